From an optimization exercise on the open Yosys and OpenROAD flow, aimed at small area; shortcuts taken in it are not production practice.
RTL that was checked went through simulation tests only; none was proved equivalent to the original.
The runs stand in the order in which they began. Some may have run side by side, so a run need not build on the results above it, and the first need not be the original design.
The series may have gaps, and a smaller design here may also do less where the tests do not look.
Only the layout flow was run in runs 3 to 11; the RTL was not checked for function there.
Power and IR drop assume default switching activity.

File: config.mk
export PLATFORM = sky130hd
export DESIGN_NAME = pifo_top
export DESIGN_NICKNAME = pifo_top
export VERILOG_FILES = /design/flow/design.v
export SDC_FILE = /design/flow/constraint.sdc
export NUM_CORES = 4
export LEC_CHECK = 0
export CAP_MARGIN = 20
export CORE_MARGIN = 2
export CORE_UTILIZATION = 40
export SLEW_MARGIN = 20
File: constraint.sdc
create_clock -name core_clock -period 12.0 [get_ports {i_clk}]
set_input_delay 2.4000 -clock core_clock [delete_from_list [all_inputs] [get_ports {i_clk}]]
set_output_delay 2.4000 -clock core_clock [all_outputs]
set_load 0.01 [all_outputs]
File: design.v
package pifo_geom_pkg;
    localparam int NUM_LEVELS = 3;
    localparam int FANOUT     = 4;       
    localparam int NODE_IDX_W = 4;       
    localparam int NUM_NODES  = 21;      
    localparam int MEM_ADDR_W = 5;
    localparam logic [NUM_LEVELS*MEM_ADDR_W-1:0] LEVEL_BASE = {
        5'd5,
        5'd1,
        5'd0
    };
    localparam int CAPACITY = 84;        
    localparam int OCC_W    = 7;
    localparam int CMD_GAP = NUM_LEVELS;
endpackage
package pifo_node_pkg;
    localparam int PRIO_W  = 12;
    localparam int TAG_W   = 4;                  
    localparam int ENTRY_W = TAG_W + PRIO_W;     
    localparam int CNT_W   = 5;                  
    localparam int SLOT_W  = CNT_W + ENTRY_W;    
    localparam int NODE_W     = 4 * SLOT_W;
    localparam int SLOT_IDX_W = 2;
    localparam logic [PRIO_W-1:0]  EMPTY_PRIO  = '1;
    localparam logic [ENTRY_W-1:0] EMPTY_ENTRY = {{TAG_W{1'b0}}, EMPTY_PRIO};
    localparam logic [1:0] OP_NONE = 2'd0;
    localparam logic [1:0] OP_PUSH = 2'd1;
    localparam logic [1:0] OP_POP  = 2'd2;
    localparam logic [1:0] ST_IDLE   = 2'd0;
    localparam logic [1:0] ST_SELECT = 2'd1;      
    localparam logic [1:0] ST_COMMIT = 2'd2;      
endpackage
`timescale 1ns/10ps
import pifo_geom_pkg::*;
import pifo_node_pkg::*;
module pifo_min_select
(
    input  logic [NODE_W-1:0]     i_node,
    output logic [SLOT_IDX_W-1:0] o_min_cnt_slot,    
    output logic [SLOT_IDX_W-1:0] o_min_prio_slot    
);
    logic [CNT_W-1:0]  best_cnt;
    logic [PRIO_W-1:0] best_prio;
    logic [CNT_W-1:0]  cur_cnt;
    logic [PRIO_W-1:0] cur_prio;
    always_comb begin
        best_cnt        = i_node[ENTRY_W +: CNT_W];
        best_prio       = i_node[0 +: PRIO_W];
        o_min_cnt_slot  = '0;
        o_min_prio_slot = '0;
        cur_cnt         = '0;
        cur_prio        = '0;
        for (int i = 1; i < FANOUT; i++) begin
            cur_cnt  = i_node[i*SLOT_W + ENTRY_W +: CNT_W];
            cur_prio = i_node[i*SLOT_W +: PRIO_W];
            if (cur_cnt < best_cnt) begin
                best_cnt       = cur_cnt;
                o_min_cnt_slot = SLOT_IDX_W'(i);
            end
            if (cur_prio < best_prio) begin
                best_prio       = cur_prio;
                o_min_prio_slot = SLOT_IDX_W'(i);
            end
        end
    end
endmodule
`timescale 1ns/10ps
import pifo_geom_pkg::*;
import pifo_node_pkg::*;
module pifo_level_engine
#(
    parameter int LEVEL_IDX = 0
) (
    input  logic                  i_clk,
    input  logic                  i_arst_n,
    input  logic [1:0]               i_cmd,
    input  logic [ENTRY_W-1:0]    i_cmd_entry,
    input  logic [NODE_IDX_W-1:0] i_node_idx,
    output logic [1:0]               o_child_cmd,
    output logic [ENTRY_W-1:0]    o_child_entry,
    output logic [NODE_IDX_W-1:0] o_child_idx,
    input  logic [ENTRY_W-1:0]    i_refill_entry,
    output logic [ENTRY_W-1:0]    o_refill_entry,
    output logic                  o_rd_req,
    output logic [MEM_ADDR_W-1:0] o_rd_addr,
    input  logic [NODE_W-1:0]     i_rd_node,
    output logic                  o_wr_req,
    output logic [MEM_ADDR_W-1:0] o_wr_addr,
    output logic [NODE_W-1:0]     o_wr_node
);
    localparam logic [MEM_ADDR_W-1:0] BASE = LEVEL_BASE[LEVEL_IDX*MEM_ADDR_W +: MEM_ADDR_W];
    localparam bit IS_LAST = (LEVEL_IDX == NUM_LEVELS - 1);    
    logic [1:0]                  state_q;
    logic [1:0]                 cmd_q;
    logic [ENTRY_W-1:0]      entry_q;
    logic [NODE_IDX_W-1:0]   idx_q;
    logic [NODE_W-1:0]       node_q;
    logic [SLOT_IDX_W-1:0]   slot_q;
    logic                    accept;
    logic [SLOT_IDX_W-1:0]   min_cnt_slot;
    logic [SLOT_IDX_W-1:0]   min_prio_slot;
    logic [SLOT_IDX_W-1:0]   sel_slot;
    logic [ENTRY_W-1:0]      sel_entry;
    logic [ENTRY_W-1:0]      min_entry;
    logic                    slot_empty;
    logic                    keep_new;
    logic [CNT_W-1:0]        old_cnt;
    logic [ENTRY_W-1:0]      old_entry;
    logic [CNT_W-1:0]        new_cnt;
    logic [ENTRY_W-1:0]      new_entry;
    pifo_min_select u_min_select (
        .i_node          (i_rd_node),
        .o_min_cnt_slot  (min_cnt_slot),
        .o_min_prio_slot (min_prio_slot)
    );
    assign accept = (i_cmd != OP_NONE) && (state_q != ST_SELECT);
    always_ff @(posedge i_clk or negedge i_arst_n) begin
        if (!i_arst_n) begin
            state_q <= ST_IDLE;
            cmd_q   <= OP_NONE;
        end else begin
            case (state_q)
                ST_SELECT: state_q <= ST_COMMIT;
                default:   state_q <= accept ? ST_SELECT : ST_IDLE;
            endcase
            if (accept) begin
                cmd_q <= i_cmd;
            end
        end
    end
    always_ff @(posedge i_clk) begin
        if (accept) begin
            entry_q <= i_cmd_entry;
            idx_q   <= i_node_idx;
        end
        if (state_q == ST_SELECT) begin
            node_q <= i_rd_node;     
            slot_q <= sel_slot;
        end
    end
    assign sel_slot   = (cmd_q == OP_PUSH) ? min_cnt_slot : min_prio_slot;
    assign sel_entry  = i_rd_node[sel_slot*SLOT_W +: ENTRY_W];
    assign min_entry  = i_rd_node[min_prio_slot*SLOT_W +: ENTRY_W];
    assign slot_empty = (sel_entry[PRIO_W-1:0] == EMPTY_PRIO);
    assign keep_new   = (entry_q[PRIO_W-1:0] < sel_entry[PRIO_W-1:0]);
    always_comb begin
        o_child_cmd = OP_NONE;
        if (state_q == ST_SELECT && !IS_LAST) begin
            if (cmd_q == OP_POP) begin
                o_child_cmd = OP_POP;
            end else if (!slot_empty) begin
                o_child_cmd = OP_PUSH;           
            end
        end
    end
    assign o_child_entry = keep_new ? sel_entry : entry_q;
    assign o_child_idx   = {idx_q[NODE_IDX_W-SLOT_IDX_W-1:0], sel_slot};   
    assign o_refill_entry = (state_q == ST_SELECT) ? min_entry : EMPTY_ENTRY;
    always_comb begin
        old_cnt   = node_q[slot_q*SLOT_W + ENTRY_W +: CNT_W];
        old_entry = node_q[slot_q*SLOT_W +: ENTRY_W];
        if (cmd_q == OP_PUSH) begin
            new_cnt   = old_cnt + 1'b1;
            new_entry = (entry_q[PRIO_W-1:0] < old_entry[PRIO_W-1:0]) ? entry_q : old_entry;
        end else begin
            new_cnt   = (old_cnt != '0) ? old_cnt - 1'b1 : old_cnt;
            new_entry = i_refill_entry;          
        end
        o_wr_node = node_q;
        o_wr_node[slot_q*SLOT_W +: SLOT_W] = {new_cnt, new_entry};
    end
    assign o_rd_req  = accept;
    assign o_rd_addr = BASE + MEM_ADDR_W'(i_node_idx);
    assign o_wr_req  = (state_q == ST_COMMIT);
    assign o_wr_addr = BASE + MEM_ADDR_W'(idx_q);
endmodule
`timescale 1ns/10ps
import pifo_geom_pkg::*;
import pifo_node_pkg::*;
module pifo_node_store
(
    input  logic                             i_clk,
    input  logic                             i_arst_n,
    input  logic [NUM_LEVELS-1:0]            i_rd_req,
    input  logic [NUM_LEVELS*MEM_ADDR_W-1:0] i_rd_addr,
    output logic [NODE_W-1:0]                o_rd_node,
    input  logic [NUM_LEVELS-1:0]            i_wr_req,
    input  logic [NUM_LEVELS*MEM_ADDR_W-1:0] i_wr_addr,
    input  logic [NUM_LEVELS*NODE_W-1:0]     i_wr_node
);
    localparam logic [SLOT_W-1:0] EMPTY_SLOT = {{CNT_W{1'b0}}, EMPTY_ENTRY};
    localparam logic [NODE_W-1:0] EMPTY_NODE = {FANOUT{EMPTY_SLOT}};
    logic [NODE_W-1:0]     mem [NUM_NODES];
    logic                  rd_any;
    logic [MEM_ADDR_W-1:0] rd_addr;
    logic                  wr_any;
    logic [MEM_ADDR_W-1:0] wr_addr;
    logic [NODE_W-1:0]     wr_node;
    always_comb begin
        rd_any  = 1'b0;
        rd_addr = '0;
        wr_any  = 1'b0;
        wr_addr = '0;
        wr_node = '0;
        for (int i = NUM_LEVELS - 1; i >= 0; i--) begin
            if (i_rd_req[i]) begin
                rd_any  = 1'b1;
                rd_addr = i_rd_addr[i*MEM_ADDR_W +: MEM_ADDR_W];
            end
            if (i_wr_req[i]) begin
                wr_any  = 1'b1;
                wr_addr = i_wr_addr[i*MEM_ADDR_W +: MEM_ADDR_W];
                wr_node = i_wr_node[i*NODE_W +: NODE_W];
            end
        end
    end
    always_ff @(posedge i_clk or negedge i_arst_n) begin
        if (!i_arst_n) begin
            for (int n = 0; n < NUM_NODES; n++) begin
                mem[n] <= EMPTY_NODE;
            end
        end else if (wr_any) begin
            mem[wr_addr] <= wr_node;
        end
    end
    always_ff @(posedge i_clk) begin
        if (rd_any) begin
            o_rd_node <= mem[rd_addr];   
        end
    end
endmodule
`timescale 1ns/10ps
import pifo_geom_pkg::*;
import pifo_node_pkg::*;
module pifo_top
(
    input  logic               i_clk,
    input  logic               i_arst_n,
    input  logic               i_push,
    input  logic [ENTRY_W-1:0] i_push_data,
    input  logic               i_pop,
    output logic               o_pop_valid,
    output logic [ENTRY_W-1:0] o_pop_data
);
    logic [1:0]                         root_cmd;
    logic [OCC_W-1:0]                occ_q;
    logic                            pop_pend_q;     
    logic [1:0]                         lvl_cmd    [NUM_LEVELS+1];
    logic [ENTRY_W-1:0]              lvl_entry  [NUM_LEVELS+1];
    logic [NODE_IDX_W-1:0]           lvl_idx    [NUM_LEVELS+1];
    logic [ENTRY_W-1:0]              lvl_refill [NUM_LEVELS+1];
    logic [NUM_LEVELS-1:0]           rd_req;
    logic [NUM_LEVELS*MEM_ADDR_W-1:0] rd_addr;
    logic [NODE_W-1:0]               rd_node;
    logic [NUM_LEVELS-1:0]           wr_req;
    logic [NUM_LEVELS*MEM_ADDR_W-1:0] wr_addr;
    logic [NUM_LEVELS*NODE_W-1:0]    wr_node;
    always_comb begin
        root_cmd = OP_NONE;
        if (i_push && !i_pop && (occ_q < OCC_W'(CAPACITY))) begin
            root_cmd = OP_PUSH;
        end else if (i_pop && !i_push) begin
            root_cmd = OP_POP;
        end
    end
    always_ff @(posedge i_clk or negedge i_arst_n) begin
        if (!i_arst_n) begin
            occ_q       <= '0;
            pop_pend_q  <= 1'b0;
            o_pop_valid <= 1'b0;
        end else begin
            if (root_cmd == OP_PUSH) begin
                occ_q <= occ_q + 1'b1;
            end else if (root_cmd == OP_POP && occ_q != '0) begin
                occ_q <= occ_q - 1'b1;
            end
            pop_pend_q  <= (root_cmd == OP_POP);
            o_pop_valid <= pop_pend_q;
        end
    end
    always_ff @(posedge i_clk) begin
        if (pop_pend_q) begin
            o_pop_data <= lvl_refill[0];     
        end
    end
    assign lvl_cmd[0]             = root_cmd;
    assign lvl_entry[0]           = i_push_data;
    assign lvl_idx[0]             = '0;
    assign lvl_refill[NUM_LEVELS] = EMPTY_ENTRY;     
    for (genvar k = 0; k < NUM_LEVELS; k++) begin : g_level
        pifo_level_engine #(
            .LEVEL_IDX (k)
        ) u_engine (
            .i_clk          (i_clk),
            .i_arst_n       (i_arst_n),
            .i_cmd          (lvl_cmd[k]),
            .i_cmd_entry    (lvl_entry[k]),
            .i_node_idx     (lvl_idx[k]),
            .o_child_cmd    (lvl_cmd[k+1]),
            .o_child_entry  (lvl_entry[k+1]),
            .o_child_idx    (lvl_idx[k+1]),
            .i_refill_entry (lvl_refill[k+1]),
            .o_refill_entry (lvl_refill[k]),
            .o_rd_req       (rd_req[k]),
            .o_rd_addr      (rd_addr[k*MEM_ADDR_W +: MEM_ADDR_W]),
            .i_rd_node      (rd_node),
            .o_wr_req       (wr_req[k]),
            .o_wr_addr      (wr_addr[k*MEM_ADDR_W +: MEM_ADDR_W]),
            .o_wr_node      (wr_node[k*NODE_W +: NODE_W])
        );
    end
    pifo_node_store u_store (
        .i_clk     (i_clk),
        .i_arst_n  (i_arst_n),
        .i_rd_req  (rd_req),
        .i_rd_addr (rd_addr),
        .o_rd_node (rd_node),
        .i_wr_req  (wr_req),
        .i_wr_addr (wr_addr),
        .i_wr_node (wr_node)
    );
endmodule
File: run.sh
#!/bin/bash
# synth_recipe.tcl (not shown) runs the flow's synth.tcl, then flattens the netlist and writes it again
# the make line also repeats each setting of config.mk as NAME=value (left out here)
make -C /OpenROAD-flow-scripts/flow DESIGN_CONFIG=/design/flow/config.mk WORK_HOME=/design/flow/orfs CLKGATE_MAP_FILE= SYNTH_SCRIPT=/design/flow/synth_recipe.tcl finish
==> metrics.md, run 1 <==
| Metric | Value |
|---|---|
| Root Buffer | clkbuf_16 |
| DIE HEIGHT | approximately 510 microns |
| Top cells by area, synth | dfstp_2 (26%), dfrtp_1 (19%), edfxtp_1 (12%) |
| Post-synthesis async set-or-reset flop share | roughly 81% |
| Via count | around 82000 |
| Synth Cell Area | between 100000 and 150000 sq um |
| Maxcap violations | 0 |
| Post-synth EDFFs | roughly 410 |
| Cells after synthesis | between 9000 and 10000 |
| Share of post-route cells with drive strength above 1 | between 20 and 30% |
| Xor and xnor area share after synthesis | less than 1% |
| Hold WC Path Type | reg2reg |
| Final Hold Viols | 0 |
| Remaining DRCs | 0 |
| Fmax | approximately 0.089 GHz |
| Antenna violations before repair | 26 |
| Largest stage delay, worst path | roughly 0.88 ns |
| Critical Path AT | between 10 and 15 ns |
| First-pass GRT wire length | ~590000 microns |
| HPWL Detailed | ~280000 microns |
| IO Port Bufs | 36 |
| Slew Viols, Final | 0 |
| Adder-cell area share of the yosys netlist | under 10% |
| CTS Buf Count | around 220 |
| Via density | around 6.4 |
| Compound-Gate Fraction of Synth Area | 19.0% |
| DIE WIDTH | ~500 microns |
| Worst Path Required | ~13 ns |
| Largest net degree at the start of global routing | ~200 |
| Placer Congestion | between 0.9 and 1 |
| Grt ovf | 0 |
| Measured slew at the worst slew-check pin | roughly 1.2 ns |
| Mux cell area share after synthesis | 7.84% |
| Antenna Violating Nets Remaining | 0 |
| Top cell type's share of synthesized area | 26.2% |
| Final setup fails | 0 |
| Register area share after synthesis | 57.6% |
| RSZ-0062 raised after global routing | no |
| Post-CTS Hold Fix Bufs | 0 |
| P&R area growth vs syn | 14.4% |
| Fin Setup TNS | 0 ns |
| Crit-path max FO | 26 |
| Most frequent cells in the layout | nand2_1 (1459), o21ai_0 (1114), dfstp_2 (1008), dfrtp_1 (777), nor2_1 (492) |
| DRT Pass-1 Iters | 14 |
| Post-CTS sizing | 0 |
| CTS H-tree depth | 4 |
| Nature of the critical path endpoint | register |
| CP Class | reg2reg |
| Tcrit/Tclk final | 93.3% |
| Most common cell after layout, fill and taps aside | nand2_1 |
| Syn_nets | 9497 |
| Critical path's slowest cell | a2111oi_1 |
| Period minus WS final | approximately 11 ns |
| Final wirelength | 417000 microns |
| Layout net count | 9400 |
| Layout Skew | 0.0769 ns |
| Library cells used by synthesis | roughly 110 |
| Clock latency at the later pin of the worst-skew pair | 0.94 ns |
| Core region area | ~250000 sq um |
| Clock Sinks | between 2000 and 2500 |
| Startpoint Class | register |
| Number of synthesized register bits | 2197 |
| Largest family of logic cells by synthesized area | compound AO/OA/AOI/OAI gates |
| Initial Utilization | 40.3% |
| CTS Buffer Depth | 3 |
| Outcome | complete, no violations |
| Crit-path most repeated cell | buf_4 |
| Simple-Gate Fraction of Synth Area | under 10% |
| Vias in the first global route | 77418 |
| Rows | around 180 |
| TritonCTS clock tree | built |
| GRT Resource Usage Total | between 30% and 40% |
| Syn avg cell area | between 10 and 15 sq um |
| Reg clk slew, reported paths | 0.06 ns |
| Die area | about 260000 sq um |
| IO Pins | 37 |
| Yosys warns | 15 |
| Synth area leader | dfstp_2 |
| WL/cell | 32.6 microns |
| DRT iter0 DRCs | 12001 |
| Leading register cell type out of synthesis | dfstp_2 |
| Slew HR | around 17% |
| Postcts setup bufs | 0 |
final timing paths:
check	start	end	slack, ns	depth (start not counted)
setup / recovery	u_store.o_rd_node[11]	u_store.o_rd_node[11]	0.80	38
hold / removal	u_store.mem[1][64]	u_store.mem[1][64]	0.48	2
setup reg to reg	u_store.o_rd_node[11]	u_store.o_rd_node[11]	0.80	38
hold reg to reg	u_store.mem[1][64]	u_store.mem[1][64]	0.48	2
max in group asynchronous	i_arst_n	u_store.mem[3][23]	7.89	3
min in group asynchronous	i_arst_n	u_store.mem[13][38]	1.48	1
registers in the layout, indices dropped and copies added (netlist names):
signal / flops
o_pop_valid: 1
pop_pend_q: 1
g_level.u_engine.node_q: 252
u_store.mem: 1764
g_level.u_engine.idx_q: 6
o_pop_data: 16
g_level.u_engine.state_q: 6
g_level.u_engine.cmd_q: 6
occ_q: 7
u_store.o_rd_node: 84
g_level.u_engine.slot_q: 6
g_level.u_engine.entry_q: 48
area by class of cell:
type | count | area [sq um]
multi-input combinational | 6132 | 40100
fill | 22965 | 136000
sequential | 2197 | 58300
inverter | 170 | 643
clock buffer | 324 | 6460
timing repair buffer | 526 | 4840
clock inverter | 101 | 1220
tap | 3348 | 4190
antenna | 9 | 22.5
metal layers:
| layer | GRT usage [%] | share of wire [%] |
|---|---|---|
| met1 | 43.9 | 40 |
| met2 | 47.4 | 43 |
| met3 | 7.29 | 11 |
| met4 | 14.4 | 5.2 |
| met5 | 0 | 0.018 |
kinds of logic after synthesis:
family	count (synthesis)
DFF	2197
buffers and inverters	1017
AOI/OAI and AO/OA	2937
muxes	648
and+or+nand+nor	2395
adders and majority gates	131
xor gates and xnor gates	21
worst max-delay path, delay by kind of cell (launching register included):
family                     cells  cell delay [ns]
AOI/OAI and AO/OA             17             4.56
adders and majority gates      3             1.01
DFF                            1             0.64
buffers and inverters          7             1.42
and+or+nand+nor               11             3.24
metrics by stage:
step	instances	instance area, sq um	utilization (%)	setup WS (ns)	hold WS [ns]
floorplan	9346	101000	-	2.54	0.442
global route	12804	116000	46.1	0.342	0.491
finish	12807	116000	46.1	0.805	0.478
detailed placement	12370	108000	43.0	0.971	0.468
CTS	12795	116000	46.0	0.923	0.478
global placement	12366	108000	42.9	0.472	0.456
cells in the mapped netlist (39+ instances only):
cell type	number
a221o_1	84
and3_1	39
a22o_1	138
edfxtp_1	412
inv_1	166
ha_1	130
dfrtp_1	777
nand3_1	109
dfstp_2	1008
a21oi_1	424
buf_2	74
o21ai_0	1115
mux2_2	455
buf_1	41
a222oi_1	64
nand2_1	1476
a22oi_1	396
a31oi_1	53
nor2_1	517
clkbuf_1	727
nand4_1	52
o31ai_1	64
mux4_2	70
a221oi_1	252
o22ai_1	71
mux2i_1	121
Power of run 1 is not shown: the default activity estimate is doubtful for this run.
==> inputs of run 2 (changes only) <==
==> design.v (replaced) <==
package pifo_geom_pkg;
    localparam int NUM_RINGS = 28;
    localparam int RING_LEN  = 3;
    localparam int NUM_SLOTS = NUM_RINGS * RING_LEN;    
    localparam int CAPACITY  = 84;
    localparam int OCC_W     = 7;
endpackage
package pifo_node_pkg;
    localparam int PRIO_W  = 12;
    localparam int TAG_W   = 4;                  
    localparam int ENTRY_W = TAG_W + PRIO_W;     
    localparam int HALF_W  = 8;
    localparam int WIN_W   = 6;
    localparam logic [ENTRY_W-1:0] EMPTY_ENTRY = 16'h0FFF;
endpackage
`timescale 1ns/10ps
import pifo_geom_pkg::*;
import pifo_node_pkg::*;
module pifo_top
(
    input  logic               i_clk,
    input  logic               i_arst_n,
    input  logic               i_push,
    input  logic [ENTRY_W-1:0] i_push_data,
    input  logic               i_pop,
    output logic               o_pop_valid,
    output logic [ENTRY_W-1:0] o_pop_data
);
    localparam int NS = NUM_SLOTS;
    logic [2*HALF_W-1:0] slot_q [NS];    
    logic [NS-1:0]       valid_q;
    logic [NS-1:0]       cand_q;         
    logic [ENTRY_W-1:0]  pend_q;         
    logic                pend_v_q;
    logic                pend_c_q;       
    logic                pcmp_q;         
    logic [PRIO_W-1:0]   min_prio_q;
    logic [OCC_W-1:0]    occ_q;
    logic                phase_q;
    logic                pop_q;          
    logic                empty_q;        
    logic                wait_q;         
    logic                run2_q;         
    logic push_acc;
    logic pop_cmd;
    assign push_acc = i_push && !i_pop && (occ_q != OCC_W'(CAPACITY));
    assign pop_cmd  = i_pop && !i_push;
    always_ff @(posedge i_clk or negedge i_arst_n) begin
        if (!i_arst_n) begin
            occ_q       <= '0;
            pop_q       <= 1'b0;
            o_pop_valid <= 1'b0;
            pcmp_q      <= 1'b0;
            phase_q     <= 1'b0;
            wait_q      <= 1'b0;
            run2_q      <= 1'b0;
        end else begin
            if (push_acc) begin
                occ_q <= occ_q + 1'b1;
            end else if (pop_cmd && occ_q != '0) begin
                occ_q <= occ_q - 1'b1;
            end
            pop_q       <= pop_cmd;
            o_pop_valid <= pop_q;
            pcmp_q      <= push_acc;
            phase_q     <= !phase_q;
            wait_q      <= pop_q && phase_q;
            run2_q      <= search_start;
        end
    end
    always_ff @(posedge i_clk) begin
        empty_q <= (occ_q == '0);
        if (push_acc) begin
            pend_q <= i_push_data;
        end
    end
    logic [NUM_RINGS-1:0] ring_ins;
    logic                 ins_any;
    logic                 new_min;
    logic [2*HALF_W-1:0]  pend_word;
    always_comb begin
        logic taken;
        taken = 1'b0;
        for (int r = 0; r < NUM_RINGS; r++) begin
            ring_ins[r] = pend_v_q && !valid_q[r*RING_LEN + RING_LEN-1] && !taken;
            taken       = taken || !valid_q[r*RING_LEN + RING_LEN-1];
        end
        ins_any = pend_v_q && taken;
    end
    assign new_min = pcmp_q && (pend_q[PRIO_W-1:0] < min_prio_q);
    assign pend_word = phase_q ?
        {pend_q[11:6], pend_q[15:14], pend_q[5:0], pend_q[13:12]} :
        {pend_q[5:0], pend_q[13:12], pend_q[11:6], pend_q[15:14]};
    always_ff @(posedge i_clk or negedge i_arst_n) begin
        if (!i_arst_n) begin
            pend_v_q <= 1'b0;
        end else begin
            pend_v_q <= push_acc || (pend_v_q && !ins_any);
        end
    end
    always_ff @(posedge i_clk) begin
        if (pcmp_q) begin
            pend_c_q <= new_min;
        end
    end
    logic              search_start;
    logic [NS-1:0]     c_stage [WIN_W+1];
    logic [WIN_W-1:0]  z;
    logic [NS-1:0]     s_res;
    logic [NS-1:0]     s_one;
    assign search_start = !phase_q && (pop_q || wait_q);
    always_comb begin
        for (int s = 0; s < NS; s++) begin
            c_stage[WIN_W][s] = search_start ? (valid_q[s] && !cand_q[s]) : cand_q[s];
        end
        for (int j = WIN_W-1; j >= 0; j--) begin
            logic [NS-1:0] t;
            for (int s = 0; s < NS; s++) begin
                t[s] = c_stage[j+1][s] && !slot_q[s][2*HALF_W-WIN_W+j];
            end
            z[j]       = |t;
            c_stage[j] = z[j] ? t : c_stage[j+1];
        end
        s_res = c_stage[0];
    end
    localparam int GRP = 12;
    localparam int NG  = NS / GRP;
    logic [NG-1:0] g_any;
    always_comb begin
        logic seen;
        for (int g = 0; g < NG; g++) begin
            g_any[g] = |s_res[g*GRP +: GRP];
        end
        seen = 1'b0;
        for (int g = 0; g < NG; g++) begin
            logic in_seen;
            in_seen = seen;
            for (int i = 0; i < GRP; i++) begin
                s_one[g*GRP+i] = s_res[g*GRP+i] && !in_seen;
                in_seen        = in_seen || s_res[g*GRP+i];
            end
            seen = seen || g_any[g];
        end
    end
    always_ff @(posedge i_clk or negedge i_arst_n) begin
        if (!i_arst_n) begin
            min_prio_q <= '1;
        end else begin
            if (search_start) begin
                min_prio_q[11:6] <= ~z;
            end else if (run2_q) begin
                min_prio_q[5:0] <= ~z;
            end else if (new_min) begin
                min_prio_q <= pend_q[PRIO_W-1:0];
            end
        end
    end
    always_ff @(posedge i_clk or negedge i_arst_n) begin
        if (!i_arst_n) begin
            valid_q <= '0;
        end else begin
            for (int r = 0; r < NUM_RINGS; r++) begin
                for (int k = 0; k < RING_LEN; k++) begin
                    int s, src;
                    s   = r*RING_LEN + k;
                    src = (k == 0) ? r*RING_LEN + RING_LEN-1 : s - 1;
                    if (k == 0 && ring_ins[r]) begin
                        valid_q[s] <= 1'b1;
                    end else begin
                        valid_q[s] <= valid_q[src] && !(pop_q && cand_q[src]);
                    end
                end
            end
        end
    end
    always_ff @(posedge i_clk) begin
        for (int r = 0; r < NUM_RINGS; r++) begin
            for (int k = 0; k < RING_LEN; k++) begin
                int s, src;
                s   = r*RING_LEN + k;
                src = (k == 0) ? r*RING_LEN + RING_LEN-1 : s - 1;
                if (k == 0 && ring_ins[r]) begin
                    slot_q[s] <= pend_word;
                    cand_q[s] <= pcmp_q ? new_min : pend_c_q;
                end else begin
                    slot_q[s] <= {slot_q[src][HALF_W-1:0], slot_q[src][2*HALF_W-1:HALF_W]};
                    if (run2_q) begin
                        cand_q[s] <= s_one[src];
                    end else if (search_start) begin
                        cand_q[s] <= s_res[src];
                    end else begin
                        cand_q[s] <= cand_q[src] && !new_min;
                    end
                end
            end
        end
    end
    logic [1:0] tag_up;
    logic [1:0] tag_lo;
    always_comb begin
        tag_up = '0;
        tag_lo = '0;
        for (int s = 0; s < NS; s++) begin
            tag_up = tag_up | ({2{cand_q[s]}} & slot_q[s][HALF_W+1:HALF_W]);
            tag_lo = tag_lo | ({2{cand_q[s]}} & slot_q[s][1:0]);
        end
    end
    always_ff @(posedge i_clk) begin
        if (pop_q) begin
            if (empty_q) begin
                o_pop_data <= EMPTY_ENTRY;
            end else begin
                o_pop_data <= {(phase_q ? {tag_lo, tag_up} : {tag_up, tag_lo}), min_prio_q};
            end
        end
    end
endmodule
--- a/config.mk
+++ b/config.mk
@@ -6,4 +6,5 @@
 export NUM_CORES = 4
 export LEC_CHECK = 0
+export ABC_AREA = 1
 export CAP_MARGIN = 20
 export CORE_MARGIN = 2
==> metrics.md, run 2 <==
| Metric | Value |
|---|---|
| Crit-path max FO | 44 (+69%) |
| TritonCTS clock tree | built |
| Syn avg cell area | 7.97 sq um (-26%) |
| Fill count | 13592 (-41%) |
| Leakage | ~0.032 uW |
| Design area | 68300 sq um (-41%) |
| Largest stage delay, worst path | 0.42 ns (-0.46 ns) |
| Synth cell count leaders | nand2_1 (2405), dfxtp_1 (1430), inv_1 (823), o21ai_0 (539), nand3_1 (439) |
| Mux cell area share after synthesis | 0.0739% (-7.8 points) |
| Yosys warns | 2 (-13) |
| Design Power | around 18000 uW |
| Slew HR | 26.7% (+10 points) |
| Core region area | 139000 sq um (-45%) |
| Top cells by area, synth | dfxtp_1 (51%), nand2_1 (16%), inv_1 (5.5%) |
| Final Hold Viols | 0 (unchanged) |
| GRT Resource Usage Total | 30.3% (-1.4 points) |
| Outcome | complete, no violations |
| Initial Utilization | 40.2% (-0.10 points) |
| Max reg flops | 1344 (-24%) |
| Placer Congestion | 1.05 (+7.0%) |
| Most common cell after layout, fill and taps aside | nand2_1 |
| Hold_ws | 0.295 ns (-0.183 ns) |
| DP Cell Count | 9290 (-25%) |
| Die area | 143000 sq um (-44%) |
| Ant. Diodes | 0 (-9) |
| Post-synth EDFFs | 32 (-92%) |
| Clock Sinks | 1572 (-28%) |
| Slew Viols, Final | 0 (unchanged) |
| Layout net count | 7614 (-19%) |
| Antenna Violating Nets Remaining | 0 (unchanged) |
| Adder-cell area share of the yosys netlist | 0.394% (-1.2 points) |
| WL/cell | 22.8 microns (-30%) |
| IO Pins | 37 (unchanged) |
| Register area share after synthesis | 57.9% (+0.28 points) |
| P&R area growth vs syn | 22.2% |
| Biggest regs | slot_q: 1344 flops, cand_q: 84 flops, valid_q: 84 flops |
| Via count | 49207 (-40%) |
| Crit-path most repeated cell | nand2_1 |
| Cells after synthesis | 7009 (-25%) |
| Measured slew at the worst slew-check pin | 1.10 ns (-0.141 ns) |
| CTS H-tree depth | 4 (unchanged) |
| Fmax | 0.0855 GHz (-4.2%) |
| CTS Buffer Depth | 3 (unchanged) |
| IO Port Bufs | 36 (unchanged) |
| Reg clk slew, reported paths | 0.07 ns (about the same) |
| Largest family of logic cells by synthesized area | simple AND/OR/NAND/NOR gates |
| Remaining DRCs | 0 (unchanged) |
| Syn_nets | 7046 (-26%) |
| Startpoint Class | register |
| Grt ovf | 0 (unchanged) |
| Worst Path Required | 12.65 ns (about the same) |
| Rows | 137 (-26%) |
| HPWL Detailed | 171000 microns (-38%) |
| Xor and xnor area share after synthesis | 0.0783% (-0.10 points) |
| Critical path's slowest cell | dfrtp_2 |
| CP Class | reg2reg |
| First-pass GRT wire length | 311000 microns (-47%) |
| Most numerous cell in the Yosys netlist | nand2_1 |
| Hold WC Path Type | reg2reg |
| Critical Path AT | 12.34 ns (+0.48 ns) |
| Number of synthesized register bits | 1572 (-28%) |
| DIE WIDTH | 378 microns (-25%) |
| Compound-Gate Fraction of Synth Area | 9.69% (-9.3 points) |
| Area of the multi-input gates | 19400 sq um (-52%) |
| Most frequent cells in the layout | nand2_1 (2391), dfxtp_1 (1430), inv_1 (821), buf_4 (614), o21ai_0 (533) |
| Largest Register | slot_q |
| Maxcap violations | 0 (unchanged) |
| DIE HEIGHT | 378 microns (-25%) |
| Leading register cell type out of synthesis | dfxtp_1 |
| Largest net degree at the start of global routing | 76 (-61%) |
| Period minus WS final | 11.69 ns (+0.496 ns) |
| Final setup fails | 0 (unchanged) |
| Share of post-route cells with drive strength above 1 | 13.5% (-14 points) |
| Clock latency at the later pin of the worst-skew pair | 0.82 ns (-0.12 ns) |
| PwrDens | approximately 260 nW/um^2 |
| Peak VDD IR | between 0.2 and 0.25 mV |
| DRT iter0 DRCs | 5028 (-58%) |
| Antenna violations before repair | 3 (-88%) |
| DRT Pass-1 Iters | 8 (-6) |
| Library cells used by synthesis | 59 (-44%) |
| Final std cells w/o fill | 9589 (-25%) |
| Top cell type's share of synthesized area | 51.2% (+25 points) |
| Post-synthesis async set-or-reset flop share | 7.00% (-74 points) |
| Final wirelength | 219000 microns (-47%) |
| Via density | 5.13 (-19%) |
| Placed Area | 62600 sq um (-42%) |
| Synth area leader | dfxtp_1 |
| Simple-Gate Fraction of Synth Area | 24.0% (+14 points) |
| Nature of the critical path endpoint | register |
| Root Buffer | clkbuf_16 |
| Post-layout util | 49.1% (+3.0 points) |
| CTS Buf Count | 157 (-29%) |
| Tcrit/Tclk final | 97.4% (+4.1 points) |
| Vias in the first global route | 45805 (-41%) |
| Synth Cell Area | 55900 sq um (-45%) |
| Layout Skew | 0.0462 ns (-0.0307 ns) |
| Seq. cell area | 32400 sq um (-44%) |
run 2: cell types whose count changed after synthesis, moves of 190 or more:
cell and change:
a221oi_1 -238, clkbuf_1 -545, o21ai_0 -576, a22oi_1 -383
nand2_1 +929, nand3_1 +330, dfrtp_1 -679, mux2_2 -454
a21oi_1 -288, nor2_1 -190, dfstp_2 -996, dfxtp_1 +1430
edfxtp_1 -380, inv_1 +657
run 2: layout make-up:
type | count | share of cell area, %
Clock buffer | 209 | 6.47
Clock inverter | 86 | 1.50
Inverter | 850 | 4.69
Multi-Input combinational cell | 4314 | 28.4
Sequential cell | 1572 | 47.4
Tap cell | 1876 | 3.44
Timing Repair Buffer | 682 | 8.11
run 2: logic make-up (layout without fill, tap and decap cells):
logic type,count (synthesis),count (layout)
AND/OR/NAND/NOR,3318,3318
buffers and inverters,1123,1827
AO/OA/AOI/OAI,970,970
flip-flops,1572,1572
XOR/XNOR,5,5
adder cells (fa/ha/maj),17,17
multiplexers,4,4
run 2: routing by layer:
metal	up-vias	wire length [microns]	track usage, %
met2	2386	92400	45.3
li1	23231	-	-
met1	23158	96900	42.6
met5	-	0	0
met4	0	11100	14.3
met3	432	18500	4.88
run 2: power by group:
part	internal, uW	switching (uW)	total [uW]	leakage, uW
Combinational	2270	4120	6390	0.0159
Sequential	5780	291	6070	0.0134
Clock	2940	2190	5130	0.00268
run 2: worst paths after layout:
kind                                start              to  slack, ns  depth (start not counted)
min reg2reg                slot_q[2][180]  slot_q[2][204]       0.29                          0
min                        slot_q[2][180]  slot_q[2][204]       0.29                          0
max reg2reg                         pop_q      cand_q[51]       0.31                         82
max in group asynchronous        i_arst_n     valid_q[67]       9.04                          2
min in group asynchronous        i_arst_n        occ_q[2]       1.65                          1
max                                 pop_q      cand_q[51]       0.31                         82
run 2: worst max-delay path, delay by kind of cell (launching register included):
kind                   cells  cell delay, ns
AO/OA/AOI/OAI              4            0.92
buffers and inverters     19            2.93
flip-flops                 1            0.42
AND/OR/NAND/NOR           59            7.12
run 2: per-stage QoR:
step	TNS, ns	setup WS (ns)
global route	-0.0376	-0.0271
floorplan	0	3.79
detailed placement	-3.16	-0.220
finish	0	0.309
global placement	-5.75	-0.271
CTS	0	0.0448
run 2: what timing repair did:
action | 4_1_cts | 5_1_grt
hold buffers | 0 | 0
setup buffers | 0 | 3
cloned | 0 | 0
setup endpoints to repair | 43 | 63
endpoints found under the hold margin | 0 | 0
pin swaps | 0 | 4
gates resized for setup | 6 | 58
==> inputs of run 3 (changes only) <==
--- a/design.v
+++ b/design.v
@@ -12,6 +12,31 @@
     localparam int HALF_W  = 8;
     localparam int WIN_W   = 6;
+    localparam logic [2*HALF_W-1:0] INV_MASK = 16'hA8A8;
     localparam logic [ENTRY_W-1:0] EMPTY_ENTRY = 16'h0FFF;
 endpackage
+`timescale 1ns/10ps
+module pifo_min_select
+(
+    input  logic i_cand,
+    input  logic i_bit_n,
+    input  logic i_z_n,
+    output logic o_t_n,
+    output logic o_cand_n
+);
+    assign o_t_n    = ~(i_cand & i_bit_n);
+    assign o_cand_n = ~(i_cand & (i_bit_n | i_z_n));
+endmodule
+`timescale 1ns/10ps
+module pifo_level_engine
+(
+    input  logic i_cand_n,
+    input  logic i_bit,
+    input  logic i_z,
+    output logic o_t,
+    output logic o_cand
+);
+    assign o_t    = ~(i_cand_n | i_bit);
+    assign o_cand = ~(i_cand_n | (i_bit & i_z));
+endmodule
 `timescale 1ns/10ps
 import pifo_geom_pkg::*;
@@ -89,7 +114,7 @@
     end
     assign new_min = pcmp_q && (pend_q[PRIO_W-1:0] < min_prio_q);
-    assign pend_word = phase_q ?
+    assign pend_word = INV_MASK ^ (phase_q ?
         {pend_q[11:6], pend_q[15:14], pend_q[5:0], pend_q[13:12]} :
-        {pend_q[5:0], pend_q[13:12], pend_q[11:6], pend_q[15:14]};
+        {pend_q[5:0], pend_q[13:12], pend_q[11:6], pend_q[15:14]});
     always_ff @(posedge i_clk or negedge i_arst_n) begin
         if (!i_arst_n) begin
@@ -105,23 +130,43 @@
     end
     logic              search_start;
+    logic              searching;
     logic [NS-1:0]     c_stage [WIN_W+1];
     logic [WIN_W-1:0]  z;
     logic [NS-1:0]     s_res;
-    logic [NS-1:0]     s_one;
+    logic [NS-1:0]     s_keep;
     assign search_start = !phase_q && (pop_q || wait_q);
+    assign searching    = search_start || run2_q;
+    logic [NS-1:0] t_st [WIN_W];
     always_comb begin
         for (int s = 0; s < NS; s++) begin
             c_stage[WIN_W][s] = search_start ? (valid_q[s] && !cand_q[s]) : cand_q[s];
         end
-        for (int j = WIN_W-1; j >= 0; j--) begin
-            logic [NS-1:0] t;
-            for (int s = 0; s < NS; s++) begin
-                t[s] = c_stage[j+1][s] && !slot_q[s][2*HALF_W-WIN_W+j];
-            end
-            z[j]       = |t;
-            c_stage[j] = z[j] ? t : c_stage[j+1];
-        end
-        s_res = c_stage[0];
-    end
+    end
+    for (genvar j = 0; j < WIN_W; j++) begin : g_stage
+        if (j % 2 == 1) begin : g_a
+            assign z[j] = searching && !(&t_st[j]);
+            for (genvar s = 0; s < NS; s++) begin : g_slot
+                pifo_min_select u_bit (
+                    .i_cand   (c_stage[j+1][s]),
+                    .i_bit_n  (slot_q[s][2*HALF_W-WIN_W+j]),
+                    .i_z_n    (!z[j]),
+                    .o_t_n    (t_st[j][s]),
+                    .o_cand_n (c_stage[j][s])
+                );
+            end
+        end else begin : g_b
+            assign z[j] = searching && (|t_st[j]);
+            for (genvar s = 0; s < NS; s++) begin : g_slot
+                pifo_level_engine u_bit (
+                    .i_cand_n (c_stage[j+1][s]),
+                    .i_bit    (slot_q[s][2*HALF_W-WIN_W+j]),
+                    .i_z      (z[j]),
+                    .o_t      (t_st[j][s]),
+                    .o_cand   (c_stage[j][s])
+                );
+            end
+        end
+    end
+    assign s_res = c_stage[0];
     localparam int GRP = 12;
     localparam int NG  = NS / GRP;
@@ -137,6 +182,6 @@
             in_seen = seen;
             for (int i = 0; i < GRP; i++) begin
-                s_one[g*GRP+i] = s_res[g*GRP+i] && !in_seen;
-                in_seen        = in_seen || s_res[g*GRP+i];
+                s_keep[g*GRP+i] = !(run2_q && in_seen) && !new_min;
+                in_seen         = in_seen || s_res[g*GRP+i];
             end
             seen = seen || g_any[g];
@@ -185,11 +230,5 @@
                 end else begin
                     slot_q[s] <= {slot_q[src][HALF_W-1:0], slot_q[src][2*HALF_W-1:HALF_W]};
-                    if (run2_q) begin
-                        cand_q[s] <= s_one[src];
-                    end else if (search_start) begin
-                        cand_q[s] <= s_res[src];
-                    end else begin
-                        cand_q[s] <= cand_q[src] && !new_min;
-                    end
+                    cand_q[s] <= s_res[src] && s_keep[src];
                 end
             end
--- a/config.mk
+++ b/config.mk
@@ -9,4 +9,7 @@
 export CAP_MARGIN = 20
 export CORE_MARGIN = 2
-export CORE_UTILIZATION = 40
+export CORE_UTILIZATION = 65
+export CTS_BUF_LIST = sky130_fd_sc_hd__clkbuf_4 sky130_fd_sc_hd__clkbuf_8
 export SLEW_MARGIN = 20
+export SYNTH_HIERARCHICAL = 1
+export SYNTH_MINIMUM_KEEP_SIZE = 0
==> metrics.md, run 3 <==
| Metric | Value |
|---|---|
| Grt ovf | 0 (unchanged) |
| Critical path's slowest cell | nand4_1 |
| Design area | 66300 sq um (-2.9%) |
| Syn avg cell area | 9.61 sq um (+20%) |
| Antenna violations before repair | 5 (+2) |
| Share of post-route cells with drive strength above 1 | 29.8% (+16 points) |
| Hold Path Stages | 0 (unchanged) |
| Violated checks | negative setup slack |
| Setup slack, reg-to-reg | -1.84 ns (-2.15 ns) |
| Clock Sinks | 1572 (unchanged) |
| Leading register cell type out of synthesis | dfxtp_1 |
| DP Cell Count | 6902 (-26%) |
| Leakage | 0.0275 uW (-14%) |
| Routed wl met2 | 75700 microns (-18%) |
| Hold Crit Start | slot_q[3][20] |
| Tcrit/Tclk final | 115% (+18 points) |
| Measured slew at the worst slew-check pin | 1.09 ns (-0.0108 ns) |
| Synth cell count leaders | dfxtp_1 (1430), nand2_1 (1117), o21ai_0 (548), nor2_1 (360), o21ai_1 (332) |
| Outcome | complete, but fails checks |
| CTS H-tree depth | 4 (unchanged) |
| Cells after synthesis | 5254 (-25%) |
| Vias in the first global route | 41049 (-10%) |
| Final std cells w/o fill | 7413 (-23%) |
| Reg2reg path depth | 84 (+2.4%) |
| Most frequent cells in the layout | dfxtp_1 (1430), nand2_1 (1097), buf_4 (736), o21ai_0 (454), clkbuf_8 (304) |
| Die area | 79900 sq um (-44%) |
| Maxcap violations | 0 (unchanged) |
| Yosys warns | 514 (+512) |
| DRT Pass-1 Iters | 6 (-2) |
| Core region area | 77200 sq um (-45%) |
| Remaining DRCs | 0 (unchanged) |
| Synth area leader | dfxtp_1 |
| Final setup fails | 86 (+86) |
| Crit-path most repeated cell | buf_12 |
| Critical Path AT | 14.60 ns (+2.26 ns) |
| Reg2reg start | pop_q |
| Area of the multi-input gates | 18800 sq um (-3.1%) |
| Max layer used | met5 |
| Fmax | 0.0723 GHz (-16%) |
| CTS Buffer Depth | 3 (unchanged) |
| GRT Resource Usage Total | 39.8% (+9.5 points) |
| End of the worst hold path | slot_q[3][44] |
| Antenna Violating Nets Remaining | 0 (unchanged) |
| Root Buffer | clkbuf_8 |
| Top cell type's share of synthesized area | 56.7% (+5.5 points) |
| Fill count | 4151 (-69%) |
| Hold WC Path Type | reg2reg |
| Post-route setup slack | -1.84 ns (-2.15 ns) |
| Most common cell after layout, fill and taps aside | dfxtp_1 |
| Peak VDD IR | 0.184 mV (-25%) |
| HPWL Detailed | 104000 microns (-39%) |
| Layout net count | 6227 (-18%) |
| Max reg flops | 1344 (unchanged) |
| Dpl ws | -2.86 ns (-2.64 ns) |
| Slew Viols, Final | 0 (unchanged) |
| Post-CTS Hold Fix Bufs | 0 (unchanged) |
| TritonCTS clock tree | built |
| Largest Register | slot_q |
| Initial Utilization | 65.4% (+25 points) |
| Clock latency at the later pin of the worst-skew pair | 0.90 ns (+0.08 ns) |
| CP Class | reg2reg |
| Slew HR | 27.5% (+0.80 points) |
| CTS Buf Count | 223 (+42%) |
| Startpoint Class | register |
| Nature of the critical path endpoint | register |
| PwrDens | 208 nW/um^2 (-19%) |
| Met1 wire length | 66900 microns (-31%) |
| Worst R2R End | cand_q[63] |
| Library cells used by synthesis | 53 (-10%) |
| Layout Skew | 0.0524 ns (+0.00615 ns) |
| Largest stage delay, worst path | 0.54 ns (+0.12 ns) |
| Register area share after synthesis | 64.1% (+6.2 points) |
| Reg clk slew, reported paths | 0.06 ns (about the same) |
| Syn_nets | 5291 (-25%) |
| Synth Cell Area | 50500 sq um (-9.7%) |
| Worst Path Required | 12.76 ns (+0.11 ns) |
| Seq. cell area | 32400 sq um (about the same) |
| Crit-path max FO | 14 (-68%) |
| RSZ-0062 raised after global routing | yes |
| IO Port Bufs | 36 (unchanged) |
| Most numerous cell in the Yosys netlist | dfxtp_1 |
| Via count | 43617 (-11%) |
| DRT iter0 DRCs | 4856 (-3.4%) |
| Via density | 5.88 (+15%) |
| Biggest regs | slot_q: 1344 flops, cand_q: 84 flops, valid_q: 84 flops |
| Placed Area | 57500 sq um (-8.2%) |
| Met3 Routed Length | 15800 microns (-14%) |
| Rows | 102 (-26%) |
| Number of synthesized register bits | 1572 (unchanged) |
| Largest net degree at the start of global routing | 76 (unchanged) |
| Placer Congestion | 0.926 (-12%) |
| WL/cell | 22.8 microns (about the same) |
| Post-synthesis async set-or-reset flop share | 7.00% (unchanged) |
| Top cells by area, synth | dfxtp_1 (57%), nand2_1 (8.3%), o21ai_0 (5.4%) |
| Fin Setup TNS | -130.51 ns (-130.51 ns) |
| DIE HEIGHT | 283 microns (-25%) |
| Period minus WS final | 13.84 ns (+2.15 ns) |
| Final wirelength | 169000 microns (-23%) |
| Post-synth EDFFs | 32 (unchanged) |
| DIE WIDTH | 283 microns (-25%) |
| IO Pins | 37 (unchanged) |
| First-pass GRT wire length | 239000 microns (-23%) |
| P&R area growth vs syn | 31.4% |
| Final Hold Viols | 0 (unchanged) |
-- run 3: critical path: cells and delay by family, from the launching register on --
kind | cells | cell delay (ns)
and+or+nand+nor | 40 | 6.30
buffers and inverters | 31 | 4.46
AOI/OAI and AO/OA | 13 | 2.38
DFF | 1 | 0.42
-- run 3: modules after synthesis (local to each module, per instance) --
module,cells inside,copies in the design,flip-flops and latches
pifo_level_engine,2,252,0
pifo_min_select,2,252,0
pifo_top,4246,1,1572
-- run 3: worst max-delay path by stage --
stage	startpoint	end	slack, ns	cells after the start
global placement	pop_q	cand_q[82]	-2.48	76
global route	pop_q	cand_q[63]	-2.00	86
finish	pop_q	cand_q[63]	-1.84	84
detailed placement	pop_q	cand_q[82]	-2.86	76
CTS	pop_q	cand_q[82]	-1.04	81
floorplan	phase_q	cand_q[45]	-2.25	68
-- run 3: per-stage QoR --
stage | total power [uW] | util, % | hold WS [ns]
2_1_floorplan | 6980 | - | 0.310
3_3_place_gp | 8200 | 74.5 | 0.309
3_5_place_dp | 8260 | 74.5 | 0.312
4_1_cts | 13300 | 83.5 | 0.292
5_1_grt | 14200 | 85.9 | 0.304
6_report | 13800 | 85.9 | 0.306
-- run 3: metal layers --
metal	up-vias	GRT usage, %
met5	-	0
met4	2	21.2
met3	618	8.02
met2	2256	61.8
met1	20987	52.6
li1	19754	-
-- run 3: area by class of cell --
class / count / share of cell area (%)
flip-flops and latches: 1572 / 48.8
repair inverters: 1 / 0.0170
repair buffers: 881 / 12.0
clock buffers: 371 / 7.07
well taps: 1040 / 1.96
inverters: 225 / 1.32
clock inverters: 34 / 0.509
multi-input cells: 3286 / 28.4
diodes: 3 / 0.0113
-- run 3: what timing repair did --
item	4_1_cts	5_1_grt
gates resized for setup	234	281
setup buffers	40	40
cloned	17	12
pin swaps	20	145
endpoints found under the setup margin	86	86
-- run 3: power breakdown --
group	switching (uW)	total, uW	internal, uW
combinational	1990	3380	1390
clock	2060	4570	2510
sequential	213	5840	5630
-- run 3: cell families after synthesis --
group / Yosys count / share of synthesized area [%]
simple gates: 1932 / 16.4
fa+ha+maj: 17 / 0.436
mux: 5 / 0.102
flops: 1572 / 64.1
xor+xnor: 4 / 0.0694
buf+inv: 396 / 3.05
compound gates: 1328 / 15.9
==> inputs of run 4 (changes only) <==
--- a/config.mk
+++ b/config.mk
@@ -9,6 +9,5 @@
 export CAP_MARGIN = 20
 export CORE_MARGIN = 2
-export CORE_UTILIZATION = 65
-export CTS_BUF_LIST = sky130_fd_sc_hd__clkbuf_4 sky130_fd_sc_hd__clkbuf_8
+export CORE_UTILIZATION = 40
 export SLEW_MARGIN = 20
 export SYNTH_HIERARCHICAL = 1
==> metrics.md, run 4 <==
| Metric | Value |
|---|---|
| TritonCTS clock tree | built |
| DRT Pass-1 Iters | 6 (unchanged) |
| Synth Cell Area | 50500 sq um (unchanged) |
| Setup slack, reg-to-reg | -1.73 ns (+0.11 ns) |
| Vias in the first global route | 39557 (-3.6%) |
| Root Buffer | clkbuf_16 |
| Grt ovf | 0 (unchanged) |
| Worst R2R End | cand_q[33] |
| Hold Path Stages | 0 (unchanged) |
| First-pass GRT wire length | 239000 microns (about the same) |
| Post-synth EDFFs | 32 (unchanged) |
| Nature of the critical path endpoint | register |
| Via density | 5.18 (-12%) |
| Hold WC Path Type | reg2reg |
| Cells after synthesis | 5254 (unchanged) |
| Synth cell count leaders | dfxtp_1 (1430), nand2_1 (1117), o21ai_0 (548), nor2_1 (360), o21ai_1 (332) |
| IO Port Bufs | 36 (unchanged) |
| Syn avg cell area | 9.61 sq um (unchanged) |
| WL/cell | 20.7 microns (-9.5%) |
| Most numerous cell in the Yosys netlist | dfxtp_1 |
| Layout net count | 6222 (-0.080%) |
| Leading register cell type out of synthesis | dfxtp_1 |
| Antenna violations before repair | 10 (+5) |
| Post-synthesis async set-or-reset flop share | 7.00% (unchanged) |
| Top cells by area, synth | dfxtp_1 (57%), nand2_1 (8.3%), o21ai_0 (5.4%) |
| Final Hold Viols | 0 (unchanged) |
| Leakage | 0.0279 uW (+1.3%) |
| CP Class | reg2reg |
| Reg2reg path depth | 82 (-2.4%) |
| Antenna Violating Nets Remaining | 0 (unchanged) |
| Rows | 130 (+27%) |
| Most common cell after layout, fill and taps aside | dfxtp_1 |
| Post-route setup slack | -1.73 ns (+0.109 ns) |
| Final wirelength | 165000 microns (-2.8%) |
| HPWL Detailed | 108000 microns (+4.5%) |
| Crit-path max FO | 8 (-6) |
| Slew Viols, Final | 0 (unchanged) |
| Measured slew at the worst slew-check pin | 1.14 ns (+0.0568 ns) |
| Area of the multi-input gates | 19100 sq um (+1.6%) |
| Fmax | 0.0728 GHz (+0.79%) |
| Biggest regs | slot_q: 1344 flops, cand_q: 84 flops, valid_q: 84 flops |
| Die area | 129000 sq um (+62%) |
| Library cells used by synthesis | 53 (unchanged) |
| Layout Skew | 0.0353 ns (-0.0171 ns) |
| Tcrit/Tclk final | 114% (-0.91 points) |
| Final setup fails | 86 (unchanged) |
| Top cell type's share of synthesized area | 56.7% (unchanged) |
| Placed Area | 58800 sq um (+2.2%) |
| Startpoint Class | register |
| Max reg flops | 1344 (unchanged) |
| Remaining DRCs | 0 (unchanged) |
| Seq. cell area | 32400 sq um (about the same) |
| Clock latency at the later pin of the worst-skew pair | 0.79 ns (-0.11 ns) |
| Global routing's busiest layer | met2 |
| Core region area | 125000 sq um (+62%) |
| Grt met1 use | 32.3% (-20 points) |
| Fill count | 10829 (+160%) |
| Largest Register | slot_q |
| Worst Path Required | 12.64 ns (-0.12 ns) |
| CP endpoint | cand_q[33] |
| CTS Buf Count | 153 (-31%) |
| PwrDens | 212 nW/um^2 (+1.9%) |
| Placer Congestion | 0.901 (-2.7%) |
| Reg2reg start | pop_q |
| Maxcap violations | 0 (unchanged) |
| DRT iter0 DRCs | 3410 (-30%) |
| DP Cell Count | 7562 (+9.6%) |
| Synth area leader | dfxtp_1 |
| Largest net degree at the start of global routing | 76 (unchanged) |
| Syn_nets | 5291 (unchanged) |
| Design Power | 14500 uW (+5.0%) |
| IO Pins | 37 (unchanged) |
| RSZ-0062 raised after global routing | yes |
| Largest stage delay, worst path | 0.49 ns (-0.05 ns) |
| Slew HR | 22.1% (-5.4 points) |
| P&R area growth vs syn | 35.4% |
| Yosys warns | 514 (unchanged) |
| Most frequent cells in the layout | dfxtp_1 (1430), nand2_1 (1086), buf_4 (786), o21ai_0 (442), nor2_1 (307) |
| GR Util met2 | 39.6% (-22 points) |
| Reg clk slew, reported paths | 0.07 ns (about the same) |
| Initial Utilization | 40.2% (-25 points) |
| Share of post-route cells with drive strength above 1 | 28.7% (-1.1 points) |
| Via count | 41305 (-5.3%) |
| Register area share after synthesis | 64.1% (unchanged) |
| CP Launch Point | pop_q |
| DIE WIDTH | 359 microns (+27%) |
| Peak VDD IR | 0.174 mV (-5.3%) |
| Period minus WS final | 13.73 ns (-0.109 ns) |
| CTS Buffer Depth | 3 (unchanged) |
| M3 GR Usage | 3.70% (-4.3 points) |
| Clock Sinks | 1572 (unchanged) |
| Critical path's slowest cell | nand4_1 |
| DIE HEIGHT | 359 microns (+27%) |
| Critical Path AT | 14.37 ns (-0.23 ns) |
| Violated checks | negative setup slack |
| Final std cells w/o fill | 7967 (+7.5%) |
| CTS H-tree depth | 4 (unchanged) |
| Crit-path most repeated cell | nand4_1 |
| Number of synthesized register bits | 1572 (unchanged) |
| Outcome | complete, but fails checks |
| GRT Resource Usage Total | 24.0% (-16 points) |
| Design area | 68300 sq um (+3.0%) |
-- run 4: cell types whose count changed in the layout (fill, tap and decap cells not counted), sizes merged --
cell / before / now
clkbuf: 382 / 235
buf: 834 / 894
clkinv: 25 / 40
bufinv: 2 / 16
clkinvlp: 5 / 12
inv: 228 / 225
bufbuf: 1 / 0
diode: 3 / 2
-- run 4: layer usage --
| metal | up-vias | share of wire, % |
|---|---|---|
| li1 | 19730 | - |
| met2 | 1225 | 47 |
| met4 | 4 | 3.2 |
| met5 | - | 0.016 |
| met3 | 309 | 6.0 |
| met1 | 20037 | 44 |
-- run 4: timing repair --
| item | 4_1_cts | 5_1_grt |
|---|---|---|
| cloned | 13 | 18 |
| pin swaps | 46 | 147 |
| resized for setup | 185 | 423 |
| setup endpoints to repair | 86 | 86 |
| hold buffers | 0 | 0 |
| setup buffers | 40 | 57 |
-- run 4: layout make-up --
class	instances	area share, %
antenna	2	0.00733
clock buffer	219	6.53
clock inverter	66	1.29
inverter	225	1.31
multi-input combinational	3286	28.0
sequential	1572	47.4
tap	1650	3.02
timing repair buffer	945	12.5
timing repair inverter	2	0.0256
-- run 4: worst max-delay path, delay by kind of cell (launching register included) --
family	cells	cell delay (ns)
and+or+nand+nor	41	6.68
buffers and inverters	26	4.28
AOI/OAI and AO/OA	15	2.09
DFF	1	0.42
-- run 4: through the flow --
stage                     setup TNS, ns  utilization [%]  setup slack (ns)  hold WS (ns)
after floorplan                 -167.39                -             -2.25         0.310
after global placement          -239.95             46.8             -3.18         0.310
after detailed placement        -254.41             46.9             -3.35         0.312
after CTS                        -97.57             52.5             -1.42         0.311
after global routing            -144.11             54.5             -2.03         0.320
final                           -118.62             54.5             -1.73         0.314
-- run 4: how the worst min path moves through the flow --
stage                   start              to  slack, ns
2_1_floorplan   slot_q[0][98]  slot_q[0][122]       0.31
3_3_place_gp   slot_q[4][183]  slot_q[4][207]       0.31
3_5_place_dp     slot_q[0][2]   slot_q[0][26]       0.31
4_1_cts        slot_q[1][151]  slot_q[1][175]       0.31
5_1_grt         slot_q[5][38]   slot_q[5][62]       0.32
6_report        slot_q[3][50]   slot_q[3][74]       0.31
-- run 4: report_power, final --
part           switching [uW]  internal [uW]
logic                    2080           1530
clock network            2090           2940
registers                 215           5630
-- run 4: logic make-up (layout without fill, tap and decap cells) --
group | Yosys count | count (layout) | share of synthesized area (%)
xor gates and xnor gates | 4 | 4 | 0.0694
AOI/OAI and AO/OA | 1328 | 1328 | 15.9
other | 0 | 2 | 0
and+or+nand+nor | 1932 | 1932 | 16.4
muxes | 5 | 5 | 0.102
adders and majority gates | 17 | 17 | 0.436
DFF | 1572 | 1572 | 64.1
buffers and inverters | 396 | 1457 | 3.05
-- run 4: Yosys stat by module (local to each module, per instance) --
module             flops+latches  area (sq um)  copies in the design
pifo_min_select                0          8.76                   252
pifo_level_engine              0          12.5                   252
pifo_top                    1572         45100                     1
==> inputs of run 5 (changes only) <==
--- a/design.v
+++ b/design.v
@@ -12,5 +12,5 @@
     localparam int HALF_W  = 8;
     localparam int WIN_W   = 6;
-    localparam logic [2*HALF_W-1:0] INV_MASK = 16'hA8A8;
+    localparam logic [2*HALF_W-1:0] INV_MASK = 16'hCCCC;
     localparam logic [ENTRY_W-1:0] EMPTY_ENTRY = 16'h0FFF;
 endpackage
@@ -19,11 +19,17 @@
 (
     input  logic i_cand,
-    input  logic i_bit_n,
-    input  logic i_z_n,
-    output logic o_t_n,
+    input  logic i_b1_n,
+    input  logic i_b0_n,
+    input  logic i_z1_n,
+    input  logic i_z0_n,
+    output logic o_t0x_n,
+    output logic o_t00_n,
+    output logic o_t10_n,
     output logic o_cand_n
 );
-    assign o_t_n    = ~(i_cand & i_bit_n);
-    assign o_cand_n = ~(i_cand & (i_bit_n | i_z_n));
+    assign o_t0x_n  = ~(i_cand & i_b1_n);
+    assign o_t00_n  = ~(i_cand & i_b1_n & i_b0_n);
+    assign o_t10_n  = ~(i_cand & ~i_b1_n & i_b0_n);
+    assign o_cand_n = ~(i_cand & (i_b1_n | i_z1_n) & (i_b0_n | i_z0_n));
 endmodule
 `timescale 1ns/10ps
@@ -31,11 +37,17 @@
 (
     input  logic i_cand_n,
-    input  logic i_bit,
-    input  logic i_z,
-    output logic o_t,
+    input  logic i_b1,
+    input  logic i_b0,
+    input  logic i_z1,
+    input  logic i_z0,
+    output logic o_t0x,
+    output logic o_t00,
+    output logic o_t10,
     output logic o_cand
 );
-    assign o_t    = ~(i_cand_n | i_bit);
-    assign o_cand = ~(i_cand_n | (i_bit & i_z));
+    assign o_t0x  = ~(i_cand_n | i_b1);
+    assign o_t00  = ~(i_cand_n | i_b1 | i_b0);
+    assign o_t10  = ~(i_cand_n | ~i_b1 | i_b0);
+    assign o_cand = ~(i_cand_n | (i_b1 & i_z1) | (i_b0 & i_z0));
 endmodule
 `timescale 1ns/10ps
@@ -131,5 +143,4 @@
     logic              search_start;
     logic              searching;
-    logic [NS-1:0]     c_stage [WIN_W+1];
     logic [WIN_W-1:0]  z;
     logic [NS-1:0]     s_res;
@@ -137,36 +148,52 @@
     assign search_start = !phase_q && (pop_q || wait_q);
     assign searching    = search_start || run2_q;
-    logic [NS-1:0] t_st [WIN_W];
+    logic [NS-1:0] c_step [4];           
+    logic [NS-1:0] t0x [3];
+    logic [NS-1:0] t00 [3];
+    logic [NS-1:0] t10 [3];
     always_comb begin
         for (int s = 0; s < NS; s++) begin
-            c_stage[WIN_W][s] = search_start ? (valid_q[s] && !cand_q[s]) : cand_q[s];
-        end
-    end
-    for (genvar j = 0; j < WIN_W; j++) begin : g_stage
-        if (j % 2 == 1) begin : g_a
-            assign z[j] = searching && !(&t_st[j]);
+            c_step[3][s] = search_start ? (valid_q[s] && !cand_q[s]) : cand_q[s];
+        end
+    end
+    for (genvar p = 0; p < 3; p++) begin : g_step
+        logic z1, z0;
+        if (p % 2 == 0) begin : g_y
+            assign z1 = searching && !(&t0x[p]);
+            assign z0 = searching && (z1 ? !(&t00[p]) : !(&t10[p]));
             for (genvar s = 0; s < NS; s++) begin : g_slot
-                pifo_min_select u_bit (
-                    .i_cand   (c_stage[j+1][s]),
-                    .i_bit_n  (slot_q[s][2*HALF_W-WIN_W+j]),
-                    .i_z_n    (!z[j]),
-                    .o_t_n    (t_st[j][s]),
-                    .o_cand_n (c_stage[j][s])
+                pifo_min_select u_bits (
+                    .i_cand   (c_step[p+1][s]),
+                    .i_b1_n   (slot_q[s][2*HALF_W-WIN_W+2*p+1]),
+                    .i_b0_n   (slot_q[s][2*HALF_W-WIN_W+2*p]),
+                    .i_z1_n   (!z1),
+                    .i_z0_n   (!z0),
+                    .o_t0x_n  (t0x[p][s]),
+                    .o_t00_n  (t00[p][s]),
+                    .o_t10_n  (t10[p][s]),
+                    .o_cand_n (c_step[p][s])
                 );
             end
-        end else begin : g_b
-            assign z[j] = searching && (|t_st[j]);
+        end else begin : g_x
+            assign z1 = searching && (|t0x[p]);
+            assign z0 = searching && (z1 ? (|t00[p]) : (|t10[p]));
             for (genvar s = 0; s < NS; s++) begin : g_slot
-                pifo_level_engine u_bit (
-                    .i_cand_n (c_stage[j+1][s]),
-                    .i_bit    (slot_q[s][2*HALF_W-WIN_W+j]),
-                    .i_z      (z[j]),
-                    .o_t      (t_st[j][s]),
-                    .o_cand   (c_stage[j][s])
+                pifo_level_engine u_bits (
+                    .i_cand_n (c_step[p+1][s]),
+                    .i_b1     (slot_q[s][2*HALF_W-WIN_W+2*p+1]),
+                    .i_b0     (slot_q[s][2*HALF_W-WIN_W+2*p]),
+                    .i_z1     (z1),
+                    .i_z0     (z0),
+                    .o_t0x    (t0x[p][s]),
+                    .o_t00    (t00[p][s]),
+                    .o_t10    (t10[p][s]),
+                    .o_cand   (c_step[p][s])
                 );
             end
         end
-    end
-    assign s_res = c_stage[0];
+        assign z[2*p+1] = z1;
+        assign z[2*p]   = z0;
+    end
+    assign s_res = ~c_step[0];
     localparam int GRP = 12;
     localparam int NG  = NS / GRP;
--- a/config.mk
+++ b/config.mk
@@ -11,4 +11,2 @@
 export CORE_UTILIZATION = 40
 export SLEW_MARGIN = 20
-export SYNTH_HIERARCHICAL = 1
-export SYNTH_MINIMUM_KEEP_SIZE = 0
==> metrics.md, run 5 <==
| Metric | Value |
|---|---|
| Outcome | complete, no violations |
| PwrDens | 236 nW/um^2 (+12%) |
| Dpl ws | 0.831 ns (+4.18 ns) |
| Most numerous cell in the Yosys netlist | nand2_1 |
| CP Class | reg2reg |
| Post-CTS sizing | 0 (-100%) |
| Antenna violations before repair | 4 (-6) |
| Layout net count | 7220 (+16%) |
| Syn avg cell area | 8.09 sq um (-16%) |
| CTS Buffer Depth | 3 (unchanged) |
| Fmax | 0.0865 GHz (+19%) |
| Leakage | 0.0296 uW (+6.3%) |
| Final setup fails | 0 (-100%) |
| DIE HEIGHT | 384 microns (+7.0%) |
| Final wirelength | 233000 microns (+41%) |
| Critical path's slowest cell | nor2_1 |
| Post-synth EDFFs | 32 (unchanged) |
| Reg2reg path depth | 49 (-40%) |
| CTS Buf Count | 164 (+7.2%) |
| Via count | 50414 (+22%) |
| Vias in the first global route | 45065 (+14%) |
| Clock Sinks | 1572 (unchanged) |
| DRT iter0 DRCs | 6855 (+100%) |
| Remaining DRCs | 0 (unchanged) |
| Most common cell after layout, fill and taps aside | nand2_1 |
| Antenna Violating Nets Remaining | 0 (unchanged) |
| Biggest regs | slot_q: 1344 flops, cand_q: 84 flops, valid_q: 84 flops |
| DP Cell Count | 8920 (+18%) |
| Postcts setup bufs | 0 (-100%) |
| Final std cells w/o fill | 9223 (+16%) |
| Largest stage delay, worst path | 0.63 ns (+0.14 ns) |
| Root Buffer | clkbuf_16 |
| Clock latency at the later pin of the worst-skew pair | 0.82 ns (+0.03 ns) |
| Slew Viols, Final | 0 (unchanged) |
| IO Port Bufs | 36 (unchanged) |
| Worst Path Required | 12.75 ns (+0.11 ns) |
| Number of synthesized register bits | 1572 (unchanged) |
| Layout Skew | 0.0275 ns (-0.00781 ns) |
| Library cells used by synthesis | 57 (+7.5%) |
| Post-CTS Hold Fix Bufs | 0 (unchanged) |
| Period minus WS final | 11.56 ns (-2.17 ns) |
| Peak VDD IR | 0.276 mV (+58%) |
| HPWL Detailed | 180000 microns (+66%) |
| Rows | 139 (+6.9%) |
| Nature of the critical path endpoint | register |
| Via density | 5.47 (+5.4%) |
| Post-synthesis async set-or-reset flop share | 7.00% (unchanged) |
| Fin Setup TNS | 0 ns (+118.62 ns) |
| Top cell type's share of synthesized area | 49.5% (-7.3 points) |
| Crit-path most repeated cell | nand2_1 |
| Die area | 148000 sq um (+15%) |
| Largest net degree at the start of global routing | 117 (+54%) |
| Grt ovf | 0 (unchanged) |
| DIE WIDTH | 384 microns (+7.0%) |
| Synth Cell Area | 57900 sq um (+15%) |
| Hold Path Stages | 0 (unchanged) |
| Hold_ws | 0.304 ns (-0.0103 ns) |
| Tcrit/Tclk final | 96.3% (-18 points) |
| Register area share after synthesis | 55.9% (-8.2 points) |
| IO Pins | 37 (unchanged) |
| First-pass GRT wire length | 327000 microns (+37%) |
| WL/cell | 25.2 microns (+22%) |
| Synth cell count leaders | nand2_1 (1767), dfxtp_1 (1430), inv_1 (801), o21ai_0 (682), nand3_1 (559) |
| GRT Resource Usage Total | 30.9% (+6.9 points) |
| Critical Path AT | 12.31 ns (-2.06 ns) |
| Startpoint Class | register |
| Leading register cell type out of synthesis | dfxtp_1 |
| Placer Congestion | 1.08 (+20%) |
| CTS H-tree depth | 4 (unchanged) |
| Maxcap violations | 0 (unchanged) |
| Max reg flops | 1344 (unchanged) |
| TritonCTS clock tree | built |
| Syn_nets | 7191 (+36%) |
| Cells after synthesis | 7154 (+36%) |
| Most frequent cells in the layout | nand2_1 (1764), dfxtp_1 (1430), inv_1 (799), o21ai_0 (676), nand3_1 (558) |
| Slew HR | 25.2% (+3.1 points) |
| Crit-path max FO | 84 (+76) |
| P&R area growth vs syn | 14.2% |
| Share of post-route cells with drive strength above 1 | 6.55% (-22 points) |
| Core region area | 144000 sq um (+15%) |
| Largest Register | slot_q |
| DRT Pass-1 Iters | 17 (+11) |
| Design area | 66100 sq um (-3.2%) |
| Placed Area | 60500 sq um (+2.9%) |
| RSZ-0062 raised after global routing | no |
| Initial Utilization | 40.3% (+0.050 points) |
| Hold WC Path Type | reg2reg |
| Reg clk slew, reported paths | 0.06 ns (about the same) |
| Final Hold Viols | 0 (unchanged) |
| Measured slew at the worst slew-check pin | 1.12 ns (-0.0216 ns) |
| Post-route setup slack | 0.441 ns (+2.17 ns) |
| Top cells by area, synth | dfxtp_1 (49%), nand2_1 (11%), o21ai_0 (5.9%) |
| Synth area leader | dfxtp_1 |
| Yosys warns | 258 (-50%) |
run 5: changes by cell type after synthesis, moves of 74 or more:
| cell | delta |
|---|---|
| nand3_1 | +402 |
| nor2_1 | +108 |
| o21ai_1 | -263 |
| nand4_1 | +364 |
| nand2_1 | +650 |
| inv_1 | +587 |
| a21oi_2 | -252 |
| o21ai_0 | +134 |
| nor4_1 | -74 |
run 5: path summary, 6_finish.rpt:
kind / slack (ns) / endpoint / from
setup / recovery: 0.44 / cand_q[51] / pop_q
hold / removal: 0.30 / slot_q[1][109] / slot_q[1][85]
setup reg to reg: 0.44 / cand_q[51] / pop_q
hold reg to reg: 0.30 / slot_q[1][109] / slot_q[1][85]
max in group asynchronous: 9.01 / valid_q[31] / i_arst_n
min in group asynchronous: 1.68 / occ_q[6] / i_arst_n
run 5: kinds of logic (layout without fill, tap and decap cells):
logic type	after synthesis	count (layout)	synth area share (%)
xor gates and xnor gates	5	5	0.0756
buffers and inverters	1101	1265	7.50
and+or+nand+nor	3394	3394	25.8
AOI/OAI and AO/OA	1052	1052	10.1
other	0	2	0
adders and majority gates	17	17	0.380
muxes	13	13	0.227
DFF	1572	1572	55.9
run 5: routing by layer:
metal	GRT usage, %	up-vias	routed length (microns)
met1	46.8	23804	109000
met3	6.58	388	22900
met5	0	-	0
met2	40.6	2544	88100
met4	15.6	0	12800
li1	-	23678	-
run 5: worst max-delay path, delay by kind of cell, from the launching register on:
kind | cells | cell delay, ns
AND/OR/NAND/NOR | 38 | 8.13
AO/OA/AOI/OAI | 5 | 1.39
buffers and inverters | 6 | 1.32
flip-flops | 1 | 0.42
run 5: final cells by class:
| class | count | area, sq um |
|---|---|---|
| fillers | 14329 | 77500 |
| diodes | 2 | 5.00 |
| inverters | 821 | 3090 |
| multi-input cells | 4481 | 21400 |
| well taps | 1903 | 2380 |
| repair buffers | 143 | 1290 |
| clock inverters | 69 | 796 |
| clock buffers | 232 | 4840 |
| flip-flops and latches | 1572 | 32400 |
run 5: power by group:
group          leakage, uW  internal [uW]  switching [uW]
logic               0.0135           1010            3260
clock network      0.00276           3030            2210
registers           0.0134           5710             406
run 5: stage by stage:
| stage | power, uW | utilization [%] |
|---|---|---|
| detailed placement | 10300 | 42.1 |
| floorplan | 8710 | - |
| finish | 15600 | 46.0 |
| global placement | 10300 | 42.1 |
| CTS | 15500 | 46.0 |
| global route | 16200 | 46.0 |
==> inputs of run 6 (changes only) <==
--- a/config.mk
+++ b/config.mk
@@ -11,2 +11,4 @@
 export CORE_UTILIZATION = 40
 export SLEW_MARGIN = 20
+export SYNTH_HIERARCHICAL = 1
+export SYNTH_MINIMUM_KEEP_SIZE = 0
==> metrics.md, run 6 <==
| Metric | Value |
|---|---|
| Outcome | complete, no violations |
| Peak VDD IR | 0.262 mV (-4.9%) |
| Layout net count | 7049 (-2.4%) |
| Hold WC Path Type | reg2reg |
| CTS H-tree depth | 4 (unchanged) |
| RSZ-0062 raised after global routing | no |
| Final wirelength | 185000 microns (-21%) |
| Power Internal | 9320 uW (-4.5%) |
| Most frequent cells in the layout | nand2_1 (1701), dfxtp_1 (1430), inv_1 (1058), nand3_1 (656), o21ai_0 (544) |
| Switching Share | 31.9% (-5.7 points) |
| Leakage | 0.0291 uW (-1.7%) |
| IO Pins | 37 (unchanged) |
| TritonCTS clock tree | built |
| Max reg flops | 1344 (unchanged) |
| HPWL Detailed | 132000 microns (-27%) |
| Cells after synthesis | 6913 (-3.4%) |
| CP Launch Point | pop_q |
| CTS Buf Count | 155 (-5.5%) |
| Top cells by area, synth | dfxtp_1 (51%), nand2_1 (11%), inv_1 (7.1%) |
| Period minus WS final | 11.50 ns (-0.0625 ns) |
| Reg clk slew, reported paths | 0.06 ns (about the same) |
| Die area | 143000 sq um (-3.0%) |
| Placed Area | 59100 sq um (-2.3%) |
| Largest Register | slot_q |
| Reg2reg start | pop_q |
| DP Cell Count | 8729 (-2.1%) |
| Syn_nets | 6950 (-3.4%) |
| DRT iter0 DRCs | 4543 (-34%) |
| Nature of the critical path endpoint | register |
| Biggest regs | slot_q: 1344 flops, cand_q: 84 flops, valid_q: 84 flops |
| Root Buffer | clkbuf_16 |
| WL/cell | 20.5 microns (-19%) |
| Critical path's slowest cell | nor4_2 |
| Slew HR | 21.3% (-3.9 points) |
| Library cells used by synthesis | 58 (+1.8%) |
| Largest stage delay, worst path | 0.83 ns (+0.20 ns) |
| Placer Congestion | 1.00 (-7.6%) |
| Critical Path AT | 12.20 ns (-0.11 ns) |
| Clock Power Share | 36.8% (+3.3 points) |
| Final std cells w/o fill | 9017 (-2.2%) |
| PwrDens | 212 nW/um^2 (-10%) |
| P&R area growth vs syn | 14.8% |
| Core region area | 139000 sq um (-3.0%) |
| Switching power | 4360 uW (-26%) |
| Met1 wire length | 81000 microns (-26%) |
| Measured slew at the worst slew-check pin | 1.17 ns (+0.0484 ns) |
| Post-CTS Hold Fix Bufs | 0 (unchanged) |
| Grt ovf | 0 (unchanged) |
| Slew Viols, Final | 0 (unchanged) |
| Met3 Routed Length | 12900 microns (-44%) |
| Number of synthesized register bits | 1572 (unchanged) |
| Yosys warns | 264 (+2.3%) |
| Vias in the first global route | 43114 (-4.3%) |
| Antenna Violating Nets Remaining | 0 (unchanged) |
| Most numerous cell in the Yosys netlist | nand2_1 |
| Register area share after synthesis | 57.6% (+1.7 points) |
| Max layer used | met5 |
| Maxcap violations | 0 (unchanged) |
| Post-synth EDFFs | 32 (unchanged) |
| Synth area leader | dfxtp_1 |
| Clock Sinks | 1572 (unchanged) |
| Via density | 5.13 (-6.1%) |
| Leading register cell type out of synthesis | dfxtp_1 |
| Flop pwr share | 43.2% (+4.1 points) |
| Most common cell after layout, fill and taps aside | nand2_1 |
| Hold Crit Start | slot_q[31][2] |
| Remaining DRCs | 0 (unchanged) |
| Final setup fails | 0 (unchanged) |
| Syn avg cell area | 8.12 sq um (+0.37%) |
| Antenna violations before repair | 5 (+1) |
| Crit-path max FO | 52 (-38%) |
| Routed wl met2 | 83200 microns (-5.6%) |
| Startpoint Class | register |
| DIE WIDTH | 379 microns (-1.5%) |
| Share of post-route cells with drive strength above 1 | 6.16% (-0.38 points) |
| Worst Path Required | 12.70 ns (-0.05 ns) |
| DRT Pass-1 Iters | 7 (-10) |
| Clock latency at the later pin of the worst-skew pair | 0.80 ns (-0.02 ns) |
| Layout Skew | 0.0349 ns (+0.00737 ns) |
| Fmax | 0.0870 GHz (+0.54%) |
| Synth cell count leaders | nand2_1 (1704), dfxtp_1 (1430), inv_1 (1064), nand3_1 (658), o21ai_0 (544) |
| Largest net degree at the start of global routing | 64 (-45%) |
| DIE HEIGHT | 379 microns (-1.5%) |
| Design Power | 13700 uW (-13%) |
| GRT Resource Usage Total | 25.6% (-5.3 points) |
| CP Class | reg2reg |
| Design area | 64500 sq um (-2.5%) |
| Rows | 137 (-1.4%) |
| CTS Buffer Depth | 3 (unchanged) |
| Initial Utilization | 40.3% (about the same) |
| Top cell type's share of synthesized area | 51.0% (+1.5 points) |
| Via count | 46263 (-8.2%) |
| First-pass GRT wire length | 275000 microns (-16%) |
| Final Hold Viols | 0 (unchanged) |
| Synth Cell Area | 56100 sq um (-3.0%) |
| IO Port Bufs | 36 (unchanged) |
| Tcrit/Tclk final | 95.8% (-0.52 points) |
| Power share of the combinational group | 20.0% (-7.3 points) |
| Crit-path most repeated cell | nand2_1 |
| Post-synthesis async set-or-reset flop share | 7.00% (unchanged) |
## run 6: changes by cell type in the layout (fill, tap and decap cells not counted), moves of 49 or more
cell and delta:
nand4_1 -299, o21ai_0 -132, inv_1 +259, a21boi_0 +55
nor3_1 +88, nand2_1 -63, nor4_1 +65, a21oi_1 -49
o21bai_1 -67, nand3_1 +98, nor2_1 -49
## run 6: worst paths after layout
path	to	slack, ns	cells after the start
worst max-delay path	cand_q[57]	0.50	54
worst min-delay path	slot_q[32][10]	0.30	0
worst max register to register	cand_q[57]	0.50	54
worst min register to register	slot_q[32][10]	0.30	0
max in group asynchronous	valid_q[5]	9.05	2
min in group asynchronous	o_pop_valid	1.62	1
## run 6: routing by layer
metal  vias up  track usage (%)
li1      22384                -
met1     21740             34.0
met2      1727             41.2
met3       410             4.54
met4         2             10.4
met5         -                0
## run 6: critical path: cells and delay by family (launching register included)
kind                   cells  cell delay, ns
AND/OR/NAND/NOR           38            6.91
flip-flops                 1            0.40
buffers and inverters     11            2.67
AO/OA/AOI/OAI              5            1.28
## run 6: logic make-up (layout without fill, tap and decap cells)
kind of cell / Yosys count / in the layout / share of synthesized area, %
AOI/OAI and AO/OA: 829 / 829 / 8.27
xor gates and xnor gates: 5 / 5 / 0.0780
adders and majority gates: 17 / 17 / 0.392
buffers and inverters: 1242 / 1468 / 8.36
DFF: 1572 / 1572 / 57.6
muxes: 3 / 3 / 0.0557
other: 0 / 1 / 0
and+or+nand+nor: 3245 / 3246 / 25.2
## run 6: power groups by stage
stage                     Combinational (uW)  Clock (uW)  Sequential [uW]
after CTS                               2680        5090             5900
after global routing                    3000        5310             5940
after detailed placement                2670           0             6010
after floorplan                         1730           0             5890
after global placement                  2650           0             6010
final                                   2740        5030             5910
## run 6: cell type report
cell class / count / area, sq um
Clock buffer: 224 / 4570
Tap cell: 1876 / 2350
Clock inverter: 61 / 729
Fill cell: 13511 / 74900
Multi-Input combinational cell: 4100 / 19400
Timing Repair Buffer: 109 / 1010
Sequential cell: 1572 / 32400
Antenna cell: 1 / 2.50
Inverter: 1074 / 4040
## run 6: modules after synthesis, one instance, submodules excluded
module             times used  flip-flops and latches  area [sq um]  cells
pifo_min_select           168                       0          41.3     10
pifo_top                    1                    1572         46000   4393
pifo_level_engine          84                       0          38.8     10
## run 6: metrics by stage
stage / util, % / TNS (ns) / hold WS [ns] / setup WS, ns
floorplan: - / 0 / 0.310 / 0.242
global placement: 42.4 / -0.996 / 0.310 / -0.138
detailed placement: 42.4 / 0 / 0.312 / 0.495
CTS: 46.2 / 0 / 0.300 / 0.449
global route: 46.2 / 0 / 0.316 / 0.0233
finish: 46.2 / 0 / 0.301 / 0.503
## run 6: repair_timing
item / in CTS / in global routing
setup buffers: 0 / 0
endpoints found under the setup margin: 0 / 32
resized for setup: 0 / 7
==> inputs of run 7 (changes only) <==
--- a/design.v
+++ b/design.v
@@ -12,5 +12,5 @@
     localparam int HALF_W  = 8;
     localparam int WIN_W   = 6;
-    localparam logic [2*HALF_W-1:0] INV_MASK = 16'hCCCC;
+    localparam logic [2*HALF_W-1:0] INV_MASK = 16'hA8A8;
     localparam logic [ENTRY_W-1:0] EMPTY_ENTRY = 16'h0FFF;
 endpackage
@@ -19,17 +19,11 @@
 (
     input  logic i_cand,
-    input  logic i_b1_n,
-    input  logic i_b0_n,
-    input  logic i_z1_n,
-    input  logic i_z0_n,
-    output logic o_t0x_n,
-    output logic o_t00_n,
-    output logic o_t10_n,
+    input  logic i_bit_n,
+    input  logic i_z_n,
+    output logic o_t_n,
     output logic o_cand_n
 );
-    assign o_t0x_n  = ~(i_cand & i_b1_n);
-    assign o_t00_n  = ~(i_cand & i_b1_n & i_b0_n);
-    assign o_t10_n  = ~(i_cand & ~i_b1_n & i_b0_n);
-    assign o_cand_n = ~(i_cand & (i_b1_n | i_z1_n) & (i_b0_n | i_z0_n));
+    assign o_t_n    = ~(i_cand & i_bit_n);
+    assign o_cand_n = ~(i_cand & (i_bit_n | i_z_n));
 endmodule
 `timescale 1ns/10ps
@@ -37,17 +31,11 @@
 (
     input  logic i_cand_n,
-    input  logic i_b1,
-    input  logic i_b0,
-    input  logic i_z1,
-    input  logic i_z0,
-    output logic o_t0x,
-    output logic o_t00,
-    output logic o_t10,
+    input  logic i_bit,
+    input  logic i_z,
+    output logic o_t,
     output logic o_cand
 );
-    assign o_t0x  = ~(i_cand_n | i_b1);
-    assign o_t00  = ~(i_cand_n | i_b1 | i_b0);
-    assign o_t10  = ~(i_cand_n | ~i_b1 | i_b0);
-    assign o_cand = ~(i_cand_n | (i_b1 & i_z1) | (i_b0 & i_z0));
+    assign o_t    = ~(i_cand_n | i_bit);
+    assign o_cand = ~(i_cand_n | (i_bit & i_z));
 endmodule
 `timescale 1ns/10ps
@@ -102,5 +90,5 @@
             pcmp_q      <= push_acc;
             phase_q     <= !phase_q;
-            wait_q      <= pop_q && phase_q;
+            wait_q      <= pop_q && phase_q && !multi;
             run2_q      <= search_start;
         end
@@ -143,65 +131,49 @@
     logic              search_start;
     logic              searching;
+    logic [NS-1:0]     c_stage [WIN_W+1];
     logic [WIN_W-1:0]  z;
     logic [NS-1:0]     s_res;
-    logic [NS-1:0]     s_keep;
-    assign search_start = !phase_q && (pop_q || wait_q);
+    assign search_start = !phase_q && ((pop_q && !multi) || wait_q);
     assign searching    = search_start || run2_q;
-    logic [NS-1:0] c_step [4];           
-    logic [NS-1:0] t0x [3];
-    logic [NS-1:0] t00 [3];
-    logic [NS-1:0] t10 [3];
+    logic [NS-1:0] t_st [WIN_W];
     always_comb begin
         for (int s = 0; s < NS; s++) begin
-            c_step[3][s] = search_start ? (valid_q[s] && !cand_q[s]) : cand_q[s];
-        end
-    end
-    for (genvar p = 0; p < 3; p++) begin : g_step
-        logic z1, z0;
-        if (p % 2 == 0) begin : g_y
-            assign z1 = searching && !(&t0x[p]);
-            assign z0 = searching && (z1 ? !(&t00[p]) : !(&t10[p]));
+            c_stage[WIN_W][s] = search_start ? (valid_q[s] && !cand_q[s]) : cand_q[s];
+        end
+    end
+    for (genvar j = 0; j < WIN_W; j++) begin : g_stage
+        if (j % 2 == 1) begin : g_a
+            assign z[j] = searching && !(&t_st[j]);
             for (genvar s = 0; s < NS; s++) begin : g_slot
-                pifo_min_select u_bits (
-                    .i_cand   (c_step[p+1][s]),
-                    .i_b1_n   (slot_q[s][2*HALF_W-WIN_W+2*p+1]),
-                    .i_b0_n   (slot_q[s][2*HALF_W-WIN_W+2*p]),
-                    .i_z1_n   (!z1),
-                    .i_z0_n   (!z0),
-                    .o_t0x_n  (t0x[p][s]),
-                    .o_t00_n  (t00[p][s]),
-                    .o_t10_n  (t10[p][s]),
-                    .o_cand_n (c_step[p][s])
+                pifo_min_select u_bit (
+                    .i_cand   (c_stage[j+1][s]),
+                    .i_bit_n  (slot_q[s][2*HALF_W-WIN_W+j]),
+                    .i_z_n    (!z[j]),
+                    .o_t_n    (t_st[j][s]),
+                    .o_cand_n (c_stage[j][s])
                 );
             end
-        end else begin : g_x
-            assign z1 = searching && (|t0x[p]);
-            assign z0 = searching && (z1 ? (|t00[p]) : (|t10[p]));
+        end else begin : g_b
+            assign z[j] = searching && (|t_st[j]);
             for (genvar s = 0; s < NS; s++) begin : g_slot
-                pifo_level_engine u_bits (
-                    .i_cand_n (c_step[p+1][s]),
-                    .i_b1     (slot_q[s][2*HALF_W-WIN_W+2*p+1]),
-                    .i_b0     (slot_q[s][2*HALF_W-WIN_W+2*p]),
-                    .i_z1     (z1),
-                    .i_z0     (z0),
-                    .o_t0x    (t0x[p][s]),
-                    .o_t00    (t00[p][s]),
-                    .o_t10    (t10[p][s]),
-                    .o_cand   (c_step[p][s])
+                pifo_level_engine u_bit (
+                    .i_cand_n (c_stage[j+1][s]),
+                    .i_bit    (slot_q[s][2*HALF_W-WIN_W+j]),
+                    .i_z      (z[j]),
+                    .o_t      (t_st[j][s]),
+                    .o_cand   (c_stage[j][s])
                 );
             end
         end
-        assign z[2*p+1] = z1;
-        assign z[2*p]   = z0;
-    end
-    assign s_res = ~c_step[0];
+    end
+    assign s_res = c_stage[0];
     localparam int GRP = 12;
     localparam int NG  = NS / GRP;
-    logic [NG-1:0] g_any;
+    logic [NS-1:0] seen_before;
+    logic [NS-1:0] first;
+    logic          multi;
+    logic          multi_pop;
     always_comb begin
         logic seen;
-        for (int g = 0; g < NG; g++) begin
-            g_any[g] = |s_res[g*GRP +: GRP];
-        end
         seen = 1'b0;
         for (int g = 0; g < NG; g++) begin
@@ -209,10 +181,13 @@
             in_seen = seen;
             for (int i = 0; i < GRP; i++) begin
-                s_keep[g*GRP+i] = !(run2_q && in_seen) && !new_min;
-                in_seen         = in_seen || s_res[g*GRP+i];
-            end
-            seen = seen || g_any[g];
-        end
-    end
+                seen_before[g*GRP+i] = in_seen;
+                in_seen              = in_seen || cand_q[g*GRP+i];
+            end
+            seen = seen || (|cand_q[g*GRP +: GRP]);
+        end
+        first = cand_q & ~seen_before;
+        multi = |(cand_q & seen_before);
+    end
+    assign multi_pop = pop_q && multi;
     always_ff @(posedge i_clk or negedge i_arst_n) begin
         if (!i_arst_n) begin
@@ -240,5 +215,5 @@
                         valid_q[s] <= 1'b1;
                     end else begin
-                        valid_q[s] <= valid_q[src] && !(pop_q && cand_q[src]);
+                        valid_q[s] <= valid_q[src] && !(pop_q && first[src]);
                     end
                 end
@@ -257,5 +232,5 @@
                 end else begin
                     slot_q[s] <= {slot_q[src][HALF_W-1:0], slot_q[src][2*HALF_W-1:HALF_W]};
-                    cand_q[s] <= s_res[src] && s_keep[src];
+                    cand_q[s] <= multi_pop ? (cand_q[src] && seen_before[src]) : (s_res[src] && !new_min);
                 end
             end
@@ -268,6 +243,6 @@
         tag_lo = '0;
         for (int s = 0; s < NS; s++) begin
-            tag_up = tag_up | ({2{cand_q[s]}} & slot_q[s][HALF_W+1:HALF_W]);
-            tag_lo = tag_lo | ({2{cand_q[s]}} & slot_q[s][1:0]);
+            tag_up = tag_up | ({2{first[s]}} & slot_q[s][HALF_W+1:HALF_W]);
+            tag_lo = tag_lo | ({2{first[s]}} & slot_q[s][1:0]);
         end
     end
==> metrics.md, run 7 <==
| Metric | Value |
|---|---|
| Clock latency at the later pin of the worst-skew pair | 0.80 ns (about the same) |
| Core region area | 132000 sq um (-5.3%) |
| Post-synthesis async set-or-reset flop share | 7.00% (unchanged) |
| Largest stage delay, worst path | 0.45 ns (-0.38 ns) |
| Violated checks | negative setup slack |
| Syn avg cell area | 8.88 sq um (+9.3%) |
| Placed Area | 62600 sq um (+5.8%) |
| Vias in the first global route | 43183 (+0.16%) |
| Most common cell after layout, fill and taps aside | nand2_1 |
| Largest net degree at the start of global routing | 69 (+7.8%) |
| PwrDens | 205 nW/um^2 (-3.4%) |
| DIE HEIGHT | 369 microns (-2.5%) |
| Via density | 5.06 (-1.4%) |
| Via count | 44782 (-3.2%) |
| Synth cell count leaders | nand2_1 (1581), dfxtp_1 (1430), o21ai_0 (547), nor2_1 (511), inv_1 (333) |
| DRT Pass-1 Iters | 6 (-1) |
| Top cells by area, synth | dfxtp_1 (54%), nand2_1 (11%), o21ai_0 (5.1%) |
| Synth area leader | dfxtp_1 |
| Leading register cell type out of synthesis | dfxtp_1 |
| Antenna violations before repair | 7 (+2) |
| Reg2reg start | cand_q[3] |
| Register area share after synthesis | 60.7% (+3.1 points) |
| Post-synth EDFFs | 32 (unchanged) |
| Peak VDD IR | 0.148 mV (-44%) |
| CP Launch Point | cand_q[3] |
| Clock Sinks | 1572 (unchanged) |
| Top cell type's share of synthesized area | 53.7% (+2.7 points) |
| Tcrit/Tclk final | 126% (+30 points) |
| Rows | 133 (-2.9%) |
| Period minus WS final | 15.15 ns (+3.65 ns) |
| Initial Utilization | 40.4% (+0.12 points) |
| WL/cell | 20.2 microns (-1.7%) |
| Post-route setup slack | -3.15 ns (-3.65 ns) |
| Largest Register | slot_q |
| Root Buffer | clkbuf_16 |
| Critical Path AT | 15.88 ns (+3.68 ns) |
| Reg clk slew, reported paths | 0.07 ns (about the same) |
| Fmax | 0.0660 GHz (-24%) |
| Measured slew at the worst slew-check pin | 1.10 ns (-0.0694 ns) |
| Library cells used by synthesis | 52 (-10%) |
| CTS Buffer Depth | 3 (unchanged) |
| Placer Congestion | 0.959 (-4.2%) |
| CP Class | reg2reg |
| Crit-path max FO | 37 (-29%) |
| Post-layout util | 52.6% (+6.4 points) |
| Yosys warns | 514 (+95%) |
| DIE WIDTH | 369 microns (-2.5%) |
| Final setup fails | 88 (+88) |
| Final wirelength | 178000 microns (-3.5%) |
| TritonCTS clock tree | built |
| Remaining DRCs | 0 (unchanged) |
| CTS Buf Count | 160 (+3.2%) |
| Biggest regs | slot_q: 1344 flops, cand_q: 84 flops, valid_q: 84 flops |
| Synth Cell Area | 53300 sq um (-5.0%) |
| Cells after synthesis | 6007 (-13%) |
| CTS H-tree depth | 4 (unchanged) |
| HPWL Detailed | 128000 microns (-3.1%) |
| RSZ-0062 raised after global routing | yes |
| IO Port Bufs | 36 (unchanged) |
| Critical path's slowest cell | nand4_1 |
| Design area | 69500 sq um (+7.8%) |
| IO Pins | 37 (unchanged) |
| Max reg flops | 1344 (unchanged) |
| Die area | 136000 sq um (-5.0%) |
| Outcome | complete, but fails checks |
| Most frequent cells in the layout | nand2_1 (1565), dfxtp_1 (1430), buf_4 (884), o21ai_0 (489), nor2_1 (485) |
| DRT iter0 DRCs | 4105 (-9.6%) |
| GRT Resource Usage Total | 25.9% (+0.32 points) |
| DP Cell Count | 8510 (-2.5%) |
| Ant. Diodes | 0 (-1) |
| Startpoint Class | register |
| Layout net count | 6996 (-0.75%) |
| Design Power | 14200 uW (+4.1%) |
| Layout Skew | 0.0472 ns (+0.0123 ns) |
| Worst Path Required | 12.73 ns (+0.03 ns) |
| Hold WC Path Type | reg2reg |
| Share of post-route cells with drive strength above 1 | 23.8% (+18 points) |
| P&R area growth vs syn | 30.3% |
| First-pass GRT wire length | 268000 microns (-2.5%) |
| Slew HR | 26.0% (+4.8 points) |
| Number of synthesized register bits | 1572 (unchanged) |
| Final Hold Viols | 0 (unchanged) |
| Slew Viols, Final | 0 (unchanged) |
| Grt ovf | 0 (unchanged) |
| Fill count | 11947 (-12%) |
| Final std cells w/o fill | 8849 (-1.9%) |
| Syn_nets | 6044 (-13%) |
| Leakage | 0.0292 uW (+0.34%) |
| Most numerous cell in the Yosys netlist | nand2_1 |
| Nature of the critical path endpoint | register |
| Maxcap violations | 0 (unchanged) |
| Hold Crit Start | slot_q[0][292] |
| Antenna Violating Nets Remaining | 0 (unchanged) |
## run 7: layout make-up
class                           instances  area [sq um]  share of cell area (%)
Sequential cell                      1572         32400                    46.6
Timing Repair Buffer                  977          8050                    11.6
Tap cell                             1755          2200                    3.16
Clock inverter                         60           840                    1.21
Clock buffer                          237          4770                    6.87
Multi-Input combinational cell       3911         20000                    28.8
Inverter                              337          1260                    1.82
## run 7: through the flow
| step | worst slack, ns | setup TNS (ns) | hold WS [ns] |
|---|---|---|---|
| 2_1_floorplan | -2.89 | -240.55 | 0.310 |
| 3_3_place_gp | -5.02 | -421.52 | 0.310 |
| 3_5_place_dp | -5.08 | -428.13 | 0.312 |
| 4_1_cts | -3.12 | -257.63 | 0.298 |
| 5_1_grt | -3.78 | -315.41 | 0.319 |
| 6_report | -3.15 | -261.62 | 0.300 |
## run 7: kinds of logic (layout without fill, tap and decap cells)
logic type	Yosys count	in the layout	synth area share (%)
buffers and inverters	525	1611	3.97
AND/OR/NAND/NOR	2622	2623	20.7
multiplexers	1	1	0.0211
adder cells (fa/ha/maj)	17	17	0.413
AO/OA/AOI/OAI	1265	1265	14.1
XOR/XNOR	5	5	0.0821
flip-flops	1572	1572	60.7
## run 7: final timing paths
check	endpoint	slack, ns	cells after the start
setup / recovery	cand_q[12]	-3.15	87
hold / removal	slot_q[0][316]	0.30	0
setup reg to reg	cand_q[12]	-3.15	87
hold reg to reg	slot_q[0][316]	0.30	0
max in group asynchronous	valid_q[23]	9.12	2
min in group asynchronous	valid_q[50]	1.63	1
## run 7: per-layer routing
layer | global-route usage, % | up-vias | share of wire, %
li1 | - | 21796 | -
met1 | 36.0 | 21292 | 45
met2 | 41.8 | 1397 | 46
met3 | 3.78 | 295 | 6.2
met4 | 7.66 | 2 | 2.7
met5 | 0 | - | 0.0073
## run 7: worst max-delay path: cells and delay by family, from the launching register on
| kind | cells | cell delay, ns |
|---|---|---|
| and+or+nand+nor | 55 | 9.28 |
| AOI/OAI and AO/OA | 12 | 1.91 |
| buffers and inverters | 20 | 3.28 |
| DFF | 1 | 0.32 |
## run 7: where the power goes
group | total (uW) | internal (uW) | switching [uW]
logic | 3000 | 1380 | 1610
registers | 6010 | 5740 | 271
clock network | 5230 | 3060 | 2160
## run 7: modules after synthesis (local to each module, per instance)
module	cells	flip-flops and latches	area [sq um]	copies in the design
pifo_top	4999	1572	48000	1
pifo_level_engine	2	0	12.5	252
pifo_min_select	2	0	8.76	252
## run 7: timing repair
item                       in CTS  in global routing
cloned                          5                  0
setup buffers                  32                  3
setup endpoints to repair      90                 88
pin swaps                      58                 32
hold buffers                    0                  0
gates resized for setup       120                 45
==> inputs of run 8 (changes only) <==
==> design.v: back to that of run 5 <==
--- a/config.mk
+++ b/config.mk
@@ -10,4 +10,5 @@
 export CORE_MARGIN = 2
 export CORE_UTILIZATION = 40
+export CTS_BUF_LIST = sky130_fd_sc_hd__clkbuf_4 sky130_fd_sc_hd__clkbuf_8
 export SLEW_MARGIN = 20
 export SYNTH_HIERARCHICAL = 1
==> metrics.md, run 8 <==
| Metric | Value |
|---|---|
| Outcome | complete, no violations |
| Die area | 143000 sq um (+5.2%) |
| CP Launch Point | pop_q |
| DRT iter0 DRCs | 4460 (+8.6%) |
| RSZ-0062 raised after global routing | no |
| Vias in the first global route | 43915 (+1.7%) |
| Worst Path Required | 12.85 ns (+0.12 ns) |
| Clock Power Share | 35.8% (-0.9 points) |
| Remaining DRCs | 0 (unchanged) |
| Most common cell after layout, fill and taps aside | nand2_1 |
| Rows | 137 (+3.0%) |
| Reg2reg path depth | 51 (-41%) |
| Leading register cell type out of synthesis | dfxtp_1 |
| Startpoint Class | register |
| Cells after synthesis | 6913 (+15%) |
| TritonCTS clock tree | built |
| Layout net count | 7135 (+2.0%) |
| DP Cell Count | 8729 (+2.6%) |
| Flop pwr share | 43.8% (+1.6 points) |
| Largest stage delay, worst path | 0.64 ns (+0.19 ns) |
| GRT Resource Usage Total | 25.7% (-0.18 points) |
| Clock latency at the later pin of the worst-skew pair | 0.99 ns (+0.19 ns) |
| Design Power | 13500 uW (-5.2%) |
| P&R area growth vs syn | 15.0% |
| Final wirelength | 186000 microns (+4.1%) |
| CTS Buffer Depth | 3 (unchanged) |
| HPWL Detailed | 132000 microns (+3.2%) |
| Critical path's slowest cell | nor4_1 |
| Core region area | 139000 sq um (+5.6%) |
| Slew Viols, Final | 0 (unchanged) |
| Final setup fails | 0 (-100%) |
| Post-layout util | 46.3% (-6.3 points) |
| Root Buffer | clkbuf_8 |
| Top cell type's share of synthesized area | 51.0% (-2.7 points) |
| Measured slew at the worst slew-check pin | 1.15 ns (+0.0493 ns) |
| CTS H-tree depth | 4 (unchanged) |
| Placed Area | 59100 sq um (-5.5%) |
| Fin Setup TNS | 0 ns (+261.62 ns) |
| Initial Utilization | 40.3% (-0.12 points) |
| Antenna violations before repair | 8 (+1) |
| Final Hold Viols | 0 (unchanged) |
| Post-synth EDFFs | 32 (unchanged) |
| Clock Sinks | 1572 (unchanged) |
| Post-synthesis async set-or-reset flop share | 7.00% (unchanged) |
| Nature of the critical path endpoint | register |
| Syn_nets | 6950 (+15%) |
| Via density | 5.10 (+0.73%) |
| DIE WIDTH | 379 microns (+2.6%) |
| First-pass GRT wire length | 277000 microns (+3.2%) |
| Postcts setup bufs | 0 (-100%) |
| Placer Congestion | 1.00 (+4.4%) |
| Power share of the combinational group | 20.4% (-0.7 points) |
| Hold Path Stages | 0 (unchanged) |
| Critical Path AT | 12.21 ns (-3.67 ns) |
| Most numerous cell in the Yosys netlist | nand2_1 |
| CTS Buf Count | 241 (+51%) |
| Peak VDD IR | 0.286 mV (+94%) |
| End of the worst hold path | slot_q[70][15] |
| Library cells used by synthesis | 58 (+12%) |
| Synth cell count leaders | nand2_1 (1704), dfxtp_1 (1430), inv_1 (1064), nand3_1 (658), o21ai_0 (544) |
| Reg clk slew, reported paths | 0.06 ns (about the same) |
| Power Internal | 9070 uW (-11%) |
| Syn avg cell area | 8.12 sq um (-8.5%) |
| Register area share after synthesis | 57.6% (-3.1 points) |
| Synth Cell Area | 56100 sq um (+5.3%) |
| Design area | 64500 sq um (-7.1%) |
| Leakage | 0.0294 uW (+0.63%) |
| Largest Register | slot_q |
| Fill count | 13618 (+14%) |
| Final std cells w/o fill | 9177 (+3.7%) |
| Setup slack, reg-to-reg | 0.64 ns (+3.79 ns) |
| Crit-path most repeated cell | nand2_1 |
| Switching Share | 32.7% (+4.3 points) |
| Switching power | 4420 uW (+9.1%) |
| Layout Skew | 0.0713 ns (+0.0241 ns) |
| Via count | 46780 (+4.5%) |
| WL/cell | 20.2 microns (+0.36%) |
| Worst R2R End | cand_q[42] |
| Hold WC Path Type | reg2reg |
| Worst path bufs/invs | 10 (-50%) |
| Maxcap violations | 0 (unchanged) |
| Crit-path max FO | 52 (+41%) |
| Tcrit/Tclk final | 94.6% (-32 points) |
| PwrDens | 209 nW/um^2 (+2.0%) |
| Slew HR | 23.0% (-3.0 points) |
| Hold Crit Start | slot_q[69][7] |
| CP Class | reg2reg |
| Top cells by area, synth | dfxtp_1 (51%), nand2_1 (11%), inv_1 (7.1%) |
| Number of synthesized register bits | 1572 (unchanged) |
| Fmax | 0.0881 GHz (+33%) |
| Antenna Violating Nets Remaining | 0 (unchanged) |
| IO Pins | 37 (unchanged) |
| DIE HEIGHT | 379 microns (+2.6%) |
| IO Port Bufs | 36 (unchanged) |
| Max reg flops | 1344 (unchanged) |
| Largest net degree at the start of global routing | 64 (-7.2%) |
| Yosys warns | 264 (-49%) |
| Critical path's top delay family | simple AND/OR/NAND/NOR gates |
| DRT Pass-1 Iters | 9 (+3) |
| Grt ovf | 0 (unchanged) |
| Synth area leader | dfxtp_1 |
| Most frequent cells in the layout | nand2_1 (1701), dfxtp_1 (1430), inv_1 (1058), nand3_1 (656), o21ai_0 (544) |
| Reg2reg start | pop_q |
| Share of post-route cells with drive strength above 1 | 8.59% (-15 points) |
| Biggest regs | slot_q: 1344 flops, cand_q: 84 flops, valid_q: 84 flops |
| Period minus WS final | 11.36 ns (-3.79 ns) |
run 8: power groups by stage:
stage	combinational, uW	clock, uW	sequential [uW]
3_3_place_gp	2650	0	6010
4_1_cts	2680	4900	5900
2_1_floorplan	1730	0	5890
3_5_place_dp	2670	0	6010
6_report	2750	4830	5910
5_1_grt	3000	5150	5940
run 8: logic make-up after synthesis:
family / count (synthesis) / synth area share, %
flip-flops: 1572 / 57.6
AO/OA/AOI/OAI: 829 / 8.27
AND/OR/NAND/NOR: 3245 / 25.2
XOR/XNOR: 5 / 0.0780
adder cells (fa/ha/maj): 17 / 0.392
multiplexers: 3 / 0.0557
buffers and inverters: 1242 / 8.36
run 8: per-module statistics from Yosys, one instance, submodules excluded:
module	cells inside	area, sq um
pifo_level_engine	10	38.8
pifo_min_select	10	41.3
pifo_top	4393	46000
run 8: area by class of cell:
| cell class | instances | area (sq um) | share of cell area (%) |
|---|---|---|---|
| timing repair buffer | 109 | 1020 | 1.58 |
| inverter | 1074 | 4040 | 6.26 |
| antenna | 4 | 10.0 | 0.0155 |
| clock inverter | 61 | 583 | 0.903 |
| clock buffer | 381 | 4780 | 7.41 |
| tap | 1876 | 2350 | 3.64 |
| multi-input combinational | 4100 | 19400 | 30.1 |
| sequential | 1572 | 32400 | 50.1 |
run 8: repair_timing:
| action | in CTS | in global routing |
|---|---|---|
| setup endpoints to repair | 0 | 38 |
| hold buffers | 0 | 0 |
| resized for setup | 0 | 7 |
run 8: metal layers:
layer / wire length, microns / global-route usage, % / share of wire [%]
met2: 82400 / 40.9 / 44
met4: 8920 / 12.4 / 4.8
met1: 81100 / 33.9 / 44
met5: 15 / 0 / 0.0081
met3: 13200 / 4.57 / 7.1
run 8: worst max-delay path by stage:
stage                      end  cells after the start
global route        cand_q[42]                     52
detailed placement  cand_q[57]                     54
floorplan           cand_q[54]                     52
global placement    cand_q[57]                     53
CTS                 cand_q[66]                     54
finish              cand_q[42]                     51
run 8: stage by stage:
stage	setup WS [ns]	hold WS (ns)
floorplan	0.242	0.310
global placement	-0.138	0.310
detailed placement	0.495	0.312
CTS	0.473	0.301
global route	0.102	0.295
finish	0.644	0.292
==> inputs of run 9 (changes only) <==
--- a/design.v
+++ b/design.v
@@ -12,5 +12,5 @@
     localparam int HALF_W  = 8;
     localparam int WIN_W   = 6;
-    localparam logic [2*HALF_W-1:0] INV_MASK = 16'hCCCC;
+    localparam logic [2*HALF_W-1:0] INV_MASK = 16'hFCFC;
     localparam logic [ENTRY_W-1:0] EMPTY_ENTRY = 16'h0FFF;
 endpackage
@@ -25,29 +25,28 @@
     output logic o_t0x_n,
     output logic o_t00_n,
-    output logic o_t10_n,
-    output logic o_cand_n
-);
-    assign o_t0x_n  = ~(i_cand & i_b1_n);
-    assign o_t00_n  = ~(i_cand & i_b1_n & i_b0_n);
-    assign o_t10_n  = ~(i_cand & ~i_b1_n & i_b0_n);
-    assign o_cand_n = ~(i_cand & (i_b1_n | i_z1_n) & (i_b0_n | i_z0_n));
-endmodule
-`timescale 1ns/10ps
-module pifo_level_engine
-(
-    input  logic i_cand_n,
-    input  logic i_b1,
-    input  logic i_b0,
-    input  logic i_z1,
-    input  logic i_z0,
-    output logic o_t0x,
-    output logic o_t00,
-    output logic o_t10,
+    output logic o_tx0_n,
     output logic o_cand
 );
-    assign o_t0x  = ~(i_cand_n | i_b1);
-    assign o_t00  = ~(i_cand_n | i_b1 | i_b0);
-    assign o_t10  = ~(i_cand_n | ~i_b1 | i_b0);
-    assign o_cand = ~(i_cand_n | (i_b1 & i_z1) | (i_b0 & i_z0));
+    logic drop0_n;       
+    logic drop1;         
+    pifo_g_nand2 u_t0x (.a(i_cand), .b(i_b1_n), .y(o_t0x_n));
+    pifo_g_nand3 u_t00 (.a(i_cand), .b(i_b1_n), .c(i_b0_n), .y(o_t00_n));
+    pifo_g_nand2 u_tx0 (.a(i_cand), .b(i_b0_n), .y(o_tx0_n));
+    pifo_g_o21ai u_k0 (.a1(i_b0_n), .a2(i_z0_n), .b1(i_cand), .y(drop0_n));
+    pifo_g_nor2  u_d1 (.a(i_b1_n), .b(i_z1_n), .y(drop1));
+    pifo_g_nor2  u_k1 (.a(drop0_n), .b(drop1), .y(o_cand));
+endmodule
+`timescale 1ns/10ps
+module pifo_g_nand2 (input logic a, b, output logic y);
+    assign y = ~(a & b);
+endmodule
+module pifo_g_nand3 (input logic a, b, c, output logic y);
+    assign y = ~(a & b & c);
+endmodule
+module pifo_g_nor2 (input logic a, b, output logic y);
+    assign y = ~(a | b);
+endmodule
+module pifo_g_o21ai (input logic a1, a2, b1, output logic y);
+    assign y = ~((a1 | a2) & b1);
 endmodule
 `timescale 1ns/10ps
@@ -102,6 +101,6 @@
             pcmp_q      <= push_acc;
             phase_q     <= !phase_q;
-            wait_q      <= pop_q && phase_q;
-            run2_q      <= search_start;
+            wait_q      <= pop_q && phase_q && !multi;
+            run2_q      <= search_start && !multi_pop;
         end
     end
@@ -145,11 +144,10 @@
     logic [WIN_W-1:0]  z;
     logic [NS-1:0]     s_res;
-    logic [NS-1:0]     s_keep;
     assign search_start = !phase_q && (pop_q || wait_q);
     assign searching    = search_start || run2_q;
-    logic [NS-1:0] c_step [4];           
+    logic [NS-1:0] c_step [4];
     logic [NS-1:0] t0x [3];
     logic [NS-1:0] t00 [3];
-    logic [NS-1:0] t10 [3];
+    logic [NS-1:0] tx0 [3];
     always_comb begin
         for (int s = 0; s < NS; s++) begin
@@ -159,49 +157,31 @@
     for (genvar p = 0; p < 3; p++) begin : g_step
         logic z1, z0;
-        if (p % 2 == 0) begin : g_y
-            assign z1 = searching && !(&t0x[p]);
-            assign z0 = searching && (z1 ? !(&t00[p]) : !(&t10[p]));
-            for (genvar s = 0; s < NS; s++) begin : g_slot
-                pifo_min_select u_bits (
-                    .i_cand   (c_step[p+1][s]),
-                    .i_b1_n   (slot_q[s][2*HALF_W-WIN_W+2*p+1]),
-                    .i_b0_n   (slot_q[s][2*HALF_W-WIN_W+2*p]),
-                    .i_z1_n   (!z1),
-                    .i_z0_n   (!z0),
-                    .o_t0x_n  (t0x[p][s]),
-                    .o_t00_n  (t00[p][s]),
-                    .o_t10_n  (t10[p][s]),
-                    .o_cand_n (c_step[p][s])
-                );
-            end
-        end else begin : g_x
-            assign z1 = searching && (|t0x[p]);
-            assign z0 = searching && (z1 ? (|t00[p]) : (|t10[p]));
-            for (genvar s = 0; s < NS; s++) begin : g_slot
-                pifo_level_engine u_bits (
-                    .i_cand_n (c_step[p+1][s]),
-                    .i_b1     (slot_q[s][2*HALF_W-WIN_W+2*p+1]),
-                    .i_b0     (slot_q[s][2*HALF_W-WIN_W+2*p]),
-                    .i_z1     (z1),
-                    .i_z0     (z0),
-                    .o_t0x    (t0x[p][s]),
-                    .o_t00    (t00[p][s]),
-                    .o_t10    (t10[p][s]),
-                    .o_cand   (c_step[p][s])
-                );
-            end
+        assign z1 = searching && !(&t0x[p]);
+        assign z0 = searching && (z1 ? !(&t00[p]) : !(&tx0[p]));
+        for (genvar s = 0; s < NS; s++) begin : g_slot
+            pifo_min_select u_bits (
+                .i_cand  (c_step[p+1][s]),
+                .i_b1_n  (slot_q[s][2*HALF_W-WIN_W+2*p+1]),
+                .i_b0_n  (slot_q[s][2*HALF_W-WIN_W+2*p]),
+                .i_z1_n  (!z1),
+                .i_z0_n  (!z0),
+                .o_t0x_n (t0x[p][s]),
+                .o_t00_n (t00[p][s]),
+                .o_tx0_n (tx0[p][s]),
+                .o_cand  (c_step[p][s])
+            );
         end
         assign z[2*p+1] = z1;
         assign z[2*p]   = z0;
     end
-    assign s_res = ~c_step[0];
+    assign s_res = c_step[0];
     localparam int GRP = 12;
     localparam int NG  = NS / GRP;
-    logic [NG-1:0] g_any;
+    logic [NS-1:0] seen_before;
+    logic [NS-1:0] first;
+    logic          multi;
+    logic          multi_pop;
     always_comb begin
         logic seen;
-        for (int g = 0; g < NG; g++) begin
-            g_any[g] = |s_res[g*GRP +: GRP];
-        end
         seen = 1'b0;
         for (int g = 0; g < NG; g++) begin
@@ -209,15 +189,18 @@
             in_seen = seen;
             for (int i = 0; i < GRP; i++) begin
-                s_keep[g*GRP+i] = !(run2_q && in_seen) && !new_min;
-                in_seen         = in_seen || s_res[g*GRP+i];
-            end
-            seen = seen || g_any[g];
-        end
-    end
+                seen_before[g*GRP+i] = in_seen;
+                in_seen              = in_seen || cand_q[g*GRP+i];
+            end
+            seen = seen || (|cand_q[g*GRP +: GRP]);
+        end
+        first = cand_q & ~seen_before;
+        multi = |(cand_q & seen_before);
+    end
+    assign multi_pop = pop_q && multi;
     always_ff @(posedge i_clk or negedge i_arst_n) begin
         if (!i_arst_n) begin
             min_prio_q <= '1;
         end else begin
-            if (search_start) begin
+            if (search_start && !multi_pop) begin
                 min_prio_q[11:6] <= ~z;
             end else if (run2_q) begin
@@ -240,5 +223,5 @@
                         valid_q[s] <= 1'b1;
                     end else begin
-                        valid_q[s] <= valid_q[src] && !(pop_q && cand_q[src]);
+                        valid_q[s] <= valid_q[src] && !(pop_q && first[src]);
                     end
                 end
@@ -257,5 +240,5 @@
                 end else begin
                     slot_q[s] <= {slot_q[src][HALF_W-1:0], slot_q[src][2*HALF_W-1:HALF_W]};
-                    cand_q[s] <= s_res[src] && s_keep[src];
+                    cand_q[s] <= multi_pop ? (cand_q[src] && seen_before[src]) : (s_res[src] && !new_min);
                 end
             end
@@ -268,6 +251,6 @@
         tag_lo = '0;
         for (int s = 0; s < NS; s++) begin
-            tag_up = tag_up | ({2{cand_q[s]}} & slot_q[s][HALF_W+1:HALF_W]);
-            tag_lo = tag_lo | ({2{cand_q[s]}} & slot_q[s][1:0]);
+            tag_up = tag_up | ({2{first[s]}} & slot_q[s][HALF_W+1:HALF_W]);
+            tag_lo = tag_lo | ({2{first[s]}} & slot_q[s][1:0]);
         end
     end
--- a/config.mk
+++ b/config.mk
@@ -10,5 +10,4 @@
 export CORE_MARGIN = 2
 export CORE_UTILIZATION = 40
-export CTS_BUF_LIST = sky130_fd_sc_hd__clkbuf_4 sky130_fd_sc_hd__clkbuf_8
 export SLEW_MARGIN = 20
 export SYNTH_HIERARCHICAL = 1
==> metrics.md, run 9 <==
| Metric | Value |
|---|---|
| Outcome | complete, no violations |
| Flop pwr share | 44.4% (+0.6 points) |
| HPWL Detailed | 135000 microns (+2.7%) |
| Antenna violations before repair | 5 (-3) |
| IO Pins | 37 (unchanged) |
| Post-synth EDFFs | 32 (unchanged) |
| Switching Share | 31.9% (-0.88 points) |
| Most numerous cell in the Yosys netlist | nand2_1 |
| Max reg flops | 1344 (unchanged) |
| DIE HEIGHT | 374 microns (-1.1%) |
| Worst Path Required | 12.73 ns (-0.12 ns) |
| Leakage | 0.0261 uW (-11%) |
| Nature of the critical path endpoint | register |
| Final std cells w/o fill | 8543 (-6.9%) |
| GRT Resource Usage Total | 25.8% (about the same) |
| Reg clk slew, reported paths | 0.06 ns (about the same) |
| Clock Sinks | 1572 (unchanged) |
| Slew HR | 18.2% (-4.9 points) |
| Crit-path most repeated cell | nor2_1 |
| Maxcap violations | 0 (unchanged) |
| Remaining DRCs | 0 (unchanged) |
| Biggest regs | slot_q: 1344 flops, cand_q: 84 flops, valid_q: 84 flops |
| Power share of the combinational group | 19.3% (-1.1 points) |
| Library cells used by synthesis | 53 (-8.6%) |
| Share of post-route cells with drive strength above 1 | 6.97% (-1.6 points) |
| Fmax | 0.0889 GHz (+0.90%) |
| Clock Power Share | 36.3% (+0.5 points) |
| IO Port Bufs | 36 (unchanged) |
| Largest Register | slot_q |
| Layout Skew | 0.0405 ns (-0.0308 ns) |
| TritonCTS clock tree | built |
| Tcrit/Tclk final | 93.8% (-0.84 points) |
| Top cells by area, synth | dfxtp_1 (52%), nand2_1 (11%), nor2_1 (5.4%) |
| Post-synthesis async set-or-reset flop share | 7.00% (unchanged) |
| Measured slew at the worst slew-check pin | 1.22 ns (+0.0726 ns) |
| Final setup fails | 0 (unchanged) |
| Syn avg cell area | 8.37 sq um (+3.0%) |
| Final Hold Viols | 0 (unchanged) |
| First-pass GRT wire length | 273000 microns (-1.4%) |
| Postcts setup bufs | 0 (unchanged) |
| Startpoint Class | register |
| Rows | 135 (-1.5%) |
| Root Buffer | clkbuf_16 |
| Hold_ws | 0.315 ns (+0.0222 ns) |
| Syn_nets | 6598 (-5.1%) |
| CTS Buffer Depth | 3 (unchanged) |
| Power Internal | 9320 uW (+2.7%) |
| Initial Utilization | 40.4% (+0.13 points) |
| CTS Buf Count | 156 (-35%) |
| Switching power | 4360 uW (-1.4%) |
| Peak VDD IR | 0.170 mV (-41%) |
| DP Cell Count | 8255 (-5.4%) |
| Cells after synthesis | 6561 (-5.1%) |
| Synth Cell Area | 54900 sq um (-2.2%) |
| Slew Viols, Final | 0 (unchanged) |
| Clock latency at the later pin of the worst-skew pair | 0.80 ns (-0.19 ns) |
| Dpl ws | 0.642 ns (+0.148 ns) |
| Core region area | 136000 sq um (-2.6%) |
| Layout net count | 6672 (-6.5%) |
| DRT Pass-1 Iters | 8 (-1) |
| RSZ-0062 raised after global routing | no |
| Post-route setup slack | 0.745 ns (+0.101 ns) |
| Period minus WS final | 11.25 ns (-0.101 ns) |
| Yosys warns | 264 (unchanged) |
| Synth area leader | dfxtp_1 |
| Hold WC Path Type | reg2reg |
| Vias in the first global route | 42739 (-2.7%) |
| Placed Area | 57500 sq um (-2.7%) |
| Most common cell after layout, fill and taps aside | nand2_1 |
| Design Power | 13700 uW (+1.4%) |
| Final wirelength | 184000 microns (-0.85%) |
| Design area | 62800 sq um (-2.7%) |
| Number of synthesized register bits | 1572 (unchanged) |
| P&R area growth vs syn | 14.4% |
| Via count | 45569 (-2.6%) |
| Critical Path AT | 11.98 ns (-0.23 ns) |
| Top cell type's share of synthesized area | 52.1% (+1.2 points) |
| PwrDens | 218 nW/um^2 (+4.2%) |
| Crit-path max FO | 85 (+63%) |
| Register area share after synthesis | 58.9% (+1.3 points) |
| Antenna Violating Nets Remaining | 0 (unchanged) |
| Largest net degree at the start of global routing | 86 (+34%) |
| DRT iter0 DRCs | 4917 (+10%) |
| Largest stage delay, worst path | 0.59 ns (-0.05 ns) |
| Post-CTS Hold Fix Bufs | 0 (unchanged) |
| Synth cell count leaders | nand2_1 (1640), dfxtp_1 (1430), nor2_1 (797), o21ai_0 (580), nand3_1 (536) |
| Via density | 5.33 (+4.6%) |
| Grt ovf | 0 (unchanged) |
| Critical path's slowest cell | nor4_4 |
| Die area | 140000 sq um (-2.2%) |
| CTS H-tree depth | 4 (unchanged) |
| CP Class | reg2reg |
| WL/cell | 21.5 microns (+6.5%) |
| Leading register cell type out of synthesis | dfxtp_1 |
| Most frequent cells in the layout | nand2_1 (1630), dfxtp_1 (1430), nor2_1 (796), o21ai_0 (579), nand3_1 (535) |
| Placer Congestion | 0.977 (-2.4%) |
| DIE WIDTH | 374 microns (-1.1%) |
==> run 9: cell count changes after synthesis, sizes merged, moves of 35 or more <==
| cell | delta |
|---|---|
| nor2 | +373 |
| nand4 | +35 |
| nand3 | -90 |
| nand2 | -71 |
| o21ai | +287 |
| nor4 | -54 |
| nor3 | -67 |
| inv | -716 |
==> run 9: power by group through the flow <==
| stage | combinational [uW] | sequential (uW) | clock (uW) |
|---|---|---|---|
| 2_1_floorplan | 1630 | 6020 | 0 |
| 3_3_place_gp | 2570 | 6170 | 0 |
| 3_5_place_dp | 2580 | 6170 | 0 |
| 4_1_cts | 2600 | 6060 | 5020 |
| 5_1_grt | 2870 | 6120 | 5230 |
| 6_report | 2630 | 6080 | 4960 |
==> run 9: logic make-up after synthesis <==
family,after synthesis,synth area share [%]
buf+inv,549,3.96
fa+ha+maj,17,0.401
simple gates,3400,26.9
mux,1,0.0205
compound gates,1017,9.74
xor+xnor,5,0.0798
flops,1572,58.9
==> run 9: modules after synthesis, one instance, submodules excluded, a selection <==
| module | cells inside | flip-flops and latches | area (sq um) |
|---|---|---|---|
| pifo_top | 5049 | 1572 | 48600 |
| pifo_g_nand3 | 1 | 0 | 5.00 |
| pifo_g_o21ai | 1 | 0 | 5.00 |
| pifo_g_nand2 | 1 | 0 | 3.75 |
| pifo_g_nor2 | 1 | 0 | 3.75 |
==> run 9: critical path, delay by kind of cell (launching register included) <==
kind | cells | cell delay (ns)
buf+inv | 5 | 1.68
simple gates | 34 | 7.02
flops | 1 | 0.46
compound gates | 8 | 1.75
==> run 9: repair_timing <==
item,in CTS,in global routing
endpoints found under the hold margin,0,0
setup endpoints to repair,0,54
resized for setup,0,3
==> run 9: final timing paths <==
path                                from             end  slack, ns  cells past startpoint
min reg2reg                slot_q[64][6]  slot_q[65][14]       0.31                      0
max reg2reg                        pop_q      cand_q[15]       0.75                     47
min                        slot_q[64][6]  slot_q[65][14]       0.31                      0
max in group asynchronous       i_arst_n           pop_q       8.91                      2
max                                pop_q      cand_q[15]       0.75                     47
min in group asynchronous       i_arst_n     o_pop_valid       1.71                      1
==> run 9: final cells by class <==
| cell class | count | area, sq um |
|---|---|---|
| antenna | 3 | 7.51 |
| clock inverter | 40 | 472 |
| clock buffer | 242 | 4740 |
| tap | 1781 | 2230 |
| inverter | 358 | 1350 |
| sequential | 1572 | 32400 |
| timing repair buffer | 107 | 1020 |
| multi-input combinational | 4440 | 20600 |
| fill | 13236 | 73000 |
==> run 9: metal layers <==
metal / global-route usage [%] / up-vias / routed length (microns)
met4: 11.2 / 0 / 8120
met3: 4.00 / 333 / 12500
met5: 0 / - / 0
met1: 35.2 / 21691 / 81500
met2: 40.4 / 1654 / 81900
li1: - / 21891 / -
==> run 9: metrics by stage <==
stage / util [%] / TNS [ns]
6_report: 46.2 / 0
5_1_grt: 46.2 / 0
4_1_cts: 46.2 / 0
3_5_place_dp: 42.3 / 0
3_3_place_gp: 42.3 / -0.00651
2_1_floorplan: - / 0
==> inputs of run 10 (changes only) <==
--- a/design.v
+++ b/design.v
@@ -12,5 +12,5 @@
     localparam int HALF_W  = 8;
     localparam int WIN_W   = 6;
-    localparam logic [2*HALF_W-1:0] INV_MASK = 16'hFCFC;
+    localparam logic [2*HALF_W-1:0] INV_MASK = 16'hA8A8;
     localparam logic [ENTRY_W-1:0] EMPTY_ENTRY = 16'h0FFF;
 endpackage
@@ -19,21 +19,17 @@
 (
     input  logic i_cand,
-    input  logic i_b1_n,
-    input  logic i_b0_n,
+    input  logic i_b1_n,         
+    input  logic i_b0,           
     input  logic i_z1_n,
-    input  logic i_z0_n,
-    output logic o_t0x_n,
-    output logic o_t00_n,
-    output logic o_tx0_n,
+    input  logic i_z0,
+    output logic o_t1_n,
+    output logic o_t0,
     output logic o_cand
 );
-    logic drop0_n;       
-    logic drop1;         
-    pifo_g_nand2 u_t0x (.a(i_cand), .b(i_b1_n), .y(o_t0x_n));
-    pifo_g_nand3 u_t00 (.a(i_cand), .b(i_b1_n), .c(i_b0_n), .y(o_t00_n));
-    pifo_g_nand2 u_tx0 (.a(i_cand), .b(i_b0_n), .y(o_tx0_n));
-    pifo_g_o21ai u_k0 (.a1(i_b0_n), .a2(i_z0_n), .b1(i_cand), .y(drop0_n));
-    pifo_g_nor2  u_d1 (.a(i_b1_n), .b(i_z1_n), .y(drop1));
-    pifo_g_nor2  u_k1 (.a(drop0_n), .b(drop1), .y(o_cand));
+    logic c_mid_n;
+    pifo_g_nand2 u_t1 (.a(i_cand), .b(i_b1_n), .y(o_t1_n));
+    pifo_g_o21ai u_c1 (.a1(i_b1_n), .a2(i_z1_n), .b1(i_cand), .y(c_mid_n));
+    pifo_g_nor2  u_t0 (.a(c_mid_n), .b(i_b0), .y(o_t0));
+    pifo_g_a21oi u_c0 (.a1(i_b0), .a2(i_z0), .b1(c_mid_n), .y(o_cand));
 endmodule
 `timescale 1ns/10ps
@@ -49,4 +45,7 @@
 module pifo_g_o21ai (input logic a1, a2, b1, output logic y);
     assign y = ~((a1 | a2) & b1);
+endmodule
+module pifo_g_a21oi (input logic a1, a2, b1, output logic y);
+    assign y = ~((a1 & a2) | b1);
 endmodule
 `timescale 1ns/10ps
@@ -72,4 +71,6 @@
     logic                pcmp_q;         
     logic [PRIO_W-1:0]   min_prio_q;
+    logic [WIN_W-1:0]    z_hi_q;         
+    logic [TAG_W-1:0]    pop_tag_q;
     logic [OCC_W-1:0]    occ_q;
     logic                phase_q;
@@ -146,27 +147,24 @@
     assign search_start = !phase_q && (pop_q || wait_q);
     assign searching    = search_start || run2_q;
-    logic [NS-1:0] c_step [4];
-    logic [NS-1:0] t0x [3];
-    logic [NS-1:0] t00 [3];
-    logic [NS-1:0] tx0 [3];
-    always_comb begin
-        for (int s = 0; s < NS; s++) begin
-            c_step[3][s] = search_start ? (valid_q[s] && !cand_q[s]) : cand_q[s];
-        end
+    logic [3:0][NS-1:0] c_step;
+    logic [NS-1:0] t1 [3];
+    logic [NS-1:0] t0 [3];
+    assign c_step[3] = search_start ? (valid_q & ~cand_q) : cand_q;
+    always_ff @(posedge i_clk) begin
+        z_hi_q <= z;
     end
     for (genvar p = 0; p < 3; p++) begin : g_step
         logic z1, z0;
-        assign z1 = searching && !(&t0x[p]);
-        assign z0 = searching && (z1 ? !(&t00[p]) : !(&tx0[p]));
+        assign z1 = searching && !(&t1[p]);
+        assign z0 = searching && (|t0[p]);
         for (genvar s = 0; s < NS; s++) begin : g_slot
             pifo_min_select u_bits (
                 .i_cand  (c_step[p+1][s]),
                 .i_b1_n  (slot_q[s][2*HALF_W-WIN_W+2*p+1]),
-                .i_b0_n  (slot_q[s][2*HALF_W-WIN_W+2*p]),
+                .i_b0    (slot_q[s][2*HALF_W-WIN_W+2*p]),
                 .i_z1_n  (!z1),
-                .i_z0_n  (!z0),
-                .o_t0x_n (t0x[p][s]),
-                .o_t00_n (t00[p][s]),
-                .o_tx0_n (tx0[p][s]),
+                .i_z0    (z0),
+                .o_t1_n  (t1[p][s]),
+                .o_t0    (t0[p][s]),
                 .o_cand  (c_step[p][s])
             );
@@ -197,13 +195,11 @@
         multi = |(cand_q & seen_before);
     end
-    assign multi_pop = pop_q && multi;
+    assign multi_pop = pop_q && multi && !empty_q;     
     always_ff @(posedge i_clk or negedge i_arst_n) begin
         if (!i_arst_n) begin
             min_prio_q <= '1;
         end else begin
-            if (search_start && !multi_pop) begin
-                min_prio_q[11:6] <= ~z;
-            end else if (run2_q) begin
-                min_prio_q[5:0] <= ~z;
+            if (run2_q) begin
+                min_prio_q <= {~z_hi_q, ~z};
             end else if (new_min) begin
                 min_prio_q <= pend_q[PRIO_W-1:0];
@@ -257,10 +253,8 @@
     always_ff @(posedge i_clk) begin
         if (pop_q) begin
-            if (empty_q) begin
-                o_pop_data <= EMPTY_ENTRY;
-            end else begin
-                o_pop_data <= {(phase_q ? {tag_lo, tag_up} : {tag_up, tag_lo}), min_prio_q};
-            end
-        end
-    end
-endmodule
+            pop_tag_q <= empty_q ? EMPTY_ENTRY[ENTRY_W-1:PRIO_W] :
+                         (phase_q ? {tag_lo, tag_up} : {tag_up, tag_lo});
+        end
+    end
+    assign o_pop_data = {pop_tag_q, min_prio_q};
+endmodule
--- a/config.mk
+++ b/config.mk
@@ -10,4 +10,6 @@
 export CORE_MARGIN = 2
 export CORE_UTILIZATION = 40
+export CTS_CLUSTER_DIAMETER = 100
+export CTS_CLUSTER_SIZE = 24
 export SLEW_MARGIN = 20
 export SYNTH_HIERARCHICAL = 1
==> metrics.md, run 10 <==
| Metric | Value |
|---|---|
| Post-synthesis async set-or-reset flop share | 7.02% (+0.027 points) |
| P&R area growth vs syn | 24.9% |
| Nature of the critical path endpoint | register |
| Largest net degree at the start of global routing | 89 (+3.5%) |
| Max reg flops | 1344 (unchanged) |
| Syn avg cell area | 8.98 sq um (+7.4%) |
| TritonCTS clock tree | built |
| Clock Sinks | 1566 (-0.38%) |
| CTS Buf Count | 75 (-52%) |
| Largest Register | slot_q |
| Library cells used by synthesis | 51 (-3.8%) |
| Clock Power Share | 22.9% (-13 points) |
| GRT Resource Usage Total | 24.5% (-1.2 points) |
| Worst Path Required | 12.62 ns (-0.11 ns) |
| Most common cell after layout, fill and taps aside | dfxtp_1 |
| Reg clk slew, reported paths | 0.10 ns (+0.04 ns) |
| Tcrit/Tclk final | 117% (+24 points) |
| RSZ-0062 raised after global routing | yes |
| Remaining DRCs | 0 (unchanged) |
| CP Class | reg2reg |
| IO Pins | 37 (unchanged) |
| Antenna violations before repair | 7 (+2) |
| Flop pwr share | 47.0% (+2.6 points) |
| Register area share after synthesis | 61.4% (+2.4 points) |
| Switching Share | 31.8% (about the same) |
| Seq. cell area | 32100 sq um (-0.75%) |
| Final setup fails | 86 (+86) |
| Maxcap violations | 0 (unchanged) |
| PwrDens | 192 nW/um^2 (-12%) |
| Slew Viols, Final | 0 (unchanged) |
| Post-synth EDFFs | 20 (-38%) |
| DIE HEIGHT | 366 microns (-2.3%) |
| Rows | 132 (-2.2%) |
| Most frequent cells in the layout | dfxtp_1 (1436), nand2_1 (1262), buf_4 (750), nor2_1 (538), o21ai_0 (480) |
| Core region area | 130000 sq um (-4.5%) |
| Post-route setup slack | -2.08 ns (-2.83 ns) |
| Largest stage delay, worst path | 0.61 ns (+0.02 ns) |
| Peak VDD IR | 0.101 mV (-41%) |
| Placer Congestion | 0.961 (-1.6%) |
| Layout net count | 6623 (-0.73%) |
| Final wirelength | 175000 microns (-5.0%) |
| Power share of the combinational group | 30.1% (+11 points) |
| Power Internal | 8560 uW (-8.1%) |
| Grt ovf | 0 (unchanged) |
| Hold WC Path Type | reg2reg |
| Initial Utilization | 40.4% (-0.047 points) |
| HPWL Detailed | 120000 microns (-11%) |
| Startpoint Class | register |
| Period minus WS final | 14.08 ns (+2.83 ns) |
| WL/cell | 20.9 microns (-3.0%) |
| Hold Path Stages | 0 (unchanged) |
| Leading register cell type out of synthesis | dfxtp_1 |
| Cells after synthesis | 5827 (-11%) |
| CTS H-tree depth | 3 (-1) |
| DRT iter0 DRCs | 4101 (-17%) |
| Fmax | 0.0710 GHz (-20%) |
| Vias in the first global route | 40988 (-4.1%) |
| Root Buffer | clkbuf_16 |
| Reg2reg path depth | 73 (+55%) |
| Layout Skew | 0.0420 ns (+0.00150 ns) |
| Syn_nets | 5864 (-11%) |
| DIE WIDTH | 366 microns (-2.3%) |
| Biggest regs | slot_q: 1344 flops, cand_q: 84 flops, valid_q: 84 flops |
| Outcome | complete, but fails checks |
| Clock latency at the later pin of the worst-skew pair | 0.70 ns (-0.10 ns) |
| Share of post-route cells with drive strength above 1 | 21.2% (+14 points) |
| Number of synthesized register bits | 1566 (-0.38%) |
| Crit-path max FO | 17 (-80%) |
| Violated checks | negative setup slack |
| Measured slew at the worst slew-check pin | 1.11 ns (-0.110 ns) |
| IO Port Bufs | 36 (unchanged) |
| Most numerous cell in the Yosys netlist | dfxtp_1 |
| CTS Buffer Depth | 3 (unchanged) |
| Switching power | 4000 uW (-8.1%) |
| Top cells by area, synth | dfxtp_1 (55%), nand2_1 (9.1%), o21ai_0 (5.2%) |
| Critical path's slowest cell | nand4_1 |
| Synth Cell Area | 52300 sq um (-4.6%) |
| Die area | 134000 sq um (-4.6%) |
| Via density | 5.19 (-2.7%) |
| Top cell type's share of synthesized area | 54.9% (+2.8 points) |
| Post-layout util | 50.4% (+4.2 points) |
| Yosys warns | 9 (-97%) |
| DRT Pass-1 Iters | 5 (-3) |
| Critical Path AT | 14.70 ns (+2.72 ns) |
| Area of the multi-input gates | 20000 sq um (-3.1%) |
| Slew HR | 25.7% (+7.6 points) |
| Synth cell count leaders | dfxtp_1 (1436), nand2_1 (1276), nor2_1 (550), o21ai_0 (545), inv_1 (329) |
| Via count | 43386 (-4.8%) |
| Synth area leader | dfxtp_1 |
| Leakage | 0.0273 uW (+4.7%) |
| Fill count | 12033 (-9.1%) |
| Antenna Violating Nets Remaining | 0 (unchanged) |
| Final Hold Viols | 0 (unchanged) |
| Hold_ws | 0.320 ns (+0.00522 ns) |
| First-pass GRT wire length | 253000 microns (-7.3%) |
| Crit-path most repeated cell | nand4_1 |
[run 10: changes by cell type after synthesis, moves of 20 or more]
cell and change:
a21oi_1 +20, a21oi_2 +252, inv_1 -23, nand2_1 -364
nand3_1 -218, nand3_2 -35, nand4_1 -81, nor2_1 -247
nor4_1 +50, o21ai_0 -35, o21ai_1 +26, o21ai_2 -35
[run 10: stage by stage]
stage | power (uW) | setup WS [ns] | cells | instance area (sq um) | TNS, ns
2_1_floorplan | 7490 | -1.20 | 5827 | 52600 | -93.33
3_3_place_gp | 9350 | -5.32 | 8175 | 60600 | -452.77
3_5_place_dp | 9380 | -3.82 | 8178 | 60600 | -318.82
4_1_cts | 12300 | -2.07 | 8303 | 63300 | -169.50
5_1_grt | 13100 | -2.25 | 8359 | 65400 | -182.83
6_report | 12600 | -2.08 | 8360 | 65400 | -168.18
[run 10: worst max-delay path: cells and delay by family, from the launching register on]
family                 cells  cell delay [ns]
AO/OA/AOI/OAI              9             1.44
flip-flops                 1             0.41
buffers and inverters     27             4.17
AND/OR/NAND/NOR           37             7.78
[run 10: area by class of cell]
cell class / count / share of cell area, %
antenna: 2 / 0.00765
clock buffer: 104 / 3.17
clock inverter: 3 / 0.0478
inverter: 332 / 1.94
multi-input combinational: 3743 / 30.6
sequential: 1566 / 49.1
tap: 1742 / 3.33
timing repair buffer: 868 / 11.8
[run 10: timing repair]
item,CTS,global route
setup buffers,10,37
endpoints found under the setup margin,88,88
cloned,8,18
hold buffers,0,0
pin swaps,19,72
hold endpoints to repair,0,0
resized for setup,60,267
[run 10: final timing paths]
| path | slack [ns] | startpoint | end |
|---|---|---|---|
| setup / recovery | -2.08 | pop_q | cand_q[2] |
| hold / removal | 0.32 | slot_q[66][7] | slot_q[67][15] |
| setup reg to reg | -2.08 | pop_q | cand_q[2] |
| hold reg to reg | 0.32 | slot_q[66][7] | slot_q[67][15] |
| max in group asynchronous | 8.90 | i_arst_n | valid_q[49] |
| min in group asynchronous | 1.82 | i_arst_n | pcmp_q |
[run 10: kinds of logic after synthesis]
family | share of synthesized area [%]
AO/OA/AOI/OAI | 14.2
AND/OR/NAND/NOR | 20.1
buffers and inverters | 3.81
flip-flops | 61.4
XOR/XNOR | 0.0837
multiplexers | 0.0215
adder cells (fa/ha/maj) | 0.421
[run 10: modules after synthesis (local to each module, per instance), a selection]
module | times used | flops+latches | area [sq um] | cells inside
pifo_g_o21ai | 252 | 0 | 5.00 | 1
pifo_top | 1 | 1566 | 47000 | 4819
pifo_g_nor2 | 252 | 0 | 3.75 | 1
pifo_g_nand2 | 252 | 0 | 3.75 | 1
pifo_g_a21oi | 252 | 0 | 8.76 | 1
[run 10: metal layers]
| metal | vias to the layer above | GRT usage, % | wire length, microns |
|---|---|---|---|
| met3 | 217 | 3.25 | 10500 |
| li1 | 20927 | - | - |
| met4 | 2 | 6.38 | 5720 |
| met2 | 1269 | 40.5 | 80500 |
| met5 | - | 0 | 13 |
| met1 | 20971 | 33.8 | 78000 |
[run 10: power by group through the flow]
| stage | Clock [uW] | Sequential [uW] | Combinational, uW |
|---|---|---|---|
| floorplan | 0 | 5970 | 1530 |
| global placement | 0 | 6010 | 3340 |
| detailed placement | 0 | 6020 | 3370 |
| CTS | 2920 | 5900 | 3480 |
| global route | 3110 | 5960 | 4060 |
| finish | 2880 | 5910 | 3780 |
==> inputs of run 11 (changes only) <==
--- a/design.v
+++ b/design.v
@@ -12,5 +12,5 @@
     localparam int HALF_W  = 8;
     localparam int WIN_W   = 6;
-    localparam logic [2*HALF_W-1:0] INV_MASK = 16'hA8A8;
+    localparam logic [2*HALF_W-1:0] INV_MASK = 16'hFCFC;
     localparam logic [ENTRY_W-1:0] EMPTY_ENTRY = 16'h0FFF;
 endpackage
@@ -19,17 +19,21 @@
 (
     input  logic i_cand,
-    input  logic i_b1_n,         
-    input  logic i_b0,           
+    input  logic i_b1_n,
+    input  logic i_b0_n,
     input  logic i_z1_n,
-    input  logic i_z0,
-    output logic o_t1_n,
-    output logic o_t0,
+    input  logic i_z0_n,
+    output logic o_t0x_n,
+    output logic o_t00_n,
+    output logic o_tx0_n,
     output logic o_cand
 );
-    logic c_mid_n;
-    pifo_g_nand2 u_t1 (.a(i_cand), .b(i_b1_n), .y(o_t1_n));
-    pifo_g_o21ai u_c1 (.a1(i_b1_n), .a2(i_z1_n), .b1(i_cand), .y(c_mid_n));
-    pifo_g_nor2  u_t0 (.a(c_mid_n), .b(i_b0), .y(o_t0));
-    pifo_g_a21oi u_c0 (.a1(i_b0), .a2(i_z0), .b1(c_mid_n), .y(o_cand));
+    logic drop0_n;       
+    logic drop1;         
+    pifo_g_nand2 u_t0x (.a(i_cand), .b(i_b1_n), .y(o_t0x_n));
+    pifo_g_nand3 u_t00 (.a(i_cand), .b(i_b1_n), .c(i_b0_n), .y(o_t00_n));
+    pifo_g_nand2 u_tx0 (.a(i_cand), .b(i_b0_n), .y(o_tx0_n));
+    pifo_g_o21ai u_k0 (.a1(i_b0_n), .a2(i_z0_n), .b1(i_cand), .y(drop0_n));
+    pifo_g_nor2  u_d1 (.a(i_b1_n), .b(i_z1_n), .y(drop1));
+    pifo_g_nor2  u_k1 (.a(drop0_n), .b(drop1), .y(o_cand));
 endmodule
 `timescale 1ns/10ps
@@ -45,7 +49,4 @@
 module pifo_g_o21ai (input logic a1, a2, b1, output logic y);
     assign y = ~((a1 | a2) & b1);
-endmodule
-module pifo_g_a21oi (input logic a1, a2, b1, output logic y);
-    assign y = ~((a1 & a2) | b1);
 endmodule
 `timescale 1ns/10ps
@@ -148,6 +149,7 @@
     assign searching    = search_start || run2_q;
     logic [3:0][NS-1:0] c_step;
-    logic [NS-1:0] t1 [3];
-    logic [NS-1:0] t0 [3];
+    logic [NS-1:0] t0x [3];
+    logic [NS-1:0] t00 [3];
+    logic [NS-1:0] tx0 [3];
     assign c_step[3] = search_start ? (valid_q & ~cand_q) : cand_q;
     always_ff @(posedge i_clk) begin
@@ -156,15 +158,16 @@
     for (genvar p = 0; p < 3; p++) begin : g_step
         logic z1, z0;
-        assign z1 = searching && !(&t1[p]);
-        assign z0 = searching && (|t0[p]);
+        assign z1 = searching && !(&t0x[p]);
+        assign z0 = searching && (z1 ? !(&t00[p]) : !(&tx0[p]));
         for (genvar s = 0; s < NS; s++) begin : g_slot
             pifo_min_select u_bits (
                 .i_cand  (c_step[p+1][s]),
                 .i_b1_n  (slot_q[s][2*HALF_W-WIN_W+2*p+1]),
-                .i_b0    (slot_q[s][2*HALF_W-WIN_W+2*p]),
+                .i_b0_n  (slot_q[s][2*HALF_W-WIN_W+2*p]),
                 .i_z1_n  (!z1),
-                .i_z0    (z0),
-                .o_t1_n  (t1[p][s]),
-                .o_t0    (t0[p][s]),
+                .i_z0_n  (!z0),
+                .o_t0x_n (t0x[p][s]),
+                .o_t00_n (t00[p][s]),
+                .o_tx0_n (tx0[p][s]),
                 .o_cand  (c_step[p][s])
             );
==> metrics.md, run 11 <==
| Metric | Value |
|---|---|
| Outcome | complete, no violations |
| Max reg flops | 1344 (unchanged) |
| Top cells by area, synth | dfxtp_1 (53%), nand2_1 (10%), nor2_1 (5.4%) |
| Synth cell count leaders | nand2_1 (1510), dfxtp_1 (1436), nor2_1 (780), nand3_1 (568), o21ai_0 (548) |
| Measured slew at the worst slew-check pin | 1.13 ns (+0.0135 ns) |
| Layout net count | 6469 (-2.3%) |
| Critical Path AT | 12.11 ns (-2.59 ns) |
| Post-synth EDFFs | 20 (unchanged) |
| Worst Path Required | 12.65 ns (+0.03 ns) |
| Reg clk slew, reported paths | 0.10 ns (about the same) |
| Fin Setup TNS | 0 ns (+168.18 ns) |
| Maxcap violations | 0 (unchanged) |
| Top cell type's share of synthesized area | 53.2% (-1.8 points) |
| Design area | 59000 sq um (-9.8%) |
| Fmax | 0.0873 GHz (+23%) |
| Largest stage delay, worst path | 0.72 ns (+0.11 ns) |
| Vias in the first global route | 41033 (+0.11%) |
| Hold WC Path Type | reg2reg |
| CP Class | reg2reg |
| Placer Congestion | 0.973 (+1.2%) |
| DRT iter0 DRCs | 4655 (+14%) |
| Via density | 5.36 (+3.3%) |
| Adder-cell area share of the yosys netlist | 0.407% (-0.013 points) |
| Largest family of logic cells by synthesized area | simple AND/OR/NAND/NOR gates |
| CTS Buffer Depth | 3 (unchanged) |
| Cells after synthesis | 6435 (+10%) |
| Setup slack, reg-to-reg | 0.54 ns (+2.62 ns) |
| GRT Resource Usage Total | 24.9% (+0.34 points) |
| Final wirelength | 175000 microns (+0.19%) |
| Slew HR | 24.2% (-1.5 points) |
| Post-synthesis async set-or-reset flop share | 7.02% (unchanged) |
| Crit-path max FO | 91 (+74) |
| Rows | 134 (+1.5%) |
| Root Buffer | clkbuf_16 |
| Most numerous cell in the Yosys netlist | nand2_1 |
| Xor and xnor area share after synthesis | 0.0810% (-0.0027 points) |
| P&R area growth vs syn | 9.12% |
| Final std cells w/o fill | 8235 (-1.5%) |
| Clock latency at the later pin of the worst-skew pair | 0.72 ns (+0.02 ns) |
| Leading register cell type out of synthesis | dfxtp_1 |
| Antenna violations before repair | 3 (-4) |
| IO Pins | 37 (unchanged) |
| HPWL Detailed | 128000 microns (+6.9%) |
| DIE WIDTH | 372 microns (+1.6%) |
| Final setup fails | 0 (-100%) |
| Remaining DRCs | 0 (unchanged) |
| Compound-Gate Fraction of Synth Area | 9.66% (-4.5 points) |
| Largest Register | slot_q |
| Grt ovf | 0 (unchanged) |
| CTS Buf Count | 75 (unchanged) |
| Most frequent cells in the layout | nand2_1 (1500), dfxtp_1 (1436), nor2_1 (779), nand3_1 (563), o21ai_0 (543) |
| IO Port Bufs | 36 (unchanged) |
| Number of synthesized register bits | 1566 (unchanged) |
| Synth Cell Area | 54100 sq um (+3.3%) |
| CTS H-tree depth | 3 (unchanged) |
| Largest net degree at the start of global routing | 92 (+3.4%) |
| Startpoint Class | register |
| Register area share after synthesis | 59.4% (-2.0 points) |
| Layout Skew | 0.0445 ns (+0.00247 ns) |
| PwrDens | 197 nW/um^2 (+2.7%) |
| Clock Sinks | 1566 (unchanged) |
| Die area | 138000 sq um (+3.3%) |
| Biggest regs | slot_q: 1344 flops, cand_q: 84 flops, valid_q: 84 flops |
| DP Cell Count | 8121 (-0.70%) |
| Core region area | 134000 sq um (+3.2%) |
| Simple-Gate Fraction of Synth Area | 26.2% (+6.1 points) |
| DRT Pass-1 Iters | 6 (+1) |
| Placed Area | 56800 sq um (-6.3%) |
| Syn avg cell area | 8.40 sq um (-6.5%) |
| Syn_nets | 6472 (+10%) |
| Yosys warns | 10 (+1) |
| First-pass GRT wire length | 260000 microns (+2.5%) |
| RSZ-0062 raised after global routing | no |
| Hold_ws | 0.310 ns (-0.00979 ns) |
| Fill count | 13241 (+10%) |
| Final Hold Viols | 0 (unchanged) |
| Share of post-route cells with drive strength above 1 | 3.91% (-17 points) |
| WL/cell | 21.3 microns (+1.7%) |
| TritonCTS clock tree | built |
| Tcrit/Tclk final | 95.5% (-22 points) |
| Mux cell area share after synthesis | 0.298% (+0.28 points) |
| DIE HEIGHT | 372 microns (+1.6%) |
| Crit-path most repeated cell | nand2_1 |
| Period minus WS final | 11.46 ns (-2.62 ns) |
| Initial Utilization | 40.4% (about the same) |
| Nature of the critical path endpoint | register |
| Via count | 44165 (+1.8%) |
| Antenna Violating Nets Remaining | 0 (unchanged) |
| Library cells used by synthesis | 59 (+16%) |
| Slew Viols, Final | 0 (unchanged) |
| Synth area leader | dfxtp_1 |
| Most common cell after layout, fill and taps aside | nand2_1 |
| Peak VDD IR | 0.122 mV (+21%) |
| Critical path's slowest cell | dfrtp_4 |
| Leakage | 0.0242 uW (-11%) |
run 11: report_power, final:
group          total, uW  internal (uW)  switching (uW)
clock               2890           1220            1670
sequential          6060           5670             381
combinational       2710            769            1940
run 11: kinds of logic (layout without fill, tap and decap cells):
family,after synthesis,count (layout)
other,0,1
and+or+nand+nor,3275,3275
AOI/OAI and AO/OA,1007,1007
xor gates and xnor gates,5,5
adders and majority gates,17,17
DFF,1566,1566
muxes,16,16
buffers and inverters,549,580
run 11: per-layer routing:
metal | track usage [%] | vias up | share of wire, %
met5 | 0 | - | 0
met4 | 7.02 | 0 | 3.0
met1 | 34.2 | 21023 | 45
li1 | - | 21355 | -
met3 | 3.86 | 264 | 6.7
met2 | 40.5 | 1523 | 45
run 11: layout make-up:
| cell class | instances | area [sq um] | share of cell area [%] |
|---|---|---|---|
| inverter | 362 | 1370 | 2.33 |
| sequential | 1566 | 32100 | 54.4 |
| timing repair buffer | 107 | 998 | 1.69 |
| tap | 1768 | 2210 | 3.75 |
| clock buffer | 104 | 2030 | 3.44 |
| multi-input combinational | 4320 | 20200 | 34.2 |
| antenna | 1 | 2.50 | 0.00424 |
| clock inverter | 7 | 105 | 0.178 |
run 11: through the flow:
step                      util [%]  total power (uW)  setup WS (ns)
after floorplan                  -              7700          0.480
after global placement        42.4              8790         -0.656
after detailed placement      42.4              8810         -0.398
after CTS                     44.0             11600         0.0227
after global routing          44.1             12200          0.129
final                         44.1             11600          0.544
run 11: worst paths after layout:
path / from / endpoint / cells after the start
setup / recovery: phase_q / cand_q[24] / 41
hold / removal: slot_q[0][451] / slot_q[0][475] / 0
setup reg to reg: phase_q / cand_q[24] / 41
hold reg to reg: slot_q[0][451] / slot_q[0][475] / 0
max in group asynchronous: i_arst_n / valid_q[58] / 2
min in group asynchronous: i_arst_n / occ_q[2] / 1
run 11: timing repair:
item                                    in CTS  in global routing
gates resized for setup                      5                  4
setup buffers                                0                  1
hold buffers                                 0                  0
endpoints found under the setup margin      86                 85
run 11: Yosys stat by module (local to each module, per instance), a selection:
module | flip-flops and latches | cell area (sq um)
pifo_top | 1566 | 47800
pifo_g_nand3 | 0 | 5.00
pifo_g_o21ai | 0 | 5.00
pifo_g_nor2 | 0 | 3.75
pifo_g_nand2 | 0 | 3.75
run 11: worst max-delay path: cells and delay by family (launching register included):
family	cells	cell delay (ns)
AOI/OAI and AO/OA	6	1.46
buffers and inverters	8	2.51
DFF	1	0.72
and+or+nand+nor	27	6.42
==> inputs of run 12 (changes only) <==
--- a/design.v
+++ b/design.v
@@ -244,14 +244,22 @@
         end
     end
+    localparam int TB = 4;                   
+    localparam logic [4*TB-1:0] TAG_POS = {4'd9, 4'd8, 4'd1, 4'd0};
+    logic [TB-1:0] tag_rd;
+    for (genvar b = 0; b < TB; b++) begin : g_tag
+        logic [NS-1:0]        sel_n;
+        logic [NUM_RINGS-1:0] ring_hit;
+        for (genvar s = 0; s < NS; s++) begin : g_s
+            pifo_g_nand2 u_sel (.a(first[s]), .b(slot_q[s][TAG_POS[4*b +: 4]]), .y(sel_n[s]));
+        end
+        for (genvar r = 0; r < NUM_RINGS; r++) begin : g_r
+            pifo_g_nand3 u_ring (.a(sel_n[3*r]), .b(sel_n[3*r+1]), .c(sel_n[3*r+2]), .y(ring_hit[r]));
+        end
+        assign tag_rd[b] = |ring_hit;
+    end
     logic [1:0] tag_up;
     logic [1:0] tag_lo;
-    always_comb begin
-        tag_up = '0;
-        tag_lo = '0;
-        for (int s = 0; s < NS; s++) begin
-            tag_up = tag_up | ({2{first[s]}} & slot_q[s][HALF_W+1:HALF_W]);
-            tag_lo = tag_lo | ({2{first[s]}} & slot_q[s][1:0]);
-        end
-    end
+    assign tag_up = tag_rd[3:2];
+    assign tag_lo = tag_rd[1:0];
     always_ff @(posedge i_clk) begin
         if (pop_q) begin
==> metrics.md, run 12 <==
| Metric | Value |
|---|---|
| Outcome | complete, no violations |
| Placer Congestion | 0.978 (+0.43%) |
| Biggest regs | slot_q: 1344 flops, cand_q: 84 flops, valid_q: 84 flops |
| WL/cell | 21.1 microns (-0.89%) |
| First-pass GRT wire length | 257000 microns (-0.86%) |
| Peak VDD IR | 0.152 mV (+25%) |
| Measured slew at the worst slew-check pin | 1.06 ns (-0.0644 ns) |
| Leakage | 0.0236 uW (-2.7%) |
| Cells after synthesis | 6421 (-0.22%) |
| RSZ-0062 raised after global routing | no |
| Yosys warns | 10 (unchanged) |
| Antenna Violating Nets Remaining | 0 (unchanged) |
| Seq. cell area | 32100 sq um (unchanged) |
| Leading register cell type out of synthesis | dfxtp_1 |
| Final setup fails | 0 (unchanged) |
| Fill count | 13187 (-0.41%) |
| Clock latency at the later pin of the worst-skew pair | 0.73 ns (about the same) |
| Layout Skew | 0.0447 ns (+0.000257 ns) |
| Die area | 137000 sq um (-0.68%) |
| Grt ovf | 0 (unchanged) |
| CTS Buffer Depth | 3 (unchanged) |
| Slew HR | 29.1% (+4.9 points) |
| TritonCTS clock tree | built |
| Syn avg cell area | 8.36 sq um (-0.47%) |
| DIE HEIGHT | 370 microns (-0.34%) |
| CTS H-tree depth | 3 (unchanged) |
| Maxcap violations | 0 (unchanged) |
| Fmax | 0.0864 GHz (-1.0%) |
| Nature of the critical path endpoint | register |
| Largest stage delay, worst path | 0.82 ns (+0.10 ns) |
| Tcrit/Tclk final | 96.5% (+1.0 points) |
| Root Buffer | clkbuf_16 |
| Final wirelength | 173000 microns (-0.98%) |
| Hold WC Path Type | reg2reg |
| Library cells used by synthesis | 51 (-14%) |
| Most frequent cells in the layout | nand2_1 (1737), dfxtp_1 (1436), nor2_1 (708), nand3_1 (616), o21ai_0 (524) |
| P&R area growth vs syn | 9.11% (about the same) |
| Slew Viols, Final | 0 (unchanged) |
| Register area share after synthesis | 59.8% (+0.41 points) |
| Syn_nets | 6458 (-0.22%) |
| Largest net degree at the start of global routing | 82 (-11%) |
| Post-CTS sizing | 0 (-5) |
| Rows | 134 (unchanged) |
| HPWL Detailed | 126000 microns (-2.0%) |
| Final std cells w/o fill | 8227 (-0.097%) |
| Fin Setup TNS | 0 ns (unchanged) |
| Via density | 5.41 (+0.91%) |
| Final Hold Viols | 0 (unchanged) |
| Postcts setup bufs | 0 (unchanged) |
| Initial Utilization | 40.3% (-0.13 points) |
| IO Port Bufs | 36 (unchanged) |
| Core region area | 133000 sq um (-0.38%) |
| Area of the multi-input gates | 20200 sq um (+0.19%) |
| Post-CTS Hold Fix Bufs | 0 (unchanged) |
| Critical path's slowest cell | nor4_2 |
| IO Pins | 37 (unchanged) |
| Antenna violations before repair | 12 (+9) |
| Synth area leader | dfxtp_1 |
| Crit-path max FO | 66 (-27%) |
| Most numerous cell in the Yosys netlist | nand2_1 |
| Top cell type's share of synthesized area | 53.5% (+0.37 points) |
| Share of post-route cells with drive strength above 1 | 4.00% (+0.082 points) |
| Synth cell count leaders | nand2_1 (1745), dfxtp_1 (1436), nor2_1 (709), nand3_1 (622), o21ai_0 (525) |
| CTS Buf Count | 76 (+1.3%) |
| Synth Cell Area | 53700 sq um (-0.69%) |
| PwrDens | 196 nW/um^2 (-0.48%) |
| GRT Resource Usage Total | 24.8% (-0.027 points) |
| Via count | 44523 (+0.81%) |
| Worst Path Required | 12.60 ns (-0.05 ns) |
| DP Cell Count | 8102 (-0.23%) |
| Reg clk slew, reported paths | 0.10 ns (about the same) |
| DRT iter0 DRCs | 5085 (+9.2%) |
| DRT Pass-1 Iters | 6 (unchanged) |
| Vias in the first global route | 40563 (-1.1%) |
| Post-synthesis async set-or-reset flop share | 7.02% (unchanged) |
| Remaining DRCs | 0 (unchanged) |
| Post-synth EDFFs | 20 (unchanged) |
| Top cells by area, synth | dfxtp_1 (54%), nand2_1 (12%), nand3_1 (5.8%) |
| Critical Path AT | 12.17 ns (+0.06 ns) |
| CP Class | reg2reg |
| Max reg flops | 1344 (unchanged) |
| Most common cell after layout, fill and taps aside | nand2_1 |
| Startpoint Class | register |
| Period minus WS final | 11.58 ns (+0.119 ns) |
| Number of synthesized register bits | 1566 (unchanged) |
| Largest Register | slot_q |
| Clock Sinks | 1566 (unchanged) |
| DIE WIDTH | 370 microns (-0.34%) |
| Layout net count | 6452 (-0.26%) |
==> run 12: changes by cell type in the layout (fill, tap and decap cells not counted), moves of 6 or more <==
cell	before	now
o21ai_0	543	524
a21oi_1	74	49
mux2i_1	15	0
a21boi_0	21	28
inv_1	351	223
nor2_1	779	708
nor2_2	4	10
nand2_1	1500	1737
nor3_1	34	64
nand3_1	563	616
nor4_1	35	56
o21a_1	8	0
nand4_1	279	202
inv_2	2	16
==> run 12: logic make-up after synthesis <==
group	count (synthesis)	share of synthesized area (%)
compound gates	941	9.03
xor+xnor	5	0.0815
simple gates	3456	27.4
fa+ha+maj	17	0.410
flops	1566	59.8
buf+inv	431	3.18
mux	5	0.0955
==> run 12: path summary, 6_finish.rpt <==
| path | from | end | slack, ns | cells after the start |
|---|---|---|---|---|
| worst max-delay path | phase_q | cand_q[48] | 0.42 | 43 |
| worst min-delay path | slot_q[1][278] | slot_q[1][302] | 0.30 | 0 |
| worst max register to register | phase_q | cand_q[48] | 0.42 | 43 |
| worst min register to register | slot_q[1][278] | slot_q[1][302] | 0.30 | 0 |
| max in group asynchronous | i_arst_n | pop_q | 9.08 | 2 |
| min in group asynchronous | i_arst_n | o_pop_valid | 1.69 | 1 |
==> run 12: metrics by stage <==
stage / worst slack [ns] / total power [uW] / instance area [sq um] / hold WS [ns] / utilization (%)
2_1_floorplan: 0.0896 / 7550 / 53700 / 0.310 / -
3_3_place_gp: 0.462 / 8610 / 56300 / 0.309 / 42.2
3_5_place_dp: 0.763 / 8630 / 56300 / 0.312 / 42.2
4_1_cts: 0.717 / 11500 / 58500 / 0.311 / 43.9
5_1_grt: 0.0165 / 12000 / 58600 / 0.317 / 44.0
6_report: 0.425 / 11500 / 58600 / 0.305 / 44.0
==> run 12: metal layers <==
metal	part of all wire (%)	track usage, %
met3	8.6	3.89
met2	42	36.9
met1	46	36.3
met4	3.7	9.14
met5	0.013	0
==> run 12: final cells by class <==
cell class                 instances  share of cell area [%]
tap                             1768                    3.78
clock buffer                     111                    3.58
clock inverter                    10                   0.175
multi-input combinational       4424                    34.5
sequential                      1566                    54.8
inverter                         245                    1.58
antenna                            1                 0.00427
timing repair buffer             102                    1.59
==> run 12: Yosys stat by module, one instance, submodules excluded, excerpt <==
| module | flops+latches | cells |
|---|---|---|
| pifo_top | 1566 | 4461 |
| pifo_g_o21ai | 0 | 1 |
| pifo_g_nand2 | 0 | 1 |
| pifo_g_nand3 | 0 | 1 |
| pifo_g_nor2 | 0 | 1 |
==> run 12: critical path: cells and delay by family (launching register included) <==
family	cells	cell delay [ns]
and+or+nand+nor	27	5.87
AOI/OAI and AO/OA	7	1.61
DFF	1	0.68
buffers and inverters	9	3.12
==> run 12: power by group <==
group | total, uW | switching (uW) | internal [uW]
clock network | 2920 | 1690 | 1240
registers | 6010 | 354 | 5660
logic | 2580 | 1890 | 686
total | 11500 | 3930 | 7580
==> inputs of run 13 (changes only) <==
--- a/config.mk
+++ b/config.mk
@@ -9,5 +9,5 @@
 export CAP_MARGIN = 20
 export CORE_MARGIN = 2
-export CORE_UTILIZATION = 40
+export CORE_UTILIZATION = 60
 export CTS_CLUSTER_DIAMETER = 100
 export CTS_CLUSTER_SIZE = 24
==> metrics.md, run 13 <==
| Metric | Value |
|---|---|
| Outcome | complete, no violations |
| Slew HR | 30.4% (+1.3 points) |
| First-pass GRT wire length | 245000 microns (-4.8%) |
| Most numerous cell in the Yosys netlist | nand2_1 |
| Syn avg cell area | 8.36 sq um (unchanged) |
| Biggest regs | slot_q: 1344 flops, cand_q: 84 flops, valid_q: 84 flops |
| Post-synthesis async set-or-reset flop share | 7.02% (unchanged) |
| DRT iter0 DRCs | 5093 (+0.16%) |
| Via density | 5.83 (+7.7%) |
| Tcrit/Tclk final | 94.1% (-2.4 points) |
| Crit-path max FO | 55 (-17%) |
| Met1 wire length | 73300 microns (-7.9%) |
| Max reg flops | 1344 (unchanged) |
| DIE WIDTH | 303 microns (-18%) |
| Final wirelength | 165000 microns (-4.8%) |
| Most frequent cells in the layout | nand2_1 (1741), dfxtp_1 (1436), nor2_1 (708), nand3_1 (617), o21ai_0 (524) |
| Number of synthesized register bits | 1566 (unchanged) |
| Met3 Routed Length | 16000 microns (+7.3%) |
| HPWL Detailed | 118000 microns (-6.3%) |
| Antenna violations before repair | 11 (-1) |
| Final Hold Viols | 0 (unchanged) |
| Via count | 44432 (-0.20%) |
| Synth Cell Area | 53700 sq um (unchanged) |
| Fmax | 0.0886 GHz (+2.5%) |
| Design area | 57800 sq um (-1.3%) |
| Core region area | 88500 sq um (-34%) |
| Clock Sinks | 1566 (unchanged) |
| IO Port Bufs | 36 (unchanged) |
| Rows | 109 (-19%) |
| CP Class | reg2reg |
| Share of post-route cells with drive strength above 1 | 3.90% (-0.092 points) |
| Placed Area | 55600 sq um (-1.2%) |
| Library cells used by synthesis | 51 (unchanged) |
| CTS Buffer Depth | 3 (unchanged) |
| Largest net degree at the start of global routing | 77 (-6.1%) |
| Remaining DRCs | 0 (unchanged) |
| Grt ovf | 0 (unchanged) |
| Most common cell after layout, fill and taps aside | nand2_1 |
| CTS Buf Count | 75 (-1.3%) |
| DIE HEIGHT | 303 microns (-18%) |
| CP Launch Point | phase_q |
| Worst Path Required | 12.63 ns (+0.03 ns) |
| Layout Skew | 0.0438 ns (-0.000926 ns) |
| GRT Resource Usage Total | 35.4% (+11 points) |
| Largest stage delay, worst path | 0.74 ns (-0.08 ns) |
| Largest Register | slot_q |
| Max layer used | met5 |
| Reg2reg start | phase_q |
| Top cell type's share of synthesized area | 53.5% (unchanged) |
| Routed wl met2 | 69300 microns (-4.3%) |
| DRT Pass-1 Iters | 7 (+1) |
| IO Pins | 37 (unchanged) |
| Hold WC Path Type | reg2reg |
| Period minus WS final | 11.29 ns (-0.287 ns) |
| Ant. Diodes | 0 (-1) |
| Reg clk slew, reported paths | 0.10 ns (about the same) |
| Top cells by area, synth | dfxtp_1 (54%), nand2_1 (12%), nand3_1 (5.8%) |
| Crit-path most repeated cell | nand2_1 |
| WL/cell | 21.7 microns (+2.7%) |
| PwrDens | 196 nW/um^2 (-0.35%) |
| Clock latency at the later pin of the worst-skew pair | 0.70 ns (-0.03 ns) |
| TritonCTS clock tree | built |
| Startpoint Class | register |
| Measured slew at the worst slew-check pin | 1.04 ns (-0.0204 ns) |
| RSZ-0062 raised after global routing | no |
| Critical Path AT | 11.92 ns (-0.25 ns) |
| Initial Utilization | 60.7% (+20 points) |
| Final setup fails | 0 (unchanged) |
| Leakage | 0.0236 uW (about the same) |
| Hold_ws | 0.310 ns (+0.00482 ns) |
| Cells after synthesis | 6421 (unchanged) |
| Die area | 91900 sq um (-33%) |
| Yosys warns | 10 (unchanged) |
| Synth area leader | dfxtp_1 |
| CTS H-tree depth | 3 (unchanged) |
| Vias in the first global route | 39565 (-2.5%) |
| Leading register cell type out of synthesis | dfxtp_1 |
| Synth cell count leaders | nand2_1 (1745), dfxtp_1 (1436), nor2_1 (709), nand3_1 (622), o21ai_0 (525) |
| Slew Viols, Final | 0 (unchanged) |
| Post-synth EDFFs | 20 (unchanged) |
| Fill count | 7625 (-42%) |
| Placer Congestion | 0.982 (+0.46%) |
| Design Power | 11300 uW (-1.7%) |
| Root Buffer | clkbuf_16 |
| Fin Setup TNS | 0 ns (unchanged) |
| Hold Crit Start | slot_q[2][245] |
| Critical path's slowest cell | nor4_1 |
| Layout net count | 6454 (+0.031%) |
| Maxcap violations | 0 (unchanged) |
| Register area share after synthesis | 59.8% (unchanged) |
| Nature of the critical path endpoint | register |
| Syn_nets | 6458 (unchanged) |
| Antenna Violating Nets Remaining | 0 (unchanged) |
| P&R area growth vs syn | 7.67% |
| Peak VDD IR | 0.129 mV (-15%) |
## run 13: cell count changes in the layout (fill, tap and decap cells not counted), sizes merged
cell      change
clkinv        -4
clkinvlp      -2
buf           +3
inv           -2
clkbuf        +4
diode         -1
## run 13: logic make-up (layout without fill, tap and decap cells)
| family | count (synthesis) | count (layout) | synth area share [%] |
|---|---|---|---|
| simple gates | 3456 | 3456 | 27.4 |
| flops | 1566 | 1566 | 59.8 |
| compound gates | 941 | 941 | 9.03 |
| buf+inv | 431 | 467 | 3.18 |
| fa+ha+maj | 17 | 17 | 0.410 |
| xor+xnor | 5 | 5 | 0.0815 |
| mux | 5 | 5 | 0.0955 |
## run 13: path summary, 6_finish.rpt
kind                       slack (ns)  depth (start not counted)              to
setup / recovery                 0.71                         42      cand_q[69]
hold / removal                   0.31                          0  slot_q[2][269]
setup reg to reg                 0.71                         42      cand_q[69]
hold reg to reg                  0.31                          0  slot_q[2][269]
max in group asynchronous        8.83                          2     valid_q[29]
min in group asynchronous        1.69                          1        occ_q[6]
## run 13: layout make-up
class / count / area [sq um] / share of cell area (%)
multi-input combinational: 4424 / 20200 / 35.0
tap: 1165 / 1460 / 2.52
clock buffer: 115 / 2120 / 3.67
sequential: 1566 / 32100 / 55.5
inverter: 245 / 922 / 1.59
clock inverter: 2 / 25.0 / 0.0433
timing repair buffer: 105 / 965 / 1.67
## run 13: critical path: cells and delay by family, from the launching register on
family / cells / cell delay [ns]
simple gates: 25 / 5.52
buf+inv: 9 / 2.88
compound gates: 8 / 2.14
flops: 1 / 0.40
## run 13: metrics by stage
stage	setup slack [ns]	instances	util, %
floorplan	0.0896	6421	-
global placement	0.448	7500	62.8
detailed placement	0.597	7502	62.8
CTS	0.544	7619	65.2
global route	0.150	7622	65.3
finish	0.711	7622	65.3
## run 13: where the power goes
part	switching, uW	leakage, uW	internal [uW]
Clock	1640	0.00103	1230
Sequential	295	0.0133	5660
Combinational	1800	0.00929	701
Total	3730	0.0236	7590
## run 13: per-layer routing
layer | track usage (%) | vias to the layer above
met3 | 7.39 | 326
met1 | 51.3 | 20792
met5 | 0 | -
met2 | 52.7 | 2013
met4 | 12.3 | 12
li1 | - | 21289
## run 13: Yosys stat by module (local to each module, per instance), excerpt
| module | cell area, sq um | flops+latches | copies in the design |
|---|---|---|---|
| pifo_g_nand3 | 5.00 | 0 | 364 |
| pifo_top | 45600 | 1566 | 1 |
| pifo_g_nor2 | 3.75 | 0 | 504 |
| pifo_g_nand2 | 3.75 | 0 | 840 |
| pifo_g_o21ai | 5.00 | 0 | 252 |
## run 13: repair_timing
action | in CTS | in global routing
hold buffers | 0 | 0
resized for setup | 0 | 1
setup endpoints to repair | 0 | 39
setup buffers | 0 | 0
==> inputs of run 14 (changes only) <==
--- a/config.mk
+++ b/config.mk
@@ -9,7 +9,8 @@
 export CAP_MARGIN = 20
 export CORE_MARGIN = 2
-export CORE_UTILIZATION = 60
+export CORE_UTILIZATION = 40
 export CTS_CLUSTER_DIAMETER = 100
-export CTS_CLUSTER_SIZE = 24
+export CTS_CLUSTER_SIZE = 28
+export GPL_TIMING_DRIVEN = 0
 export SLEW_MARGIN = 20
 export SYNTH_HIERARCHICAL = 1
==> metrics.md, run 14 <==
| Metric | Value |
|---|---|
| Top cell type's share of synthesized area | 53.5% (unchanged) |
| Antenna Violating Nets Remaining | 0 (unchanged) |
| Share of post-route cells with drive strength above 1 | 3.63% (-0.27 points) |
| Number of synthesized register bits | 1566 (unchanged) |
| Grt ovf | 0 (unchanged) |
| Hold Crit Start | slot_q[0][403] |
| GRT Resource Usage Total | 26.7% (-8.8 points) |
| First-pass GRT wire length | 271000 microns (+11%) |
| Area of the multi-input gates | 20200 sq um (+0.16%) |
| Synth Cell Area | 53700 sq um (unchanged) |
| Max reg flops | 1344 (unchanged) |
| Remaining DRCs | 0 (unchanged) |
| Vias in the first global route | 41125 (+3.9%) |
| DIE WIDTH | 370 microns (+22%) |
| Worst Path Required | 12.66 ns (+0.03 ns) |
| Maxcap violations | 0 (unchanged) |
| Period minus WS final | 11.79 ns (+0.498 ns) |
| Seq. cell area | 32100 sq um (about the same) |
| Fill count | 13204 (+73%) |
| Clock Sinks | 1566 (unchanged) |
| Clock latency at the later pin of the worst-skew pair | 0.72 ns (+0.02 ns) |
| Post-route setup slack | 0.213 ns (-0.498 ns) |
| Hold WC Path Type | reg2reg |
| Layout net count | 6592 (+2.1%) |
| Register area share after synthesis | 59.8% (unchanged) |
| Largest Register | slot_q |
| CTS Buf Count | 66 (-12%) |
| HPWL Detailed | 141000 microns (+20%) |
| Synth cell count leaders | nand2_1 (1745), dfxtp_1 (1436), nor2_1 (709), nand3_1 (622), o21ai_0 (525) |
| Outcome | complete, no violations |
| CP Class | reg2reg |
| Most common cell after layout, fill and taps aside | nand2_1 |
| Nature of the critical path endpoint | register |
| Leakage | 0.0238 uW (+0.79%) |
| P&R area growth vs syn | 10.2% |
| Post-synth EDFFs | 20 (unchanged) |
| DP Cell Count | 8249 (+10%) |
| Via count | 45739 (+2.9%) |
| Reg2reg start | phase_q |
| Worst R2R End | cand_q[27] |
| TritonCTS clock tree | built |
| Crit-path max FO | 50 (-9.1%) |
| CTS H-tree depth | 3 (unchanged) |
| CTS Buffer Depth | 3 (unchanged) |
| Via density | 5.47 (-6.1%) |
| Largest net degree at the start of global routing | 70 (-9.1%) |
| DRT iter0 DRCs | 5113 (+0.39%) |
| Syn avg cell area | 8.36 sq um (unchanged) |
| DIE HEIGHT | 370 microns (+22%) |
| RSZ-0062 raised after global routing | no |
| Biggest regs | slot_q: 1344 flops, cand_q: 84 flops, valid_q: 84 flops |
| Design Power | 11500 uW (+1.3%) |
| Placed Area | 57000 sq um (+2.5%) |
| PwrDens | 194 nW/um^2 (-0.97%) |
| Yosys warns | 10 (unchanged) |
| Synth area leader | dfxtp_1 |
| WL/cell | 22.4 microns (+3.6%) |
| Die area | 137000 sq um (+49%) |
| Final Hold Viols | 0 (unchanged) |
| Setup slack, reg-to-reg | 0.21 ns (-0.50 ns) |
| IO Pins | 37 (unchanged) |
| Measured slew at the worst slew-check pin | 1.27 ns (+0.232 ns) |
| Fmax | 0.0848 GHz (-4.2%) |
| Slew HR | 15.1% (-15 points) |
| Final wirelength | 187000 microns (+14%) |
| Peak VDD IR | 0.127 mV (-1.6%) |
| Design area | 59200 sq um (+2.3%) |
| Antenna violations before repair | 9 (-2) |
| Most frequent cells in the layout | nand2_1 (1739), dfxtp_1 (1436), nor2_1 (709), nand3_1 (622), o21ai_0 (524) |
| Final setup fails | 0 (unchanged) |
| Core region area | 133000 sq um (+51%) |
| IO Port Bufs | 36 (unchanged) |
| Library cells used by synthesis | 51 (unchanged) |
| Largest stage delay, worst path | 0.52 ns (-0.22 ns) |
| Slew Viols, Final | 0 (unchanged) |
| Post-synthesis async set-or-reset flop share | 7.02% (unchanged) |
| DRT Pass-1 Iters | 5 (-2) |
| Leading register cell type out of synthesis | dfxtp_1 |
| Dpl ws | -2.63 ns (-3.23 ns) |
| Hold Path Stages | 0 (unchanged) |
| Critical Path AT | 12.44 ns (+0.52 ns) |
| Startpoint Class | register |
| Top cells by area, synth | dfxtp_1 (54%), nand2_1 (12%), nand3_1 (5.8%) |
| Initial Utilization | 40.3% (-20 points) |
| Root Buffer | clkbuf_16 |
| Cells after synthesis | 6421 (unchanged) |
| Layout Skew | 0.0425 ns (-0.00131 ns) |
| Post-CTS Hold Fix Bufs | 0 (unchanged) |
| Reg clk slew, reported paths | 0.11 ns (about the same) |
| Most numerous cell in the Yosys netlist | nand2_1 |
| Tcrit/Tclk final | 98.2% (+4.2 points) |
| Post-layout util | 44.4% (-21 points) |
| End of the worst hold path | slot_q[0][427] |
| Rows | 134 (+23%) |
| Critical path's slowest cell | dfrtp_2 |
| Final std cells w/o fill | 8357 (+9.6%) |
| Placer Congestion | 0.960 (-2.3%) |
| Reg2reg path depth | 48 (+14%) |
| Syn_nets | 6458 (unchanged) |
run 14: cell counts after synthesis:
No cell type changed its count.
run 14: where the power goes:
part | leakage [uW] | switching (uW) | total, uW | internal, uW
registers | 0.0133 | 316 | 5970 | 5660
clock network | 0.000939 | 1650 | 2770 | 1120
logic | 0.00957 | 1970 | 2730 | 757
run 14: modules after synthesis (local to each module, per instance), a selection:
| module | cells | area (sq um) | flops+latches | copies in the design |
|---|---|---|---|---|
| pifo_g_nor2 | 1 | 3.75 | 0 | 504 |
| pifo_g_nand2 | 1 | 3.75 | 0 | 840 |
| pifo_g_nand3 | 1 | 5.00 | 0 | 364 |
| pifo_g_o21ai | 1 | 5.00 | 0 | 252 |
| pifo_top | 4461 | 45600 | 1566 | 1 |
run 14: worst max-delay path by stage:
stage               startpoint    endpoint  slack (ns)  cells after the start
floorplan                pop_q   cand_q[0]        0.09                     42
global placement         pop_q  cand_q[30]      -13.98                     43
detailed placement       pop_q  cand_q[27]       -2.63                     42
CTS                      pop_q  cand_q[27]        0.08                     50
global route             pop_q  cand_q[27]        0.03                     48
finish                 phase_q  cand_q[27]        0.21                     48
run 14: metal layers:
| layer | global-route usage [%] | wire length [microns] | vias up |
|---|---|---|---|
| li1 | - | - | 21584 |
| met1 | 38.0 | 83600 | 21913 |
| met2 | 41.1 | 81600 | 1970 |
| met3 | 4.26 | 15600 | 270 |
| met4 | 8.64 | 6610 | 2 |
| met5 | 0 | 12 | - |
run 14: logic make-up after synthesis:
group                      count (synthesis)  share of synthesized area (%)
AOI/OAI and AO/OA                        941                           9.03
DFF                                     1566                           59.8
and+or+nand+nor                         3456                           27.4
xor gates and xnor gates                   5                         0.0815
buffers and inverters                    431                           3.18
adders and majority gates                 17                          0.410
muxes                                      5                         0.0955
run 14: repair_timing:
| action | in CTS | in global routing |
|---|---|---|
| setup buffers | 6 | 0 |
| hold endpoints to repair | 0 | 0 |
| setup endpoints to repair | 88 | 84 |
| gates resized for setup | 25 | 19 |
| pin swaps | 4 | 5 |
| gates cloned | 0 | 1 |
run 14: critical path: cells and delay by family (launching register included):
kind            cells  cell delay (ns)
buf+inv            13             3.37
flops               1             0.52
simple gates       28             6.11
compound gates      7             1.42
run 14: cell type report:
| cell class | count | area share, % |
|---|---|---|
| diodes | 1 | 0.00423 |
| plain buffers | 185 | 1.36 |
| clock buffers | 96 | 3.20 |
| clock inverters | 5 | 0.0719 |
| inverters | 245 | 1.63 |
| multi-input cells | 4425 | 34.2 |
| flip-flops and latches | 1566 | 54.3 |
| well taps | 1768 | 3.74 |
| repair buffers | 66 | 1.49 |
run 14: metrics by stage:
step / hold WS (ns) / TNS (ns)
2_1_floorplan: 0.310 / 0
3_3_place_gp: 0.310 / -1222.72
3_5_place_dp: 0.312 / -202.37
4_1_cts: 0.320 / 0
5_1_grt: 0.327 / 0
6_report: 0.319 / 0
==> inputs of run 15 (changes only) <==
--- a/config.mk
+++ b/config.mk
@@ -12,5 +12,4 @@
 export CTS_CLUSTER_DIAMETER = 100
 export CTS_CLUSTER_SIZE = 28
-export GPL_TIMING_DRIVEN = 0
 export SLEW_MARGIN = 20
 export SYNTH_HIERARCHICAL = 1
==> metrics.md, run 15 <==
| Metric | Value |
|---|---|
| PwrDens | 194 nW/um^2 (+0.15%) |
| Remaining DRCs | 0 (unchanged) |
| Post-CTS Hold Fix Bufs | 0 (unchanged) |
| Most frequent cells in the layout | nand2_1 (1736), dfxtp_1 (1436), nor2_1 (708), nand3_1 (616), o21ai_0 (524) |
| Fill count | 13221 (+0.13%) |
| Post-CTS sizing | 0 (-100%) |
| Core region area | 133000 sq um (unchanged) |
| Post-synthesis async set-or-reset flop share | 7.02% (unchanged) |
| Largest Register | slot_q |
| Max reg flops | 1344 (unchanged) |
| DP Cell Count | 8102 (-1.8%) |
| Most common cell after layout, fill and taps aside | nand2_1 |
| First-pass GRT wire length | 257000 microns (-5.2%) |
| Leakage | 0.0234 uW (-1.4%) |
| Placer Congestion | 0.978 (+1.9%) |
| Fmax | 0.0872 GHz (+2.8%) |
| Post-route setup slack | 0.530 ns (+0.317 ns) |
| Cells after synthesis | 6421 (unchanged) |
| Critical Path AT | 12.07 ns (-0.37 ns) |
| Nature of the critical path endpoint | register |
| Synth cell count leaders | nand2_1 (1745), dfxtp_1 (1436), nor2_1 (709), nand3_1 (622), o21ai_0 (525) |
| Final Hold Viols | 0 (unchanged) |
| Most numerous cell in the Yosys netlist | nand2_1 |
| Leading register cell type out of synthesis | dfxtp_1 |
| Die area | 137000 sq um (unchanged) |
| DRT Pass-1 Iters | 8 (+3) |
| Post-synth EDFFs | 20 (unchanged) |
| Period minus WS final | 11.47 ns (-0.317 ns) |
| Outcome | complete, no violations |
| Register area share after synthesis | 59.8% (unchanged) |
| Vias in the first global route | 40362 (-1.9%) |
| Root Buffer | clkbuf_16 |
| Biggest regs | slot_q: 1344 flops, cand_q: 84 flops, valid_q: 84 flops |
| CTS Buffer Depth | 3 (unchanged) |
| Slew HR | 30.2% (+15 points) |
| Antenna violations before repair | 9 (unchanged) |
| Layout net count | 6440 (-2.3%) |
| Top cells by area, synth | dfxtp_1 (54%), nand2_1 (12%), nand3_1 (5.8%) |
| Startpoint Class | register |
| Rows | 134 (unchanged) |
| Initial Utilization | 40.3% (unchanged) |
| Maxcap violations | 0 (unchanged) |
| Antenna Violating Nets Remaining | 0 (unchanged) |
| Worst path bufs/invs | 9 (-4) |
| Fin Setup TNS | 0 ns (unchanged) |
| Layout Skew | 0.0525 ns (+0.0100 ns) |
| Top cell type's share of synthesized area | 53.5% (unchanged) |
| CTS Buf Count | 66 (unchanged) |
| Syn_nets | 6458 (unchanged) |
| Library cells used by synthesis | 51 (unchanged) |
| Seq. cell area | 32100 sq um (about the same) |
| Critical path's slowest cell | nor4_2 |
| TritonCTS clock tree | built |
| Largest net degree at the start of global routing | 82 (+17%) |
| IO Port Bufs | 36 (unchanged) |
| P&R area growth vs syn | 8.54% |
| Share of post-route cells with drive strength above 1 | 3.80% (+0.18 points) |
| Tcrit/Tclk final | 95.6% (-2.6 points) |
| Synth Cell Area | 53700 sq um (unchanged) |
| CTS H-tree depth | 3 (unchanged) |
| HPWL Detailed | 126000 microns (-11%) |
| Clock latency at the later pin of the worst-skew pair | 0.72 ns (about the same) |
| Dpl ws | 0.763 ns (+3.39 ns) |
| Via density | 5.43 (-0.81%) |
| Reg clk slew, reported paths | 0.11 ns (about the same) |
| Crit-path max FO | 66 (+32%) |
| Hold WC Path Type | reg2reg |
| Slew Viols, Final | 0 (unchanged) |
| GRT Resource Usage Total | 24.8% (-1.8 points) |
| CP Class | reg2reg |
| Worst Path Required | 12.60 ns (-0.06 ns) |
| DIE HEIGHT | 370 microns (unchanged) |
| Final std cells w/o fill | 8209 (-1.8%) |
| Largest stage delay, worst path | 0.77 ns (+0.25 ns) |
| RSZ-0062 raised after global routing | no |
| Via count | 44565 (-2.6%) |
| Clock Sinks | 1566 (unchanged) |
| Area of the multi-input gates | 20200 sq um (-0.20%) |
| Syn avg cell area | 8.36 sq um (unchanged) |
| Final wirelength | 173000 microns (-7.6%) |
| WL/cell | 21.1 microns (-6.0%) |
| Postcts setup bufs | 0 (-6) |
| DRT iter0 DRCs | 4874 (-4.7%) |
| IO Pins | 37 (unchanged) |
| Number of synthesized register bits | 1566 (unchanged) |
| Final setup fails | 0 (unchanged) |
| Peak VDD IR | 0.153 mV (+21%) |
| Setup slack, reg-to-reg | 0.53 ns (+0.32 ns) |
| Synth area leader | dfxtp_1 |
| Yosys warns | 10 (unchanged) |
| DIE WIDTH | 370 microns (unchanged) |
| Measured slew at the worst slew-check pin | 1.04 ns (-0.237 ns) |
| Critical path's top delay family | simple AND/OR/NAND/NOR gates |
| Grt ovf | 0 (unchanged) |
## run 15: power by group
part           total (uW)  leakage (uW)  switching (uW)  internal [uW]
Combinational        2570       0.00924            1880            686
Clock                2730      0.000935            1620           1110
Sequential           6020        0.0133             356           5660
Total               11300        0.0234            3860           7450
## run 15: worst paths after layout
check                          startpoint             end  cells after the start
min                        slot_q[2][100]  slot_q[2][124]                      0
min reg2reg                slot_q[2][100]  slot_q[2][124]                      0
max                               phase_q      cand_q[48]                     43
max in group asynchronous        i_arst_n      valid_q[1]                      2
min in group asynchronous        i_arst_n     o_pop_valid                      1
max reg2reg                       phase_q      cand_q[48]                     43
## run 15: cells by family (layout without fill, tap and decap cells)
kind of cell | Yosys count | after routing | synth area share [%]
simple gates | 3456 | 3456 | 27.4
flops | 1566 | 1566 | 59.8
compound gates | 941 | 941 | 9.03
buf+inv | 431 | 449 | 3.18
fa+ha+maj | 17 | 17 | 0.410
xor+xnor | 5 | 5 | 0.0815
mux | 5 | 5 | 0.0955
other cells | 0 | 2 | 0
## run 15: modules after synthesis, one instance, submodules excluded, excerpt
module | cells | flops+latches
pifo_g_o21ai | 1 | 0
pifo_g_nand3 | 1 | 0
pifo_g_nand2 | 1 | 0
pifo_g_nor2 | 1 | 0
pifo_top | 4461 | 1566
## run 15: cell type report
class	instances	share of cell area, %
Clock buffer	99	3.23
Timing Repair Buffer	100	1.52
Sequential cell	1566	55.1
Multi-Input combinational cell	4424	34.7
Tap cell	1768	3.80
Antenna cell	2	0.00859
Clock inverter	5	0.0880
Inverter	245	1.59
## run 15: per-stage QoR
stage	util [%]	hold WS (ns)	power, uW	instance area (sq um)
2_1_floorplan	-	0.310	7550	53700
5_1_grt	43.7	0.318	11800	58300
3_5_place_dp	42.2	0.312	8630	56300
6_report	43.7	0.314	11300	58300
3_3_place_gp	42.2	0.309	8610	56300
4_1_cts	43.7	0.314	11300	58200
## run 15: per-layer routing
metal | part of all wire (%) | wire length, microns | GRT usage (%)
met1 | 46 | 79000 | 36.5
met2 | 42 | 73000 | 36.9
met4 | 3.4 | 5800 | 8.62
met5 | 0.014 | 25 | 0
met3 | 8.9 | 15400 | 3.62

==> port drivers added, routing unchanged <==
In the flow no input, the clock included, has a driving cell. The finished layouts below were timed again as built, in two steps. Step 1: set_driving_cell puts a clkbuf_16 on i_clk and a buf_2 on each other input, an assumption about the parent block. Step 2 times the ports against the registers' clock, not the clock port: input delays grow and output delays shrink by t, the midpoint of the rising clock arrivals with the driver on. Slacks: ideal ports / drivers / drivers and shift; pairs: ideal ports / drivers.
| run | t (ns) | setup WS [ns] | hold WS [ns] | worst slew at a driven data input, ns |
|---|---|---|---|---|
| run 1 | 0.992 | 0.805 / 0.805 / 0.805 | 0.478 / 0.478 / 0.478 | 0.10 |
| run 2 | 0.879 | 0.309 / 0.309 / 0.309 | 0.295 / 0.295 / 0.295 | 0.04 |
| run 3 | 0.943 | -1.837 / -1.837 / -1.837 | 0.306 / 0.306 / 0.306 | 0.04 |
| run 4 | 0.855 | -1.728 / -1.728 / -1.728 | 0.314 / 0.314 / 0.314 | 0.05 |
| run 5 | 0.879 | 0.441 / 0.441 / 0.441 | 0.304 / 0.304 / 0.304 | 0.04 |
| run 6 | 0.855 | 0.503 / 0.503 / 0.503 | 0.301 / 0.301 / 0.301 | 0.08 |
| run 7 | 0.861 | -3.150 / -3.150 / -3.150 | 0.300 / 0.300 / 0.300 | 0.05 |
| run 8 | 1.038 | 0.644 / 0.644 / 0.644 | 0.292 / 0.292 / 0.292 | 0.08 |
| run 9 | 0.856 | 0.745 / 0.745 / 0.745 | 0.315 / 0.315 / 0.315 | 0.07 |
| run 10 | 0.746 | -2.080 / -2.080 / -2.080 | 0.320 / 0.320 / 0.320 | 0.05 |
| run 11 | 0.766 | 0.544 / 0.544 / 0.544 | 0.310 / 0.310 / 0.310 | 0.04 |
| run 12 | 0.786 | 0.425 / 0.425 / 0.425 | 0.305 / 0.305 / 0.305 | 0.05 |
| run 13 | 0.746 | 0.711 / 0.711 / 0.711 | 0.310 / 0.310 / 0.310 | 0.05 |
| run 14 | 0.777 | 0.213 / 0.213 / 0.213 | 0.319 / 0.319 / 0.319 | 0.05 |
| run 15 | 0.768 | 0.530 / 0.530 / 0.530 | 0.314 / 0.314 / 0.314 | 0.05 |
